Source: an optimization exercise on an open RTL-to-GDS flow (aim: small area, a short achievable clock period and few clock cycles per item). Production flows keep margins and buffers that such runs may drop.
At most, simulation tests tie the RTL to the original design; equivalence was not proved.
The runs stand in the order in which they began. Some may have run side by side, so a run need not build on the results above it, and the first need not be the original design.
Some runs may be left out. An edit can pass the tests and still lose a function that they never use.
Only the layout flow was run in runs 3 to 12 and 15 to 17; the RTL was not checked for function there.
Power figures rest on the tool's default switching activity, not on a simulated workload. The clock port is modelled as an ideal driver; clocking choices that lean on that would not hold on a real chip.

==> flow/design.v <==
package gaussian_pyramid_pkg;
  localparam int NORM_SHIFT = 4;
endpackage
import gaussian_pyramid_pkg::*;
module blur_free
#(
  parameter int W = 64,
  parameter int BIT_DEPTH = 8
) (
  input  logic                 clk,
  input  logic [BIT_DEPTH-1:0] in_pixel,
  input  logic                 border,
  output logic [BIT_DEPTH-1:0] out_pixel,
  output logic [BIT_DEPTH-1:0] out_centre
);
  localparam int VW = BIT_DEPTH + 2;
  localparam int SW = BIT_DEPTH + 4;
  logic [W-1:0][BIT_DEPTH-1:0] sra, srb;
  logic [VW-1:0] va, vb, vc;
  logic [BIT_DEPTH-1:0] ca, cb;
  logic [SW-1:0] h;
  assign h = SW'(vc) + (SW'(vb) << 1) + SW'(va);
  always_ff @(posedge clk) begin
    sra <= {sra[W-2:0], in_pixel};
    srb <= {srb[W-2:0], sra[W-1]};
    va <= VW'(srb[W-1]) + (VW'(sra[W-1]) << 1) + VW'(in_pixel);
    vb <= va;
    vc <= vb;
    ca <= sra[W-1];
    cb <= ca;
    out_pixel <= border ? cb : h[SW-1:NORM_SHIFT];
    out_centre <= cb;
  end
endmodule
module blur_ev
#(
  parameter int W = 32,
  parameter int H = 32,
  parameter int BIT_DEPTH = 8
) (
  input  logic                       clk,
  input  logic                       rst_n,
  input  logic                       clr,
  input  logic                       in_valid,
  input  logic [BIT_DEPTH-1:0]       in_pixel,
  output logic                       out_valid,
  output logic                       out_keep,
  output logic [$clog2(W*H)-1:0]     out_addr,
  output logic [BIT_DEPTH-1:0]       out_pixel,
  output logic [BIT_DEPTH-1:0]       out_centre
);
  localparam int AW = $clog2(W * H);
  localparam int LW = $clog2(W);
  localparam int VW = BIT_DEPTH + 2;
  localparam int SW = BIT_DEPTH + 4;
  localparam logic [AW:0] NP = (AW + 1)'(W * H);
  localparam logic [AW:0] LP = (AW + 1)'(W + 1);
  localparam logic [AW:0] FP = (AW + 1)'(W * H + W + 1);
  logic [AW:0] pos;
  logic [W-1:0][BIT_DEPTH-1:0] sra, srb;
  logic [VW-1:0] va, vb, vc;
  logic [BIT_DEPTH-1:0] ca, cb;
  logic [SW-1:0] h;
  logic beat, emit, emit_d, border;
  logic [AW-1:0] nidx;
  assign beat = (in_valid && pos < NP) || (pos >= NP && pos < FP);
  assign emit = beat && pos >= LP;
  assign h = SW'(vc) + (SW'(vb) << 1) + SW'(va);
  assign nidx = out_addr + 1'b1;
  assign border = nidx[AW-1:LW] == '0 || &nidx[AW-1:LW] || nidx[LW-1:0] == '0 || &nidx[LW-1:0];
  always_ff @(posedge clk) begin
    if (beat) begin
      sra <= {sra[W-2:0], in_pixel};
      srb <= {srb[W-2:0], sra[W-1]};
      va <= VW'(srb[W-1]) + (VW'(sra[W-1]) << 1) + VW'(in_pixel);
      vb <= va;
      vc <= vb;
      ca <= sra[W-1];
      cb <= ca;
    end
    if (emit_d) begin
      out_pixel <= border ? cb : h[SW-1:NORM_SHIFT];
      out_centre <= cb;
    end
  end
  always_ff @(posedge clk or negedge rst_n) begin
    if (!rst_n) begin
      pos <= '0;
      emit_d <= 1'b0;
      out_valid <= 1'b0;
      out_keep <= 1'b0;
      out_addr <= '1;
    end else begin
      pos <= clr ? '0 : beat ? pos + 1'b1 : pos;
      emit_d <= emit && !clr;
      out_valid <= emit_d;
      out_keep <= emit_d && !nidx[LW] && !nidx[0];
      out_addr <= clr ? '1 : emit_d ? nidx : out_addr;
    end
  end
endmodule
import gaussian_pyramid_pkg::*;
module gaussian_pyramid_core
#(
  parameter int BIT_DEPTH = 8,
  parameter int TOP_WIDTH = 64,
  parameter int TOP_HEIGHT = 64,
  parameter int READ_LATENCY = 2,
  localparam int A1 = $clog2(TOP_WIDTH * TOP_HEIGHT),
  localparam int A2 = $clog2((TOP_WIDTH >> 1) * (TOP_HEIGHT >> 1)),
  localparam int A3 = $clog2((TOP_WIDTH >> 2) * (TOP_HEIGHT >> 2))
) (
  input  logic                 clk_in,
  input  logic                 rst_in,
  input  logic                 start_in,
  output logic [A1-1:0]        ext_read_addr,
  output logic                 ext_read_addr_valid,
  input  logic [BIT_DEPTH-1:0] ext_pixel_in,
  output logic [A1-1:0]        O1L1_write_addr, O1L2_write_addr, O1L3_write_addr,
  output logic                 O1L1_write_valid, O1L2_write_valid, O1L3_write_valid,
  output logic [BIT_DEPTH-1:0] O1L1_pixel_out, O1L2_pixel_out, O1L3_pixel_out,
  output logic [A2-1:0]        O2L1_write_addr, O2L2_write_addr, O2L3_write_addr,
  output logic                 O2L1_write_valid, O2L2_write_valid, O2L3_write_valid,
  output logic [BIT_DEPTH-1:0] O2L1_pixel_out, O2L2_pixel_out, O2L3_pixel_out,
  output logic [A3-1:0]        O3L1_write_addr, O3L2_write_addr, O3L3_write_addr,
  output logic                 O3L1_write_valid, O3L2_write_valid, O3L3_write_valid,
  output logic [BIT_DEPTH-1:0] O3L1_pixel_out, O3L2_pixel_out, O3L3_pixel_out,
  output logic                 pyramid_done
);
  localparam int W2 = TOP_WIDTH >> 1;
  localparam int H2 = TOP_HEIGHT >> 1;
  localparam int W3 = TOP_WIDTH >> 2;
  localparam int H3 = TOP_HEIGHT >> 2;
  localparam int LW1 = $clog2(TOP_WIDTH);
  localparam int LW2 = $clog2(W2);
  localparam int LW3 = $clog2(W3);
  localparam int N1 = TOP_WIDTH * TOP_HEIGHT;
  localparam int CW = A1 + 1;
  localparam int LAT1 = READ_LATENCY + 1 + TOP_WIDTH + 2;
  localparam int LAT2 = LAT1 + TOP_WIDTH + 3;
  localparam int DONE_AT = N1 + 9;
  logic start_r, busy;
  logic [READ_LATENCY:0] vld_dly;
  logic [BIT_DEPTH-1:0] px;
  logic [CW-1:0] b1, b2;
  logic brd1, brd2, v23;
  logic [A1-1:0] a1, a23;
  always_ff @(posedge clk_in or negedge rst_in) begin
    if (!rst_in) begin
      start_r <= 1'b0;
      busy <= 1'b0;
      ext_read_addr_valid <= 1'b0;
      ext_read_addr <= '0;
      vld_dly <= '0;
      a1 <= '0;
      b1 <= '0;
      b2 <= '0;
      v23 <= 1'b0;
      O2L1_write_valid <= 1'b0;
      pyramid_done <= 1'b0;
    end else begin
      start_r <= start_in && !busy && !start_r;
      if (start_r) begin
        busy <= 1'b1;
        ext_read_addr_valid <= 1'b1;
        ext_read_addr <= '0;
        a1 <= '0;
        b1 <= CW'(-LAT1);
        b2 <= CW'(-LAT2);
      end else begin
        if (pyramid_done) busy <= 1'b0;
        if (&ext_read_addr) ext_read_addr_valid <= 1'b0;
        if (ext_read_addr_valid) ext_read_addr <= ext_read_addr + 1'b1;
        if (O1L1_write_valid) a1 <= a1 + 1'b1;
        if (busy) begin
          b1 <= b1 + 1'b1;
          b2 <= b2 + 1'b1;
        end
      end
      vld_dly <= {vld_dly[READ_LATENCY-1:0], ext_read_addr_valid};
      v23 <= busy && !b2[CW-1];
      O2L1_write_valid <= busy && !b2[CW-1] && !b2[LW1] && !b2[0];
      pyramid_done <= busy && !pyramid_done && b2 == CW'(DONE_AT);
    end
  end
  always_ff @(posedge clk_in) begin
    px <= ext_pixel_in;
    a23 <= b2[A1-1:0];
  end
  assign brd1 = b1[A1-1:LW1] == '0 || &b1[A1-1:LW1] || b1[LW1-1:0] == '0 || &b1[LW1-1:0];
  assign brd2 = b2[A1-1:LW1] == '0 || &b2[A1-1:LW1] || b2[LW1-1:0] == '0 || &b2[LW1-1:0];
  assign O1L1_write_valid = vld_dly[READ_LATENCY];
  assign O1L1_write_addr = a1;
  assign O1L1_pixel_out = px;
  logic [BIT_DEPTH-1:0] l2;
  blur_free #(.W(TOP_WIDTH), .BIT_DEPTH(BIT_DEPTH)) u_b11 (
    .clk(clk_in), .in_pixel(px), .border(brd1), .out_pixel(l2), .out_centre());
  blur_free #(.W(TOP_WIDTH), .BIT_DEPTH(BIT_DEPTH)) u_b12 (
    .clk(clk_in), .in_pixel(l2), .border(brd2), .out_pixel(O1L3_pixel_out), .out_centre(O1L2_pixel_out));
  assign O1L2_write_valid = v23;
  assign O1L3_write_valid = v23;
  assign O1L2_write_addr = a23;
  assign O1L3_write_addr = a23;
  assign O2L1_write_addr = {a23[A1-1:LW1+1], a23[LW1-1:1]};
  assign O2L1_pixel_out = O1L3_pixel_out;
  logic o2v, o2k, o3v, o3k, O2L3_keep, O3L3_keep;
  logic [A2-1:0] o2a1;
  logic [A3-1:0] o3a1;
  logic [BIT_DEPTH-1:0] o2p1, o3p1;
  blur_ev #(.W(W2), .H(H2), .BIT_DEPTH(BIT_DEPTH)) u_b21 (
    .clk(clk_in), .rst_n(rst_in), .clr(start_r),
    .in_valid(O2L1_write_valid), .in_pixel(O1L3_pixel_out),
    .out_valid(o2v), .out_keep(o2k), .out_addr(o2a1), .out_pixel(o2p1), .out_centre());
  blur_ev #(.W(W2), .H(H2), .BIT_DEPTH(BIT_DEPTH)) u_b22 (
    .clk(clk_in), .rst_n(rst_in), .clr(start_r),
    .in_valid(o2v), .in_pixel(o2p1),
    .out_valid(O2L3_write_valid), .out_keep(O2L3_keep), .out_addr(O2L3_write_addr),
    .out_pixel(O2L3_pixel_out), .out_centre(O2L2_pixel_out));
  assign O2L2_write_valid = O2L3_write_valid;
  assign O2L2_write_addr = O2L3_write_addr;
  assign O3L1_write_addr = {O2L3_write_addr[A2-1:LW2+1], O2L3_write_addr[LW2-1:1]};
  assign O3L1_pixel_out = O2L3_pixel_out;
  assign O3L1_write_valid = O2L3_keep;
  blur_ev #(.W(W3), .H(H3), .BIT_DEPTH(BIT_DEPTH)) u_b31 (
    .clk(clk_in), .rst_n(rst_in), .clr(start_r),
    .in_valid(O3L1_write_valid), .in_pixel(O2L3_pixel_out),
    .out_valid(o3v), .out_keep(o3k), .out_addr(o3a1), .out_pixel(o3p1), .out_centre());
  blur_ev #(.W(W3), .H(H3), .BIT_DEPTH(BIT_DEPTH)) u_b32 (
    .clk(clk_in), .rst_n(rst_in), .clr(start_r),
    .in_valid(o3v), .in_pixel(o3p1),
    .out_valid(O3L3_write_valid), .out_keep(O3L3_keep), .out_addr(O3L3_write_addr),
    .out_pixel(O3L3_pixel_out), .out_centre(O3L2_pixel_out));
  assign O3L2_write_valid = O3L3_write_valid;
  assign O3L2_write_addr = O3L3_write_addr;
endmodule
==> flow/run.sh <==
#!/bin/bash
# synth_recipe.tcl (not shown) runs the flow's synth.tcl, then flattens the netlist and writes it again
# the make line also repeats each setting of config.mk as NAME=value (left out here)
make -C /OpenROAD-flow-scripts/flow DESIGN_CONFIG=/design/flow/config.mk WORK_HOME=/design/flow/orfs CLKGATE_MAP_FILE= SYNTH_SCRIPT=/design/flow/synth_recipe.tcl finish
==> flow/config.mk <==
export PLATFORM = sky130hd
export DESIGN_NAME = gaussian_pyramid_core
export DESIGN_NICKNAME = gaussian_pyramid_core
export VERILOG_FILES = /design/flow/design.v
export SDC_FILE = /design/flow/constraint.sdc
export NUM_CORES = 4
export LEC_CHECK = 0
export CAP_MARGIN = 20
export CORE_MARGIN = 2
export CORE_UTILIZATION = 40
export SLEW_MARGIN = 20
==> flow/constraint.sdc <==
create_clock -name core_clock -period 10.0 [get_ports {clk_in}]
set_input_delay 2.0000 -clock core_clock [delete_from_list [all_inputs] [get_ports {clk_in}]]
set_output_delay 2.0000 -clock core_clock [all_outputs]
set_load 0.01 [all_outputs]
==> metrics.md, run 1 <==
| Metric | Value |
|---|---|
| DR iter-0 viols | `2644` |
| Critical path startpoint category | `register` |
| Pins over their slew limit | `0` |
| Register area share after synthesis | `0.901` |
| Post-synthesis register bit count | `approximately 4000` |
| Dominant synthesized flop cell | `dfxtp_1` |
| CP endpoint kind | `register` |
| Cells after DPL | `9058` |
| Hpwl dp | `78.0 mm` |
| Run status | `timing/DRC/antenna clean` |
| Hold slack | `about 280 ps` |
| Ys async rst share | `0.0358` |
| CP max FO | `roughly 180` |
| Worst Hold Depth | `0` |
| Drt wl/cell | `~15 um` |
| Post-route ant nets | `0` |
| Total gr overflow | `0` |
| Fill cells | `22100` |
| Power Density | `265 mW/mm^2` |
| Required time of the critical path | `10420 ps` |
| Gate power share | `0.036` |
| Initial antenna violation count | `9` |
| Arr. time, crit path | `4820 ps` |
| Top Ports | `196` |
| Period utilization | `0.439` |
| Initial Util | `0.401` |
| Number of global-route vias before repair | `just over 40000` |
| Core region area | `~0.27 sq mm` |
| Synth area leader | `edfxtp_1` |
| Top cell type's share of synthesized area | `0.472` |
| Final setup vio count | `0` |
| Pint | `roughly 27000 uW` |
| CTS max path bufs | `4` |
| Num rows | `191` |
| Max Clock Skew | `roughly 82 ps` |
| Distinct cell type count after synthesis | `65` |
| Clock Latency Late Sink | `between 800 and 900 ps` |
| Clock network power share | `0.423` |
| VDD IR max | `222 uV` |
| Seq. cell area | `0.0977 sq mm` |
| Setup tns final | `0 ps` |
| DRT Wirelength | `~140 mm` |
| Relative slew margins | `0.273` |
| Area taken by multi-input logic gates | `about 0.0096 sq mm` |
| DR vias | `41400` |
| Share of cells above drive strength 1 | `0.114` |
| # H-tree levels | `5` |
| Synth Area per Inst | `20.1 sq um` |
| Min cycle time layout | `4390 ps` |
| Mapped Cells | `5389` |
| LEAKAGE | `0.0454 uW` |
| Final Non-Filler Cells | `about 10000` |
| Largest net degree at the start of global routing | `~200` |
| Top post-synthesis cells by count | `dfxtp_1, edfxtp_1, ha_1` |
| First-pass GRT wire length | `228 mm` |
| Fmax | `~230 MHz` |
| Most common cell in the synthesized netlist | `dfxtp_1` |
| Total GRT Usage | `0.103` |
| I/O Buffers | `a little under 200` |
| Synth Warn # | `4` |
| Area after DPL | `between 0.1 and 0.15 sq mm` |
| Worst min-delay path class | `register to register` |
| Reg power frac | `0.541` |
| CTS Buf Count | `365` |
| Nets | `6105` |
| Crit path kind | `register to register` |
| Post-CTS Setup Inserts | `0` |
| CTS Hold Bufs | `0` |
| Switching share of power | `0.203` |
| PostCTS Resize Cnt | `0` |
| Die Y | `about 520 um` |
| Final Hold Viols | `0` |
| CTS tree | `done` |
| Final Cell Area | `~0.13 sq mm` |
| Routability Congestion | `0.723` |
| Post-synth EDFFs | `1704` |
| Synthesis-to-layout area growth | `17.1%` |
| Chip Width | `about 520 um` |
| Worst-path clk slew | `around 60 ps` |
| Worst slew pin tran | `1090 ps` |
| Synthesized area | `0.109 sq mm` |
| Main area contributors after synthesis | `edfxtp_1, dfxtp_1, dfrtp_1, fa_1, ha_1` |
| Vias per Instance | `4.26` |
| First-pass DRT Iterations | `5` |
| Drt drc | `0` |
| Max_cap viols | `0` |
| Switch Pwr | `6830 uW` |
| Clk root buf | `clkbuf_16` |
| RSZ-0062 raised after global routing | `no` |
| Die area | `0.275 sq mm` |
| Reg2Reg Depth | `5` |
| Post-synthesis net count | `5639` |
| CTS Sinks | `about 4000` |
-- sequential cells by signal, summed over array words and instances, names as in the netlist, 242 cells and up --
name and flops:
u_b11.srb 498, u_b22.srb 242, u_b22.sra 256, u_b12.srb 491, u_b12.sra 512, u_b11.sra 512
u_b21.sra 256, u_b21.srb 242
-- worst paths after layout --
kind                                           from                  endpoint  slack, ps
min reg2reg                  u_b11.srb[284]$_DFF_P_    u_b11.srb[292]$_DFF_P_        280
min in group asynchronous                    rst_in  u_b22.out_keep$_DFF_PN0_       1180
max in group asynchronous                    rst_in         start_r$_DFF_PN0_       7210
max reg2reg                u_b22.pos[4]$_DFFE_PN0P_   u_b22.srb[15]$_DFFE_PP_       5610
max                        u_b22.pos[4]$_DFFE_PN0P_   u_b22.srb[15]$_DFFE_PP_       5610
min                          u_b11.srb[284]$_DFF_P_    u_b11.srb[292]$_DFF_P_        280
-- logic make-up after synthesis --
logic type	Yosys count	share of synthesized area
DFF	3991	0.901
adders and majority gates	239	0.0346
AOI/OAI and AO/OA	229	0.0139
buffers and inverters	244	0.0112
and+or+nand+nor	461	0.0206
xor gates and xnor gates	177	0.0143
muxes	48	0.00488
-- power groups by stage --
stage | clock [uW] | combinational, uW | sequential (uW)
2_1_floorplan | 0 | 737 | 18400
3_3_place_gp | 0 | 1200 | 18600
3_5_place_dp | 0 | 1230 | 18600
4_1_cts | 14700 | 1230 | 18300
5_1_grt | 15300 | 1340 | 18300
6_report | 14200 | 1210 | 18200
-- metrics by stage --
step	util	power [uW]	worst slack [ps]
CTS	0.470	34200	5540
global placement	0.423	19800	5730
floorplan	-	19200	669
finish	0.470	33700	5610
global route	0.470	35000	5210
detailed placement	0.423	19800	5600
-- worst max-delay path, stage by stage, from the launching register on --
cell and delay, ps:
dfrtp_1 410, or4_1 560, o21ai_0 390, a31o_4 850, buf_12 700, buf_4 900
-- routing by layer --
layer / GRT usage / part of all wire
met3: 0.0230 / 0.046
met1: 0.150 / 0.50
met4: 0.0404 / 0.032
met2: 0.149 / 0.43
met5: 0 / 0
-- area by class of cell --
| type | count | area share |
|---|---|---|
| Sequential cell | 3991 | 0.769 |
| Clock buffer | 473 | 0.0801 |
| Multi-Input combinational cell | 1154 | 0.0756 |
| Tap cell | 3570 | 0.0351 |
| Clock inverter | 195 | 0.0194 |
| Timing Repair Buffer | 216 | 0.0170 |
| Inverter | 127 | 0.00375 |
| Antenna cell | 2 | 0.0000394 |
-- layout by cell type, fill, tap and decap left out, types with 30 or more instances in the layout --
cell	n
xnor2_1	76
nor2_1	134
ha_1	137
o21ai_0	50
inv_1	126
fa_1	102
a21oi_1	70
clkbuf_8	45
mux2_2	39
dfxtp_1	2144
dfrtp_1	105
nand2_1	104
xor2_1	101
nand3_1	51
clkdlybuf4s50_1	194
clkbuf_1	52
clkinv_2	61
edfxtp_1	1704
dfstp_2	36
bufinv_16	48
nand4_1	47
clkbuf_16	374
clkinv_1	30
Testbench counts, summed over its fixed seeds: cycles 135,840, frames 32.
==> run 2, diff against run 1 <==
--- a/flow/design.v
+++ b/flow/design.v
@@ -34,3 +34,22 @@
 endmodule
-module blur_ev
+module line_ring
+#(
+  parameter int L = 64,
+  parameter int BIT_DEPTH = 8
+) (
+  input  logic                 clk,
+  input  logic                 we0,
+  input  logic [BIT_DEPTH-1:0] d0,
+  input  logic                 we1,
+  input  logic [BIT_DEPTH-1:0] d1,
+  output logic [BIT_DEPTH-1:0] q1,
+  output logic [BIT_DEPTH-1:0] q2
+);
+  logic [L-1:0][BIT_DEPTH-1:0] s;
+  assign q1 = s[L-1];
+  assign q2 = s[L-2];
+  always_ff @(posedge clk)
+    s <= {s[L-2:0], we0 ? d0 : we1 ? d1 : s[L-1]};
+endmodule
+module blur_ring
 #(
@@ -43,4 +62,8 @@
   input  logic                       clr,
-  input  logic                       in_valid,
+  input  logic                       ev,
   input  logic [BIT_DEPTH-1:0]       in_pixel,
+  input  logic [BIT_DEPTH-1:0]       ring_q1,
+  input  logic [BIT_DEPTH-1:0]       ring_q2,
+  output logic                       ring_we,
+  output logic [BIT_DEPTH-1:0]       ring_d,
   output logic                       out_valid,
@@ -53,9 +76,6 @@
   localparam int LW = $clog2(W);
+  localparam int KW = $clog2(W + 2);
   localparam int VW = BIT_DEPTH + 2;
   localparam int SW = BIT_DEPTH + 4;
-  localparam logic [AW:0] NP = (AW + 1)'(W * H);
-  localparam logic [AW:0] LP = (AW + 1)'(W + 1);
-  localparam logic [AW:0] FP = (AW + 1)'(W * H + W + 1);
-  logic [AW:0] pos;
-  logic [W-1:0][BIT_DEPTH-1:0] sra, srb;
+  logic [KW-1:0] k;
   logic [VW-1:0] va, vb, vc;
@@ -63,6 +83,5 @@
   logic [SW-1:0] h;
-  logic beat, emit, emit_d, border;
+  logic ev_d, emit, emit_d, border;
   logic [AW-1:0] nidx;
-  assign beat = (in_valid && pos < NP) || (pos >= NP && pos < FP);
-  assign emit = beat && pos >= LP;
+  assign emit = ev && k == KW'(W + 1);
   assign h = SW'(vc) + (SW'(vb) << 1) + SW'(va);
@@ -70,10 +89,10 @@
   assign border = nidx[AW-1:LW] == '0 || &nidx[AW-1:LW] || nidx[LW-1:0] == '0 || &nidx[LW-1:0];
+  assign ring_we = ev || ev_d;
+  assign ring_d = ev ? in_pixel : ca;
   always_ff @(posedge clk) begin
-    if (beat) begin
-      sra <= {sra[W-2:0], in_pixel};
-      srb <= {srb[W-2:0], sra[W-1]};
-      va <= VW'(srb[W-1]) + (VW'(sra[W-1]) << 1) + VW'(in_pixel);
+    if (ev) begin
+      va <= VW'(ring_q2) + (VW'(ring_q1) << 1) + VW'(in_pixel);
       vb <= va;
       vc <= vb;
-      ca <= sra[W-1];
+      ca <= ring_q1;
       cb <= ca;
@@ -87,3 +106,4 @@
     if (!rst_n) begin
-      pos <= '0;
+      k <= '0;
+      ev_d <= 1'b0;
       emit_d <= 1'b0;
@@ -93,3 +113,4 @@
     end else begin
-      pos <= clr ? '0 : beat ? pos + 1'b1 : pos;
+      k <= clr ? '0 : (ev && k != KW'(W + 1)) ? k + 1'b1 : k;
+      ev_d <= ev && !clr;
       emit_d <= emit && !clr;
@@ -140,3 +161,7 @@
   localparam int LAT2 = LAT1 + TOP_WIDTH + 3;
-  localparam int DONE_AT = N1 + 9;
+  localparam int DONE_AT = N1 + 144;
+  localparam int FL21 = N1 - 64;
+  localparam int FL22 = N1 + 4;
+  localparam int FL31 = N1 + 8;
+  localparam int FL32 = N1 + 78;
   logic start_r, busy;
@@ -205,2 +230,4 @@
   assign O2L1_pixel_out = O1L3_pixel_out;
+  logic f21, f22, f31, f32;
+  logic ev21, ev22, ev31, ev32;
   logic o2v, o2k, o3v, o3k, O2L3_keep, O3L3_keep;
@@ -209,9 +236,34 @@
   logic [BIT_DEPTH-1:0] o2p1, o3p1;
-  blur_ev #(.W(W2), .H(H2), .BIT_DEPTH(BIT_DEPTH)) u_b21 (
-    .clk(clk_in), .rst_n(rst_in), .clr(start_r),
-    .in_valid(O2L1_write_valid), .in_pixel(O1L3_pixel_out),
+  logic r21we, r22we, r31we, r32we;
+  logic [BIT_DEPTH-1:0] r21d, r22d, r31d, r32d, r21q1, r21q2, r22q1, r22q2, r3q1, r3q2;
+  always_ff @(posedge clk_in or negedge rst_in) begin
+    if (!rst_in) begin
+      f21 <= 1'b0;
+      f22 <= 1'b0;
+      f31 <= 1'b0;
+      f32 <= 1'b0;
+    end else begin
+      f21 <= busy && b2 >= CW'(FL21) && b2 <= CW'(FL21 + 2 * W2) && b2[0] == FL21[0];
+      f22 <= busy && b2 >= CW'(FL22) && b2 <= CW'(FL22 + 2 * W2) && b2[0] == FL22[0];
+      f31 <= busy && b2 >= CW'(FL31) && b2 <= CW'(FL31 + 4 * W3) && b2[1:0] == FL31[1:0];
+      f32 <= busy && b2 >= CW'(FL32) && b2 <= CW'(FL32 + 4 * W3) && b2[1:0] == FL32[1:0];
+    end
+  end
+  assign ev21 = O2L1_write_valid || f21;
+  assign ev22 = o2v || f22;
+  assign ev31 = O3L1_write_valid || f31;
+  assign ev32 = o3v || f32;
+  line_ring #(.L(TOP_WIDTH), .BIT_DEPTH(BIT_DEPTH)) u_r21 (
+    .clk(clk_in), .we0(r21we), .d0(r21d), .we1(1'b0), .d1(r21d), .q1(r21q1), .q2(r21q2));
+  line_ring #(.L(TOP_WIDTH), .BIT_DEPTH(BIT_DEPTH)) u_r22 (
+    .clk(clk_in), .we0(r22we), .d0(r22d), .we1(1'b0), .d1(r22d), .q1(r22q1), .q2(r22q2));
+  line_ring #(.L(TOP_WIDTH), .BIT_DEPTH(BIT_DEPTH)) u_r3 (
+    .clk(clk_in), .we0(r31we), .d0(r31d), .we1(r32we), .d1(r32d), .q1(r3q1), .q2(r3q2));
+  blur_ring #(.W(W2), .H(H2), .BIT_DEPTH(BIT_DEPTH)) u_b21 (
+    .clk(clk_in), .rst_n(rst_in), .clr(start_r), .ev(ev21), .in_pixel(O1L3_pixel_out),
+    .ring_q1(r21q1), .ring_q2(r21q2), .ring_we(r21we), .ring_d(r21d),
     .out_valid(o2v), .out_keep(o2k), .out_addr(o2a1), .out_pixel(o2p1), .out_centre());
-  blur_ev #(.W(W2), .H(H2), .BIT_DEPTH(BIT_DEPTH)) u_b22 (
-    .clk(clk_in), .rst_n(rst_in), .clr(start_r),
-    .in_valid(o2v), .in_pixel(o2p1),
+  blur_ring #(.W(W2), .H(H2), .BIT_DEPTH(BIT_DEPTH)) u_b22 (
+    .clk(clk_in), .rst_n(rst_in), .clr(start_r), .ev(ev22), .in_pixel(o2p1),
+    .ring_q1(r22q1), .ring_q2(r22q2), .ring_we(r22we), .ring_d(r22d),
     .out_valid(O2L3_write_valid), .out_keep(O2L3_keep), .out_addr(O2L3_write_addr),
@@ -223,9 +275,9 @@
   assign O3L1_write_valid = O2L3_keep;
-  blur_ev #(.W(W3), .H(H3), .BIT_DEPTH(BIT_DEPTH)) u_b31 (
-    .clk(clk_in), .rst_n(rst_in), .clr(start_r),
-    .in_valid(O3L1_write_valid), .in_pixel(O2L3_pixel_out),
+  blur_ring #(.W(W3), .H(H3), .BIT_DEPTH(BIT_DEPTH)) u_b31 (
+    .clk(clk_in), .rst_n(rst_in), .clr(start_r), .ev(ev31), .in_pixel(O2L3_pixel_out),
+    .ring_q1(r3q1), .ring_q2(r3q2), .ring_we(r31we), .ring_d(r31d),
     .out_valid(o3v), .out_keep(o3k), .out_addr(o3a1), .out_pixel(o3p1), .out_centre());
-  blur_ev #(.W(W3), .H(H3), .BIT_DEPTH(BIT_DEPTH)) u_b32 (
-    .clk(clk_in), .rst_n(rst_in), .clr(start_r),
-    .in_valid(o3v), .in_pixel(o3p1),
+  blur_ring #(.W(W3), .H(H3), .BIT_DEPTH(BIT_DEPTH)) u_b32 (
+    .clk(clk_in), .rst_n(rst_in), .clr(start_r), .ev(ev32), .in_pixel(o3p1),
+    .ring_q1(r3q1), .ring_q2(r3q2), .ring_we(r32we), .ring_d(r32d),
     .out_valid(O3L3_write_valid), .out_keep(O3L3_keep), .out_addr(O3L3_write_addr),
==> run 2 against run 1 <==
Final area is 11% lower. Clock skew is 0.83 ps lower. Worst setup slack better by 150 ps. Critical path type is now register to primary output. Critical endpoint is now O2L1_pixel_out[4]. Largest cell class unchanged.
==> metrics.md, run 2 <==
| Metric | Value |
|---|---|
| Clock Latency Late Sink | `950 ps` |
| Worst slew pin tran | `around 1000 ps` |
| Initial antenna violation count | `3` |
| PostCTS Resize Cnt | `0` |
| Worst-path clk slew | `approximately 60 ps` |
| Area taken by multi-input logic gates | `0.00973 sq mm` |
| Multiplexer share of the synthesized area | `0.00777` |
| Slowest CP cell | `clkdlybuf4s50_1` |
| Final Hold Viols | `0` |
| Post-synthesis adder-cell area fraction | `0.0367` |
| Seq. cell area | `between 0.08 and 0.09 sq mm` |
| Final setup vio count | `0` |
| Post-synthesis net count | `around 5700` |
| Arr. time, crit path | `2240 ps` |
| First-pass GRT wire length | `~200 mm` |
| Chip Width | `~490 um` |
| Initial Util | `0.403` |
| Num rows | `between 150 and 200` |
| Area after DPL | `0.100 sq mm` |
| Synthesis-to-layout area growth | `18.7%` |
| Hold path start | `u_b11.sra[458]$_DFF_P_` |
| Crit path kind | `register to primary output` |
| Simple-gate share of the synthesized area | `0.0239` |
| CP max FO | `4` |
| CP delay by family, top | `buffers and inverters` |
| VDD IR max | `178 uV` |
| Commonest cells after routing, fill and taps aside | `dfxtp_1, clkbuf_16, edfxtp_1, clkdlybuf4s50_1, nand2_1` |
| WL met2 | `51.2 mm` |
| Post-synth EDFFs | `approximately 230` |
| Synth Warn # | `5` |
| Post-synthesis register bit count | `around 4000` |
| Worst Hold Depth | `0` |
| DRT Wirelength | `121 mm` |
| Largest net degree at the start of global routing | `between 70 and 80` |
| Synth Area per Inst | `17.3 sq um` |
| Relative slew margins | `0.320` |
| LEAKAGE | `approximately 0.045 uW` |
| Crit-path max cell delay | `800 ps` |
| R2r setup slk | `6820 ps` |
| Worst path cell trace | `clkdlybuf4s50_1` |
| Most common cell after layout, fill and taps aside | `dfxtp_1` |
| Synthesized area | `approximately 0.095 sq mm` |
| Setup tns final | `0 ps` |
| Nets | `6198` |
| Die Y | `491 um` |
| Wire length on met3 | `5.93 mm` |
| Total GRT Usage | `0.101` |
| # H-tree levels | `5` |
| Dominant synthesized flop cell | `dfxtp_1` |
| Vias per Instance | `4.01` |
| Share of cells above drive strength 1 | `0.111` |
| DR top layer | `met4` |
| Worst min-delay path class | `register to register` |
| Max_cap viols | `0` |
| Compound-gate portion of the synthesized area | `0.0195` |
| Post-route ant nets | `0` |
| Mapped Cells | `5505` |
| Post-CTS Setup Inserts | `0` |
| Top Ports | `196` |
| Drt drc | `0` |
| Die area | `0.241 sq mm` |
| Fmax | `236 MHz` |
| Top cell type's share of synthesized area | `0.776` |
| Period utilization | `0.424` |
| Main combinational cell family by area after synthesis | `adder cells` |
| Fill cells | `19800` |
| Main area contributors after synthesis | `dfxtp_1, edfxtp_1, dfrtp_1, fa_1, ha_1` |
| Met1 wire length | `roughly 61 mm` |
| Min cycle time layout | `4240 ps` |
| Top post-synthesis cells by count | `dfxtp_1, edfxtp_1, nand2_1` |
| Core region area | `0.236 sq mm` |
| Run status | `timing/DRC/antenna clean` |
| Max Clock Skew | `81.6 ps` |
| Most common cell in the synthesized netlist | `dfxtp_1` |
| Hold EP | `u_b11.sra[466]$_DFF_P_` |
| Pins over their slew limit | `0` |
| Synth area leader | `dfxtp_1` |
| CTS tree | `done` |
| RR Startpoint | `u_r3.s[504]$_DFF_P_` |
| Clk root buf | `clkbuf_16` |
| Distinct cell type count after synthesis | `between 70 and 80` |
| Ys async rst share | `0.0329` |
| Total gr overflow | `0` |
| R2r endpoint | `u_b31.va[9]$_DFFE_PN_` |
| Worst path bufs/invs | `1` |
| CP endpoint kind | `primary output` |
| CTS Sinks | `4045` |
| Final Cell Area | `roughly 0.11 sq mm` |
| DR iter-0 viols | `around 1700` |
| First-pass DRT Iterations | `6` |
| CTS Hold Bufs | `0` |
| DR vias | `37700` |
| Register area share after synthesis | `0.885` |
| Power Density | `293 mW/mm^2` |
| Drt wl/cell | `12.9 um` |
| Required time of the critical path | `8000 ps` |
| I/O Buffers | `a little under 200` |
| CTS Buf Count | `about 380` |
| RSZ-0062 raised after global routing | `no` |
| XOR/XNOR share of the synthesized area | `0.0146` |
| CTS max path bufs | `4` |
| Number of global-route vias before repair | `between 30000 and 40000` |
| Critical path startpoint category | `register` |
| Reg2Reg Depth | `13` |
| Routability Congestion | `0.752` |
| Hpwl dp | `69.0 mm` |
[run 2: cell count changes after synthesis, sizes merged, moves of 13 or more]
cell and change:
o21ai +34, edfxtp -1472, a211oi +14, mux2i +28, fa -13, xor2 -13, nand2 +40, dfxtp +1536
[run 2: cell type report]
cell class                      instances  share of cell area
Antenna cell                            2           0.0000444
Clock inverter                        123              0.0129
Clock buffer                          549              0.0987
Multi-Input combinational cell       1214              0.0863
Sequential cell                      4045               0.745
Timing Repair Buffer                  203              0.0179
Inverter                              120             0.00401
Tap cell                             3150              0.0350
[run 2: kinds of logic (layout without fill, tap and decap cells)]
logic type,after synthesis,after routing
xor+xnor,158,158
flops,4045,4045
fa+ha+maj,225,225
mux,67,67
compound gates,287,287
simple gates,477,477
other cells,0,2
buf+inv,246,995
[run 2: worst max path at each step]
stage | end | startpoint | depth (start not counted) | slack (ps)
after floorplan | u_b22.out_pixel[6]$_DFFE_PP_ | u_b22.vc[2]$_DFFE_PN_ | 10 | 7200
after global placement | start_r$_DFF_PN0_ | rst_in | 2 | 6470
after detailed placement | start_r$_DFF_PN0_ | rst_in | 2 | 6440
after CTS | O2L1_pixel_out[4] | u_b12.out_pixel[4]$_DFF_P_ | 1 | 5550
after global routing | O2L1_pixel_out[4] | u_b12.out_pixel[4]$_DFF_P_ | 1 | 5640
final | O2L1_pixel_out[4] | u_b12.out_pixel[4]$_DFF_P_ | 1 | 5760
[run 2: where the power goes]
part	internal [uW]	switching, uW	leakage, uW
clock	8440	5620	0.00621
combinational	611	638	0.00559
sequential	17300	450	0.0336
total	26300	6710	0.0454
[run 2: through the flow]
stage / setup WS (ps) / cells / hold WS [ps] / total power [uW] / util
final: 5760 / 9406 / 268 / 33000 / 0.478
after global routing: 5640 / 9404 / 272 / 34400 / 0.478
after CTS: 5550 / 9404 / 269 / 33500 / 0.478
after detailed placement: 6440 / 8732 / 312 / 19300 / 0.425
after global placement: 6470 / 8732 / 310 / 19300 / 0.425
after floorplan: 7200 / 5505 / 310 / 18700 / -
[run 2: per-layer routing]
layer	GRT usage	up-vias
li1	-	18700
met1	0.141	18000
met2	0.149	741
met3	0.0259	309
met4	0.0422	0
met5	0	-
Testbench counts for the RTL of run 2, summed over its fixed seeds: cycles 140,160, frames 32.
==> run 3, diff against run 2 <==
--- a/flow/design.v
+++ b/flow/design.v
@@ -57,3 +57,4 @@
   parameter int H = 32,
-  parameter int BIT_DEPTH = 8
+  parameter int BIT_DEPTH = 8,
+  parameter bit FINAL = 1'b0
 ) (
@@ -81,5 +82,5 @@
   logic [VW-1:0] va, vb, vc;
-  logic [BIT_DEPTH-1:0] ca, cb;
+  logic [BIT_DEPTH-1:0] ca, cb, xd;
   logic [SW-1:0] h;
-  logic ev_d, emit, emit_d, border;
+  logic ev_d, emit, emit_d, border, copy_d, left_d, jump, wr_d;
   logic [AW-1:0] nidx;
@@ -87,3 +88,3 @@
   assign h = SW'(vc) + (SW'(vb) << 1) + SW'(va);
-  assign nidx = out_addr + 1'b1;
+  assign nidx = out_addr + (jump ? AW'(-W) : AW'(1));
   assign border = nidx[AW-1:LW] == '0 || &nidx[AW-1:LW] || nidx[LW-1:0] == '0 || &nidx[LW-1:0];
@@ -91,2 +92,3 @@
   assign ring_d = ev ? in_pixel : ca;
+  assign wr_d = emit_d || copy_d || left_d;
   always_ff @(posedge clk) begin
@@ -98,2 +100,3 @@
       cb <= ca;
+      xd <= in_pixel;
     end
@@ -102,2 +105,8 @@
       out_centre <= cb;
+    end else if (copy_d) begin
+      out_pixel <= xd;
+      out_centre <= xd;
+    end else if (left_d) begin
+      out_pixel <= ca;
+      out_centre <= ca;
     end
@@ -109,2 +118,5 @@
       emit_d <= 1'b0;
+      copy_d <= 1'b0;
+      left_d <= 1'b0;
+      jump <= 1'b0;
       out_valid <= 1'b0;
@@ -116,5 +128,18 @@
       emit_d <= emit && !clr;
-      out_valid <= emit_d;
-      out_keep <= emit_d && !nidx[LW] && !nidx[0];
-      out_addr <= clr ? '1 : emit_d ? nidx : out_addr;
+      copy_d <= FINAL && emit_d && !clr && (nidx >= AW'(W * (H - 2) - 1));
+      left_d <= FINAL && copy_d && !clr && out_addr == AW'(W * H - W - 2);
+      out_valid <= wr_d;
+      if (emit_d || left_d) begin
+        out_keep <= !nidx[LW] && !nidx[0];
+        out_addr <= nidx;
+      end else if (copy_d) begin
+        out_keep <= 1'b0;
+        out_addr <= out_addr + AW'(W + 1);
+      end else
+        out_keep <= 1'b0;
+      if (clr) begin
+        out_addr <= '1;
+        jump <= 1'b0;
+      end else if (wr_d)
+        jump <= copy_d;
     end
@@ -161,7 +186,5 @@
   localparam int LAT2 = LAT1 + TOP_WIDTH + 3;
-  localparam int DONE_AT = N1 + 144;
+  localparam int DONE_AT = N1 + 78;
   localparam int FL21 = N1 - 64;
-  localparam int FL22 = N1 + 4;
   localparam int FL31 = N1 + 8;
-  localparam int FL32 = N1 + 78;
   logic start_r, busy;
@@ -230,3 +253,3 @@
   assign O2L1_pixel_out = O1L3_pixel_out;
-  logic f21, f22, f31, f32;
+  logic f21, f31;
   logic ev21, ev22, ev31, ev32;
@@ -241,10 +264,6 @@
       f21 <= 1'b0;
-      f22 <= 1'b0;
       f31 <= 1'b0;
-      f32 <= 1'b0;
     end else begin
       f21 <= busy && b2 >= CW'(FL21) && b2 <= CW'(FL21 + 2 * W2) && b2[0] == FL21[0];
-      f22 <= busy && b2 >= CW'(FL22) && b2 <= CW'(FL22 + 2 * W2) && b2[0] == FL22[0];
       f31 <= busy && b2 >= CW'(FL31) && b2 <= CW'(FL31 + 4 * W3) && b2[1:0] == FL31[1:0];
-      f32 <= busy && b2 >= CW'(FL32) && b2 <= CW'(FL32 + 4 * W3) && b2[1:0] == FL32[1:0];
     end
@@ -252,5 +271,5 @@
   assign ev21 = O2L1_write_valid || f21;
-  assign ev22 = o2v || f22;
+  assign ev22 = o2v;
   assign ev31 = O3L1_write_valid || f31;
-  assign ev32 = o3v || f32;
+  assign ev32 = o3v;
   line_ring #(.L(TOP_WIDTH), .BIT_DEPTH(BIT_DEPTH)) u_r21 (
@@ -265,3 +284,3 @@
     .out_valid(o2v), .out_keep(o2k), .out_addr(o2a1), .out_pixel(o2p1), .out_centre());
-  blur_ring #(.W(W2), .H(H2), .BIT_DEPTH(BIT_DEPTH)) u_b22 (
+  blur_ring #(.W(W2), .H(H2), .BIT_DEPTH(BIT_DEPTH), .FINAL(1'b1)) u_b22 (
     .clk(clk_in), .rst_n(rst_in), .clr(start_r), .ev(ev22), .in_pixel(o2p1),
@@ -279,3 +298,3 @@
     .out_valid(o3v), .out_keep(o3k), .out_addr(o3a1), .out_pixel(o3p1), .out_centre());
-  blur_ring #(.W(W3), .H(H3), .BIT_DEPTH(BIT_DEPTH)) u_b32 (
+  blur_ring #(.W(W3), .H(H3), .BIT_DEPTH(BIT_DEPTH), .FINAL(1'b1)) u_b32 (
     .clk(clk_in), .rst_n(rst_in), .clr(start_r), .ev(ev32), .in_pixel(o3p1),
--- a/flow/config.mk
+++ b/flow/config.mk
@@ -10,2 +10,2 @@
 export CORE_UTILIZATION = 40
-export SLEW_MARGIN = 20
+export SLEW_MARGIN = 70
==> run 3 against run 2 <==
Count of clock-buffer cells in the layout decreased by 11. Worst setup slack better by 23 ps. Flip-flop and latch count up 20. Core utilization down 0.12 points. Clock power about the same. Worst hold slack got worse by 37 ps. Synthesized cell count up 3.4%. Non-clock buffer count is 14 higher.
==> metrics.md, run 3 <==
| Metric | Value |
|---|---|
| Run status | `timing/DRC/antenna clean` |
| RR Startpoint | `u_r3.s[504]$_DFF_P_` |
| Post-synth EDFFs | `248` |
| Post-route ant nets | `0` |
| Crit-path max cell delay | `760 ps` |
| Ys async rst share | `0.0337` |
| Worst path bufs/invs | `1` |
| Hold path start | `u_b12.sra[364]$_DFF_P_` |
| Chip Width | `495 um` |
| Period utilization | `0.421` |
| Most common cell after layout, fill and taps aside | `dfxtp_1` |
| Worst slew pin tran | `457 ps` |
| Pint | `26400 uW` |
| Synth Area per Inst | `16.9 sq um` |
| Reg power frac | `0.537` |
| Most common cell in the synthesized netlist | `dfxtp_1` |
| Post-CTS Setup Inserts | `0` |
| Drt wl/cell | `13.2 um` |
| Largest net degree at the start of global routing | `60` |
| LEAKAGE | `around 0.046 uW` |
| Share of cells above drive strength 1 | `0.115` |
| Max_cap viols | `0` |
| Area taken by multi-input logic gates | `0.0106 sq mm` |
| Final Non-Filler Cells | `9624` |
| Total GRT Usage | `0.104` |
| CTS tree | `done` |
| Distinct cell type count after synthesis | `79` |
| PostCTS Resize Cnt | `0` |
| Total gr overflow | `0` |
| Final setup vio count | `0` |
| First-pass GRT wire length | `206 mm` |
| I/O Buffers | `195` |
| Clk root buf | `clkbuf_16` |
| CTS max path bufs | `4` |
| Clock network power share | `0.423` |
| CTS Sinks | `4065` |
| Seq. cell area | `0.0846 sq mm` |
| Top cell type's share of synthesized area | `0.764` |
| Stages on the worst setup path | `1` |
| R2r endpoint | `u_b31.va[9]$_DFFE_PN_` |
| Fmax | `237 MHz` |
| Nets | `6404` |
| Drt drc | `0` |
| CP endpoint kind | `primary output` |
| Synthesized area | `0.0965 sq mm` |
| Core region area | `between 0.2 and 0.25 sq mm` |
| CTS Hold Bufs | `0` |
| Synth Warn # | `7` |
| Gate power share | `0.039` |
| R2r setup slk | `6700 ps` |
| Worst path cell trace | `clkdlybuf4s50_1` |
| Worst Hold Depth | `0` |
| Hold EP | `u_b12.sra[372]$_DFF_P_` |
| Worst-path clk slew | `approximately 60 ps` |
| Required time of the critical path | `8000 ps` |
| Relative slew margins | `0.693` |
| Crit path kind | `register to primary output` |
| Mapped Cells | `5693` |
| Cells after DPL | `8962` |
| Hpwl dp | `73.9 mm` |
| Die Y | `roughly 500 um` |
| Dominant synthesized flop cell | `dfxtp_1` |
| Max Clock Skew | `103 ps` |
| Initial Util | `0.402` |
| CP delay by family, top | `flip-flops` |
| Switch Pwr | `6740 uW` |
| Critical path startpoint category | `register` |
| Die area | `0.245 sq mm` |
| Initial antenna violation count | `8` |
| First-pass DRT Iterations | `4` |
| Arr. time, crit path | `2210 ps` |
| Synthesis-to-layout area growth | `18.8%` |
| Register area share after synthesis | `0.877` |
| Clock Latency Late Sink | `940 ps` |
| Switching share of power | `0.204` |
| Power Density | `289 mW/mm^2` |
| RSZ-0062 raised after global routing | `no` |
| # H-tree levels | `5` |
| Post-synthesis net count | `5940` |
| CP max FO | `13` |
| Main area contributors after synthesis | `dfxtp_1, edfxtp_1, dfrtp_1, ha_1, fa_1` |
| Post-synthesis register bit count | `~4100` |
| Number of global-route vias before repair | `roughly 40000` |
| Slowest CP cell | `dfstp_4` |
| Min cycle time layout | `around 4200 ps` |
| Final Hold Viols | `0` |
| Vias per Instance | `4.04` |
| Fill cells | `20100` |
| DR iter-0 viols | `approximately 1600` |
| Commonest cells after routing, fill and taps aside | `dfxtp_1, clkbuf_16, edfxtp_1, clkdlybuf4s50_1, nand2_1` |
| Pins over their slew limit | `0` |
| VDD IR max | `about 170 uV` |
| CTS Buf Count | `around 380` |
| Worst min-delay path class | `register to register` |
| Top post-synthesis cells by count | `dfxtp_1, edfxtp_1, nand2_1` |
| Routability Congestion | `0.768` |
| Top Ports | `~200` |
| Reg2Reg Depth | `13` |
| DRT Wirelength | `127 mm` |
| Setup tns final | `0 ps` |
| Num rows | `180` |
| DR vias | `38900` |
| Synth area leader | `dfxtp_1` |
-- run 3: cell families (layout without fill, tap and decap cells) --
kind of cell             after synthesis  count (layout)  synth area share
other                                  0               3                 0
adder cells (fa/ha/maj)              236             236            0.0375
AO/OA/AOI/OAI                        370             370            0.0237
AND/OR/NAND/NOR                      520             520            0.0261
flip-flops                          4065            4065             0.877
buffers and inverters                277            1020            0.0143
multiplexers                          59              59           0.00633
XOR/XNOR                             166             166            0.0151
-- run 3: how the worst max path moves through the flow --
stage	from	end	slack [ps]
2_1_floorplan	u_b32.vc[2]$_DFFE_PP_	u_b32.out_pixel[6]$_DFFE_PP_	7010
3_3_place_gp	u_b12.out_pixel[1]$_DFF_P_	O1L3_pixel_out[1]	6400
3_5_place_dp	u_b22.out_addr[1]$_DFFE_PN1P_	O3L1_write_addr[0]	6610
4_1_cts	u_b22.out_addr[1]$_DFFE_PN1P_	O3L1_write_addr[0]	5630
5_1_grt	u_b22.out_addr[1]$_DFFE_PN1P_	O3L1_write_addr[0]	5640
6_report	u_b22.out_addr[1]$_DFFE_PN1P_	O3L1_write_addr[0]	5790
-- run 3: cell type report --
cell class              count  area share
inverters                 145     0.00482
well taps                3185      0.0348
diodes                      3   0.0000655
repair buffers            217      0.0197
multi-input cells        1351      0.0928
flip-flops and latches   4065       0.739
clock inverters           120      0.0127
clock buffers             538      0.0965
-- run 3: power by group through the flow --
stage	combinational [uW]	clock [uW]	sequential [uW]
floorplan	845	0	18000
global placement	1270	0	18100
detailed placement	1320	0	18200
CTS	1330	14500	17800
global route	1460	15100	17900
finish	1300	14000	17800
-- run 3: metal layers --
metal  wire, um  global-route usage  share of wire  vias to the layer above
met2      53000               0.152           0.42                      750
met5         14                   0        0.00011                        -
met1      62800               0.145           0.50                    18500
met4       4330              0.0456          0.034                        2
met3       6570              0.0287          0.052                      309
li1           -                   -              -                    19300
-- run 3: through the flow --
stage	total power (uW)	area [sq um]	hold slack [ps]	setup slack, ps	utilization
floorplan	18800	96500	310	7010	-
global placement	19400	102000	310	6400	0.423
detailed placement	19500	102000	312	6610	0.425
CTS	33600	114000	219	5630	0.477
global route	34500	115000	232	5640	0.477
finish	33100	115000	230	5790	0.477
==> run 4, diff against run 3 <==
--- a/flow/config.mk
+++ b/flow/config.mk
@@ -10,2 +10,4 @@
 export CORE_UTILIZATION = 40
-export SLEW_MARGIN = 70
+export CTS_BUF_LIST = sky130_fd_sc_hd__clkbuf_8
+export CTS_CLUSTER_SIZE = 30
+export SLEW_MARGIN = 20
==> run 4 against run 3 <==
Via count grew 2.9%. Final area shrank 0.99%. Worst setup slack lost 270 ps. Sequential share of layout area grew 0.70 points. Sequential power is essentially flat. Final cell count grew 3.8%. Flip-flop and latch count is the same. Critical path type unchanged. Largest cell class unchanged.
==> metrics.md, run 4 <==
| Metric | Value |
|---|---|
| Run status | `timing/DRC/antenna clean` |
| Arr. time, crit path | `2480 ps` |
| # H-tree levels | `6` |
| Distinct cell type count after synthesis | `between 70 and 80` |
| First-pass DRT Iterations | `5` |
| Worst path bufs/invs | `1` |
| Synth Warn # | `7` |
| Die Y | `495 um` |
| Number of global-route vias before repair | `41600` |
| Register area share after synthesis | `0.877` |
| VDD IR max | `160 uV` |
| Relative slew margins | `0.332` |
| Power Density | `280 mW/mm^2` |
| Drt wl/cell | `about 13 um` |
| DR vias | `40000` |
| First-pass GRT wire length | `212 mm` |
| RSZ-0062 raised after global routing | `no` |
| Top post-synthesis cells by count | `dfxtp_1, edfxtp_1, nand2_1` |
| PostCTS Resize Cnt | `0` |
| Hold slack | `approximately 220 ps` |
| Most common cell in the synthesized netlist | `dfxtp_1` |
| Worst min-delay path class | `register to register` |
| Total gr overflow | `0` |
| Crit path kind | `register to primary output` |
| Nets | `about 6600` |
| CTS Hold Bufs | `0` |
| Critical path startpoint category | `register` |
| CTS tree | `done` |
| Max_cap viols | `0` |
| Final core occ | `0.473` |
| Synthesized area | `~0.096 sq mm` |
| Total GRT Usage | `0.107` |
| Initial antenna violation count | `7` |
| Slowest CP cell | `clkdlybuf4s50_1` |
| CTS max path bufs | `4` |
| Max Clock Skew | `113 ps` |
| LEAKAGE | `approximately 0.046 uW` |
| Gate power share | `0.040` |
| Pins over their slew limit | `0` |
| DR iter-0 viols | `1717` |
| Switch Pwr | `6850 uW` |
| Clock Latency Late Sink | `1050 ps` |
| CP endpoint kind | `primary output` |
| I/O Buffers | `195` |
| Final Cell Area | `0.113 sq mm` |
| Routability Congestion | `approximately 0.77` |
| Drt drc | `0` |
| Period utilization | `0.448` |
| Dominant synthesized flop cell | `dfxtp_1` |
| Pint | `between 20000 and 25000 uW` |
| DRT Wirelength | `~130 mm` |
| Worst slew pin tran | `approximately 1000 ps` |
| Post-synth EDFFs | `248` |
| CTS Sinks | `4065` |
| Final setup vio count | `0` |
| Top cell type's share of synthesized area | `0.764` |
| Post-CTS Setup Inserts | `0` |
| Post-synthesis register bit count | `4065` |
| Post-route ant nets | `0` |
| CTS Buf Count | `between 600 and 700` |
| Mapped Cells | `5693` |
| Share of cells above drive strength 1 | `0.135` |
| CP delay by family, top | `buffers and inverters` |
| Final Hold Viols | `0` |
| Fill cells | `20400` |
| Top Ports | `between 150 and 200` |
| Post-synthesis net count | `5940` |
| Required time of the critical path | `about 8000 ps` |
| Clock network power share | `0.399` |
| Min cycle time layout | `4480 ps` |
| Commonest cells after routing, fill and taps aside | `dfxtp_1, clkbuf_8, inv_1, edfxtp_1, clkdlybuf4s50_1` |
| Vias per Instance | `4.01` |
| Synth Area per Inst | `16.9 sq um` |
| Main area contributors after synthesis | `dfxtp_1, edfxtp_1, dfrtp_1, ha_1, fa_1` |
| Chip Width | `495 um` |
| Die area | `0.245 sq mm` |
| Initial Util | `0.402` |
| Num rows | `180` |
| Core region area | `~0.24 sq mm` |
| Hpwl dp | `73.3 mm` |
| Most common cell after layout, fill and taps aside | `dfxtp_1` |
| Reg power frac | `0.561` |
| Worst-path clk slew | `60 ps` |
| Clk root buf | `clkbuf_8` |
| Ys async rst share | `0.0337` |
| Switching share of power | `0.216` |
| Synth area leader | `dfxtp_1` |
| Worst path cell trace | `clkdlybuf4s50_1` |
| CP max FO | `7` |
| Area after DPL | `0.102 sq mm` |
| Synthesis-to-layout area growth | `17.6%` |
| Largest net degree at the start of global routing | `86` |
| Setup tns final | `0 ps` |
| Crit-path max cell delay | `890 ps` |
| Fmax | `223 MHz` |
[run 4: metal layers]
metal	vias up	global-route usage	share of wire
met3	343	0.0324	0.056
met2	885	0.152	0.42
met5	-	0	0
met4	0	0.0580	0.036
met1	19000	0.145	0.49
li1	19800	-	-
[run 4: kinds of logic after synthesis]
| group | synth area share |
|---|---|
| AOI/OAI and AO/OA | 0.0237 |
| xor gates and xnor gates | 0.0151 |
| adders and majority gates | 0.0375 |
| buffers and inverters | 0.0143 |
| DFF | 0.877 |
| muxes | 0.00633 |
| and+or+nand+nor | 0.0261 |
[run 4: cell type report]
type,count,area (sq um),area share
flip-flops and latches,4065,84600,0.746
multi-input cells,1351,10500,0.0925
clock buffers,730,10000,0.0886
well taps,3185,3990,0.0351
repair buffers,208,2050,0.0181
clock inverters,301,1710,0.0151
inverters,145,546,0.00481
diodes,6,15.0,0.000132
[run 4: power groups by stage]
stage          clock network [uW]  logic, uW  registers [uW]
6_report                    12600       1280           17800
5_1_grt                     13900       1430           17900
4_1_cts                     13100       1310           17800
3_5_place_dp                    0       1310           18200
3_3_place_gp                    0       1270           18100
2_1_floorplan                   0        845           18000
[run 4: stage by stage]
step           setup slack, ps  power (uW)  cells
2_1_floorplan             7010       18800   5693
3_3_place_gp              6400       19400   8954
3_5_place_dp              6400       19500   8954
4_1_cts                   5250       32300   9985
5_1_grt                   5330       33200   9987
6_report                  5520       31700   9991
[run 4: path summary, 6_finish.rpt]
kind                       cells past startpoint                             to  slack [ps]                     startpoint
min reg2reg                                    0         u_b12.sra[317]$_DFF_P_         220         u_b12.sra[309]$_DFF_P_
min in group asynchronous                      1  ext_read_addr[10]$_DFFE_PN0P_        1050                         rst_in
max                                            1             O2L3_write_addr[5]        5520  u_b22.out_addr[5]$_DFFE_PN1P_
min                                            0         u_b12.sra[317]$_DFF_P_         220         u_b12.sra[309]$_DFF_P_
max in group asynchronous                      2              start_r$_DFF_PN0_        7690                         rst_in
max reg2reg                                    8   u_b22.out_pixel[7]$_DFFE_PP_        6660  u_b22.out_addr[0]$_DFFE_PN1P_
==> run 5, diff against run 4 <==
==> flow/flow/run.sh (new file) <==
#!/bin/bash
# Standard layout with buf_4 port buffers, and timing repair aiming at 6.5 ns of setup slack
# (a 3.5 ns period) while the constraints stay at the design's 10 ns clock.
export BUFFER_PORTS_ARGS="-buffer_cell sky130_fd_sc_hd__buf_4"
export SETUP_SLACK_MARGIN=6.5
bash standard.sh > standard.log 2>&1
==> flow/standard.sh (new file) <==
#!/bin/bash
# synth_recipe.tcl (not shown) runs the flow's synth.tcl, then flattens the netlist and writes it again
# the make line also repeats each setting of config.mk as NAME=value (left out here)
make -C /OpenROAD-flow-scripts/flow DESIGN_CONFIG=/design/flow/config.mk WORK_HOME=/design/flow/orfs CLKGATE_MAP_FILE= SYNTH_SCRIPT=/design/flow/synth_recipe.tcl "${@:-finish}"
--- a/flow/config.mk
+++ b/flow/config.mk
@@ -10,4 +10,2 @@
 export CORE_UTILIZATION = 40
-export CTS_BUF_LIST = sky130_fd_sc_hd__clkbuf_8
-export CTS_CLUSTER_SIZE = 30
 export SLEW_MARGIN = 20
removed: flow/run.sh
==> run 5 against run 4 <==
Highest routed layer unchanged. Still clean. Worst hold slack better by 31 ps. Critical path depth did not move. Flip-flop and latch count did not move. Sequential power barely moved. Core utilization grew 0.75 points.
==> metrics.md, run 5 <==
| Metric | Value |
|---|---|
| Run status | `timing/DRC/antenna clean` |
| Power Density | `290 mW/mm^2` |
| Arr. time, crit path | `1770 ps` |
| Multiplexer share of the synthesized area | `0.00633` |
| Post-synth EDFFs | `248` |
| Num rows | `between 150 and 200` |
| Top post-synthesis cells by count | `dfxtp_1, edfxtp_1, nand2_1` |
| Worst min-delay path class | `register to register` |
| LEAKAGE | `between 0.04 and 0.05 uW` |
| R2r setup slk | `6690 ps` |
| Largest net degree at the start of global routing | `slightly below 80` |
| Clock Latency Late Sink | `940 ps` |
| Required time of the critical path | `approximately 8000 ps` |
| Final core occ | `0.480` |
| Ys async rst share | `0.0337` |
| CTS Sinks | `4065` |
| Die area | `0.245 sq mm` |
| Max Clock Skew | `approximately 84 ps` |
| Pins over their slew limit | `0` |
| XOR/XNOR share of the synthesized area | `0.0151` |
| Synth Warn # | `7` |
| Top Ports | `196` |
| Top cell type's share of synthesized area | `0.764` |
| First-pass DRT Iterations | `5` |
| VDD IR max | `167 uV` |
| Routability Congestion | `just under 0.8` |
| Total power | `33400 uW` |
| Setup tns final | `0 ps` |
| Slowest CP cell | `dfstp_4` |
| Final Hold Viols | `0` |
| CP max FO | `4` |
| Fmax | `~270 MHz` |
| DR vias | `39100` |
| Nets | `6467` |
| Main combinational cell family by area after synthesis | `adder cells` |
| Chip Width | `495 um` |
| Synth area leader | `dfxtp_1` |
| Hpwl dp | `72.7 mm` |
| Synthesis-to-layout area growth | `19.5%` |
| Worst-path clk slew | `60 ps` |
| Crit path kind | `register to primary output` |
| Mapped Cells | `around 5700` |
| Clk root buf | `clkbuf_16` |
| Post-synthesis register bit count | `4065` |
| Post-route ant nets | `0` |
| CTS tree | `done` |
| Max_cap viols | `0` |
| Commonest cells after routing, fill and taps aside | `dfxtp_1, clkbuf_16, edfxtp_1, buf_6, nand2_1` |
| Total gr overflow | `0` |
| Core region area | `0.240 sq mm` |
| Initial antenna violation count | `6` |
| Worst path bufs/invs | `1` |
| Number of global-route vias before repair | `39900` |
| Initial Util | `0.402` |
| Worst slew pin tran | `1090 ps` |
| First-pass GRT wire length | `209 mm` |
| Drt wl/cell | `13.2 um` |
| CTS Buf Count | `between 300 and 400` |
| Most common cell after layout, fill and taps aside | `dfxtp_1` |
| Relative slew margins | `0.275` |
| Synth Area per Inst | `16.9 sq um` |
| Min cycle time layout | `3770 ps` |
| DRT Wirelength | `128 mm` |
| Dominant synthesized flop cell | `dfxtp_1` |
| Post-synthesis net count | `5940` |
| I/O Buffers | `195` |
| CP endpoint kind | `primary output` |
| Final setup vio count | `0` |
| Compound-gate portion of the synthesized area | `0.0237` |
| Register area share after synthesis | `0.877` |
| CTS max path bufs | `4` |
| # H-tree levels | `5` |
| Simple-gate share of the synthesized area | `0.0261` |
| Crit-path max cell delay | `700 ps` |
| Most common cell in the synthesized netlist | `dfxtp_1` |
| Critical path startpoint category | `register` |
| Synthesized area | `0.0965 sq mm` |
| Post-synthesis adder-cell area fraction | `0.0375` |
| Worst path cell trace | `buf_6` |
| Total GRT Usage | `0.105` |
| Period utilization | `0.377` |
| Drt drc | `0` |
| Main area contributors after synthesis | `dfxtp_1, edfxtp_1, dfrtp_1, ha_1, fa_1` |
| CTS Hold Bufs | `0` |
| Share of cells above drive strength 1 | `0.155` |
| Vias per Instance | `4.03` |
| RSZ-0062 raised after global routing | `yes` |
| Die Y | `roughly 500 um` |
| CP delay by family, top | `flip-flops` |
| Distinct cell type count after synthesis | `79` |
| DR iter-0 viols | `1752` |
==> run 5: cell counts after synthesis <==
Identical to the previous run, type by type.
==> run 5: repair_timing <==
action,in CTS,in global routing
gates resized for setup,234,8
setup buffers,67,9
hold endpoints to repair,0,0
cloned,0,0
setup endpoints to repair,167,150
==> run 5: per-layer routing <==
metal  up-vias  track usage  part of all wire
met1     18600        0.149              0.51
li1      19500            -                 -
met3       327       0.0263             0.047
met4         0       0.0429             0.030
met2       765        0.154              0.42
met5         -            0                 0
==> run 5: final timing paths <==
check                                               from                           end  cells after the start
max                        u_b22.out_addr[1]$_DFFE_PN1P_            O2L3_write_addr[1]                      1
min                               u_b12.srb[350]$_DFF_P_        u_b12.srb[358]$_DFF_P_                      0
max reg2reg                u_b32.out_addr[4]$_DFFE_PN1P_  u_b32.out_pixel[7]$_DFFE_PP_                     10
min reg2reg                       u_b12.srb[350]$_DFF_P_        u_b12.srb[358]$_DFF_P_                      0
max in group asynchronous                         rst_in     u_b21.out_valid$_DFF_PN0_                      2
min in group asynchronous                         rst_in  ext_read_addr[7]$_DFFE_PN0P_                      1
==> run 5: area by class of cell <==
type | count | area [sq um]
fill | 20100 | 125000
clock inverter | 135 | 1690
clock buffer | 542 | 11100
sequential | 4065 | 84700
timing repair buffer | 278 | 2680
multi-input combinational | 1351 | 10500
antenna | 1 | 2.50
inverter | 145 | 546
tap | 3185 | 3990
==> run 5: metrics by stage <==
stage | setup slack [ps] | std cells | instance area [sq um] | hold slack [ps]
4_1_cts | 6100 | 9692 | 115000 | 246
3_5_place_dp | 6360 | 8948 | 101000 | 312
6_report | 6230 | 9702 | 115000 | 248
5_1_grt | 6140 | 9702 | 115000 | 244
2_1_floorplan | 7010 | 5693 | 96500 | 310
3_3_place_gp | 6450 | 8948 | 101000 | 310
==> run 5: kinds of logic (layout without fill, tap and decap cells) <==
group / count (synthesis) / in the layout
mux: 59 / 59
xor+xnor: 166 / 166
fa+ha+maj: 236 / 236
flops: 4065 / 4065
compound gates: 370 / 370
other cells: 0 / 1
simple gates: 520 / 520
buf+inv: 277 / 1100
==> run 5: power by group <==
| group | leakage (uW) | total, uW | internal [uW] | switching, uW |
|---|---|---|---|---|
| sequential | 0.0335 | 17800 | 17400 | 441 |
| clock | 0.00630 | 14300 | 8600 | 5660 |
| combinational | 0.00678 | 1360 | 671 | 685 |
==> run 6, diff against run 5 <==
--- a/flow/design.v
+++ b/flow/design.v
@@ -13,2 +13,3 @@
   output logic [BIT_DEPTH-1:0] out_pixel,
+  output logic [BIT_DEPTH-1:0] out_copy,
   output logic [BIT_DEPTH-1:0] out_centre
@@ -19,5 +20,6 @@
   logic [VW-1:0] va, vb, vc;
-  logic [BIT_DEPTH-1:0] ca, cb;
+  logic [BIT_DEPTH-1:0] ca, cb, res;
   logic [SW-1:0] h;
   assign h = SW'(vc) + (SW'(vb) << 1) + SW'(va);
+  assign res = border ? cb : h[SW-1:NORM_SHIFT];
   always_ff @(posedge clk) begin
@@ -30,3 +32,4 @@
     cb <= ca;
-    out_pixel <= border ? cb : h[SW-1:NORM_SHIFT];
+    out_pixel <= res;
+    out_copy <= res;
     out_centre <= cb;
@@ -70,5 +73,8 @@
   output logic                       out_valid,
+  output logic                       out_valid_int,
   output logic                       out_keep,
+  output logic                       out_keep_int,
   output logic [$clog2(W*H)-1:0]     out_addr,
   output logic [BIT_DEPTH-1:0]       out_pixel,
+  output logic [BIT_DEPTH-1:0]       out_pixel_int,
   output logic [BIT_DEPTH-1:0]       out_centre
@@ -81,11 +87,10 @@
   logic [KW-1:0] k;
+  logic [AW-1:0] cnt;
   logic [VW-1:0] va, vb, vc;
-  logic [BIT_DEPTH-1:0] ca, cb, xd;
+  logic [BIT_DEPTH-1:0] ca, cb, xd, res, cen;
   logic [SW-1:0] h;
-  logic ev_d, emit, emit_d, border, copy_d, left_d, jump, wr_d;
-  logic [AW-1:0] nidx;
+  logic ev_d, emit, emit_d, border, copy_d, left_d, wr_d, keep;
   assign emit = ev && k == KW'(W + 1);
   assign h = SW'(vc) + (SW'(vb) << 1) + SW'(va);
-  assign nidx = out_addr + (jump ? AW'(-W) : AW'(1));
-  assign border = nidx[AW-1:LW] == '0 || &nidx[AW-1:LW] || nidx[LW-1:0] == '0 || &nidx[LW-1:0];
+  assign border = cnt[AW-1:LW] == '0 || &cnt[AW-1:LW] || cnt[LW-1:0] == '0 || &cnt[LW-1:0];
   assign ring_we = ev || ev_d;
@@ -93,2 +98,15 @@
   assign wr_d = emit_d || copy_d || left_d;
+  assign keep = (emit_d || left_d) && !cnt[LW] && !cnt[0];
+  always_comb begin
+    if (emit_d) begin
+      res = border ? cb : h[SW-1:NORM_SHIFT];
+      cen = cb;
+    end else if (copy_d) begin
+      res = xd;
+      cen = xd;
+    end else begin
+      res = ca;
+      cen = ca;
+    end
+  end
   always_ff @(posedge clk) begin
@@ -102,11 +120,7 @@
     end
-    if (emit_d) begin
-      out_pixel <= border ? cb : h[SW-1:NORM_SHIFT];
-      out_centre <= cb;
-    end else if (copy_d) begin
-      out_pixel <= xd;
-      out_centre <= xd;
-    end else if (left_d) begin
-      out_pixel <= ca;
-      out_centre <= ca;
+    if (wr_d) begin
+      out_pixel <= res;
+      out_pixel_int <= res;
+      out_centre <= cen;
+      out_addr <= copy_d ? {cnt[AW-1:LW] + 1'b1, cnt[LW-1:0]} : cnt;
     end
@@ -116,2 +130,3 @@
       k <= '0;
+      cnt <= '0;
       ev_d <= 1'b0;
@@ -120,26 +135,17 @@
       left_d <= 1'b0;
-      jump <= 1'b0;
       out_valid <= 1'b0;
+      out_valid_int <= 1'b0;
       out_keep <= 1'b0;
-      out_addr <= '1;
+      out_keep_int <= 1'b0;
     end else begin
       k <= clr ? '0 : (ev && k != KW'(W + 1)) ? k + 1'b1 : k;
+      cnt <= clr ? '0 : (emit_d || left_d) ? cnt + 1'b1 : cnt;
       ev_d <= ev && !clr;
       emit_d <= emit && !clr;
-      copy_d <= FINAL && emit_d && !clr && (nidx >= AW'(W * (H - 2) - 1));
-      left_d <= FINAL && copy_d && !clr && out_addr == AW'(W * H - W - 2);
+      copy_d <= FINAL && emit_d && !clr && cnt >= AW'(W * (H - 2) - 1);
+      left_d <= FINAL && copy_d && !clr && cnt == AW'(W * (H - 1) - 1);
       out_valid <= wr_d;
-      if (emit_d || left_d) begin
-        out_keep <= !nidx[LW] && !nidx[0];
-        out_addr <= nidx;
-      end else if (copy_d) begin
-        out_keep <= 1'b0;
-        out_addr <= out_addr + AW'(W + 1);
-      end else
-        out_keep <= 1'b0;
-      if (clr) begin
-        out_addr <= '1;
-        jump <= 1'b0;
-      end else if (wr_d)
-        jump <= copy_d;
+      out_valid_int <= wr_d;
+      out_keep <= keep;
+      out_keep_int <= keep;
     end
@@ -189,7 +195,7 @@
   localparam int FL31 = N1 + 8;
-  logic start_r, busy;
+  logic start_r, busy, rd_en, v1_int, o2v1_int;
   logic [READ_LATENCY:0] vld_dly;
-  logic [BIT_DEPTH-1:0] px;
+  logic [BIT_DEPTH-1:0] px, px_int;
   logic [CW-1:0] b1, b2;
-  logic brd1, brd2, v23;
+  logic brd1, brd2, v23, o2l1;
   logic [A1-1:0] a1, a23;
@@ -199,2 +205,3 @@
       busy <= 1'b0;
+      rd_en <= 1'b0;
       ext_read_addr_valid <= 1'b0;
@@ -202,2 +209,4 @@
       vld_dly <= '0;
+      O1L1_write_valid <= 1'b0;
+      v1_int <= 1'b0;
       a1 <= '0;
@@ -207,2 +216,3 @@
       O2L1_write_valid <= 1'b0;
+      o2v1_int <= 1'b0;
       pyramid_done <= 1'b0;
@@ -212,2 +222,3 @@
         busy <= 1'b1;
+        rd_en <= 1'b1;
         ext_read_addr_valid <= 1'b1;
@@ -219,5 +230,8 @@
         if (pyramid_done) busy <= 1'b0;
-        if (&ext_read_addr) ext_read_addr_valid <= 1'b0;
-        if (ext_read_addr_valid) ext_read_addr <= ext_read_addr + 1'b1;
-        if (O1L1_write_valid) a1 <= a1 + 1'b1;
+        if (&ext_read_addr) begin
+          rd_en <= 1'b0;
+          ext_read_addr_valid <= 1'b0;
+        end
+        if (rd_en) ext_read_addr <= ext_read_addr + 1'b1;
+        if (v1_int) a1 <= a1 + 1'b1;
         if (busy) begin
@@ -227,5 +241,8 @@
       end
-      vld_dly <= {vld_dly[READ_LATENCY-1:0], ext_read_addr_valid};
+      vld_dly <= {vld_dly[READ_LATENCY-1:0], rd_en};
+      O1L1_write_valid <= vld_dly[READ_LATENCY-1];
+      v1_int <= vld_dly[READ_LATENCY-1];
       v23 <= busy && !b2[CW-1];
-      O2L1_write_valid <= busy && !b2[CW-1] && !b2[LW1] && !b2[0];
+      O2L1_write_valid <= o2l1;
+      o2v1_int <= o2l1;
       pyramid_done <= busy && !pyramid_done && b2 == CW'(DONE_AT);
@@ -235,14 +252,16 @@
     px <= ext_pixel_in;
+    px_int <= ext_pixel_in;
     a23 <= b2[A1-1:0];
   end
+  assign o2l1 = busy && !b2[CW-1] && !b2[LW1] && !b2[0];
   assign brd1 = b1[A1-1:LW1] == '0 || &b1[A1-1:LW1] || b1[LW1-1:0] == '0 || &b1[LW1-1:0];
   assign brd2 = b2[A1-1:LW1] == '0 || &b2[A1-1:LW1] || b2[LW1-1:0] == '0 || &b2[LW1-1:0];
-  assign O1L1_write_valid = vld_dly[READ_LATENCY];
   assign O1L1_write_addr = a1;
   assign O1L1_pixel_out = px;
-  logic [BIT_DEPTH-1:0] l2;
+  logic [BIT_DEPTH-1:0] l2, l3_int;
   blur_free #(.W(TOP_WIDTH), .BIT_DEPTH(BIT_DEPTH)) u_b11 (
-    .clk(clk_in), .in_pixel(px), .border(brd1), .out_pixel(l2), .out_centre());
+    .clk(clk_in), .in_pixel(px_int), .border(brd1), .out_pixel(), .out_copy(l2), .out_centre());
   blur_free #(.W(TOP_WIDTH), .BIT_DEPTH(BIT_DEPTH)) u_b12 (
-    .clk(clk_in), .in_pixel(l2), .border(brd2), .out_pixel(O1L3_pixel_out), .out_centre(O1L2_pixel_out));
+    .clk(clk_in), .in_pixel(l2), .border(brd2), .out_pixel(O1L3_pixel_out), .out_copy(l3_int),
+    .out_centre(O1L2_pixel_out));
   assign O1L2_write_valid = v23;
@@ -255,6 +274,4 @@
   logic ev21, ev22, ev31, ev32;
-  logic o2v, o2k, o3v, o3k, O2L3_keep, O3L3_keep;
-  logic [A2-1:0] o2a1;
-  logic [A3-1:0] o3a1;
-  logic [BIT_DEPTH-1:0] o2p1, o3p1;
+  logic o2v, o3v, o3k_int;
+  logic [BIT_DEPTH-1:0] o2p1, o3p1, o2p2;
   logic r21we, r22we, r31we, r32we;
@@ -270,5 +287,5 @@
   end
-  assign ev21 = O2L1_write_valid || f21;
+  assign ev21 = o2v1_int || f21;
   assign ev22 = o2v;
-  assign ev31 = O3L1_write_valid || f31;
+  assign ev31 = o3k_int || f31;
   assign ev32 = o3v;
@@ -281,5 +298,6 @@
   blur_ring #(.W(W2), .H(H2), .BIT_DEPTH(BIT_DEPTH)) u_b21 (
-    .clk(clk_in), .rst_n(rst_in), .clr(start_r), .ev(ev21), .in_pixel(O1L3_pixel_out),
+    .clk(clk_in), .rst_n(rst_in), .clr(start_r), .ev(ev21), .in_pixel(l3_int),
     .ring_q1(r21q1), .ring_q2(r21q2), .ring_we(r21we), .ring_d(r21d),
-    .out_valid(o2v), .out_keep(o2k), .out_addr(o2a1), .out_pixel(o2p1), .out_centre());
+    .out_valid(), .out_valid_int(o2v), .out_keep(), .out_keep_int(), .out_addr(),
+    .out_pixel(), .out_pixel_int(o2p1), .out_centre());
   blur_ring #(.W(W2), .H(H2), .BIT_DEPTH(BIT_DEPTH), .FINAL(1'b1)) u_b22 (
@@ -287,4 +305,5 @@
     .ring_q1(r22q1), .ring_q2(r22q2), .ring_we(r22we), .ring_d(r22d),
-    .out_valid(O2L3_write_valid), .out_keep(O2L3_keep), .out_addr(O2L3_write_addr),
-    .out_pixel(O2L3_pixel_out), .out_centre(O2L2_pixel_out));
+    .out_valid(O2L3_write_valid), .out_valid_int(), .out_keep(O3L1_write_valid), .out_keep_int(o3k_int),
+    .out_addr(O2L3_write_addr), .out_pixel(O2L3_pixel_out), .out_pixel_int(o2p2),
+    .out_centre(O2L2_pixel_out));
   assign O2L2_write_valid = O2L3_write_valid;
@@ -293,7 +312,7 @@
   assign O3L1_pixel_out = O2L3_pixel_out;
-  assign O3L1_write_valid = O2L3_keep;
   blur_ring #(.W(W3), .H(H3), .BIT_DEPTH(BIT_DEPTH)) u_b31 (
-    .clk(clk_in), .rst_n(rst_in), .clr(start_r), .ev(ev31), .in_pixel(O2L3_pixel_out),
+    .clk(clk_in), .rst_n(rst_in), .clr(start_r), .ev(ev31), .in_pixel(o2p2),
     .ring_q1(r3q1), .ring_q2(r3q2), .ring_we(r31we), .ring_d(r31d),
-    .out_valid(o3v), .out_keep(o3k), .out_addr(o3a1), .out_pixel(o3p1), .out_centre());
+    .out_valid(), .out_valid_int(o3v), .out_keep(), .out_keep_int(), .out_addr(),
+    .out_pixel(), .out_pixel_int(o3p1), .out_centre());
   blur_ring #(.W(W3), .H(H3), .BIT_DEPTH(BIT_DEPTH), .FINAL(1'b1)) u_b32 (
@@ -301,4 +320,5 @@
     .ring_q1(r3q1), .ring_q2(r3q2), .ring_we(r32we), .ring_d(r32d),
-    .out_valid(O3L3_write_valid), .out_keep(O3L3_keep), .out_addr(O3L3_write_addr),
-    .out_pixel(O3L3_pixel_out), .out_centre(O3L2_pixel_out));
+    .out_valid(O3L3_write_valid), .out_valid_int(), .out_keep(), .out_keep_int(),
+    .out_addr(O3L3_write_addr), .out_pixel(O3L3_pixel_out), .out_pixel_int(),
+    .out_centre(O3L2_pixel_out));
   assign O3L2_write_valid = O3L3_write_valid;
--- a/flow/config.mk
+++ b/flow/config.mk
@@ -7,2 +7,3 @@
 export LEC_CHECK = 0
+export ABC_CLOCK_PERIOD_IN_PS = 3000
 export CAP_MARGIN = 20
==> run 6 against run 5 <==
Die area down 0.22%. Total power shrank 1.7%. Combinational power shrank 25%. Still clean on timing, DRC and antenna. Critical path type unchanged. Clock power hardly changed. Critical endpoint is now O3L3_write_addr[1]. Count of clock-buffer cells in the layout down 10.
==> metrics.md, run 6 <==
| Metric | Value |
|---|---|
| Core region area | `0.240 sq mm` |
| RSZ-0062 raised after global routing | `yes` |
| Synth Area per Inst | `approximately 17 sq um` |
| Largest net degree at the start of global routing | `83` |
| Fill cells | `approximately 20000` |
| Clk root buf | `clkbuf_16` |
| Nets | `6375` |
| Main combinational cell family by area after synthesis | `adder cells` |
| # H-tree levels | `5` |
| Setup tns final | `0 ps` |
| Die Y | `495 um` |
| Most common cell after layout, fill and taps aside | `dfxtp_1` |
| CTS tree | `done` |
| Met1 Resource Use GR | `0.146` |
| Final setup vio count | `0` |
| Relative slew margins | `0.305` |
| Share of cells above drive strength 1 | `0.145` |
| Hpwl dp | `69.4 mm` |
| Post-synth EDFFs | `266` |
| Clock Latency Late Sink | `940 ps` |
| Post-synthesis adder-cell area fraction | `0.0372` |
| Vias per Instance | `4.01` |
| Power Density | `about 290 mW/mm^2` |
| Worst path bufs/invs | `1` |
| Arr. time, crit path | `1540 ps` |
| Most common cell in the synthesized netlist | `dfxtp_1` |
| Drt drc | `0` |
| DRT Wirelength | `roughly 120 mm` |
| Register area share after synthesis | `0.884` |
| Critical path startpoint category | `register` |
| CTS Sinks | `4081` |
| Dominant synthesized flop cell | `dfxtp_1` |
| Worst-path clk slew | `about 60 ps` |
| Min cycle time layout | `3540 ps` |
| Drt wl/cell | `12.9 um` |
| Top post-synthesis cells by count | `dfxtp_1, edfxtp_1, nor2_1` |
| Crit path kind | `register to primary output` |
| CTS max path bufs | `4` |
| Top cell type's share of synthesized area | `0.765` |
| Synth area leader | `dfxtp_1` |
| Crit-path max cell delay | `roughly 460 ps` |
| CTS Buf Count | `around 380` |
| Chip Width | `495 um` |
| Fmax | `around 280 MHz` |
| Worst path cell trace | `buf_4` |
| Initial antenna violation count | `6` |
| Slowest CP cell | `edfxtp_1` |
| Routability Congestion | `0.797` |
| Period utilization | `0.354` |
| Main area contributors after synthesis | `dfxtp_1, edfxtp_1, dfrtp_1, ha_1, fa_1` |
| Worst min-delay path class | `register to register` |
| Synthesized area | `0.0962 sq mm` |
| CP max FO | `2` |
| DR iter-0 viols | `1757` |
| Mapped Cells | `5619` |
| Met2 usage | `0.147` |
| Distinct cell type count after synthesis | `71` |
| Post-route ant nets | `0` |
| Total gr overflow | `0` |
| First-pass GRT wire length | `204 mm` |
| GRT met3 Usage | `0.0252` |
| Ys async rst share | `0.0331` |
| Compound-gate portion of the synthesized area | `0.0204` |
| Multiplexer share of the synthesized area | `0.00446` |
| Required time of the critical path | `~8000 ps` |
| CP delay by family, top | `flip-flops` |
| Final Hold Viols | `0` |
| Max Clock Skew | `about 79 ps` |
| Worst slew pin tran | `1040 ps` |
| Commonest cells after routing, fill and taps aside | `dfxtp_1, clkbuf_16, edfxtp_1, nor2_1, ha_1` |
| Total GRT Usage | `0.102` |
| Synthesis-to-layout area growth | `19.0%` |
| XOR/XNOR share of the synthesized area | `0.0140` |
| Synth Warn # | `7` |
| Post-synthesis net count | `5863` |
| R2r setup slk | `6600 ps` |
| First-pass DRT Iterations | `5` |
| Initial Util | `0.401` |
| Die area | `0.245 sq mm` |
| Max_cap viols | `0` |
| Simple-gate share of the synthesized area | `0.0271` |
| Num rows | `180` |
| CP endpoint kind | `primary output` |
| DR vias | `38500` |
| Post-synthesis register bit count | `4081` |
| Top Ports | `196` |
| GR peak layer | `met2` |
| Pins over their slew limit | `0` |
| VDD IR max | `190 uV` |
| Number of global-route vias before repair | `39400` |
| Run status | `timing/DRC/antenna clean` |
| I/O Buffers | `195` |
| Final core occ | `0.478` |
| LEAKAGE | `0.0461 uW` |
[run 6: area by class of cell]
cell class                      count  area (sq um)  share of cell area
Sequential cell                  4081         85100               0.743
Clock buffer                      532         11000              0.0964
Antenna cell                        3          7.51           0.0000655
Clock inverter                    142          1600              0.0139
Multi-Input combinational cell   1277          9950              0.0869
Timing Repair Buffer              257          2360              0.0206
Inverter                          135           507             0.00442
Tap cell                         3185          3990              0.0348
[run 6: routing by layer]
metal  part of all wire  routed length, um
met3              0.047               5820
met1               0.51              63000
met5                  0                  0
met4              0.031               3840
met2               0.41              51000
[run 6: metrics by stage]
step	setup WS, ps	instances	total power (uW)	instance area, sq um	hold WS, ps
2_1_floorplan	6720	5619	18600	96200	310
5_1_grt	6370	9610	34200	115000	252
3_3_place_gp	6310	8880	19000	101000	310
3_5_place_dp	6360	8880	19000	101000	312
4_1_cts	6350	9608	33300	114000	241
6_report	6460	9612	32900	115000	258
[run 6: what timing repair did]
action / CTS / global route
setup buffers: 54 / 1
hold buffers: 0 / 0
setup endpoints to repair: 155 / 96
gates resized for setup: 146 / 16
pin swaps: 1 / 1
[run 6: cell families after synthesis]
group / Yosys count
xor gates and xnor gates: 154
adders and majority gates: 233
and+or+nand+nor: 544
DFF: 4081
AOI/OAI and AO/OA: 304
buffers and inverters: 261
muxes: 42
[run 6: power breakdown]
group | internal [uW] | total (uW) | switching, uW | leakage (uW)
registers | 17300 | 17700 | 365 | 0.0337
clock network | 8430 | 14100 | 5720 | 0.00621
logic | 469 | 1020 | 550 | 0.00616
total | 26200 | 32900 | 6640 | 0.0461
[run 6: path summary, 6_finish.rpt]
check                                                 start                   endpoint  cells past startpoint
worst max-delay path            u_b32.out_addr[1]$_DFFE_PP_         O3L3_write_addr[1]                      1
worst min-delay path                     u_r3.s[10]$_DFF_P_         u_r3.s[18]$_DFF_P_                      0
worst max register to register          u_r3.s[504]$_DFF_P_      u_b32.va[9]$_DFFE_PP_                     15
worst min register to register           u_r3.s[10]$_DFF_P_         u_r3.s[18]$_DFF_P_                      0
max in group asynchronous                            rst_in           v1_int$_DFF_PN0_                      2
min in group asynchronous                            rst_in  u_b22.out_valid$_DFF_PN0_                      1
==> run 7, diff against run 6 <==
--- a/flow/config.mk
+++ b/flow/config.mk
@@ -7,3 +7,2 @@
 export LEC_CHECK = 0
-export ABC_CLOCK_PERIOD_IN_PS = 3000
 export CAP_MARGIN = 20
==> run 7 against run 6 <==
Still clean on timing, DRC and antenna. Global-route usage is the same. Routed wire length stayed put. Maximum frequency stayed put. Synthesized cell count is the same. Worst setup slack unchanged.
==> metrics.md, run 7 <==
| Metric | Value |
|---|---|
| Run status | `timing/DRC/antenna clean` |
| Commonest cells after routing, fill and taps aside | `dfxtp_1, clkbuf_16, edfxtp_1, nor2_1, ha_1` |
| CTS Hold Bufs | `0` |
| Post-synthesis register bit count | `4081` |
| Post-synth EDFFs | `266` |
| Most common cell in the synthesized netlist | `dfxtp_1` |
| DR vias | `38500` |
| Synthesized area | `between 0.09 and 0.1 sq mm` |
| Worst slew pin tran | `about 1000 ps` |
| CTS Buf Count | `approximately 380` |
| Pins over their slew limit | `0` |
| Final Non-Filler Cells | `9612` |
| CTS tree | `done` |
| Routability Congestion | `0.797` |
| Hold path start | `u_r3.s[10]$_DFF_P_` |
| Clock network power share | `0.431` |
| First-pass DRT Iterations | `5` |
| RSZ-0062 raised after global routing | `yes` |
| Total gr overflow | `0` |
| Largest net degree at the start of global routing | `83` |
| Hpwl dp | `69.4 mm` |
| Ys async rst share | `0.0331` |
| Final setup vio count | `0` |
| DR iter-0 viols | `1757` |
| Core region area | `approximately 0.24 sq mm` |
| Initial antenna violation count | `6` |
| DRT Wirelength | `between 100 and 150 mm` |
| Crit path kind | `register to primary output` |
| Initial Util | `0.401` |
| Synthesis-to-layout area growth | `19.0%` |
| I/O Buffers | `195` |
| Min cycle time layout | `3540 ps` |
| Num rows | `180` |
| Die Y | `495 um` |
| Max Clock Skew | `slightly below 80 ps` |
| Post-route ant nets | `0` |
| Total GRT Usage | `0.102` |
| CP max FO | `2` |
| Pint | `26200 uW` |
| Distinct cell type count after synthesis | `between 70 and 80` |
| RR Startpoint | `u_r3.s[504]$_DFF_P_` |
| Final Hold Viols | `0` |
| First-pass GRT wire length | `roughly 200 mm` |
| Vias per Instance | `4.01` |
| Top Ports | `roughly 200` |
| Post-synthesis net count | `5863` |
| Switching share of power | `0.202` |
| Top post-synthesis cells by count | `dfxtp_1, edfxtp_1, nor2_1` |
| Relative slew margins | `0.305` |
| Slowest CP cell | `edfxtp_1` |
| Setup tns final | `0 ps` |
| Drt wl/cell | `approximately 13 um` |
| Gate power share | `0.031` |
| Max_cap viols | `0` |
| Top cell type's share of synthesized area | `0.765` |
| CTS Sinks | `4081` |
| Dominant synthesized flop cell | `dfxtp_1` |
| Period utilization | `0.354` |
| Cells after DPL | `8880` |
| Power Density | `roughly 290 mW/mm^2` |
| Critical path startpoint category | `register` |
| Drt drc | `0` |
| Clock Latency Late Sink | `940 ps` |
| Total power | `32900 uW` |
| CTS max path bufs | `4` |
| Worst path cell trace | `buf_4` |
| Synth Warn # | `7` |
| Arr. time, crit path | `1540 ps` |
| Number of global-route vias before repair | `39400` |
| Die area | `0.245 sq mm` |
| Synth Area per Inst | `17.1 sq um` |
| Most common cell after layout, fill and taps aside | `dfxtp_1` |
| Final core occ | `0.478` |
| Clk root buf | `clkbuf_16` |
| Crit-path max cell delay | `between 400 and 500 ps` |
| Mapped Cells | `~5600` |
| # H-tree levels | `5` |
| Chip Width | `495 um` |
| VDD IR max | `about 190 uV` |
| Reg power frac | `0.538` |
| Main area contributors after synthesis | `dfxtp_1, edfxtp_1, dfrtp_1, ha_1, fa_1` |
| LEAKAGE | `0.0461 uW` |
| Register area share after synthesis | `0.884` |
| Synth area leader | `dfxtp_1` |
| Crit path from | `u_b32.out_addr[1]$_DFFE_PP_` |
| Share of cells above drive strength 1 | `0.145` |
| Worst path bufs/invs | `1` |
| Switch Pwr | `6640 uW` |
| CP endpoint kind | `primary output` |
| Required time of the critical path | `8000 ps` |
| Fmax | `283 MHz` |
| Worst-path clk slew | `roughly 60 ps` |
| CP delay by family, top | `flip-flops` |
| Nets | `6375` |
| Worst min-delay path class | `register to register` |
[run 7: per-layer routing]
metal / track usage / vias up / wire length [um] / share of wire
met1: 0.146 / 18300 / 63000 / 0.51
met5: 0 / - / 0 / 0
met2: 0.147 / 698 / 51000 / 0.41
met4: 0.0430 / 0 / 3840 / 0.031
met3: 0.0252 / 328 / 5820 / 0.047
li1: - / 19200 / - / -
[run 7: worst reg2reg max path: stages, from the launching register on]
cell,delay (ps)
dfxtp_2,340
ha_1,170
inv_1,60
fa_1,390
nor2b_1,120
o21ai_0,110
a21boi_1,220
o21a_1,130
nor2_1,40
xnor2_1,160
ha_1,220
or4_4,500
or2_2,300
o221ai_2,140
nand2b_1,130
a22oi_1,80
[run 7: worst paths after layout]
check	depth (start not counted)	slack, ps	to
setup reg to reg	15	6600	u_b32.va[9]$_DFFE_PP_
min in group asynchronous	1	1050	u_b22.out_valid$_DFF_PN0_
hold / removal	0	260	u_r3.s[18]$_DFF_P_
hold reg to reg	0	260	u_r3.s[18]$_DFF_P_
max in group asynchronous	2	7760	v1_int$_DFF_PN0_
setup / recovery	1	6460	O3L3_write_addr[1]
[run 7: area by class of cell]
cell class | count | area [sq um]
Fill cell | 20000 | 125000
Clock buffer | 532 | 11000
Sequential cell | 4081 | 85100
Inverter | 135 | 507
Antenna cell | 3 | 7.51
Tap cell | 3185 | 3990
Clock inverter | 142 | 1600
Timing Repair Buffer | 257 | 2360
Multi-Input combinational cell | 1277 | 9950
[run 7: repair_timing]
item	4_1_cts	5_1_grt
setup buffers	54	1
gates resized for setup	146	16
pin swaps	1	1
endpoints found under the setup margin	155	96
[run 7: kinds of logic (layout without fill, tap and decap cells)]
group,Yosys count,count (layout),synth area share
DFF,4081,4081,0.884
and+or+nand+nor,544,544,0.0271
AOI/OAI and AO/OA,304,304,0.0204
buffers and inverters,261,1066,0.0133
adders and majority gates,233,233,0.0372
xor gates and xnor gates,154,154,0.0140
muxes,42,42,0.00446
other,0,3,0
[run 7: power groups by stage]
stage	sequential (uW)	combinational, uW	clock, uW
floorplan	17900	645	0
global placement	18000	924	0
detailed placement	18100	948	0
CTS	17700	1040	14600
global route	17800	1150	15200
finish	17700	1020	14100
[run 7: stage by stage]
step                      hold slack, ps  cell area, sq um  setup slack [ps]
final                                258            115000              6460
after global routing                 252            115000              6370
after CTS                            241            114000              6350
after detailed placement             312            101000              6360
after global placement               310            101000              6310
after floorplan                      310             96200              6720
==> run 8, diff against run 7 <==
==> flow/flow/run.sh (replaced) <==
#!/bin/bash
# Standard layout with buf_4 port buffers, timing repair aiming at 6.5 ns of setup slack
# (a 3.5 ns period) while the constraints stay at the design's 10 ns clock, and larger
# clock-tree sink clusters.
export BUFFER_PORTS_ARGS="-buffer_cell sky130_fd_sc_hd__buf_4"
export SETUP_SLACK_MARGIN=6.5
export CTS_ARGS="-sink_clustering_enable -repair_clock_nets -sink_buffer_max_cap_derate 0.05 -dont_use_dummy_load"
bash standard.sh > standard.log 2>&1
==> run 8 against run 7 <==
Still clean. Critical path depth stayed put. Synthesized cell count did not move. Synthesized area stayed put. Count of clock-buffer cells in the layout down 153. Highest routed layer unchanged.
==> metrics.md, run 8 <==
| Metric | Value |
|---|---|
| Run status | `timing/DRC/antenna clean` |
| Synth Area per Inst | `17.1 sq um` |
| Routability Congestion | `about 0.8` |
| Total GRT Usage | `0.101` |
| Initial antenna violation count | `6` |
| Critical path startpoint category | `register` |
| DRT Wirelength | `approximately 120 mm` |
| Max_cap viols | `0` |
| VDD IR max | `approximately 160 uV` |
| Ys async rst share | `0.0331` |
| Post-synthesis net count | `slightly below 6000` |
| Slowest CP cell | `edfxtp_1` |
| Top post-synthesis cells by count | `dfxtp_1, edfxtp_1, nor2_1` |
| Most common cell in the synthesized netlist | `dfxtp_1` |
| Gate power share | `0.036` |
| Share of cells above drive strength 1 | `0.118` |
| Max Clock Skew | `~150 ps` |
| Setup tns final | `0 ps` |
| Clk root buf | `clkbuf_8` |
| Top Ports | `196` |
| CTS Hold Bufs | `0` |
| CP endpoint kind | `primary output` |
| Vias per Instance | `4.08` |
| # H-tree levels | `5` |
| Clock Latency Late Sink | `1210 ps` |
| Final Hold Viols | `0` |
| Crit-path max cell delay | `490 ps` |
| Worst path bufs/invs | `1` |
| Core region area | `0.240 sq mm` |
| First-pass GRT wire length | `~200 mm` |
| CTS tree | `done` |
| Mapped Cells | `between 5000 and 6000` |
| Synth Warn # | `7` |
| Dominant synthesized flop cell | `dfxtp_1` |
| Clock network power share | `0.377` |
| LEAKAGE | `0.0445 uW` |
| Total gr overflow | `0` |
| Final core occ | `0.464` |
| Reg2Reg Depth | `15` |
| Number of global-route vias before repair | `around 39000` |
| Die Y | `495 um` |
| RSZ-0062 raised after global routing | `yes` |
| DR vias | `between 30000 and 40000` |
| CP max FO | `2` |
| Drt wl/cell | `between 10 and 15 um` |
| Worst min-delay path class | `register to register` |
| Num rows | `180` |
| Worst-path clk slew | `around 60 ps` |
| Final setup vio count | `0` |
| Switching share of power | `0.200` |
| Synth area leader | `dfxtp_1` |
| Total power | `roughly 30000 uW` |
| Main area contributors after synthesis | `dfxtp_1, edfxtp_1, dfrtp_1, ha_1, fa_1` |
| Period utilization | `0.373` |
| Initial Util | `0.401` |
| I/O Buffers | `195` |
| Post-synthesis register bit count | `4081` |
| Switch Pwr | `6020 uW` |
| Nets | `6377` |
| Crit path kind | `register to primary output` |
| Hpwl dp | `roughly 69 mm` |
| Min cycle time layout | `3730 ps` |
| Worst Hold Depth | `0` |
| Register area share after synthesis | `0.884` |
| Pins over their slew limit | `0` |
| Die area | `about 0.24 sq mm` |
| Stages on the worst setup path | `1` |
| Hold slack | `189 ps` |
| CTS Buf Count | `379` |
| Final Non-Filler Cells | `9320` |
| Top cell type's share of synthesized area | `0.765` |
| Largest net degree at the start of global routing | `83` |
| Synthesis-to-layout area growth | `15.7%` |
| Distinct cell type count after synthesis | `71` |
| First-pass DRT Iterations | `5` |
| Fmax | `roughly 270 MHz` |
| Multiplexer share of the synthesized area | `0.00446` |
| Main combinational cell family by area after synthesis | `adder cells` |
| Pint | `24100 uW` |
| CP delay by family, top | `flip-flops` |
| Reg power frac | `0.588` |
| CTS Sinks | `around 4100` |
| Required time of the critical path | `8000 ps` |
| Compound-gate portion of the synthesized area | `0.0204` |
| Post-route ant nets | `0` |
| Synthesized area | `0.0962 sq mm` |
| CTS max path bufs | `4` |
| DR iter-0 viols | `1701` |
| Chip Width | `495 um` |
| XOR/XNOR share of the synthesized area | `0.0140` |
| Cells after DPL | `8880` |
| Most common cell after layout, fill and taps aside | `dfxtp_1` |
| Post-synthesis adder-cell area fraction | `0.0372` |
| Commonest cells after routing, fill and taps aside | `dfxtp_1, clkbuf_16, edfxtp_1, buf_6, nor2_1` |
| Simple-gate share of the synthesized area | `0.0271` |
| Worst slew pin tran | `1040 ps` |
| Arr. time, crit path | `1730 ps` |
| Worst path cell trace | `buf_6` |
| Power Density | `271 mW/mm^2` |
| Post-synth EDFFs | `roughly 270` |
| Relative slew margins | `0.306` |
| Drt drc | `0` |
[run 8: cell counts after synthesis]
No cell type changed its count.
[run 8: per-stage QoR]
step	cell area [sq um]	worst slack, ps
6_report	111000	6270
5_1_grt	111000	6140
4_1_cts	111000	6100
3_5_place_dp	101000	6360
3_3_place_gp	101000	6310
2_1_floorplan	96200	6720
[run 8: what timing repair did]
item	CTS	global route
cloned	0	0
setup buffers	54	3
hold endpoints to repair	0	0
pin swaps	1	2
setup endpoints to repair	186	187
resized for setup	232	28
[run 8: power groups by stage]
| stage | Sequential [uW] | Combinational, uW | Clock [uW] |
|---|---|---|---|
| 6_report | 17700 | 1070 | 11400 |
| 5_1_grt | 17800 | 1210 | 12400 |
| 4_1_cts | 17700 | 1090 | 11800 |
| 3_5_place_dp | 18100 | 948 | 0 |
| 3_3_place_gp | 18000 | 924 | 0 |
| 2_1_floorplan | 17900 | 645 | 0 |
[run 8: cell families after synthesis]
family                   Yosys count
AND/OR/NAND/NOR                  544
adder cells (fa/ha/maj)          233
buffers and inverters            261
XOR/XNOR                         154
multiplexers                      42
AO/OA/AOI/OAI                    304
flip-flops                      4081
[run 8: cell type report]
type                    count  area [sq um]
diodes                      4          10.0
clock buffers             379          9110
fillers                 20300        128000
inverters                 135           507
multi-input cells        1277          9970
flip-flops and latches   4081         85200
well taps                3185          3990
repair buffers            259          2640
[run 8: worst paths after layout]
kind / startpoint / to / slack [ps]
max: u_b32.out_addr[6]$_DFFE_PP_ / O3L3_write_addr[6] / 6270
max reg2reg: u_r3.s[504]$_DFF_P_ / u_b32.va[9]$_DFFE_PP_ / 6660
min reg2reg: u_r3.s[148]$_DFF_P_ / u_r3.s[156]$_DFF_P_ / 190
min: u_r3.s[148]$_DFF_P_ / u_r3.s[156]$_DFF_P_ / 190
min in group asynchronous: rst_in / u_b31.cnt[6]$_DFFE_PN0P_ / 850
max in group asynchronous: rst_in / v1_int$_DFF_PN0_ / 7930
[run 8: metal layers]
metal  share of wire  up-vias  global-route usage
met5               0        -                   0
met4           0.032        0              0.0436
met3           0.049      352              0.0248
met2            0.41      724               0.147
met1            0.51    18100               0.144
li1                -    18900                   -
==> run 9, diff against run 8 <==
--- a/flow/flow/run.sh
+++ b/flow/flow/run.sh
@@ -6,3 +6,3 @@
 export SETUP_SLACK_MARGIN=6.5
-export CTS_ARGS="-sink_clustering_enable -repair_clock_nets -sink_buffer_max_cap_derate 0.05 -dont_use_dummy_load"
+export CTS_ARGS="-sink_clustering_enable -repair_clock_nets -sink_buffer_max_cap_derate 0.05"
 bash standard.sh > standard.log 2>&1
==> run 9 against run 8 <==
Worst hold slack improved by 14 ps. Die area is the same. Global-route usage up 0.072 points. Final area increased by 2.8%. Maximum frequency is 1.3% lower. Clock power is about 20% higher. Critical endpoint is now O3L3_write_addr[1]. Largest cell class unchanged. Largest power group unchanged.
==> metrics.md, run 9 <==
| Metric | Value |
|---|---|
| Register area share after synthesis | `0.884` |
| CTS Buf Count | `379` |
| Vias per Instance | `4.01` |
| Drt drc | `0` |
| CP delay by family, top | `flip-flops` |
| Synthesis-to-layout area growth | `19.0%` |
| CTS Sinks | `4081` |
| CTS tree | `done` |
| Most common cell in the synthesized netlist | `dfxtp_1` |
| Distinct cell type count after synthesis | `around 70` |
| Synthesized area | `0.0962 sq mm` |
| VDD IR max | `189 uV` |
| Worst slew pin tran | `roughly 1000 ps` |
| Share of cells above drive strength 1 | `0.148` |
| DR iter-0 viols | `about 1800` |
| Die Y | `slightly below 500 um` |
| Reg power frac | `0.545` |
| Worst min-delay path class | `register to register` |
| Run status | `timing/DRC/antenna clean` |
| Die area | `0.245 sq mm` |
| Top post-synthesis cells by count | `dfxtp_1, edfxtp_1, nor2_1` |
| Switching share of power | `0.203` |
| Period utilization | `0.378` |
| Total GRT Usage | `0.102` |
| Final Hold Viols | `0` |
| Arr. time, crit path | `1780 ps` |
| Power Density | `284 mW/mm^2` |
| Main area contributors after synthesis | `dfxtp_1, edfxtp_1, dfrtp_1, ha_1, fa_1` |
| Dominant synthesized flop cell | `dfxtp_1` |
| Most common cell after layout, fill and taps aside | `dfxtp_1` |
| Gate power share | `0.033` |
| First-pass DRT Iterations | `5` |
| Initial antenna violation count | `6` |
| Slowest CP cell | `edfxtp_1` |
| Top Ports | `196` |
| Post-route ant nets | `0` |
| LEAKAGE | `0.0461 uW` |
| I/O Buffers | `195` |
| Setup tns final | `0 ps` |
| Fmax | `264 MHz` |
| Worst path cell trace | `buf_6` |
| Post-synth EDFFs | `266` |
| Drt wl/cell | `12.9 um` |
| Synth Area per Inst | `17.1 sq um` |
| Nets | `6378` |
| CP max FO | `2` |
| Mapped Cells | `5619` |
| DR vias | `38600` |
| Pins over their slew limit | `0` |
| Worst-path clk slew | `60 ps` |
| Area after DPL | `0.101 sq mm` |
| DRT Wirelength | `between 100 and 150 mm` |
| Cells after DPL | `8880` |
| Clock network power share | `0.422` |
| Relative slew margins | `0.304` |
| Final Non-Filler Cells | `between 9000 and 10000` |
| Total gr overflow | `0` |
| Commonest cells after routing, fill and taps aside | `dfxtp_1, clkbuf_16, edfxtp_1, buf_6, nor2_1` |
| Worst path bufs/invs | `1` |
| Critical path startpoint category | `register` |
| First-pass GRT wire length | `204 mm` |
| Chip Width | `495 um` |
| Worst Setup Slack, final | `6220 ps` |
| Num rows | `180` |
| Crit-path max cell delay | `roughly 500 ps` |
| Switch Pwr | `6600 uW` |
| Clock Latency Late Sink | `approximately 1200 ps` |
| Final Cell Area | `0.115 sq mm` |
| Required time of the critical path | `8000 ps` |
| # H-tree levels | `5` |
| Max Clock Skew | `135 ps` |
| Setup Slack @ Placement | `6360 ps` |
| Crit path kind | `register to primary output` |
| Hpwl dp | `69.4 mm` |
| Max_cap viols | `0` |
| Top cell type's share of synthesized area | `0.765` |
| Post-synthesis register bit count | `4081` |
| CTS max path bufs | `4` |
| Synth Warn # | `7` |
| RSZ-0062 raised after global routing | `yes` |
| Synth area leader | `dfxtp_1` |
| Final setup vio count | `0` |
| Core region area | `0.240 sq mm` |
| Number of global-route vias before repair | `39500` |
| Pint | `25900 uW` |
| Largest net degree at the start of global routing | `between 80 and 90` |
| Min cycle time layout | `between 3000 and 4000 ps` |
| Post-synthesis net count | `5863` |
| Routability Congestion | `roughly 0.8` |
| Ys async rst share | `0.0331` |
| Clk root buf | `clkbuf_8` |
| CP endpoint kind | `primary output` |
| Initial Util | `0.401` |
[run 9: through the flow]
step                      total power (uW)  hold WS (ps)  utilization
after global routing                 33800           188        0.478
after floorplan                      18600           310            -
after global placement               19000           310        0.421
final                                32500           204        0.478
after detailed placement             19000           312        0.421
after CTS                            33000           172        0.477
[run 9: cell type report]
type / count / area, sq um
fill: 20100 / 125000
sequential: 4081 / 85200
clock buffer: 532 / 10700
multi-input combinational: 1277 / 9970
tap: 3185 / 3990
timing repair buffer: 260 / 2650
clock inverter: 142 / 1600
inverter: 135 / 507
antenna: 3 / 7.51
[run 9: cell families (layout without fill, tap and decap cells)]
group,count (synthesis),in the layout,share of synthesized area
buf+inv,261,1069,0.0133
simple gates,544,544,0.0271
flops,4081,4081,0.884
compound gates,304,304,0.0204
other cells,0,3,0
mux,42,42,0.00446
xor+xnor,154,154,0.0140
fa+ha+maj,233,233,0.0372
[run 9: power by group through the flow]
stage	Sequential [uW]	Combinational [uW]	Clock (uW)
after floorplan	17900	645	0
after global placement	18000	924	0
after detailed placement	18100	948	0
after CTS	17700	1090	14200
after global routing	17800	1210	14800
final	17700	1070	13700
[run 9: path summary, 6_finish.rpt]
kind | from | end | slack (ps) | depth (start not counted)
setup / recovery | u_b32.out_addr[1]$_DFFE_PP_ | O3L3_write_addr[1] | 6220 | 1
hold / removal | u_r3.s[148]$_DFF_P_ | u_r3.s[156]$_DFF_P_ | 200 | 0
setup reg to reg | u_r3.s[504]$_DFF_P_ | u_b32.va[9]$_DFFE_PP_ | 6670 | 15
hold reg to reg | u_r3.s[148]$_DFF_P_ | u_r3.s[156]$_DFF_P_ | 200 | 0
max in group asynchronous | rst_in | v1_int$_DFF_PN0_ | 7960 | 2
min in group asynchronous | rst_in | u_b22.out_valid$_DFF_PN0_ | 830 | 1
[run 9: layer usage]
metal / vias up / part of all wire / wire, um / global-route usage
li1: 19200 / - / - / -
met1: 18400 / 0.51 / 63000 / 0.146
met2: 716 / 0.41 / 51200 / 0.147
met3: 309 / 0.048 / 5880 / 0.0252
met4: 0 / 0.030 / 3750 / 0.0426
met5: - / 0 / 0 / 0
[run 9: what timing repair did]
| item | CTS | global route |
|---|---|---|
| pin swaps | 1 | 2 |
| setup buffers | 54 | 4 |
| gates resized for setup | 232 | 30 |
| hold buffers | 0 | 0 |
| endpoints found under the setup margin | 187 | 187 |
==> run 10, diff against run 9 <==
==> flow/flow/run.sh (replaced) <==
#!/bin/bash
# Standard layout with buf_4 port buffers, and timing repair aiming at 6.5 ns of setup slack
# (a 3.5 ns period) while the constraints stay at the design's 10 ns clock.
export BUFFER_PORTS_ARGS="-buffer_cell sky130_fd_sc_hd__buf_4"
export SETUP_SLACK_MARGIN=6.5
bash standard.sh > standard.log 2>&1
--- a/flow/config.mk
+++ b/flow/config.mk
@@ -9,3 +9,3 @@
 export CORE_MARGIN = 2
-export CORE_UTILIZATION = 40
+export CORE_UTILIZATION = 60
 export SLEW_MARGIN = 20
==> run 10 against run 9 <==
Final cell count is 12% lower. Worst hold slack better by 90 ps. Sequential share of layout area is 1.3 points higher. Combinational power is 8% lower. Die area is 33% lower. Total power is 0.82% lower. Critical endpoint is now O2L3_pixel_out[0].
==> metrics.md, run 10 <==
| Metric | Value |
|---|---|
| Distinct cell type count after synthesis | `71` |
| Vias per Instance | `4.51` |
| First-pass GRT wire length | `approximately 200 mm` |
| VDD IR max | `~220 uV` |
| Power Density | `~290 mW/mm^2` |
| CP max FO | `4` |
| Post-synth EDFFs | `266` |
| CTS tree | `done` |
| Setup tns final | `0 ps` |
| Max Clock Skew | `~42 ps` |
| Arr. time, crit path | `about 1600 ps` |
| Synthesis-to-layout area growth | `16.9%` |
| Worst slew pin tran | `about 1100 ps` |
| CTS Hold Bufs | `0` |
| Worst Setup Slack, final | `6370 ps` |
| Share of cells above drive strength 1 | `0.139` |
| Most common cell after layout, fill and taps aside | `dfxtp_1` |
| Run status | `timing/DRC/antenna clean` |
| Drt wl/cell | `14.7 um` |
| Post-route ant nets | `0` |
| Reg2Reg Depth | `15` |
| Max_cap viols | `0` |
| Synth Area per Inst | `17.1 sq um` |
| First-pass DRT Iterations | `5` |
| Post-synthesis register bit count | `4081` |
| LEAKAGE | `between 0.04 and 0.05 uW` |
| # H-tree levels | `5` |
| Crit path to | `O2L3_pixel_out[0]` |
| CTS Sinks | `4081` |
| Crit path from | `u_b22.out_pixel[0]$_DFFE_PP_` |
| Slowest CP cell | `edfxtp_1` |
| R2r endpoint | `u_b32.va[9]$_DFFE_PP_` |
| Top post-synthesis cells by count | `dfxtp_1, edfxtp_1, nor2_1` |
| Total gr overflow | `0` |
| Fill cells | `10300` |
| Top cell type's share of synthesized area | `0.765` |
| R2r setup slk | `around 6500 ps` |
| Worst path bufs/invs | `1` |
| Worst min-delay path class | `register to register` |
| Core region area | `0.159 sq mm` |
| CTS Buf Count | `369` |
| Mapped Cells | `5619` |
| Most common cell in the synthesized netlist | `dfxtp_1` |
| Routability Congestion | `approximately 0.81` |
| Pins over their slew limit | `0` |
| Number of global-route vias before repair | `38700` |
| Final Non-Filler Cells | `around 8500` |
| Dominant synthesized flop cell | `dfxtp_1` |
| Fmax | `275 MHz` |
| RSZ-0062 raised after global routing | `yes` |
| CP delay by family, top | `flip-flops` |
| RR Startpoint | `u_r3.s[504]$_DFF_P_` |
| Required time of the critical path | `8000 ps` |
| Top Ports | `196` |
| Drt drc | `0` |
| DR iter-0 viols | `about 1800` |
| Synth Warn # | `7` |
| DR vias | `about 38000` |
| Total power | `32300 uW` |
| Hpwl dp | `70.0 mm` |
| Final Hold Viols | `0` |
| Main area contributors after synthesis | `dfxtp_1, edfxtp_1, dfrtp_1, ha_1, fa_1` |
| Initial Util | `0.606` |
| Register area share after synthesis | `0.884` |
| Largest net degree at the start of global routing | `76` |
| CP endpoint kind | `primary output` |
| Post-synthesis net count | `5863` |
| Chip Width | `roughly 400 um` |
| Initial antenna violation count | `2` |
| Synth area leader | `dfxtp_1` |
| Num rows | `146` |
| Ys async rst share | `0.0331` |
| Setup Slack @ Placement | `6400 ps` |
| CTS max path bufs | `4` |
| Nets | `6364` |
| Min cycle time layout | `3630 ps` |
| Total GRT Usage | `0.156` |
| Clock Latency Late Sink | `910 ps` |
| Final setup vio count | `0` |
| Clk root buf | `clkbuf_16` |
| Crit path kind | `register to primary output` |
| DRT Wirelength | `124 mm` |
| Die Y | `405 um` |
| Worst path cell trace | `buf_6` |
| I/O Buffers | `195` |
| Period utilization | `0.363` |
| Relative slew margins | `0.257` |
| Synthesized area | `about 0.096 sq mm` |
| Die area | `0.164 sq mm` |
| Stages on the worst setup path | `1` |
| Crit-path max cell delay | `540 ps` |
| Worst Hold Depth | `0` |
| Commonest cells after routing, fill and taps aside | `dfxtp_1, clkbuf_16, edfxtp_1, nor2_1, buf_4` |
| Cells after DPL | `7768` |
| Critical path startpoint category | `register` |
| Worst-path clk slew | `60 ps` |
run 10: cell counts after synthesis:
Identical to the previous run, type by type.
run 10: layout make-up:
type                    count  area, sq um  share of cell area
flip-flops and latches   4081        85100               0.757
clock buffers             530        10800              0.0961
multi-input cells        1277         9940              0.0884
well taps                2072         2590              0.0230
repair buffers            256         2330              0.0207
clock inverters           114         1190              0.0106
inverters                 135          507             0.00450
diodes                      2         5.00           0.0000445
run 10: per-stage QoR:
| step | instance area (sq um) | hold slack (ps) | utilization |
|---|---|---|---|
| 6_report | 112000 | 294 | 0.708 |
| 5_1_grt | 112000 | 295 | 0.708 |
| 4_1_cts | 112000 | 291 | 0.707 |
| 3_5_place_dp | 99600 | 312 | 0.627 |
| 3_3_place_gp | 99600 | 310 | 0.627 |
| 2_1_floorplan | 96200 | 310 | - |
run 10: where the power goes:
part           total, uW  switching [uW]  internal (uW)
combinational        983             516            467
sequential         17700             368          17300
clock              13600            5560           8030
run 10: repair_timing:
item / in CTS / in global routing
setup buffers: 50 / 3
setup endpoints to repair: 149 / 93
pin swaps: 1 / 1
gates resized for setup: 144 / 12
run 10: logic make-up after synthesis:
logic type               after synthesis  share of synthesized area
AO/OA/AOI/OAI                        304                     0.0204
XOR/XNOR                             154                     0.0140
adder cells (fa/ha/maj)              233                     0.0372
buffers and inverters                261                     0.0133
flip-flops                          4081                      0.884
multiplexers                          42                    0.00446
AND/OR/NAND/NOR                      544                     0.0271
run 10: worst min path at each step:
stage	startpoint	endpoint	slack, ps
2_1_floorplan	u_b11.sra[92]$_DFF_P_	u_b11.sra[100]$_DFF_P_	310
3_3_place_gp	u_r22.s[461]$_DFF_P_	u_r22.s[469]$_DFF_P_	310
3_5_place_dp	u_b11.sra[368]$_DFF_P_	u_b11.sra[376]$_DFF_P_	310
4_1_cts	u_r3.s[396]$_DFF_P_	u_r3.s[404]$_DFF_P_	290
5_1_grt	u_r21.s[63]$_DFF_P_	u_r21.s[71]$_DFF_P_	290
6_report	u_r3.s[396]$_DFF_P_	u_r3.s[404]$_DFF_P_	290
run 10: per-layer routing:
metal	global-route usage	vias to the layer above	wire, um
met5	0	-	0
met4	0.0681	0	3960
met2	0.225	620	52200
met1	0.227	18100	62800
met3	0.0347	301	5120
li1	-	19100	-
==> run 11, diff against run 10 <==
--- a/flow/design.v
+++ b/flow/design.v
@@ -19,6 +19,7 @@
   logic [W-1:0][BIT_DEPTH-1:0] sra, srb;
-  logic [VW-1:0] va, vb, vc;
+  logic [VW-1:0] va, vb;
+  logic [SW-1:0] w;
   logic [BIT_DEPTH-1:0] ca, cb, res;
   logic [SW-1:0] h;
-  assign h = SW'(vc) + (SW'(vb) << 1) + SW'(va);
+  assign h = w + SW'(va);
   assign res = border ? cb : h[SW-1:NORM_SHIFT];
@@ -29,3 +30,3 @@
     vb <= va;
-    vc <= vb;
+    w <= SW'(vb) + (SW'(va) << 1);
     ca <= sra[W-1];
@@ -42,9 +43,10 @@
 ) (
-  input  logic                 clk,
-  input  logic                 we0,
-  input  logic [BIT_DEPTH-1:0] d0,
-  input  logic                 we1,
-  input  logic [BIT_DEPTH-1:0] d1,
-  output logic [BIT_DEPTH-1:0] q1,
-  output logic [BIT_DEPTH-1:0] q2
+  input  logic                   clk,
+  input  logic                   we0,
+  input  logic [BIT_DEPTH-1:0]   d0,
+  input  logic                   we1,
+  input  logic [BIT_DEPTH-1:0]   d1,
+  output logic [BIT_DEPTH-1:0]   q1,
+  output logic [BIT_DEPTH-1:0]   q2,
+  output logic [BIT_DEPTH+1:0]   r
 );
@@ -53,4 +55,6 @@
   assign q2 = s[L-2];
-  always_ff @(posedge clk)
+  always_ff @(posedge clk) begin
     s <= {s[L-2:0], we0 ? d0 : we1 ? d1 : s[L-1]};
+    r <= (BIT_DEPTH + 2)'(s[L-3]) + ((BIT_DEPTH + 2)'(s[L-2]) << 1);
+  end
 endmodule
@@ -69,3 +73,3 @@
   input  logic [BIT_DEPTH-1:0]       ring_q1,
-  input  logic [BIT_DEPTH-1:0]       ring_q2,
+  input  logic [BIT_DEPTH+1:0]       ring_r,
   output logic                       ring_we,
@@ -88,3 +92,4 @@
   logic [AW-1:0] cnt;
-  logic [VW-1:0] va, vb, vc;
+  logic [VW-1:0] va, vb;
+  logic [SW-1:0] w;
   logic [BIT_DEPTH-1:0] ca, cb, xd, res, cen;
@@ -93,3 +98,3 @@
   assign emit = ev && k == KW'(W + 1);
-  assign h = SW'(vc) + (SW'(vb) << 1) + SW'(va);
+  assign h = w + SW'(va);
   assign border = cnt[AW-1:LW] == '0 || &cnt[AW-1:LW] || cnt[LW-1:0] == '0 || &cnt[LW-1:0];
@@ -113,5 +118,5 @@
     if (ev) begin
-      va <= VW'(ring_q2) + (VW'(ring_q1) << 1) + VW'(in_pixel);
+      va <= ring_r + VW'(in_pixel);
       vb <= va;
-      vc <= vb;
+      w <= SW'(vb) + (SW'(va) << 1);
       ca <= ring_q1;
@@ -277,3 +282,4 @@
   logic r21we, r22we, r31we, r32we;
-  logic [BIT_DEPTH-1:0] r21d, r22d, r31d, r32d, r21q1, r21q2, r22q1, r22q2, r3q1, r3q2;
+  logic [BIT_DEPTH-1:0] r21d, r22d, r31d, r32d, r21q1, r22q1, r3q1;
+  logic [BIT_DEPTH+1:0] r21r, r22r, r3r;
   always_ff @(posedge clk_in or negedge rst_in) begin
@@ -292,10 +298,10 @@
   line_ring #(.L(TOP_WIDTH), .BIT_DEPTH(BIT_DEPTH)) u_r21 (
-    .clk(clk_in), .we0(r21we), .d0(r21d), .we1(1'b0), .d1(r21d), .q1(r21q1), .q2(r21q2));
+    .clk(clk_in), .we0(r21we), .d0(r21d), .we1(1'b0), .d1(r21d), .q1(r21q1), .q2(), .r(r21r));
   line_ring #(.L(TOP_WIDTH), .BIT_DEPTH(BIT_DEPTH)) u_r22 (
-    .clk(clk_in), .we0(r22we), .d0(r22d), .we1(1'b0), .d1(r22d), .q1(r22q1), .q2(r22q2));
+    .clk(clk_in), .we0(r22we), .d0(r22d), .we1(1'b0), .d1(r22d), .q1(r22q1), .q2(), .r(r22r));
   line_ring #(.L(TOP_WIDTH), .BIT_DEPTH(BIT_DEPTH)) u_r3 (
-    .clk(clk_in), .we0(r31we), .d0(r31d), .we1(r32we), .d1(r32d), .q1(r3q1), .q2(r3q2));
+    .clk(clk_in), .we0(r31we), .d0(r31d), .we1(r32we), .d1(r32d), .q1(r3q1), .q2(), .r(r3r));
   blur_ring #(.W(W2), .H(H2), .BIT_DEPTH(BIT_DEPTH)) u_b21 (
     .clk(clk_in), .rst_n(rst_in), .clr(start_r), .ev(ev21), .in_pixel(l3_int),
-    .ring_q1(r21q1), .ring_q2(r21q2), .ring_we(r21we), .ring_d(r21d),
+    .ring_q1(r21q1), .ring_r(r21r), .ring_we(r21we), .ring_d(r21d),
     .out_valid(), .out_valid_int(o2v), .out_keep(), .out_keep_int(), .out_addr(),
@@ -304,3 +310,3 @@
     .clk(clk_in), .rst_n(rst_in), .clr(start_r), .ev(ev22), .in_pixel(o2p1),
-    .ring_q1(r22q1), .ring_q2(r22q2), .ring_we(r22we), .ring_d(r22d),
+    .ring_q1(r22q1), .ring_r(r22r), .ring_we(r22we), .ring_d(r22d),
     .out_valid(O2L3_write_valid), .out_valid_int(), .out_keep(O3L1_write_valid), .out_keep_int(o3k_int),
@@ -314,3 +320,3 @@
     .clk(clk_in), .rst_n(rst_in), .clr(start_r), .ev(ev31), .in_pixel(o2p2),
-    .ring_q1(r3q1), .ring_q2(r3q2), .ring_we(r31we), .ring_d(r31d),
+    .ring_q1(r3q1), .ring_r(r3r), .ring_we(r31we), .ring_d(r31d),
     .out_valid(), .out_valid_int(o3v), .out_keep(), .out_keep_int(), .out_addr(),
@@ -319,3 +325,3 @@
     .clk(clk_in), .rst_n(rst_in), .clr(start_r), .ev(ev32), .in_pixel(o3p1),
-    .ring_q1(r3q1), .ring_q2(r3q2), .ring_we(r32we), .ring_d(r32d),
+    .ring_q1(r3q1), .ring_r(r3r), .ring_we(r32we), .ring_d(r32d),
     .out_valid(O3L3_write_valid), .out_valid_int(), .out_keep(), .out_keep_int(),
==> flow/flow/run.sh (replaced) <==
#!/bin/bash
# Standard layout with buf_4 port buffers, timing repair aiming at 6.5 ns of setup slack
# (a 3.5 ns period) while the constraints stay at the design's 10 ns clock, and larger
# clock-tree sink clusters.
export BUFFER_PORTS_ARGS="-buffer_cell sky130_fd_sc_hd__buf_4"
export SETUP_SLACK_MARGIN=6.5
export CTS_ARGS="-sink_clustering_enable -repair_clock_nets -sink_clustering_size 30 -sink_clustering_max_diameter 100 -dont_use_dummy_load"
bash standard.sh > standard.log 2>&1
--- a/flow/config.mk
+++ b/flow/config.mk
@@ -9,3 +9,3 @@
 export CORE_MARGIN = 2
-export CORE_UTILIZATION = 60
+export CORE_UTILIZATION = 40
 export SLEW_MARGIN = 20
==> run 11 against run 10 <==
Largest power group unchanged. Count of clock-buffer cells in the layout fell by 368. Sequential share of layout area rose by 4.4 points. Worst setup slack improved by 170 ps. Flip-flop and latch count rose by 39. Maximum frequency rose by 5.0%.
==> metrics.md, run 11 <==
| Metric | Value |
|---|---|
| Run status | `timing/DRC/antenna clean` |
| Final Hold Viols | `0` |
| Post-route ant nets | `0` |
| CTS max path bufs | `3` |
| DRT Wirelength | `121 mm` |
| Vias per Instance | `4.11` |
| Main area contributors after synthesis | `dfxtp_1, edfxtp_1, dfrtp_1, ha_1, xnor2_1` |
| R2r endpoint | `u_b12.va[9]$_DFF_P_` |
| Reg2Reg Depth | `12` |
| Final core occ | `0.441` |
| Routability Congestion | `0.743` |
| Drt drc | `0` |
| Worst Hold Depth | `0` |
| First-pass DRT Iterations | `5` |
| Fill cells | `21100` |
| Max Clock Skew | `97.3 ps` |
| Clk root buf | `clkbuf_16` |
| Synthesis-to-layout area growth | `9.44%` |
| Post-synthesis register bit count | `4120` |
| Clock Latency Late Sink | `between 800 and 900 ps` |
| Synthesized area | `between 0.09 and 0.1 sq mm` |
| Fmax | `289 MHz` |
| CTS Hold Bufs | `0` |
| Setup tns final | `0 ps` |
| Initial antenna violation count | `3` |
| Stages on the worst setup path | `1` |
| Initial Util | `0.403` |
| Worst min-delay path class | `register to register` |
| Pins over their slew limit | `0` |
| Crit path kind | `register to primary output` |
| Crit-path max cell delay | `~480 ps` |
| Worst path cell trace | `buf_6` |
| Synth Area per Inst | `approximately 17 sq um` |
| CP max FO | `3` |
| R2r setup slk | `7310 ps` |
| Top post-synthesis cells by count | `dfxtp_1, edfxtp_1, ha_1` |
| DR vias | `approximately 38000` |
| Most common cell in the synthesized netlist | `dfxtp_1` |
| Largest net degree at the start of global routing | `80` |
| CTS tree | `done` |
| Worst path bufs/invs | `1` |
| Synth area leader | `dfxtp_1` |
| Chip Width | `499 um` |
| Most common cell after layout, fill and taps aside | `dfxtp_1` |
| Max_cap viols | `0` |
| Min cycle time layout | `3460 ps` |
| CTS Buf Count | `~160` |
| Total GRT Usage | `0.0958` |
| # H-tree levels | `4` |
| RSZ-0062 raised after global routing | `yes` |
| Distinct cell type count after synthesis | `67` |
| Crit path from | `u_b22.out_pixel[7]$_DFFE_PP_` |
| Required time of the critical path | `8000 ps` |
| VDD IR max | `174 uV` |
| Post-synthesis net count | `6081` |
| Core region area | `0.243 sq mm` |
| Number of global-route vias before repair | `approximately 38000` |
| Period utilization | `0.346` |
| RR Startpoint | `u_b11.out_copy[1]$_DFF_P_` |
| Power Density | `between 200 and 250 mW/mm^2` |
| Crit path to | `O2L3_pixel_out[7]` |
| Ys async rst share | `0.0328` |
| LEAKAGE | `0.0427 uW` |
| Dominant synthesized flop cell | `dfxtp_1` |
| First-pass GRT wire length | `196 mm` |
| CP delay by family, top | `flip-flops` |
| Die Y | `between 400 and 500 um` |
| CP endpoint kind | `primary output` |
| Nets | `6349` |
| I/O Buffers | `195` |
| Final setup vio count | `0` |
| Relative slew margins | `0.330` |
| Post-synth EDFFs | `~270` |
| Drt wl/cell | `between 10 and 15 um` |
| Slowest CP cell | `edfxtp_1` |
| Arr. time, crit path | `1460 ps` |
| Worst-path clk slew | `about 110 ps` |
| Commonest cells after routing, fill and taps aside | `dfxtp_1, edfxtp_1, ha_1, buf_4, nor2_1` |
| Critical path startpoint category | `register` |
| Top cell type's share of synthesized area | `0.758` |
| Total gr overflow | `0` |
| Synth Warn # | `7` |
| Mapped Cells | `5831` |
| Die area | `about 0.25 sq mm` |
| Hpwl dp | `~72 mm` |
| Register area share after synthesis | `0.876` |
| Worst slew pin tran | `1010 ps` |
| Top Ports | `196` |
| CTS Sinks | `~4100` |
| DR iter-0 viols | `1937` |
| Share of cells above drive strength 1 | `0.0733` |
| Num rows | `181` |
## run 11: cell types whose count changed after synthesis, sizes merged, moves of 11 or more
| cell | previous run | this run |
|---|---|---|
| xnor2 | 74 | 114 |
| a21oi | 83 | 167 |
| xor2 | 80 | 107 |
| inv | 133 | 75 |
| o21bai | 6 | 26 |
| a21o | 19 | 46 |
| dfxtp | 3680 | 3711 |
| nand2 | 136 | 147 |
| fa | 89 | 29 |
| ha | 144 | 210 |
## run 11: worst min-delay path by stage
stage	from	to	slack (ps)
after global routing	u_b12.sra[271]$_DFF_P_	u_b12.sra[279]$_DFF_P_	250
after floorplan	u_b11.sra[92]$_DFF_P_	u_b11.sra[100]$_DFF_P_	310
after detailed placement	u_b11.sra[130]$_DFF_P_	u_b11.sra[138]$_DFF_P_	310
final	u_b12.srb[313]$_DFF_P_	u_b12.srb[321]$_DFF_P_	240
after CTS	u_r22.s[52]$_DFF_P_	u_r22.s[60]$_DFF_P_	250
after global placement	u_b12.srb[6]$_DFF_P_	u_b12.srb[14]$_DFF_P_	310
## run 11: routing by layer
metal,up-vias,part of all wire,track usage
met5,-,0,0
met4,0,0.026,0.0329
met3,205,0.041,0.0198
met2,480,0.41,0.141
met1,18200,0.52,0.140
li1,19300,-,-
## run 11: stage by stage
| stage | hold slack (ps) | std cells | setup WS [ps] | area, sq um | power, uW |
|---|---|---|---|---|---|
| after floorplan | 310 | 5831 | 7330 | 98100 | 18900 |
| after global placement | 310 | 9111 | 6370 | 103000 | 19400 |
| after detailed placement | 312 | 9111 | 6310 | 103000 | 19400 |
| after CTS | 250 | 9298 | 6450 | 107000 | 26700 |
| after global routing | 247 | 9299 | 6420 | 107000 | 27500 |
| final | 241 | 9300 | 6540 | 107000 | 26400 |
## run 11: cell families (layout without fill, tap and decap cells)
family          Yosys count  in the layout  share of synthesized area
compound gates          436            436                     0.0288
xor+xnor                221            221                     0.0197
fa+ha+maj               239            239                     0.0327
buf+inv                 201            467                     0.0106
flops                  4120           4120                      0.876
mux                      43             43                    0.00453
other cells               0              1                          0
simple gates            571            571                     0.0278
## run 11: cell type report
type                       count  area, sq um  share of cell area
tap                         3202         4010              0.0373
timing repair buffer         229         1900              0.0177
clock buffer                 162         4050              0.0378
antenna                        1         2.50           0.0000233
sequential                  4120        85900               0.801
multi-input combinational   1510        11100               0.104
inverter                      76          287             0.00267
## run 11: what timing repair did
item	in CTS	in global routing
gates resized for setup	66	7
setup buffers	25	1
setup endpoints to repair	86	46
## run 11: power breakdown
part	switching [uW]	leakage, uW	internal [uW]
clock network	4430	0.00200	2910
logic	541	0.00655	454
registers	403	0.0341	17600
total	5370	0.0427	21000
==> run 12, diff against run 11 <==
--- a/flow/flow/run.sh
+++ b/flow/flow/run.sh
@@ -6,3 +6,3 @@
 export SETUP_SLACK_MARGIN=6.5
-export CTS_ARGS="-sink_clustering_enable -repair_clock_nets -sink_clustering_size 30 -sink_clustering_max_diameter 100 -dont_use_dummy_load"
+export CTS_ARGS="-sink_clustering_enable -repair_clock_nets -sink_clustering_size 24 -sink_clustering_max_diameter 80 -dont_use_dummy_load"
 bash standard.sh > standard.log 2>&1
==> run 12 against run 11 <==
Worst setup slack gained 45 ps. Synthesized cell count is the same. Total power up 2.4%. Final area up 0.53%. Final cell count rose by 0.23%. Via count rose by 0.62%. Clock power rose by 8.9%. Flip-flop and latch count unchanged.
==> metrics.md, run 12 <==
| Metric | Value |
|---|---|
| Run status | `timing/DRC/antenna clean` |
| Max_cap viols | `0` |
| Period utilization | `0.342` |
| Largest net degree at the start of global routing | `80` |
| Max Clock Skew | `87.3 ps` |
| Initial antenna violation count | `4` |
| Worst slew pin tran | `998 ps` |
| Share of cells above drive strength 1 | `0.0760` |
| Drt drc | `0` |
| Hold path start | `u_b11.srb[183]$_DFF_P_` |
| Synth area leader | `dfxtp_1` |
| Worst Hold Depth | `0` |
| Crit-path max cell delay | `about 460 ps` |
| Relative slew margins | `0.334` |
| Most common cell in the synthesized netlist | `dfxtp_1` |
| Commonest cells after routing, fill and taps aside | `dfxtp_1, edfxtp_1, ha_1, buf_4, clkbuf_16` |
| Routability Congestion | `0.743` |
| Total gr overflow | `0` |
| RR Startpoint | `u_b11.out_copy[1]$_DFF_P_` |
| Dominant synthesized flop cell | `dfxtp_1` |
| Arr. time, crit path | `1420 ps` |
| Hpwl dp | `~72 mm` |
| Distinct cell type count after synthesis | `between 60 and 70` |
| CP delay by family, top | `flip-flops` |
| Post-synthesis register bit count | `~4000` |
| Seq. cell area | `0.0859 sq mm` |
| Post-route ant nets | `0` |
| CTS tree | `done` |
| R2r endpoint | `u_b12.va[9]$_DFF_P_` |
| Synthesized area | `0.0981 sq mm` |
| First-pass DRT Iterations | `5` |
| Core region area | `0.243 sq mm` |
| Crit path kind | `register to primary output` |
| Fill cells | `21100` |
| Drt wl/cell | `roughly 13 um` |
| Die Y | `499 um` |
| Main area contributors after synthesis | `dfxtp_1, edfxtp_1, dfrtp_1, ha_1, xnor2_1` |
| Clk root buf | `clkbuf_16` |
| Number of global-route vias before repair | `37900` |
| Required time of the critical path | `about 8000 ps` |
| Area after DPL | `0.103 sq mm` |
| LEAKAGE | `between 0.04 and 0.05 uW` |
| Worst path bufs/invs | `1` |
| Num rows | `181` |
| Clock Latency Late Sink | `830 ps` |
| Pint | `21500 uW` |
| VDD IR max | `171 uV` |
| Reg power frac | `0.668` |
| Switch Pwr | `5460 uW` |
| Switching share of power | `0.202` |
| Area taken by multi-input logic gates | `0.0111 sq mm` |
| Synth Warn # | `7` |
| Pins over their slew limit | `0` |
| Reg2Reg Depth | `12` |
| CP max FO | `3` |
| CTS Hold Bufs | `0` |
| Mapped Cells | `5831` |
| Top Ports | `196` |
| CTS Sinks | `4120` |
| CTS max path bufs | `3` |
| Chip Width | `499 um` |
| Nets | `6367` |
| DRT Wirelength | `121 mm` |
| Worst min-delay path class | `register to register` |
| Top post-synthesis cells by count | `dfxtp_1, edfxtp_1, ha_1` |
| Gate power share | `0.036` |
| Total power | `27000 uW` |
| CP endpoint kind | `primary output` |
| Synthesis-to-layout area growth | `10.0%` |
| Synth Area per Inst | `16.8 sq um` |
| Die area | `approximately 0.25 sq mm` |
| Initial Util | `0.403` |
| Worst path cell trace | `buf_4` |
| Hold EP | `u_b11.srb[191]$_DFF_P_` |
| DR iter-0 viols | `1940` |
| Critical path startpoint category | `register` |
| Post-synth EDFFs | `274` |
| Fmax | `approximately 290 MHz` |
| Ys async rst share | `0.0328` |
| CTS Buf Count | `roughly 200` |
| Final Non-Filler Cells | `9321` |
| First-pass GRT wire length | `about 200 mm` |
| Top cell type's share of synthesized area | `0.758` |
| Final Cell Area | `approximately 0.11 sq mm` |
| Worst-path clk slew | `around 90 ps` |
| Final Hold Viols | `0` |
| Total GRT Usage | `0.0968` |
| Register area share after synthesis | `0.876` |
| RSZ-0062 raised after global routing | `yes` |
| Vias per Instance | `4.12` |
| Power Density | `250 mW/mm^2` |
| Most common cell after layout, fill and taps aside | `dfxtp_1` |
| # H-tree levels | `4` |
| Post-synthesis net count | `6081` |
| Clock network power share | `0.296` |
| Final setup vio count | `0` |
| R2r setup slk | `7310 ps` |
| DR vias | `38400` |
| Min cycle time layout | `between 3000 and 4000 ps` |
| Slowest CP cell | `edfxtp_1` |
| Setup tns final | `0 ps` |
| Cells after DPL | `9111` |
| I/O Buffers | `195` |
==> run 12: stage by stage <==
step | setup WS, ps | utilization | hold slack (ps)
CTS | 6470 | 0.443 | 253
finish | 6580 | 0.443 | 259
global placement | 6370 | 0.423 | 310
global route | 6460 | 0.443 | 256
detailed placement | 6310 | 0.423 | 312
floorplan | 7330 | - | 310
==> run 12: power by group through the flow <==
| stage | logic [uW] | registers, uW | clock network [uW] |
|---|---|---|---|
| after floorplan | 648 | 18200 | 0 |
| after global placement | 958 | 18400 | 0 |
| after detailed placement | 980 | 18400 | 0 |
| after CTS | 995 | 18100 | 8360 |
| after global routing | 1090 | 18200 | 8920 |
| final | 964 | 18000 | 7990 |
==> run 12: final cells by class <==
class                      count  share of cell area
antenna                        4           0.0000928
clock buffer                 195              0.0452
timing repair buffer         214              0.0153
sequential                  4120               0.796
inverter                      76             0.00266
tap                         3202              0.0371
multi-input combinational   1510               0.103
==> run 12: cells by family (layout without fill, tap and decap cells) <==
| group | count (synthesis) | after routing | synth area share |
|---|---|---|---|
| muxes | 43 | 43 | 0.00453 |
| other | 0 | 4 | 0 |
| AOI/OAI and AO/OA | 436 | 436 | 0.0288 |
| adders and majority gates | 239 | 239 | 0.0327 |
| DFF | 4120 | 4120 | 0.876 |
| and+or+nand+nor | 571 | 571 | 0.0278 |
| buffers and inverters | 201 | 485 | 0.0106 |
| xor gates and xnor gates | 221 | 221 | 0.0197 |
==> run 12: routing by layer <==
metal  track usage  vias to the layer above  routed length (um)
li1              -                    19300                   -
met1         0.142                    18400               63000
met2         0.142                      504               50000
met3        0.0215                      216                5210
met4        0.0302                        0                2900
met5             0                        -                   0
==> run 12: what timing repair did <==
item	4_1_cts	5_1_grt
setup buffers	11	0
resized for setup	30	1
setup endpoints to repair	49	11
==> run 12: how the worst max path moves through the flow <==
| stage | slack, ps | cells after the start | end | start |
|---|---|---|---|---|
| after CTS | 6470 | 1 | O1L2_write_valid | v23$_DFF_PN0_ |
| after detailed placement | 6310 | 2 | start_r$_DFF_PN0_ | rst_in |
| final | 6580 | 1 | O2L2_write_addr[9] | u_b22.out_addr[9]$_DFFE_PP_ |
| after floorplan | 7330 | 1 | O3L1_pixel_out[1] | u_b22.out_pixel[1]$_DFFE_PP_ |
| after global routing | 6460 | 1 | O2L3_pixel_out[7] | u_b22.out_pixel[7]$_DFFE_PP_ |
| after global placement | 6370 | 2 | start_r$_DFF_PN0_ | rst_in |
==> run 12: worst register-to-register path: cells and delay by family, from the launching register on <==
kind / cells / cell delay (ps)
compound gates: 5 / 880
fa+ha+maj: 3 / 1140
buf+inv: 2 / 100
flops: 1 / 330
simple gates: 2 / 140
==> run 13, diff against run 12 <==
--- a/flow/design.v
+++ b/flow/design.v
@@ -125,8 +125,6 @@
     end
-    if (wr_d) begin
-      out_pixel <= res;
-      out_pixel_int <= res;
-      out_centre <= cen;
-      out_addr <= copy_d ? {cnt[AW-1:LW] + 1'b1, cnt[LW-1:0]} : cnt;
-    end
+    out_pixel <= res;
+    out_pixel_int <= res;
+    out_centre <= cen;
+    out_addr <= copy_d ? {cnt[AW-1:LW] + 1'b1, cnt[LW-1:0]} : cnt;
   end
==> run 13 against run 12 <==
Count of clock-buffer cells in the layout did not move. Total power fell by 0.41%. Flip-flop and latch count did not move. Largest cell class unchanged. Core utilization fell by 0.15 points. Non-clock buffer count fell by 7. Highest routed layer is now met5. Still clean. Global-route usage barely moved.
==> metrics.md, run 13 <==
| Metric | Value |
|---|---|
| VDD IR max | `186 uV` |
| Fmax | `295 MHz` |
| Worst-path clk slew | `90 ps` |
| Stages on the worst setup path | `1` |
| Crit path from | `u_b12.out_pixel[6]$_DFF_P_` |
| Crit path kind | `register to primary output` |
| Mapped Cells | `5901` |
| Seq. cell area | `around 0.085 sq mm` |
| RSZ-0062 raised after global routing | `no` |
| Area taken by multi-input logic gates | `about 0.011 sq mm` |
| Ys async rst share | `0.0328` |
| Die area | `0.248 sq mm` |
| Vias per Instance | `roughly 4.1` |
| Max_cap viols | `0` |
| CP max FO | `4` |
| Clock Latency Late Sink | `about 800 ps` |
| Pins over their slew limit | `0` |
| Final Cell Area | `0.107 sq mm` |
| WL met2 | `50.2 mm` |
| Nets | `about 6400` |
| DRT Wirelength | `121 mm` |
| Post-synthesis net count | `between 6000 and 7000` |
| Synthesis-to-layout area growth | `9.96%` |
| Synth area leader | `dfxtp_1` |
| Routability Congestion | `0.802` |
| CTS Buf Count | `195` |
| Main area contributors after synthesis | `dfxtp_1, edfxtp_1, dfrtp_1, ha_1, xnor2_1` |
| Worst path bufs/invs | `1` |
| Relative slew margins | `0.291` |
| # H-tree levels | `4` |
| Worst slew pin tran | `1060 ps` |
| Synth Area per Inst | `16.5 sq um` |
| Min cycle time layout | `3390 ps` |
| Drt drc | `0` |
| Total GRT Usage | `0.0972` |
| First-pass GRT wire length | `198 mm` |
| Hold path start | `u_b11.srb[144]$_DFF_P_` |
| Arr. time, crit path | `1390 ps` |
| First-pass DRT Iterations | `5` |
| Distinct cell type count after synthesis | `62` |
| Period utilization | `0.339` |
| Top Ports | `196` |
| Num rows | `between 150 and 200` |
| Final core occ | `0.442` |
| Drt wl/cell | `12.9 um` |
| Wire length on met3 | `5.14 mm` |
| Chip Width | `~500 um` |
| Critical path startpoint category | `register` |
| Crit-path max cell delay | `430 ps` |
| Dominant synthesized flop cell | `dfxtp_1` |
| Initial antenna violation count | `5` |
| Post-synthesis register bit count | `4120` |
| Required time of the critical path | `around 8000 ps` |
| Post-route ant nets | `0` |
| Final Hold Viols | `0` |
| Worst Hold Depth | `0` |
| CTS max path bufs | `3` |
| RR Startpoint | `u_b32.va[0]$_DFFE_PP_` |
| Register area share after synthesis | `0.874` |
| Clk root buf | `clkbuf_16` |
| Commonest cells after routing, fill and taps aside | `dfxtp_1, nor2_1, ha_1, edfxtp_1, buf_4` |
| Initial Util | `0.402` |
| Run status | `timing/DRC/antenna clean` |
| Setup tns final | `0 ps` |
| LEAKAGE | `0.0431 uW` |
| Largest net degree at the start of global routing | `79` |
| Slowest CP cell | `dfxtp_2` |
| Reg2Reg Depth | `8` |
| Hpwl dp | `72.2 mm` |
| Worst min-delay path class | `register to register` |
| Met1 wire length | `62.0 mm` |
| CTS tree | `done` |
| Power Density | `251 mW/mm^2` |
| Synth Warn # | `7` |
| CTS Hold Bufs | `0` |
| DR vias | `roughly 38000` |
| Most common cell after layout, fill and taps aside | `dfxtp_1` |
| I/O Buffers | `about 200` |
| DR top layer | `met5` |
| Die Y | `498 um` |
| Top post-synthesis cells by count | `dfxtp_1, nor2_1, ha_1` |
| Synthesized area | `0.0975 sq mm` |
| Fill cells | `21200` |
| DR iter-0 viols | `1805` |
| Final setup vio count | `0` |
| Area after DPL | `0.102 sq mm` |
| Worst path cell trace | `buf_4` |
| Core region area | `0.243 sq mm` |
| Share of cells above drive strength 1 | `0.0737` |
| CP endpoint kind | `primary output` |
| CP delay by family, top | `flip-flops` |
| Number of global-route vias before repair | `about 38000` |
| Most common cell in the synthesized netlist | `dfxtp_1` |
| Total gr overflow | `0` |
| CTS Sinks | `between 4000 and 5000` |
| Max Clock Skew | `77.8 ps` |
| Top cell type's share of synthesized area | `0.775` |
| Post-synth EDFFs | `208` |
==> run 13: cell type report <==
cell class,instances,share of cell area
multi-input combinational,1578,0.105
timing repair buffer,207,0.0146
clock buffer,195,0.0455
sequential,4120,0.795
tap,3202,0.0374
antenna,4,0.0000933
inverter,74,0.00259
==> run 13: worst paths after layout <==
| path | slack [ps] | endpoint |
|---|---|---|
| max | 6610 | O1L3_pixel_out[6] |
| min | 290 | u_b11.srb[152]$_DFF_P_ |
| max reg2reg | 7210 | u_b32.w[11]$_DFFE_PP_ |
| min reg2reg | 290 | u_b11.srb[152]$_DFF_P_ |
| max in group asynchronous | 7620 | a1[0]$_DFFE_PN0P_ |
| min in group asynchronous | 1150 | u_b22.out_keep$_DFF_PN0_ |
==> run 13: cells by family after synthesis <==
group                      after synthesis  synth area share
xor gates and xnor gates               221            0.0198
buffers and inverters                  203            0.0108
adders and majority gates              239            0.0329
muxes                                   42           0.00434
DFF                                   4120             0.874
and+or+nand+nor                        649            0.0313
AOI/OAI and AO/OA                      427            0.0268
==> run 13: stage by stage <==
step | setup WS (ps) | std cells | hold WS (ps) | total power [uW]
after floorplan | 7410 | 5901 | 310 | 18800
after global placement | 6480 | 9180 | 310 | 19200
after detailed placement | 6410 | 9180 | 312 | 19300
after CTS | 6500 | 9376 | 288 | 27200
after global routing | 6510 | 9378 | 285 | 28000
final | 6610 | 9380 | 287 | 26900
==> run 13: worst register-to-register path: cells and delay by family, from the launching register on <==
family / cells / cell delay [ps]
flops: 1 / 420
fa+ha+maj: 2 / 650
simple gates: 1 / 90
compound gates: 5 / 1380
==> run 13: repair_timing <==
item | in CTS | in global routing
setup buffers | 1 | 0
setup endpoints to repair | 35 | 3
resized for setup | 21 | 3
gates cloned | 0 | 0
==> run 13: where the power goes <==
| part | leakage (uW) | total (uW) | internal, uW | switching, uW |
|---|---|---|---|---|
| clock network | 0.00240 | 7990 | 3470 | 4520 |
| logic | 0.00637 | 983 | 448 | 535 |
| registers | 0.0343 | 17900 | 17500 | 376 |
| total | 0.0431 | 26900 | 21400 | 5430 |
==> run 13: routing by layer <==
layer  track usage  vias up
met4        0.0334        2
li1              -    19400
met5             0        -
met1         0.138    18100
met2         0.146      533
met3        0.0224      226
Testbench counts for the RTL of run 13, summed over its fixed seeds: cycles 138,048, frames 32.
==> run 14, diff against run 13 <==
==> flow/flow/run.sh (replaced) <==
#!/bin/bash
# Standard layout with buf_4 port buffers, timing repair aiming at 7.0 ns of setup slack
# (a 3.0 ns period) while the constraints stay at the design's 10 ns clock, and larger
# clock-tree sink clusters.
export BUFFER_PORTS_ARGS="-buffer_cell sky130_fd_sc_hd__buf_4"
export SETUP_SLACK_MARGIN=7.0
export CTS_ARGS="-sink_clustering_enable -repair_clock_nets -sink_clustering_size 24 -sink_clustering_max_diameter 80 -dont_use_dummy_load"
bash standard.sh > standard.log 2>&1
==> run 14 against run 13 <==
Still clean. Worst hold slack about the same. Total power up 0.62%. Combinational power up 15%. Largest power group unchanged.
==> metrics.md, run 14 <==
| Metric | Value |
|---|---|
| XOR/XNOR share of the synthesized area | `0.0198` |
| Synth area leader | `dfxtp_1` |
| Distinct cell type count after synthesis | `62` |
| RSZ-0062 raised after global routing | `yes` |
| Worst min-delay path class | `register to register` |
| Hold slack | `287 ps` |
| Chip Width | `~500 um` |
| CP max FO | `2` |
| Core region area | `between 0.2 and 0.25 sq mm` |
| Final Non-Filler Cells | `~9400` |
| Routability Congestion | `0.802` |
| Crit path kind | `register to primary output` |
| Register area share after synthesis | `0.874` |
| Critical path startpoint category | `register` |
| Post-synthesis register bit count | `4120` |
| Clock Latency Late Sink | `800 ps` |
| Required time of the critical path | `8000 ps` |
| Fill cells | `roughly 21000` |
| Final Hold Viols | `0` |
| Post-synth EDFFs | `208` |
| Num rows | `181` |
| CTS Sinks | `between 4000 and 5000` |
| Total gr overflow | `0` |
| Worst-path clk slew | `90 ps` |
| Worst path cell trace | `buf_6` |
| Post-route ant nets | `0` |
| # H-tree levels | `4` |
| Clk root buf | `clkbuf_16` |
| Nets | `6486` |
| Period utilization | `0.337` |
| Top Ports | `196` |
| Worst Setup Slack, final | `6630 ps` |
| Mapped Cells | `5901` |
| I/O Buffers | `195` |
| CP endpoint kind | `primary output` |
| Hpwl dp | `72.2 mm` |
| Arr. time, crit path | `1370 ps` |
| Max Clock Skew | `79.3 ps` |
| Drt wl/cell | `12.9 um` |
| Compound-gate portion of the synthesized area | `0.0268` |
| Synthesis-to-layout area growth | `11.3%` |
| Drt drc | `0` |
| Main combinational cell family by area after synthesis | `adder cells` |
| Worst path bufs/invs | `1` |
| CP delay by family, top | `flip-flops` |
| Top cell type's share of synthesized area | `0.775` |
| Synthesized area | `0.0975 sq mm` |
| Simple-gate share of the synthesized area | `0.0313` |
| Main area contributors after synthesis | `dfxtp_1, edfxtp_1, dfrtp_1, ha_1, xnor2_1` |
| Most common cell in the synthesized netlist | `dfxtp_1` |
| DRT Wirelength | `122 mm` |
| Initial Util | `0.402` |
| LEAKAGE | `0.0436 uW` |
| Commonest cells after routing, fill and taps aside | `dfxtp_1, nor2_1, ha_1, edfxtp_1, clkbuf_16` |
| DR iter-0 viols | `1854` |
| Setup tns final | `0 ps` |
| VDD IR max | `186 uV` |
| Number of global-route vias before repair | `a little under 40000` |
| Relative slew margins | `0.296` |
| Min cycle time layout | `3370 ps` |
| CTS max path bufs | `3` |
| DR vias | `38700` |
| Post-synthesis adder-cell area fraction | `0.0329` |
| Largest net degree at the start of global routing | `79` |
| Die area | `0.248 sq mm` |
| First-pass DRT Iterations | `5` |
| Crit-path max cell delay | `420 ps` |
| Fmax | `297 MHz` |
| Power Density | `249 mW/mm^2` |
| Final core occ | `0.447` |
| Slowest CP cell | `dfrtp_1` |
| Multiplexer share of the synthesized area | `0.00434` |
| First-pass GRT wire length | `200 mm` |
| Top post-synthesis cells by count | `dfxtp_1, nor2_1, ha_1` |
| Max_cap viols | `0` |
| Vias per Instance | `4.10` |
| Run status | `timing/DRC/antenna clean` |
| Cells after DPL | `between 9000 and 10000` |
| CTS Buf Count | `195` |
| Initial antenna violation count | `4` |
| Most common cell after layout, fill and taps aside | `dfxtp_1` |
| Dominant synthesized flop cell | `dfxtp_1` |
| Setup Slack @ Placement | `6410 ps` |
| Post-synthesis net count | `6151` |
| Synth Area per Inst | `16.5 sq um` |
| Die Y | `498 um` |
| Total GRT Usage | `0.0980` |
| Ys async rst share | `0.0328` |
| Pins over their slew limit | `0` |
| Final setup vio count | `0` |
| Synth Warn # | `7` |
| CTS tree | `done` |
| Share of cells above drive strength 1 | `0.0926` |
| Worst slew pin tran | `1060 ps` |
run 14: power by group:
group	internal, uW	switching, uW	total (uW)
registers	17500	375	17900
clock network	3470	4520	7990
logic	554	576	1130
total	21600	5480	27000
run 14: metal layers:
layer | GRT usage | wire, um | up-vias
met5 | 0 | 0 | -
li1 | - | - | 19600
met1 | 0.139 | 62500 | 18300
met4 | 0.0331 | 3380 | 0
met2 | 0.148 | 51100 | 570
met3 | 0.0215 | 4990 | 223
run 14: timing repair:
item,4_1_cts,5_1_grt
setup buffers,52,8
resized for setup,296,14
endpoints found under the setup margin,185,185
hold buffers,0,0
run 14: kinds of logic (layout without fill, tap and decap cells):
kind of cell,Yosys count,count (layout)
adder cells (fa/ha/maj),239,239
XOR/XNOR,221,221
buffers and inverters,203,536
multiplexers,42,42
AO/OA/AOI/OAI,427,427
AND/OR/NAND/NOR,649,649
other,0,4
flip-flops,4120,4120
run 14: final timing paths:
| path | endpoint | cells past startpoint | from | slack (ps) |
|---|---|---|---|---|
| min reg2reg | u_b11.srb[152]$_DFF_P_ | 0 | u_b11.srb[144]$_DFF_P_ | 290 |
| max reg2reg | u_b32.w[11]$_DFFE_PP_ | 8 | u_b32.va[0]$_DFFE_PP_ | 7230 |
| min | u_b11.srb[152]$_DFF_P_ | 0 | u_b11.srb[144]$_DFF_P_ | 290 |
| min in group asynchronous | u_b22.cnt[3]$_DFFE_PN0P_ | 1 | rst_in | 1150 |
| max in group asynchronous | a1[0]$_DFFE_PN0P_ | 3 | rst_in | 7600 |
| max | O2L3_write_valid | 1 | u_b22.out_valid$_DFF_PN0_ | 6630 |
run 14: worst register-to-register path, stage by stage (launching register included):
cell and delay [ps]:
edfxtp_1 420, ha_1 230, fa_1 410, a21o_1 200, a21oi_1 230, nor2b_1 90, o21a_1 190, o41ai_1 560
o21ai_0 190
run 14: metrics by stage:
stage | instance area, sq um | total power (uW)
after floorplan | 97500 | 18800
after global placement | 102000 | 19200
after detailed placement | 102000 | 19300
after CTS | 108000 | 27400
after global routing | 109000 | 28200
final | 109000 | 27000
run 14: cell type report:
type	instances	area, sq um	share of cell area
Inverter	74	278	0.00256
Multi-Input combinational cell	1578	11200	0.103
Sequential cell	4120	85500	0.787
Clock buffer	195	4880	0.0449
Timing Repair Buffer	267	2720	0.0250
Antenna cell	4	10.0	0.0000922
Tap cell	3202	4010	0.0369
==> run 15, diff against run 14 <==
--- a/flow/design.v
+++ b/flow/design.v
@@ -198,8 +198,7 @@
   localparam int FL31 = N1 + 8;
-  logic start_r, busy, rd_en, v1_int, o2v1_int;
-  logic [READ_LATENCY:0] vld_dly;
-  logic [BIT_DEPTH-1:0] px, px_int;
+  logic start_r, busy, rd_en, o2v1_int;
+  logic [BIT_DEPTH-1:0] px;
   logic [CW-1:0] b1, b2;
   logic brd1, brd2, v23, o2l1;
-  logic [A1-1:0] a1, a23;
+  logic [A1-1:0] a11, a23;
   always_ff @(posedge clk_in or negedge rst_in) begin
@@ -211,6 +210,3 @@
       ext_read_addr <= '0;
-      vld_dly <= '0;
       O1L1_write_valid <= 1'b0;
-      v1_int <= 1'b0;
-      a1 <= '0;
       b1 <= '0;
@@ -228,3 +224,2 @@
         ext_read_addr <= '0;
-        a1 <= '0;
         b1 <= CW'(-LAT1);
@@ -238,3 +233,2 @@
         if (rd_en) ext_read_addr <= ext_read_addr + 1'b1;
-        if (v1_int) a1 <= a1 + 1'b1;
         if (busy) begin
@@ -244,5 +238,3 @@
       end
-      vld_dly <= {vld_dly[READ_LATENCY-1:0], rd_en};
-      O1L1_write_valid <= vld_dly[READ_LATENCY-1];
-      v1_int <= vld_dly[READ_LATENCY-1];
+      O1L1_write_valid <= busy && !b1[CW-1];
       v23 <= busy && !b2[CW-1];
@@ -255,3 +247,3 @@
     px <= ext_pixel_in;
-    px_int <= ext_pixel_in;
+    a11 <= b1[A1-1:0];
     a23 <= b2[A1-1:0];
@@ -261,7 +253,6 @@
   assign brd2 = b2[A1-1:LW1] == '0 || &b2[A1-1:LW1] || b2[LW1-1:0] == '0 || &b2[LW1-1:0];
-  assign O1L1_write_addr = a1;
-  assign O1L1_pixel_out = px;
+  assign O1L1_write_addr = a11;
   logic [BIT_DEPTH-1:0] l2, l3_int;
   blur_free #(.W(TOP_WIDTH), .BIT_DEPTH(BIT_DEPTH)) u_b11 (
-    .clk(clk_in), .in_pixel(px_int), .border(brd1), .out_pixel(), .out_copy(l2), .out_centre());
+    .clk(clk_in), .in_pixel(px), .border(brd1), .out_pixel(), .out_copy(l2), .out_centre(O1L1_pixel_out));
   blur_free #(.W(TOP_WIDTH), .BIT_DEPTH(BIT_DEPTH)) u_b12 (
==> run 15 against run 14 <==
Final area fell by 0.34%. Total power fell by 0.33%. Synthesized area barely moved. Global-route usage rose by 0.12 points. Clock power barely moved. Sequential power barely moved. Sequential share of layout area rose by 0.19 points. Synthesized cell count fell by 0.44%. Final cell count fell by 0.61%. Flip-flop and latch count fell by 1. Largest cell class unchanged. Highest routed layer unchanged.
==> metrics.md, run 15 <==
| Metric | Value |
|---|---|
| Most common cell in the synthesized netlist | `dfxtp_1` |
| Dominant synthesized flop cell | `dfxtp_1` |
| Clock Latency Late Sink | `870 ps` |
| Total power | `26900 uW` |
| Crit-path max cell delay | `about 440 ps` |
| CTS max path bufs | `3` |
| Synth Warn # | `7` |
| Synth area leader | `dfxtp_1` |
| Final Non-Filler Cells | `9382` |
| Initial antenna violation count | `8` |
| DR vias | `slightly below 40000` |
| Arr. time, crit path | `1370 ps` |
| VDD IR max | `201 uV` |
| Largest net degree at the start of global routing | `89` |
| Total GRT Usage | `0.0993` |
| Area taken by multi-input logic gates | `approximately 0.011 sq mm` |
| Worst path cell trace | `buf_6` |
| Drt drc | `0` |
| Post-synthesis net count | `6124` |
| Slowest CP cell | `dfrtp_2` |
| Worst-path clk slew | `90 ps` |
| First-pass DRT Iterations | `5` |
| Top post-synthesis cells by count | `dfxtp_1, nor2_1, ha_1` |
| RR Startpoint | `u_b12.out_pixel[0]$_DFF_P_` |
| Distinct cell type count after synthesis | `70` |
| Most common cell after layout, fill and taps aside | `dfxtp_1` |
| Hold EP | `u_r21.s[319]$_DFF_P_` |
| Post-synth EDFFs | `208` |
| Relative slew margins | `0.312` |
| Die Y | `approximately 500 um` |
| DR iter-0 viols | `2010` |
| First-pass GRT wire length | `roughly 200 mm` |
| Synthesis-to-layout area growth | `11.0%` |
| CTS Hold Bufs | `0` |
| RSZ-0062 raised after global routing | `yes` |
| Cells after DPL | `9145` |
| Reg2Reg Depth | `9` |
| Fmax | `296 MHz` |
| Top Ports | `196` |
| Post-synthesis register bit count | `4119` |
| Top cell type's share of synthesized area | `0.778` |
| R2r setup slk | `7230 ps` |
| Setup tns final | `0 ps` |
| Main area contributors after synthesis | `dfxtp_1, edfxtp_1, dfrtp_1, ha_1, xnor2_1` |
| Crit path kind | `register to primary output` |
| Critical path startpoint category | `register` |
| Final setup vio count | `0` |
| Mapped Cells | `around 6000` |
| Chip Width | `498 um` |
| I/O Buffers | `about 200` |
| DRT Wirelength | `~120 mm` |
| Period utilization | `0.337` |
| Worst path bufs/invs | `1` |
| Initial Util | `0.401` |
| Worst slew pin tran | `1030 ps` |
| Worst Hold Depth | `0` |
| CTS Buf Count | `194` |
| R2r endpoint | `u_b21.va[8]$_DFFE_PN_` |
| LEAKAGE | `0.0432 uW` |
| CP endpoint kind | `primary output` |
| Vias per Instance | `a little over 4` |
| Die area | `0.248 sq mm` |
| Drt wl/cell | `13.1 um` |
| Fill cells | `around 21000` |
| Nets | `6427` |
| Setup Slack @ Placement | `6430 ps` |
| Min cycle time layout | `3370 ps` |
| Commonest cells after routing, fill and taps aside | `dfxtp_1, nor2_1, ha_1, edfxtp_1, clkbuf_16` |
| Clk root buf | `clkbuf_16` |
| CTS tree | `done` |
| Required time of the critical path | `8000 ps` |
| Core region area | `0.243 sq mm` |
| Num rows | `181` |
| Worst Setup Slack, final | `6630 ps` |
| Hold path start | `u_r21.s[311]$_DFF_P_` |
| Run status | `timing/DRC/antenna clean` |
| Share of cells above drive strength 1 | `0.0905` |
| Total gr overflow | `0` |
| Number of global-route vias before repair | `a little under 40000` |
| Synthesized area | `0.0974 sq mm` |
| Max_cap viols | `0` |
| Hold slack | `257 ps` |
| Final Hold Viols | `0` |
| Ys async rst share | `0.0296` |
| Hpwl dp | `73.6 mm` |
| Max Clock Skew | `77.2 ps` |
| Post-route ant nets | `0` |
| # H-tree levels | `4` |
| Stages on the worst setup path | `1` |
| Synth Area per Inst | `16.6 sq um` |
| Seq. cell area | `approximately 0.085 sq mm` |
| CTS Sinks | `about 4000` |
| CP delay by family, top | `flip-flops` |
| Power Density | `249 mW/mm^2` |
| CP max FO | `2` |
| Pins over their slew limit | `0` |
| Register area share after synthesis | `0.874` |
| Routability Congestion | `0.781` |
| Worst min-delay path class | `register to register` |
-- run 15: changes by cell type after synthesis, moves of 10 or more --
cell	previous run	this run
o21a_1	15	28
nor3_1	44	62
a21oi_2	12	0
dfxtp_1	3777	3789
dfrtp_1	135	122
nand2_1	172	151
xnor2_1	113	124
xor2_1	108	83
o21ai_0	104	80
a31oi_1	22	12
o21ai_1	24	3
-- run 15: metrics by stage --
| step | util | instance area (sq um) |
|---|---|---|
| 6_report | 0.446 | 108000 |
| 5_1_grt | 0.446 | 108000 |
| 4_1_cts | 0.445 | 108000 |
| 3_5_place_dp | 0.421 | 102000 |
| 3_3_place_gp | 0.421 | 102000 |
| 2_1_floorplan | - | 97400 |
-- run 15: repair_timing --
action,CTS,global route
gates resized for setup,306,13
setup endpoints to repair,185,186
setup buffers,34,5
-- run 15: cell type report --
type / count / area share
flip-flops and latches: 4119 / 0.789
multi-input cells: 1551 / 0.103
clock buffers: 194 / 0.0449
well taps: 3202 / 0.0370
repair buffers: 244 / 0.0233
inverters: 68 / 0.00236
diodes: 4 / 0.0000925
-- run 15: worst max path at each step --
stage | start | slack [ps] | to
floorplan | u_b22.out_keep$_DFF_PN0_ | 7300 | u_r3.s[6]$_DFF_P_
CTS | u_b12.out_pixel[2]$_DFF_P_ | 6500 | O1L3_pixel_out[2]
finish | ext_read_addr_valid$_DFFE_PN0P_ | 6630 | ext_read_addr_valid
global route | u_b12.out_pixel[2]$_DFF_P_ | 6510 | O1L3_pixel_out[2]
detailed placement | rst_in | 6430 | u_b21.out_valid_int$_DFF_PN0_
global placement | rst_in | 6470 | u_b21.out_valid_int$_DFF_PN0_
-- run 15: logic make-up after synthesis --
| logic type | Yosys count | share of synthesized area |
|---|---|---|
| AOI/OAI and AO/OA | 416 | 0.0275 |
| xor gates and xnor gates | 207 | 0.0186 |
| DFF | 4119 | 0.874 |
| muxes | 43 | 0.00444 |
| and+or+nand+nor | 647 | 0.0314 |
| buffers and inverters | 205 | 0.0114 |
| adders and majority gates | 238 | 0.0328 |
-- run 15: metal layers --
metal / track usage / wire [um] / vias to the layer above
li1: - / - / 19500
met1: 0.140 / 61900 / 18500
met2: 0.149 / 51000 / 638
met3: 0.0224 / 5730 / 258
met4: 0.0395 / 4320 / 0
met5: 0 / 0 / -
-- run 15: report_power, final --
part | internal, uW | switching, uW | leakage (uW)
clock | 3450 | 4510 | 0.00239
combinational | 501 | 505 | 0.00661
sequential | 17600 | 405 | 0.0342
==> run 16, diff against run 15 <==
==> flow/flow/run.sh (replaced) <==
#!/bin/bash
# Standard layout with buf_4 port buffers, timing repair aiming at 6.5 ns of setup slack
# (a 3.5 ns period) while the constraints stay at the design's 10 ns clock, and larger
# clock-tree sink clusters.
export BUFFER_PORTS_ARGS="-buffer_cell sky130_fd_sc_hd__buf_4"
export SETUP_SLACK_MARGIN=6.5
export CTS_ARGS="-sink_clustering_enable -repair_clock_nets -sink_clustering_size 24 -sink_clustering_max_diameter 80 -dont_use_dummy_load"
bash standard.sh > standard.log 2>&1
==> run 16 against run 15 <==
Still clean. Clock skew shrank 0.60 ps. Total power shrank 0.36%. Clock power is essentially flat. Worst setup slack lost 24 ps. Critical path depth is the same. Maximum frequency shrank 0.72%. Sequential power is essentially flat. Non-clock buffer count shrank 25.
==> metrics.md, run 16 <==
| Metric | Value |
|---|---|
| Slowest CP cell | `dfrtp_1` |
| Post-synthesis net count | `6124` |
| Ys async rst share | `0.0296` |
| Met1 Resource Use GR | `0.140` |
| Top Ports | `a little under 200` |
| Crit path from | `ext_read_addr[6]$_DFFE_PN0P_` |
| Critical path startpoint category | `register` |
| Reg2Reg Depth | `8` |
| Worst min-delay path class | `register to register` |
| Die area | `0.248 sq mm` |
| Post-route ant nets | `0` |
| Run status | `timing/DRC/antenna clean` |
| Min cycle time layout | `3400 ps` |
| CTS tree | `done` |
| DR iter-0 viols | `slightly above 2000` |
| Max_cap viols | `0` |
| Synth Warn # | `7` |
| Initial Util | `0.401` |
| Top cell type's share of synthesized area | `0.778` |
| Routability Congestion | `0.781` |
| Main area contributors after synthesis | `dfxtp_1, edfxtp_1, dfrtp_1, ha_1, xnor2_1` |
| Largest net degree at the start of global routing | `89` |
| Top post-synthesis cells by count | `dfxtp_1, nor2_1, ha_1` |
| Required time of the critical path | `8000 ps` |
| Final Hold Viols | `0` |
| Total gr overflow | `0` |
| Pins over their slew limit | `0` |
| I/O Buffers | `195` |
| RSZ-0062 raised after global routing | `no` |
| Share of cells above drive strength 1 | `0.0733` |
| CTS Buf Count | `194` |
| Crit path to | `ext_read_addr[6]` |
| Die Y | `approximately 500 um` |
| Worst path cell trace | `buf_4` |
| CTS Hold Bufs | `0` |
| First-pass DRT Iterations | `5` |
| Drt wl/cell | `13.1 um` |
| # H-tree levels | `4` |
| Total GRT Usage | `0.0988` |
| Final setup vio count | `0` |
| Stages on the worst setup path | `1` |
| Fmax | `294 MHz` |
| Power Density | `~250 mW/mm^2` |
| Mapped Cells | `5875` |
| Max Clock Skew | `76.6 ps` |
| Most common cell in the synthesized netlist | `dfxtp_1` |
| Dominant synthesized flop cell | `dfxtp_1` |
| Total power | `26800 uW` |
| CP max FO | `4` |
| Synth Area per Inst | `between 15 and 20 sq um` |
| CP endpoint kind | `primary output` |
| R2r setup slk | `7240 ps` |
| Worst slew pin tran | `between 1000 and 1500 ps` |
| Synthesized area | `0.0974 sq mm` |
| Synth area leader | `dfxtp_1` |
| Worst-path clk slew | `90 ps` |
| Initial antenna violation count | `8` |
| Vias per Instance | `a little over 4` |
| Arr. time, crit path | `1400 ps` |
| Relative slew margins | `0.310` |
| Post-synthesis register bit count | `slightly above 4000` |
| Most common cell after layout, fill and taps aside | `dfxtp_1` |
| CTS max path bufs | `3` |
| Core region area | `approximately 0.24 sq mm` |
| RR Startpoint | `u_b31.va[0]$_DFFE_PN_` |
| Synthesis-to-layout area growth | `10.0%` |
| GRT met3 Usage | `0.0222` |
| LEAKAGE | `about 0.043 uW` |
| Chip Width | `around 500 um` |
| Worst path bufs/invs | `1` |
| DR vias | `roughly 39000` |
| VDD IR max | `202 uV` |
| Distinct cell type count after synthesis | `70` |
| Period utilization | `0.340` |
| Hpwl dp | `73.6 mm` |
| DRT Wirelength | `122 mm` |
| Post-synth EDFFs | `~210` |
| Num rows | `181` |
| Clk root buf | `clkbuf_16` |
| Drt drc | `0` |
| Met2 usage | `0.148` |
| GR peak layer | `met2` |
| Fill cells | `approximately 21000` |
| Clock Latency Late Sink | `840 ps` |
| CTS Sinks | `4119` |
| Setup tns final | `0 ps` |
| Crit-path max cell delay | `430 ps` |
| Number of global-route vias before repair | `38400` |
| Nets | `6402` |
| Commonest cells after routing, fill and taps aside | `dfxtp_1, nor2_1, buf_4, ha_1, edfxtp_1` |
| First-pass GRT wire length | `201 mm` |
| Crit path kind | `register to primary output` |
| Register area share after synthesis | `0.874` |
| R2r endpoint | `u_b31.w[11]$_DFFE_PN_` |
| CP delay by family, top | `flip-flops` |
## run 16: changes by cell type in the layout (fill, tap and decap cells not counted), sizes merged
cell / change
buf: -25
## run 16: how the worst min path moves through the flow
stage / endpoint / startpoint / slack [ps] / cells after the start
after global routing: u_r21.s[398]$_DFF_P_ / u_r21.s[390]$_DFF_P_ / 250 / 0
final: u_r21.s[319]$_DFF_P_ / u_r21.s[311]$_DFF_P_ / 260 / 0
after global placement: u_b12.srb[50]$_DFF_P_ / u_b12.srb[42]$_DFF_P_ / 310 / 0
after CTS: u_r21.s[319]$_DFF_P_ / u_r21.s[311]$_DFF_P_ / 240 / 0
after detailed placement: u_b11.sra[414]$_DFF_P_ / u_b11.sra[406]$_DFF_P_ / 310 / 0
after floorplan: u_b11.sra[100]$_DFF_P_ / u_b11.sra[92]$_DFF_P_ / 310 / 0
## run 16: layout make-up
type / count / area (sq um) / share of cell area
flip-flops and latches: 4119 / 85200 / 0.795
multi-input cells: 1551 / 11200 / 0.104
clock buffers: 194 / 4850 / 0.0453
well taps: 3202 / 4010 / 0.0374
repair buffers: 219 / 1690 / 0.0158
inverters: 68 / 255 / 0.00238
diodes: 4 / 10.0 / 0.0000934
## run 16: timing repair
item / in CTS / in global routing
setup endpoints to repair: 37 / 5
setup buffers: 10 / 3
resized for setup: 30 / 2
gates cloned: 0 / 0
## run 16: metrics by stage
step                       util  area [sq um]  worst slack, ps  hold WS [ps]  std cells
final                     0.442        107000             6600           257       9357
after detailed placement  0.421        102000             6430           312       9145
after global placement    0.421        102000             6470           310       9145
after global routing      0.441        107000             6500           253       9354
after CTS                 0.441        107000             6490           242       9349
after floorplan               -         97400             7300           310       5875
## run 16: power by group
| group | total [uW] | internal (uW) | switching, uW |
|---|---|---|---|
| sequential | 17900 | 17600 | 387 |
| clock | 7970 | 3450 | 4520 |
| combinational | 935 | 436 | 499 |
## run 16: layer usage
| layer | wire length (um) | share of wire |
|---|---|---|
| met1 | 61900 | 0.51 |
| met2 | 50800 | 0.42 |
| met3 | 5630 | 0.046 |
| met4 | 3980 | 0.033 |
| met5 | 0 | 0 |
## run 16: logic make-up (layout without fill, tap and decap cells)
kind of cell / count (synthesis) / count (layout) / synth area share
AOI/OAI and AO/OA: 416 / 416 / 0.0275
xor gates and xnor gates: 207 / 207 / 0.0186
DFF: 4119 / 4119 / 0.874
and+or+nand+nor: 647 / 647 / 0.0314
muxes: 43 / 43 / 0.00444
adders and majority gates: 238 / 238 / 0.0328
buffers and inverters: 205 / 481 / 0.0114
other: 0 / 4 / 0
==> run 17, diff against run 16 <==
--- a/flow/design.v
+++ b/flow/design.v
@@ -13,2 +13,3 @@
   output logic [BIT_DEPTH-1:0] out_pixel,
+  output logic [BIT_DEPTH-1:0] out_pixel_k,
   output logic [BIT_DEPTH-1:0] out_copy,
@@ -34,2 +35,3 @@
     out_pixel <= res;
+    out_pixel_k <= res;
     out_copy <= res;
@@ -80,4 +82,8 @@
   output logic                       out_keep_int,
+  output logic                       out_valid_b,
   output logic [$clog2(W*H)-1:0]     out_addr,
+  output logic [$clog2(W*H)-1:0]     out_addr_b,
+  output logic [$clog2(W*H)-3:0]     out_addr_k,
   output logic [BIT_DEPTH-1:0]       out_pixel,
+  output logic [BIT_DEPTH-1:0]       out_pixel_k,
   output logic [BIT_DEPTH-1:0]       out_pixel_int,
@@ -91,3 +97,3 @@
   logic [KW-1:0] k;
-  logic [AW-1:0] cnt;
+  logic [AW-1:0] cnt, addr;
   logic [VW-1:0] va, vb;
@@ -103,2 +109,3 @@
   assign wr_d = emit_d || copy_d || left_d;
+  assign addr = copy_d ? {cnt[AW-1:LW] + 1'b1, cnt[LW-1:0]} : cnt;
   assign keep = (emit_d || left_d) && !cnt[LW] && !cnt[0];
@@ -126,5 +133,8 @@
     out_pixel <= res;
+    out_pixel_k <= res;
     out_pixel_int <= res;
     out_centre <= cen;
-    out_addr <= copy_d ? {cnt[AW-1:LW] + 1'b1, cnt[LW-1:0]} : cnt;
+    out_addr <= addr;
+    out_addr_b <= addr;
+    out_addr_k <= {addr[AW-1:LW+1], addr[LW-1:1]};
   end
@@ -139,2 +149,3 @@
       out_valid <= 1'b0;
+      out_valid_b <= 1'b0;
       out_valid_int <= 1'b0;
@@ -150,2 +161,3 @@
       out_valid <= wr_d;
+      out_valid_b <= wr_d;
       out_valid_int <= wr_d;
@@ -201,4 +213,4 @@
   logic [CW-1:0] b1, b2;
-  logic brd1, brd2, v23, o2l1;
-  logic [A1-1:0] a11, a23;
+  logic brd1, brd2, o2l1;
+  logic [A1-1:0] a11;
   always_ff @(posedge clk_in or negedge rst_in) begin
@@ -213,3 +225,4 @@
       b2 <= '0;
-      v23 <= 1'b0;
+      O1L2_write_valid <= 1'b0;
+      O1L3_write_valid <= 1'b0;
       O2L1_write_valid <= 1'b0;
@@ -239,3 +252,4 @@
       O1L1_write_valid <= busy && !b1[CW-1];
-      v23 <= busy && !b2[CW-1];
+      O1L2_write_valid <= busy && !b2[CW-1];
+      O1L3_write_valid <= busy && !b2[CW-1];
       O2L1_write_valid <= o2l1;
@@ -248,3 +262,5 @@
     a11 <= b1[A1-1:0];
-    a23 <= b2[A1-1:0];
+    O1L2_write_addr <= b2[A1-1:0];
+    O1L3_write_addr <= b2[A1-1:0];
+    O2L1_write_addr <= {b2[A1-1:LW1+1], b2[LW1-1:1]};
   end
@@ -256,12 +272,8 @@
   blur_free #(.W(TOP_WIDTH), .BIT_DEPTH(BIT_DEPTH)) u_b11 (
-    .clk(clk_in), .in_pixel(px), .border(brd1), .out_pixel(), .out_copy(l2), .out_centre(O1L1_pixel_out));
+    .clk(clk_in), .in_pixel(px), .border(brd1), .out_pixel(), .out_pixel_k(), .out_copy(l2),
+    .out_centre(O1L1_pixel_out));
   blur_free #(.W(TOP_WIDTH), .BIT_DEPTH(BIT_DEPTH)) u_b12 (
-    .clk(clk_in), .in_pixel(l2), .border(brd2), .out_pixel(O1L3_pixel_out), .out_copy(l3_int),
+    .clk(clk_in), .in_pixel(l2), .border(brd2), .out_pixel(O1L3_pixel_out), .out_pixel_k(O2L1_pixel_out),
+    .out_copy(l3_int),
     .out_centre(O1L2_pixel_out));
-  assign O1L2_write_valid = v23;
-  assign O1L3_write_valid = v23;
-  assign O1L2_write_addr = a23;
-  assign O1L3_write_addr = a23;
-  assign O2L1_write_addr = {a23[A1-1:LW1+1], a23[LW1-1:1]};
-  assign O2L1_pixel_out = O1L3_pixel_out;
   logic f21, f31;
@@ -295,4 +307,4 @@
     .ring_q1(r21q1), .ring_r(r21r), .ring_we(r21we), .ring_d(r21d),
-    .out_valid(), .out_valid_int(o2v), .out_keep(), .out_keep_int(), .out_addr(),
-    .out_pixel(), .out_pixel_int(o2p1), .out_centre());
+    .out_valid(), .out_valid_int(o2v), .out_keep(), .out_keep_int(), .out_valid_b(), .out_addr(),
+    .out_addr_b(), .out_addr_k(), .out_pixel(), .out_pixel_k(), .out_pixel_int(o2p1), .out_centre());
   blur_ring #(.W(W2), .H(H2), .BIT_DEPTH(BIT_DEPTH), .FINAL(1'b1)) u_b22 (
@@ -301,8 +313,5 @@
     .out_valid(O2L3_write_valid), .out_valid_int(), .out_keep(O3L1_write_valid), .out_keep_int(o3k_int),
-    .out_addr(O2L3_write_addr), .out_pixel(O2L3_pixel_out), .out_pixel_int(o2p2),
-    .out_centre(O2L2_pixel_out));
-  assign O2L2_write_valid = O2L3_write_valid;
-  assign O2L2_write_addr = O2L3_write_addr;
-  assign O3L1_write_addr = {O2L3_write_addr[A2-1:LW2+1], O2L3_write_addr[LW2-1:1]};
-  assign O3L1_pixel_out = O2L3_pixel_out;
+    .out_valid_b(O2L2_write_valid), .out_addr(O2L3_write_addr), .out_addr_b(O2L2_write_addr),
+    .out_addr_k(O3L1_write_addr), .out_pixel(O2L3_pixel_out), .out_pixel_k(O3L1_pixel_out),
+    .out_pixel_int(o2p2), .out_centre(O2L2_pixel_out));
   blur_ring #(.W(W3), .H(H3), .BIT_DEPTH(BIT_DEPTH)) u_b31 (
@@ -310,4 +319,4 @@
     .ring_q1(r3q1), .ring_r(r3r), .ring_we(r31we), .ring_d(r31d),
-    .out_valid(), .out_valid_int(o3v), .out_keep(), .out_keep_int(), .out_addr(),
-    .out_pixel(), .out_pixel_int(o3p1), .out_centre());
+    .out_valid(), .out_valid_int(o3v), .out_keep(), .out_keep_int(), .out_valid_b(), .out_addr(),
+    .out_addr_b(), .out_addr_k(), .out_pixel(), .out_pixel_k(), .out_pixel_int(o3p1), .out_centre());
   blur_ring #(.W(W3), .H(H3), .BIT_DEPTH(BIT_DEPTH), .FINAL(1'b1)) u_b32 (
@@ -316,6 +325,5 @@
     .out_valid(O3L3_write_valid), .out_valid_int(), .out_keep(), .out_keep_int(),
-    .out_addr(O3L3_write_addr), .out_pixel(O3L3_pixel_out), .out_pixel_int(),
+    .out_valid_b(O3L2_write_valid), .out_addr(O3L3_write_addr), .out_addr_b(O3L2_write_addr),
+    .out_addr_k(), .out_pixel(O3L3_pixel_out), .out_pixel_k(), .out_pixel_int(),
     .out_centre(O3L2_pixel_out));
-  assign O3L2_write_valid = O3L3_write_valid;
-  assign O3L2_write_addr = O3L3_write_addr;
 endmodule
==> run 17 against run 16 <==
Routed wire length up 1.1%. Still clean. Worst hold slack got worse by 2.3 ps. Combinational power is 2% higher. Critical endpoint is now ext_read_addr[7]. Clock skew up 17 ps. First-iteration DRC count up 2.2%. Clock power increased by 0.8%. Non-clock buffer count shrank 6. Core utilization hardly changed. Final area about the same. Largest cell class unchanged. Sequential share of layout area shrank 0.055 points. Flip-flop and latch count stayed put.
==> metrics.md, run 17 <==
| Metric | Value |
|---|---|
| Top Ports | `196` |
| Post-synthesis register bit count | `4119` |
| Synthesis-to-layout area growth | `10.0%` |
| XOR/XNOR share of the synthesized area | `0.0189` |
| Most common cell in the synthesized netlist | `dfxtp_1` |
| VDD IR max | `173 uV` |
| Initial antenna violation count | `13` |
| Synth Area per Inst | `16.6 sq um` |
| CTS Sinks | `4119` |
| Dominant synthesized flop cell | `dfxtp_1` |
| CP max FO | `5` |
| Core region area | `0.243 sq mm` |
| I/O Buffers | `~200` |
| Worst Setup Slack, final | `roughly 6600 ps` |
| Most common cell after layout, fill and taps aside | `dfxtp_1` |
| Hpwl dp | `75.9 mm` |
| Simple-gate share of the synthesized area | `0.0312` |
| Final Cell Area | `0.107 sq mm` |
| Critical path startpoint category | `register` |
| Final setup vio count | `0` |
| Drt wl/cell | `13.2 um` |
| Fmax | `295 MHz` |
| Vias per Instance | `4.12` |
| Register area share after synthesis | `0.874` |
| Die Y | `498 um` |
| Post-route ant nets | `0` |
| Compound-gate portion of the synthesized area | `0.0279` |
| Slowest CP cell | `dfrtp_2` |
| Setup tns final | `0 ps` |
| Largest net degree at the start of global routing | `just under 80` |
| DR vias | `38600` |
| Synth Warn # | `7` |
| Number of global-route vias before repair | `roughly 38000` |
| Min cycle time layout | `3400 ps` |
| Worst path cell trace | `buf_4` |
| Total gr overflow | `0` |
| Worst min-delay path class | `register to register` |
| Multiplexer share of the synthesized area | `0.00393` |
| CP delay by family, top | `flip-flops` |
| First-pass DRT Iterations | `7` |
| Power Density | `252 mW/mm^2` |
| Relative slew margins | `0.394` |
| Post-synthesis adder-cell area fraction | `0.0328` |
| Drt drc | `0` |
| Main combinational cell family by area after synthesis | `adder cells` |
| Distinct cell type count after synthesis | `77` |
| Total GRT Usage | `0.0999` |
| Post-synth EDFFs | `208` |
| Initial Util | `0.401` |
| Setup Slack @ Placement | `6740 ps` |
| Worst path bufs/invs | `1` |
| Worst slew pin tran | `909 ps` |
| # H-tree levels | `4` |
| Arr. time, crit path | `1400 ps` |
| CTS Hold Bufs | `0` |
| Pins over their slew limit | `0` |
| CTS max path bufs | `3` |
| Post-synthesis net count | `6122` |
| Max_cap viols | `0` |
| Share of cells above drive strength 1 | `0.0738` |
| Run status | `timing/DRC/antenna clean` |
| Area after DPL | `0.102 sq mm` |
| Clock Latency Late Sink | `around 860 ps` |
| Crit-path max cell delay | `450 ps` |
| Worst-path clk slew | `approximately 90 ps` |
| CTS Buf Count | `197` |
| Num rows | `181` |
| LEAKAGE | `between 0.04 and 0.05 uW` |
| Period utilization | `0.340` |
| Routability Congestion | `roughly 0.77` |
| CP endpoint kind | `primary output` |
| Nets | `6401` |
| DR iter-0 viols | `about 2100` |
| Die area | `between 0.2 and 0.25 sq mm` |
| Commonest cells after routing, fill and taps aside | `dfxtp_1, ha_1, edfxtp_1, buf_4, nor2_1` |
| Synth area leader | `dfxtp_1` |
| First-pass GRT wire length | `202 mm` |
| RSZ-0062 raised after global routing | `yes` |
| Final Hold Viols | `0` |
| Crit path kind | `register to primary output` |
| Synthesized area | `approximately 0.097 sq mm` |
| Top cell type's share of synthesized area | `0.778` |
| Max Clock Skew | `93.7 ps` |
| Top post-synthesis cells by count | `dfxtp_1, ha_1, edfxtp_1` |
| Clk root buf | `clkbuf_16` |
| Mapped Cells | `5873` |
| Chip Width | `498 um` |
| Final core occ | `0.442` |
| Main area contributors after synthesis | `dfxtp_1, edfxtp_1, dfrtp_1, ha_1, xnor2_1` |
| DRT Wirelength | `124 mm` |
| Ys async rst share | `0.0296` |
| CTS tree | `done` |
| Required time of the critical path | `8000 ps` |
## run 17: area by class of cell
class | instances | area, sq um
diodes | 3 | 7.51
clock buffers | 197 | 4930
fillers | 21100 | 136000
inverters | 80 | 300
multi-input cells | 1541 | 11200
flip-flops and latches | 4119 | 85200
well taps | 3202 | 4010
repair buffers | 213 | 1630
## run 17: path summary, 6_finish.rpt
| check | to | from | slack (ps) | depth (start not counted) |
|---|---|---|---|---|
| setup reg to reg | u_b31.va[8]$_DFFE_PN_ | u_r3.s[496]$_DFF_P_ | 7320 | 8 |
| max in group asynchronous | rd_en$_DFFE_PN0P_ | rst_in | 7670 | 2 |
| min in group asynchronous | u_b22.cnt[2]$_DFFE_PN0P_ | rst_in | 1220 | 1 |
| hold / removal | u_b11.sra[272]$_DFF_P_ | u_b11.sra[264]$_DFF_P_ | 250 | 0 |
| hold reg to reg | u_b11.sra[272]$_DFF_P_ | u_b11.sra[264]$_DFF_P_ | 250 | 0 |
| setup / recovery | ext_read_addr[7] | ext_read_addr[7]$_DFFE_PN0P_ | 6600 | 1 |
## run 17: stage by stage
| stage | power (uW) | std cells | hold WS [ps] |
|---|---|---|---|
| floorplan | 18900 | 5873 | 310 |
| global placement | 19400 | 9148 | 310 |
| detailed placement | 19400 | 9148 | 312 |
| CTS | 27400 | 9351 | 244 |
| global route | 28200 | 9353 | 247 |
| finish | 27000 | 9355 | 255 |
## run 17: cell families after synthesis
| family | Yosys count |
|---|---|
| adders and majority gates | 238 |
| AOI/OAI and AO/OA | 412 |
| buffers and inverters | 213 |
| muxes | 38 |
| DFF | 4119 |
| xor gates and xnor gates | 210 |
| and+or+nand+nor | 643 |
## run 17: layer usage
| metal | GRT usage | vias to the layer above | share of wire |
|---|---|---|---|
| li1 | - | 19400 | - |
| met1 | 0.142 | 18300 | 0.51 |
| met2 | 0.150 | 577 | 0.42 |
| met3 | 0.0204 | 249 | 0.042 |
| met4 | 0.0382 | 0 | 0.032 |
| met5 | 0 | - | 0 |
## run 17: power by group
group | internal (uW) | switching (uW)
Combinational | 436 | 516
Sequential | 17600 | 438
Clock | 3500 | 4530
Total | 21500 | 5490
## run 17: repair_timing
item / 4_1_cts / 5_1_grt
hold endpoints to repair: 0 / 0
gates resized for setup: 30 / 2
setup endpoints to repair: 43 / 6
setup buffers: 6 / 1
==> run 18, diff against run 17 <==
--- a/flow/design.v
+++ b/flow/design.v
@@ -13,3 +13,2 @@
   output logic [BIT_DEPTH-1:0] out_pixel,
-  output logic [BIT_DEPTH-1:0] out_pixel_k,
   output logic [BIT_DEPTH-1:0] out_copy,
@@ -35,3 +34,2 @@
     out_pixel <= res;
-    out_pixel_k <= res;
     out_copy <= res;
@@ -43,3 +41,4 @@
   parameter int L = 64,
-  parameter int BIT_DEPTH = 8
+  parameter int BIT_DEPTH = 8,
+  parameter bit AHEAD = 1'b0
 ) (
@@ -57,5 +56,9 @@
   assign q2 = s[L-2];
-  always_ff @(posedge clk) begin
+  always_ff @(posedge clk)
     s <= {s[L-2:0], we0 ? d0 : we1 ? d1 : s[L-1]};
-    r <= (BIT_DEPTH + 2)'(s[L-3]) + ((BIT_DEPTH + 2)'(s[L-2]) << 1);
+  if (AHEAD) begin : g_ahead
+    always_ff @(posedge clk)
+      r <= (BIT_DEPTH + 2)'(s[L-3]) + ((BIT_DEPTH + 2)'(s[L-2]) << 1);
+  end else begin : g_now
+    assign r = (BIT_DEPTH + 2)'(q2) + ((BIT_DEPTH + 2)'(q1) << 1);
   end
@@ -82,8 +85,4 @@
   output logic                       out_keep_int,
-  output logic                       out_valid_b,
   output logic [$clog2(W*H)-1:0]     out_addr,
-  output logic [$clog2(W*H)-1:0]     out_addr_b,
-  output logic [$clog2(W*H)-3:0]     out_addr_k,
   output logic [BIT_DEPTH-1:0]       out_pixel,
-  output logic [BIT_DEPTH-1:0]       out_pixel_k,
   output logic [BIT_DEPTH-1:0]       out_pixel_int,
@@ -97,3 +96,3 @@
   logic [KW-1:0] k;
-  logic [AW-1:0] cnt, addr;
+  logic [AW-1:0] cnt;
   logic [VW-1:0] va, vb;
@@ -109,3 +108,2 @@
   assign wr_d = emit_d || copy_d || left_d;
-  assign addr = copy_d ? {cnt[AW-1:LW] + 1'b1, cnt[LW-1:0]} : cnt;
   assign keep = (emit_d || left_d) && !cnt[LW] && !cnt[0];
@@ -133,8 +131,5 @@
     out_pixel <= res;
-    out_pixel_k <= res;
     out_pixel_int <= res;
     out_centre <= cen;
-    out_addr <= addr;
-    out_addr_b <= addr;
-    out_addr_k <= {addr[AW-1:LW+1], addr[LW-1:1]};
+    out_addr <= copy_d ? {cnt[AW-1:LW] + 1'b1, cnt[LW-1:0]} : cnt;
   end
@@ -149,3 +144,2 @@
       out_valid <= 1'b0;
-      out_valid_b <= 1'b0;
       out_valid_int <= 1'b0;
@@ -161,3 +155,2 @@
       out_valid <= wr_d;
-      out_valid_b <= wr_d;
       out_valid_int <= wr_d;
@@ -213,4 +206,4 @@
   logic [CW-1:0] b1, b2;
-  logic brd1, brd2, o2l1;
-  logic [A1-1:0] a11;
+  logic brd1, brd2, v23, o2l1;
+  logic [A1-1:0] a11, a23;
   always_ff @(posedge clk_in or negedge rst_in) begin
@@ -225,4 +218,3 @@
       b2 <= '0;
-      O1L2_write_valid <= 1'b0;
-      O1L3_write_valid <= 1'b0;
+      v23 <= 1'b0;
       O2L1_write_valid <= 1'b0;
@@ -252,4 +244,3 @@
       O1L1_write_valid <= busy && !b1[CW-1];
-      O1L2_write_valid <= busy && !b2[CW-1];
-      O1L3_write_valid <= busy && !b2[CW-1];
+      v23 <= busy && !b2[CW-1];
       O2L1_write_valid <= o2l1;
@@ -262,5 +253,3 @@
     a11 <= b1[A1-1:0];
-    O1L2_write_addr <= b2[A1-1:0];
-    O1L3_write_addr <= b2[A1-1:0];
-    O2L1_write_addr <= {b2[A1-1:LW1+1], b2[LW1-1:1]};
+    a23 <= b2[A1-1:0];
   end
@@ -272,8 +261,12 @@
   blur_free #(.W(TOP_WIDTH), .BIT_DEPTH(BIT_DEPTH)) u_b11 (
-    .clk(clk_in), .in_pixel(px), .border(brd1), .out_pixel(), .out_pixel_k(), .out_copy(l2),
-    .out_centre(O1L1_pixel_out));
+    .clk(clk_in), .in_pixel(px), .border(brd1), .out_pixel(), .out_copy(l2), .out_centre(O1L1_pixel_out));
   blur_free #(.W(TOP_WIDTH), .BIT_DEPTH(BIT_DEPTH)) u_b12 (
-    .clk(clk_in), .in_pixel(l2), .border(brd2), .out_pixel(O1L3_pixel_out), .out_pixel_k(O2L1_pixel_out),
-    .out_copy(l3_int),
+    .clk(clk_in), .in_pixel(l2), .border(brd2), .out_pixel(O1L3_pixel_out), .out_copy(l3_int),
     .out_centre(O1L2_pixel_out));
+  assign O1L2_write_valid = v23;
+  assign O1L3_write_valid = v23;
+  assign O1L2_write_addr = a23;
+  assign O1L3_write_addr = a23;
+  assign O2L1_write_addr = {a23[A1-1:LW1+1], a23[LW1-1:1]};
+  assign O2L1_pixel_out = O1L3_pixel_out;
   logic f21, f31;
@@ -302,3 +295,3 @@
     .clk(clk_in), .we0(r22we), .d0(r22d), .we1(1'b0), .d1(r22d), .q1(r22q1), .q2(), .r(r22r));
-  line_ring #(.L(TOP_WIDTH), .BIT_DEPTH(BIT_DEPTH)) u_r3 (
+  line_ring #(.L(TOP_WIDTH), .BIT_DEPTH(BIT_DEPTH), .AHEAD(1'b1)) u_r3 (
     .clk(clk_in), .we0(r31we), .d0(r31d), .we1(r32we), .d1(r32d), .q1(r3q1), .q2(), .r(r3r));
@@ -307,4 +300,4 @@
     .ring_q1(r21q1), .ring_r(r21r), .ring_we(r21we), .ring_d(r21d),
-    .out_valid(), .out_valid_int(o2v), .out_keep(), .out_keep_int(), .out_valid_b(), .out_addr(),
-    .out_addr_b(), .out_addr_k(), .out_pixel(), .out_pixel_k(), .out_pixel_int(o2p1), .out_centre());
+    .out_valid(), .out_valid_int(o2v), .out_keep(), .out_keep_int(), .out_addr(),
+    .out_pixel(), .out_pixel_int(o2p1), .out_centre());
   blur_ring #(.W(W2), .H(H2), .BIT_DEPTH(BIT_DEPTH), .FINAL(1'b1)) u_b22 (
@@ -313,5 +306,8 @@
     .out_valid(O2L3_write_valid), .out_valid_int(), .out_keep(O3L1_write_valid), .out_keep_int(o3k_int),
-    .out_valid_b(O2L2_write_valid), .out_addr(O2L3_write_addr), .out_addr_b(O2L2_write_addr),
-    .out_addr_k(O3L1_write_addr), .out_pixel(O2L3_pixel_out), .out_pixel_k(O3L1_pixel_out),
-    .out_pixel_int(o2p2), .out_centre(O2L2_pixel_out));
+    .out_addr(O2L3_write_addr), .out_pixel(O2L3_pixel_out), .out_pixel_int(o2p2),
+    .out_centre(O2L2_pixel_out));
+  assign O2L2_write_valid = O2L3_write_valid;
+  assign O2L2_write_addr = O2L3_write_addr;
+  assign O3L1_write_addr = {O2L3_write_addr[A2-1:LW2+1], O2L3_write_addr[LW2-1:1]};
+  assign O3L1_pixel_out = O2L3_pixel_out;
   blur_ring #(.W(W3), .H(H3), .BIT_DEPTH(BIT_DEPTH)) u_b31 (
@@ -319,4 +315,4 @@
     .ring_q1(r3q1), .ring_r(r3r), .ring_we(r31we), .ring_d(r31d),
-    .out_valid(), .out_valid_int(o3v), .out_keep(), .out_keep_int(), .out_valid_b(), .out_addr(),
-    .out_addr_b(), .out_addr_k(), .out_pixel(), .out_pixel_k(), .out_pixel_int(o3p1), .out_centre());
+    .out_valid(), .out_valid_int(o3v), .out_keep(), .out_keep_int(), .out_addr(),
+    .out_pixel(), .out_pixel_int(o3p1), .out_centre());
   blur_ring #(.W(W3), .H(H3), .BIT_DEPTH(BIT_DEPTH), .FINAL(1'b1)) u_b32 (
@@ -325,5 +321,6 @@
     .out_valid(O3L3_write_valid), .out_valid_int(), .out_keep(), .out_keep_int(),
-    .out_valid_b(O3L2_write_valid), .out_addr(O3L3_write_addr), .out_addr_b(O3L2_write_addr),
-    .out_addr_k(), .out_pixel(O3L3_pixel_out), .out_pixel_k(), .out_pixel_int(),
+    .out_addr(O3L3_write_addr), .out_pixel(O3L3_pixel_out), .out_pixel_int(),
     .out_centre(O3L2_pixel_out));
+  assign O3L2_write_valid = O3L3_write_valid;
+  assign O3L2_write_addr = O3L3_write_addr;
 endmodule
==> run 18 against run 17 <==
Core utilization up 0.18 points. Largest cell class unchanged. Clock power about the same. Sequential share of layout area about the same. Register-to-register slack worse by 100 ps. Combinational power up 8%. Worst setup slack worse by 9.2 ps. Count of clock-buffer cells in the layout unchanged. Maximum frequency down 0.27%. Synthesized cell count down 0.75%. First-iteration DRC count down 15%. Die area down 0.54%. Sequential power about the same. Still clean on timing, DRC and antenna.
==> metrics.md, run 18 <==
| Metric | Value |
|---|---|
| Initial antenna violation count | `13` |
| Crit path kind | `register to primary output` |
| CTS max path bufs | `3` |
| Worst path cell trace | `buf_6` |
| Post-synth EDFFs | `208` |
| Mapped Cells | `5829` |
| CTS Hold Bufs | `0` |
| Most common cell after layout, fill and taps aside | `dfxtp_1` |
| Pins over their slew limit | `0` |
| Largest net degree at the start of global routing | `79` |
| Hold path start | `u_b12.srb[134]$_DFF_P_` |
| Max Clock Skew | `117 ps` |
| Top cell type's share of synthesized area | `0.779` |
| Period utilization | `0.340` |
| Total GRT Usage | `0.0998` |
| Die Y | `roughly 500 um` |
| Post-synthesis net count | `between 6000 and 7000` |
| Synth Warn # | `8` |
| CP max FO | `2` |
| I/O Buffers | `195` |
| Required time of the critical path | `about 8000 ps` |
| Arr. time, crit path | `about 1400 ps` |
| Slowest CP cell | `dfrtp_2` |
| Register area share after synthesis | `0.875` |
| Worst slew pin tran | `1100 ps` |
| Crit-path max cell delay | `430 ps` |
| CP delay by family, top | `flip-flops` |
| Min cycle time layout | `3400 ps` |
| Main area contributors after synthesis | `dfxtp_1, edfxtp_1, dfrtp_1, ha_1, xnor2_1` |
| Num rows | `180` |
| Clock Latency Late Sink | `850 ps` |
| VDD IR max | `~150 uV` |
| Synth area leader | `dfxtp_1` |
| First-pass DRT Iterations | `5` |
| Commonest cells after routing, fill and taps aside | `dfxtp_1, buf_4, edfxtp_1, ha_1, clkbuf_16` |
| Fmax | `roughly 290 MHz` |
| DR iter-0 viols | `around 1800` |
| R2r endpoint | `u_b21.va[9]$_DFFE_PN_` |
| Critical path startpoint category | `register` |
| Relative slew margins | `0.266` |
| Clk root buf | `clkbuf_16` |
| Setup tns final | `0 ps` |
| Hold EP | `u_b12.srb[142]$_DFF_P_` |
| Number of global-route vias before repair | `37800` |
| Post-route ant nets | `0` |
| Drt drc | `0` |
| Dominant synthesized flop cell | `dfxtp_1` |
| CTS Buf Count | `197` |
| CTS Sinks | `4101` |
| Reg2Reg Depth | `10` |
| Run status | `timing/DRC/antenna clean` |
| DR vias | `38500` |
| Worst Hold Depth | `0` |
| RSZ-0062 raised after global routing | `yes` |
| First-pass GRT wire length | `~200 mm` |
| Final Hold Viols | `0` |
| Initial Util | `0.403` |
| Total gr overflow | `0` |
| Synthesis-to-layout area growth | `10.2%` |
| Power Density | `252 mW/mm^2` |
| LEAKAGE | `0.0430 uW` |
| Drt wl/cell | `roughly 13 um` |
| Nets | `6363` |
| RR Startpoint | `u_b12.out_pixel[1]$_DFF_P_` |
| Final setup vio count | `0` |
| CP endpoint kind | `primary output` |
| Distinct cell type count after synthesis | `74` |
| Fill cells | `around 21000` |
| Routability Congestion | `0.798` |
| Ys async rst share | `0.0297` |
| Synth Area per Inst | `16.6 sq um` |
| Hpwl dp | `75.0 mm` |
| # H-tree levels | `4` |
| Worst path bufs/invs | `1` |
| Share of cells above drive strength 1 | `0.0753` |
| Hold slack | `233 ps` |
| Max_cap viols | `0` |
| CTS tree | `done` |
| Top Ports | `196` |
| Worst min-delay path class | `register to register` |
| Worst-path clk slew | `roughly 90 ps` |
| DRT Wirelength | `123 mm` |
| Core region area | `0.241 sq mm` |
| R2r setup slk | `roughly 7200 ps` |
| Most common cell in the synthesized netlist | `dfxtp_1` |
| Synthesized area | `between 0.09 and 0.1 sq mm` |
| Vias per Instance | `4.13` |
| Post-synthesis register bit count | `~4000` |
| Top post-synthesis cells by count | `dfxtp_1, edfxtp_1, ha_1, nor2_1, nand2_1` |
| Chip Width | `496 um` |
| Die area | `0.246 sq mm` |
==> run 18: changes by cell type in the layout (fill, tap and decap cells not counted), sizes merged, moves of 8 or more <==
cell | before | now
dfxtp | 3789 | 3771
xnor2 | 128 | 111
a21oi | 122 | 136
fa | 29 | 41
ha | 209 | 197
nor3 | 61 | 50
and3 | 19 | 29
buf | 213 | 222
nand3 | 52 | 44
o21ai | 73 | 81
==> run 18: worst max-delay path by stage <==
stage,start,endpoint,slack (ps),cells after the start
finish,ext_read_addr[2]$_DFFE_PN0P_,ext_read_addr[2],6600,1
global route,pyramid_done$_DFF_PN0_,pyramid_done,6500,1
CTS,u_b12.out_pixel[0]$_DFF_P_,O2L1_pixel_out[0],6430,1
detailed placement,rst_in,start_r$_DFF_PN0_,6440,2
global placement,rst_in,start_r$_DFF_PN0_,6500,2
floorplan,u_b22.out_keep$_DFF_PN0_,u_b31.ca[0]$_DFFE_PN_,7270,4
==> run 18: routing by layer <==
metal,vias to the layer above,GRT usage,part of all wire
met3,224,0.0198,0.041
met1,18400,0.143,0.51
met2,543,0.150,0.42
met4,0,0.0343,0.026
li1,19300,-,-
met5,-,0,0
==> run 18: logic make-up (layout without fill, tap and decap cells) <==
| group | Yosys count | after routing | synth area share |
|---|---|---|---|
| AOI/OAI and AO/OA | 409 | 409 | 0.0269 |
| buffers and inverters | 216 | 499 | 0.0116 |
| adders and majority gates | 238 | 238 | 0.0339 |
| and+or+nand+nor | 632 | 632 | 0.0312 |
| other | 0 | 4 | 0 |
| muxes | 40 | 40 | 0.00421 |
| xor gates and xnor gates | 193 | 193 | 0.0174 |
| DFF | 4101 | 4101 | 0.875 |
==> run 18: final cells by class <==
class	instances	area [sq um]	area share
Antenna cell	4	10.0	0.0000937
Clock buffer	197	4930	0.0462
Inverter	80	302	0.00282
Multi-Input combinational cell	1512	11000	0.103
Sequential cell	4101	84800	0.794
Tap cell	3185	3990	0.0373
Timing Repair Buffer	222	1720	0.0161
==> run 18: timing repair <==
action,CTS,global route
endpoints found under the setup margin,57,5
resized for setup,34,1
setup buffers,11,3
==> run 18: through the flow <==
step	setup WS, ps	area (sq um)	std cells	total power, uW	utilization
4_1_cts	6430	107000	9294	27400	0.443
6_report	6600	107000	9301	27000	0.444
3_5_place_dp	6440	102000	9086	19300	0.422
5_1_grt	6500	107000	9298	28200	0.444
3_3_place_gp	6500	102000	9086	19300	0.422
2_1_floorplan	7270	96900	5829	18800	-
==> run 18: power breakdown <==
part           internal (uW)  total [uW]  switching [uW]  leakage (uW)
clock                   3500        8020            4520       0.00243
sequential             17500       17900             410        0.0342
combinational            472        1030             560       0.00643
Testbench counts for the RTL of run 18, summed over its fixed seeds: cycles 138,048, frames 32.
==> run 19, diff against run 18 <==
--- a/flow/flow/run.sh
+++ b/flow/flow/run.sh
@@ -6,3 +6,3 @@
 export SETUP_SLACK_MARGIN=6.5
-export CTS_ARGS="-sink_clustering_enable -repair_clock_nets -sink_clustering_size 24 -sink_clustering_max_diameter 80 -dont_use_dummy_load"
+export CTS_ARGS="-sink_clustering_enable -repair_clock_nets -sink_clustering_size 30 -sink_clustering_max_diameter 100 -dont_use_dummy_load"
 bash standard.sh > standard.log 2>&1
==> run 19 against run 18 <==
Still clean. Non-clock buffer count is 13 lower. Routed wire length down 0.65%. Core utilization down 0.47 points. Synthesized cell count unchanged. Critical endpoint is now O3L1_pixel_out[1]. Largest cell class unchanged. Highest routed layer unchanged.
==> metrics.md, run 19 <==
| Metric | Value |
|---|---|
| Run status | `timing/DRC/antenna clean` |
| CTS Hold Bufs | `0` |
| Dominant synthesized flop cell | `dfxtp_1` |
| CP endpoint kind | `primary output` |
| Clock Latency Late Sink | `830 ps` |
| First-pass GRT wire length | `197 mm` |
| Area after DPL | `0.102 sq mm` |
| Switch Pwr | `5350 uW` |
| Most common cell in the synthesized netlist | `dfxtp_1` |
| CTS Buf Count | `158` |
| CP max FO | `5` |
| Worst min-delay path class | `register to register` |
| Power Density | `between 200 and 250 mW/mm^2` |
| Mapped Cells | `around 5800` |
| Most common cell after layout, fill and taps aside | `dfxtp_1` |
| Clock network power share | `0.277` |
| Worst slew pin tran | `1120 ps` |
| Slowest CP cell | `dfxtp_2` |
| DRT Wirelength | `122 mm` |
| Final Cell Area | `about 0.11 sq mm` |
| DR iter-0 viols | `approximately 1700` |
| Required time of the critical path | `8000 ps` |
| Ys async rst share | `0.0297` |
| Worst Setup Slack, final | `6600 ps` |
| Vias per Instance | `4.11` |
| Drt wl/cell | `13.2 um` |
| XOR/XNOR share of the synthesized area | `0.0174` |
| Gate power share | `0.038` |
| RSZ-0062 raised after global routing | `no` |
| Crit-path max cell delay | `450 ps` |
| Main area contributors after synthesis | `dfxtp_1, edfxtp_1, dfrtp_1, ha_1, xnor2_1` |
| CP delay by family, top | `flip-flops` |
| Distinct cell type count after synthesis | `74` |
| Synthesized area | `0.0969 sq mm` |
| Share of cells above drive strength 1 | `0.0663` |
| Crit path to | `O3L1_pixel_out[1]` |
| Initial Util | `0.403` |
| Total GRT Usage | `0.0989` |
| Pins over their slew limit | `0` |
| Max_cap viols | `0` |
| Synthesis-to-layout area growth | `9.01%` |
| Number of global-route vias before repair | `37300` |
| VDD IR max | `177 uV` |
| R2r setup slk | `7210 ps` |
| Period utilization | `0.340` |
| Worst path cell trace | `buf_4` |
| Synth area leader | `dfxtp_1` |
| Fill cells | `around 21000` |
| CTS Sinks | `4101` |
| Crit path from | `u_b22.out_pixel[1]$_DFF_P_` |
| Final setup vio count | `0` |
| Pint | `20800 uW` |
| Simple-gate share of the synthesized area | `0.0312` |
| Min cycle time layout | `roughly 3400 ps` |
| Relative slew margins | `0.250` |
| Drt drc | `0` |
| Final Hold Viols | `0` |
| CTS max path bufs | `3` |
| Nets | `6311` |
| Die area | `0.246 sq mm` |
| Hold slack | `248 ps` |
| Setup Slack @ Placement | `6440 ps` |
| Critical path startpoint category | `register` |
| LEAKAGE | `roughly 0.042 uW` |
| Post-synthesis net count | `6078` |
| Worst-path clk slew | `approximately 120 ps` |
| Synth Area per Inst | `16.6 sq um` |
| Commonest cells after routing, fill and taps aside | `dfxtp_1, buf_4, edfxtp_1, ha_1, nor2_1` |
| Main combinational cell family by area after synthesis | `adder cells` |
| Switching share of power | `0.205` |
| Post-route ant nets | `0` |
| Fmax | `294 MHz` |
| Reg power frac | `0.685` |
| Reg2Reg Depth | `10` |
| DR vias | `38000` |
| Largest net degree at the start of global routing | `79` |
| Initial antenna violation count | `13` |
| Clk root buf | `clkbuf_16` |
| First-pass DRT Iterations | `5` |
| I/O Buffers | `195` |
| Die Y | `496 um` |
| R2r endpoint | `u_b21.va[9]$_DFFE_PN_` |
| Setup tns final | `0 ps` |
| Multiplexer share of the synthesized area | `0.00421` |
| Chip Width | `496 um` |
| Post-synthesis adder-cell area fraction | `0.0339` |
| # H-tree levels | `4` |
| Routability Congestion | `roughly 0.80` |
| Register area share after synthesis | `0.875` |
| Top cell type's share of synthesized area | `0.779` |
| Worst path bufs/invs | `1` |
| Arr. time, crit path | `1400 ps` |
| Hpwl dp | `75.0 mm` |
| Post-synthesis register bit count | `4101` |
| Total gr overflow | `0` |
| RR Startpoint | `u_b12.out_pixel[1]$_DFF_P_` |
| Post-synth EDFFs | `208` |
| Top Ports | `196` |
| Crit path kind | `register to primary output` |
| Top post-synthesis cells by count | `dfxtp_1, edfxtp_1, ha_1, nor2_1, nand2_1` |
| Synth Warn # | `8` |
| Compound-gate portion of the synthesized area | `0.0269` |
| CTS tree | `done` |
| Max Clock Skew | `slightly below 80 ps` |
| Core region area | `0.241 sq mm` |
| Stages on the worst setup path | `1` |
| Num rows | `180` |
-- run 19: final cells by class --
class                           instances  area (sq um)  area share
Antenna cell                            5          12.5    0.000118
Inverter                               80           302     0.00285
Timing Repair Buffer                  209          1570      0.0149
Sequential cell                      4101         84800       0.803
Tap cell                             3185          3990      0.0377
Multi-Input combinational cell       1512         11000       0.104
Clock buffer                          158          3950      0.0374
-- run 19: metrics by stage --
step	util	cells	total power, uW
after floorplan	-	5829	18800
after global placement	0.422	9086	19300
after detailed placement	0.422	9086	19300
after CTS	0.439	9244	26500
after global routing	0.439	9246	27300
final	0.439	9250	26200
-- run 19: logic make-up (layout without fill, tap and decap cells) --
| kind of cell | after synthesis | in the layout |
|---|---|---|
| AO/OA/AOI/OAI | 409 | 409 |
| XOR/XNOR | 193 | 193 |
| adder cells (fa/ha/maj) | 238 | 238 |
| buffers and inverters | 216 | 447 |
| flip-flops | 4101 | 4101 |
| multiplexers | 40 | 40 |
| other | 0 | 5 |
| AND/OR/NAND/NOR | 632 | 632 |
-- run 19: routing by layer --
metal,vias up,GRT usage,routed length [um]
li1,19200,-,-
met1,18100,0.143,62800
met2,527,0.147,50700
met3,221,0.0203,5080
met4,0,0.0358,3800
met5,-,0,0
-- run 19: power groups by stage --
stage | clock [uW] | combinational (uW) | sequential (uW)
CTS | 7570 | 1010 | 18000
floorplan | 0 | 657 | 18100
global route | 8140 | 1130 | 18000
finish | 7240 | 993 | 17900
global placement | 0 | 999 | 18300
detailed placement | 0 | 1010 | 18300
-- run 19: repair_timing --
action / in CTS / in global routing
gates resized for setup: 16 / 1
setup buffers: 0 / 1
gates cloned: 0 / 0
pin swaps: 0 / 0
setup endpoints to repair: 28 / 3
-- run 19: worst min path at each step --
stage | from | endpoint | slack [ps] | cells after the start
2_1_floorplan | u_b11.sra[92]$_DFF_P_ | u_b11.sra[100]$_DFF_P_ | 310 | 0
3_3_place_gp | u_r22.s[447]$_DFF_P_ | u_r22.s[455]$_DFF_P_ | 310 | 0
3_5_place_dp | u_b11.sra[235]$_DFF_P_ | u_b11.sra[243]$_DFF_P_ | 310 | 0
4_1_cts | u_b12.srb[385]$_DFF_P_ | u_b12.srb[393]$_DFF_P_ | 250 | 0
5_1_grt | u_b12.srb[385]$_DFF_P_ | u_b12.srb[393]$_DFF_P_ | 250 | 0
6_report | u_b12.srb[385]$_DFF_P_ | u_b12.srb[393]$_DFF_P_ | 250 | 0
==> run 20, diff against run 19 <==
--- a/flow/flow/run.sh
+++ b/flow/flow/run.sh
@@ -6,3 +6,3 @@
 export SETUP_SLACK_MARGIN=6.5
-export CTS_ARGS="-sink_clustering_enable -repair_clock_nets -sink_clustering_size 30 -sink_clustering_max_diameter 100 -dont_use_dummy_load"
+export CTS_ARGS="-sink_clustering_enable -repair_clock_nets -sink_clustering_size 24 -sink_clustering_max_diameter 80 -dont_use_dummy_load"
 bash standard.sh > standard.log 2>&1
--- a/flow/config.mk
+++ b/flow/config.mk
@@ -10,2 +10,3 @@
 export CORE_UTILIZATION = 40
+export PLACE_DENSITY = 0.8
 export SLEW_MARGIN = 20
==> run 20 against run 19 <==
Worst setup slack got worse by 13 ps. Clock skew hardly changed. Synthesized cell count unchanged.
==> metrics.md, run 20 <==
| Metric | Value |
|---|---|
| Total gr overflow | `0` |
| Pint | `21400 uW` |
| Initial Util | `0.403` |
| Max_cap viols | `0` |
| Synthesized area | `~0.097 sq mm` |
| Commonest cells after routing, fill and taps aside | `dfxtp_1, buf_4, edfxtp_1, ha_1, nor2_1` |
| Worst slew pin tran | `1100 ps` |
| Routability Congestion | `0.806` |
| Crit-path max cell delay | `about 460 ps` |
| Die area | `0.246 sq mm` |
| DR vias | `39000` |
| Register area share after synthesis | `0.875` |
| Synth Area per Inst | `16.6 sq um` |
| Most common cell in the synthesized netlist | `dfxtp_1` |
| Pins over their slew limit | `0` |
| Main area contributors after synthesis | `dfxtp_1, edfxtp_1, dfrtp_1, ha_1, xnor2_1` |
| Slowest CP cell | `dfxtp_1` |
| CTS tree | `done` |
| Power Density | `253 mW/mm^2` |
| Synth area leader | `dfxtp_1` |
| Setup tns final | `0 ps` |
| Switching share of power | `0.207` |
| Final Hold Viols | `0` |
| Final setup vio count | `0` |
| First-pass DRT Iterations | `5` |
| Worst path bufs/invs | `1` |
| Post-synth EDFFs | `208` |
| Vias per Instance | `about 4.2` |
| Num rows | `180` |
| RSZ-0062 raised after global routing | `no` |
| CTS Buf Count | `just under 200` |
| Fmax | `293 MHz` |
| DR iter-0 viols | `2472` |
| Reg power frac | `0.666` |
| Top Ports | `196` |
| # H-tree levels | `4` |
| I/O Buffers | `roughly 200` |
| Worst-path clk slew | `90 ps` |
| Clk root buf | `clkbuf_16` |
| Hpwl dp | `82.8 mm` |
| Max Clock Skew | `79.0 ps` |
| Chip Width | `496 um` |
| Die Y | `496 um` |
| Min cycle time layout | `3420 ps` |
| Synth Warn # | `8` |
| Largest net degree at the start of global routing | `85` |
| Switch Pwr | `5600 uW` |
| Drt wl/cell | `15.2 um` |
| Worst path cell trace | `buf_4` |
| Drt drc | `0` |
| CTS Hold Bufs | `0` |
| Period utilization | `0.342` |
| VDD IR max | `approximately 180 uV` |
| Top post-synthesis cells by count | `dfxtp_1, edfxtp_1, ha_1, nor2_1, nand2_1` |
| CP endpoint kind | `primary output` |
| CTS Sinks | `4101` |
| First-pass GRT wire length | `225 mm` |
| Critical path startpoint category | `register` |
| Post-synthesis net count | `6078` |
| Worst min-delay path class | `register to register` |
| Post-route ant nets | `0` |
| Required time of the critical path | `8000 ps` |
| Relative slew margins | `0.262` |
| Mapped Cells | `5829` |
| Total GRT Usage | `0.115` |
| Clock network power share | `0.297` |
| Share of cells above drive strength 1 | `0.0733` |
| DRT Wirelength | `142 mm` |
| Synthesis-to-layout area growth | `9.97%` |
| Ys async rst share | `0.0297` |
| Distinct cell type count after synthesis | `74` |
| Crit path kind | `register to primary output` |
| Run status | `timing/DRC/antenna clean` |
| Dominant synthesized flop cell | `dfxtp_1` |
| Initial antenna violation count | `10` |
| Final core occ | `0.443` |
| CP max FO | `4` |
| Arr. time, crit path | `1420 ps` |
| Nets | `6350` |
| Number of global-route vias before repair | `~41000` |
| Core region area | `0.241 sq mm` |
| CP delay by family, top | `flip-flops` |
| Top cell type's share of synthesized area | `0.779` |
| CTS max path bufs | `3` |
| Clock Latency Late Sink | `840 ps` |
| Most common cell after layout, fill and taps aside | `dfxtp_1` |
| LEAKAGE | `0.0429 uW` |
| Post-synthesis register bit count | `4101` |
| Gate power share | `0.037` |
run 20: cell counts after synthesis:
No cell type changed its count.
run 20: metrics by stage:
stage                     std cells  hold slack (ps)  instance area (sq um)  total power [uW]  setup WS, ps
after global routing           9284              278                 107000             28000          6510
final                          9285              275                 107000             27000          6580
after CTS                      9283              276                 107000             27300          6500
after global placement         9082              310                 102000             19200          6490
after detailed placement       9082              312                 102000             19300          6390
after floorplan                5829              310                  96900             18800          7270
run 20: final cells by class:
cell class | instances | area, sq um
diodes | 1 | 2.50
clock buffers | 193 | 4830
fillers | 20000 | 134000
inverters | 80 | 300
multi-input cells | 1512 | 11000
flip-flops and latches | 4101 | 84800
well taps | 3185 | 3990
repair buffers | 213 | 1620
run 20: per-layer routing:
metal	routed length (um)	global-route usage	part of all wire	vias up
met5	0	0	0	-
met3	5690	0.0196	0.040	239
met2	68600	0.197	0.48	798
met4	3550	0.0361	0.025	0
met1	63700	0.148	0.45	18700
li1	-	-	-	19200
run 20: final timing paths:
kind / startpoint / end / slack, ps / cells after the start
max: u_b22.out_pixel[0]$_DFF_P_ / O3L1_pixel_out[0] / 6580 / 1
min: u_b11.srb[497]$_DFF_P_ / u_b11.srb[505]$_DFF_P_ / 270 / 0
max reg2reg: u_b12.out_pixel[1]$_DFF_P_ / u_b21.va[9]$_DFFE_PN_ / 7060 / 11
min reg2reg: u_b11.srb[497]$_DFF_P_ / u_b11.srb[505]$_DFF_P_ / 270 / 0
max in group asynchronous: rst_in / b1[0]$_DFFE_PN0P_ / 7360 / 2
min in group asynchronous: rst_in / u_b21.k[1]$_DFFE_PN0P_ / 1250 / 1
run 20: what timing repair did:
item | in CTS | in global routing
endpoints found under the setup margin | 41 | 2
gates resized for setup | 30 | 1
pin swaps | 0 | 0
setup buffers | 8 | 0
hold endpoints to repair | 0 | 0
run 20: logic make-up after synthesis:
family | Yosys count | share of synthesized area
adder cells (fa/ha/maj) | 238 | 0.0339
flip-flops | 4101 | 0.875
XOR/XNOR | 193 | 0.0174
multiplexers | 40 | 0.00421
buffers and inverters | 216 | 0.0116
AO/OA/AOI/OAI | 409 | 0.0269
AND/OR/NAND/NOR | 632 | 0.0312
run 20: power groups by stage:
stage	combinational, uW	clock [uW]	sequential (uW)
finish	1000	8010	18000
global route	1120	8800	18100
CTS	1010	8260	18000
detailed placement	975	0	18400
global placement	934	0	18300
floorplan	657	0	18100
==> run 21, diff against run 20 <==
--- a/flow/flow/run.sh
+++ b/flow/flow/run.sh
@@ -6,3 +6,3 @@
 export SETUP_SLACK_MARGIN=6.5
-export CTS_ARGS="-sink_clustering_enable -repair_clock_nets -sink_clustering_size 24 -sink_clustering_max_diameter 80 -dont_use_dummy_load"
+export CTS_ARGS="-sink_clustering_enable -repair_clock_nets -sink_clustering_size 27 -sink_clustering_max_diameter 90 -dont_use_dummy_load"
 bash standard.sh > standard.log 2>&1
--- a/flow/config.mk
+++ b/flow/config.mk
@@ -10,3 +10,2 @@
 export CORE_UTILIZATION = 40
-export PLACE_DENSITY = 0.8
 export SLEW_MARGIN = 20
==> run 21 against run 20 <==
Synthesized cell count stayed put. Clock power shrank 5.2%. Combinational power hardly changed. Sequential power is essentially flat. First-iteration DRC count shrank 28%. Still clean on timing, DRC and antenna. Register-to-register slack better by 150 ps. Critical path type unchanged. Total power is 1.9% lower. Global-route usage decreased by 1.6 points. Critical path depth did not move. Synthesized area unchanged. Count of clock-buffer cells in the layout fell by 17.
==> metrics.md, run 21 <==
| Metric | Value |
|---|---|
| Final Hold Viols | `0` |
| Crit path kind | `register to primary output` |
| Fmax | `295 MHz` |
| Post-synthesis register bit count | `roughly 4000` |
| Run status | `timing/DRC/antenna clean` |
| CP max FO | `6` |
| Period utilization | `0.339` |
| Synthesized area | `a little under 0.1 sq mm` |
| Initial antenna violation count | `13` |
| # H-tree levels | `4` |
| Ys async rst share | `0.0297` |
| LEAKAGE | `0.0427 uW` |
| Drt wl/cell | `13.2 um` |
| Worst min-delay path class | `register to register` |
| Clock network power share | `0.286` |
| Area after DPL | `roughly 0.10 sq mm` |
| Pins over their slew limit | `0` |
| GRT met3 Usage | `0.0208` |
| Register area share after synthesis | `0.875` |
| Commonest cells after routing, fill and taps aside | `dfxtp_1, buf_4, edfxtp_1, ha_1, nor2_1` |
| Share of cells above drive strength 1 | `0.0696` |
| Met2 usage | `0.147` |
| Top Ports | `roughly 200` |
| Mapped Cells | `about 5800` |
| Cells after DPL | `just over 9000` |
| Switch Pwr | `roughly 5400 uW` |
| Clock Latency Late Sink | `approximately 840 ps` |
| Vias per Instance | `4.13` |
| Routability Congestion | `between 0.7 and 0.8` |
| GR peak layer | `met2` |
| Relative slew margins | `0.250` |
| Post-synthesis net count | `between 6000 and 7000` |
| Required time of the critical path | `around 8000 ps` |
| Critical path startpoint category | `register` |
| VDD IR max | `approximately 170 uV` |
| Die area | `between 0.2 and 0.25 sq mm` |
| Most common cell after layout, fill and taps aside | `dfxtp_1` |
| I/O Buffers | `around 200` |
| Max_cap viols | `0` |
| Most common cell in the synthesized netlist | `dfxtp_1` |
| Worst-path clk slew | `90 ps` |
| Core region area | `approximately 0.24 sq mm` |
| Gate power share | `0.037` |
| Largest net degree at the start of global routing | `79` |
| CTS max path bufs | `3` |
| CTS Sinks | `4101` |
| Max Clock Skew | `roughly 85 ps` |
| Top post-synthesis cells by count | `dfxtp_1, edfxtp_1, ha_1, nor2_1, nand2_1` |
| Nets | `6330` |
| Number of global-route vias before repair | `between 30000 and 40000` |
| Arr. time, crit path | `between 1000 and 1500 ps` |
| Synth Area per Inst | `16.6 sq um` |
| Crit-path max cell delay | `440 ps` |
| RSZ-0062 raised after global routing | `no` |
| Distinct cell type count after synthesis | `74` |
| Clk root buf | `clkbuf_16` |
| Num rows | `180` |
| Main area contributors after synthesis | `dfxtp_1, edfxtp_1, dfrtp_1, ha_1, xnor2_1` |
| Synthesis-to-layout area growth | `9.48%` |
| CP endpoint kind | `primary output` |
| Hold slack | `241 ps` |
| Post-synth EDFFs | `about 210` |
| CTS tree | `done` |
| Pint | `around 21000 uW` |
| Chip Width | `496 um` |
| Initial Util | `0.403` |
| Reg power frac | `0.676` |
| Total power | `between 20000 and 30000 uW` |
| Setup tns final | `0 ps` |
| Total GRT Usage | `0.0992` |
| First-pass DRT Iterations | `5` |
| Power Density | `250 mW/mm^2` |
| Synth area leader | `dfxtp_1` |
| Synth Warn # | `8` |
| Worst path bufs/invs | `1` |
| Post-route ant nets | `0` |
| Switching share of power | `0.204` |
| CTS Buf Count | `approximately 180` |
| Dominant synthesized flop cell | `dfxtp_1` |
| Worst slew pin tran | `1120 ps` |
| CP delay by family, top | `flip-flops` |
| Final Non-Filler Cells | `~9300` |
| First-pass GRT wire length | `198 mm` |
| Total gr overflow | `0` |
| Final setup vio count | `0` |
| R2r setup slk | `7210 ps` |
| Final Cell Area | `0.106 sq mm` |
| Drt drc | `0` |
| Worst path cell trace | `buf_4` |
| DR iter-0 viols | `1781` |
| Hpwl dp | `75.0 mm` |
| DRT Wirelength | `122 mm` |
| Top cell type's share of synthesized area | `0.779` |
| Die Y | `between 400 and 500 um` |
| DR vias | `38200` |
| Slowest CP cell | `dfrtp_1` |
| Min cycle time layout | `3390 ps` |
| Met1 Resource Use GR | `0.143` |
## run 21: changes by cell type in the layout (fill, tap and decap cells not counted), sizes merged
cell and change:
inv -1, diode +3, clkbuf -17, clkinv +1
buf -3
## run 21: layout make-up
cell class,count,area (sq um)
antenna,4,10.0
clock buffer,176,4400
fill,20900,135000
inverter,80,302
multi-input combinational,1512,11000
sequential,4101,84800
tap,3185,3990
timing repair buffer,210,1580
## run 21: path summary, 6_finish.rpt
path,startpoint,to,depth (start not counted)
max reg2reg,u_b12.out_pixel[1]$_DFF_P_,u_b21.va[9]$_DFFE_PN_,10
min,u_b12.sra[210]$_DFF_P_,u_b12.sra[218]$_DFF_P_,0
min reg2reg,u_b12.sra[210]$_DFF_P_,u_b12.sra[218]$_DFF_P_,0
max,ext_read_addr[6]$_DFFE_PN0P_,ext_read_addr[6],1
max in group asynchronous,rst_in,start_r$_DFF_PN0_,2
min in group asynchronous,rst_in,O1L1_write_valid$_DFF_PN0_,1
## run 21: power by group through the flow
stage,registers (uW),clock network (uW),logic [uW]
CTS,18000,7940,1010
global route,18000,8510,1130
global placement,18300,0,999
floorplan,18100,0,657
detailed placement,18300,0,1010
finish,17900,7590,992
## run 21: cells by family (layout without fill, tap and decap cells)
kind of cell	Yosys count	count (layout)	synth area share
buffers and inverters	216	466	0.0116
AOI/OAI and AO/OA	409	409	0.0269
xor gates and xnor gates	193	193	0.0174
DFF	4101	4101	0.875
other	0	4	0
and+or+nand+nor	632	632	0.0312
muxes	40	40	0.00421
adders and majority gates	238	238	0.0339
## run 21: timing repair
item                       in CTS  in global routing
gates resized for setup        13                  6
setup endpoints to repair      22                 11
hold buffers                    0                  0
setup buffers                   1                  1
## run 21: routing by layer
metal  vias to the layer above  routed length [um]
li1                      19200                   -
met1                     18300               62300
met2                       544               51100
met3                       240                5140
met4                         0                3870
met5                         -                   0
## run 21: stage by stage
stage | setup slack, ps | utilization
floorplan | 7270 | -
global placement | 6500 | 0.422
detailed placement | 6440 | 0.422
CTS | 6490 | 0.441
global route | 6500 | 0.441
finish | 6610 | 0.441
==> run 22, diff against run 21 <==
--- a/flow/design.v
+++ b/flow/design.v
@@ -76,2 +76,3 @@
   input  logic                       ev,
+  input  logic                       go,
   input  logic [BIT_DEPTH-1:0]       in_pixel,
@@ -92,6 +93,4 @@
   localparam int LW = $clog2(W);
-  localparam int KW = $clog2(W + 2);
   localparam int VW = BIT_DEPTH + 2;
   localparam int SW = BIT_DEPTH + 4;
-  logic [KW-1:0] k;
   logic [AW-1:0] cnt;
@@ -102,3 +101,3 @@
   logic ev_d, emit, emit_d, border, copy_d, left_d, wr_d, keep;
-  assign emit = ev && k == KW'(W + 1);
+  assign emit = ev && go;
   assign h = w + SW'(va);
@@ -137,3 +136,2 @@
     if (!rst_n) begin
-      k <= '0;
       cnt <= '0;
@@ -148,3 +146,2 @@
     end else begin
-      k <= clr ? '0 : (ev && k != KW'(W + 1)) ? k + 1'b1 : k;
       cnt <= clr ? '0 : (emit_d || left_d) ? cnt + 1'b1 : cnt;
@@ -203,3 +200,7 @@
   localparam int FL31 = N1 + 8;
-  logic start_r, busy, rd_en, o2v1_int;
+  localparam int GO21 = 2 * TOP_WIDTH + 3;
+  localparam int GO22 = GO21 + 2 * TOP_WIDTH + 4;
+  localparam int GO31 = GO21 + 6 * TOP_WIDTH + 10;
+  localparam int GO32 = GO21 + 10 * TOP_WIDTH + 16;
+  logic start, busy, rd_en, o2v1_int;
   logic [BIT_DEPTH-1:0] px;
@@ -210,3 +211,2 @@
     if (!rst_in) begin
-      start_r <= 1'b0;
       busy <= 1'b0;
@@ -223,4 +223,3 @@
     end else begin
-      start_r <= start_in && !busy && !start_r;
-      if (start_r) begin
+      if (start) begin
         busy <= 1'b1;
@@ -255,2 +254,3 @@
   end
+  assign start = start_in && !busy;
   assign o2l1 = busy && !b2[CW-1] && !b2[LW1] && !b2[0];
@@ -298,3 +298,3 @@
   blur_ring #(.W(W2), .H(H2), .BIT_DEPTH(BIT_DEPTH)) u_b21 (
-    .clk(clk_in), .rst_n(rst_in), .clr(start_r), .ev(ev21), .in_pixel(l3_int),
+    .clk(clk_in), .rst_n(rst_in), .clr(start), .ev(ev21), .go(b2 >= CW'(GO21)), .in_pixel(l3_int),
     .ring_q1(r21q1), .ring_r(r21r), .ring_we(r21we), .ring_d(r21d),
@@ -303,3 +303,3 @@
   blur_ring #(.W(W2), .H(H2), .BIT_DEPTH(BIT_DEPTH), .FINAL(1'b1)) u_b22 (
-    .clk(clk_in), .rst_n(rst_in), .clr(start_r), .ev(ev22), .in_pixel(o2p1),
+    .clk(clk_in), .rst_n(rst_in), .clr(start), .ev(ev22), .go(b2 >= CW'(GO22)), .in_pixel(o2p1),
     .ring_q1(r22q1), .ring_r(r22r), .ring_we(r22we), .ring_d(r22d),
@@ -313,3 +313,3 @@
   blur_ring #(.W(W3), .H(H3), .BIT_DEPTH(BIT_DEPTH)) u_b31 (
-    .clk(clk_in), .rst_n(rst_in), .clr(start_r), .ev(ev31), .in_pixel(o2p2),
+    .clk(clk_in), .rst_n(rst_in), .clr(start), .ev(ev31), .go(b2 >= CW'(GO31)), .in_pixel(o2p2),
     .ring_q1(r3q1), .ring_r(r3r), .ring_we(r31we), .ring_d(r31d),
@@ -318,3 +318,3 @@
   blur_ring #(.W(W3), .H(H3), .BIT_DEPTH(BIT_DEPTH), .FINAL(1'b1)) u_b32 (
-    .clk(clk_in), .rst_n(rst_in), .clr(start_r), .ev(ev32), .in_pixel(o3p1),
+    .clk(clk_in), .rst_n(rst_in), .clr(start), .ev(ev32), .go(b2 >= CW'(GO32)), .in_pixel(o3p1),
     .ring_q1(r3q1), .ring_r(r3r), .ring_we(r32we), .ring_d(r32d),
==> run 22 against run 21 <==
Critical path type unchanged. Non-clock buffer count rose by 1. Sequential share of layout area rose by 0.23 points. Total power rose by 8.4%. Combinational power rose by 110%. Worst hold slack improved by 42 ps. Synthesized cell count fell by 1.2%. Worst setup slack got worse by 1.3 ps. Clock skew rose by 13 ps.
==> metrics.md, run 22 <==
| Metric | Value |
|---|---|
| Run status | `timing/DRC/antenna clean` |
| Setup tns final | `0 ps` |
| Worst slew pin tran | `1100 ps` |
| Nets | `about 6200` |
| Worst path cell trace | `buf_4` |
| WL met2 | `roughly 50 mm` |
| Post-synthesis register bit count | `roughly 4100` |
| Hold EP | `u_r22.s[308]$_DFF_P_` |
| Hold path start | `u_r22.s[300]$_DFF_P_` |
| Worst path bufs/invs | `1` |
| Final setup vio count | `0` |
| Largest net degree at the start of global routing | `74` |
| Register area share after synthesis | `0.877` |
| Drt wl/cell | `roughly 13 um` |
| Final core occ | `0.441` |
| Total power | `28700 uW` |
| CTS Sinks | `roughly 4100` |
| Min cycle time layout | `3390 ps` |
| Critical path startpoint category | `register` |
| Number of global-route vias before repair | `37500` |
| DRT Wirelength | `122 mm` |
| Period utilization | `0.339` |
| Distinct cell type count after synthesis | `a little under 80` |
| Synth Area per Inst | `between 15 and 20 sq um` |
| R2r setup slk | `7350 ps` |
| Final Hold Viols | `0` |
| RSZ-0062 raised after global routing | `no` |
| Core region area | `around 0.24 sq mm` |
| Mapped Cells | `5757` |
| Total GRT Usage | `0.0998` |
| Reg2Reg Depth | `5` |
| Worst min-delay path class | `register to register` |
| Ys async rst share | `0.0243` |
| Share of cells above drive strength 1 | `0.0713` |
| Max_cap viols | `0` |
| DR top layer | `met4` |
| Post-route ant nets | `0` |
| Post-synth EDFFs | `208` |
| Initial Util | `0.403` |
| CP delay by family, top | `flip-flops` |
| Vias per Instance | `between 4 and 5` |
| Required time of the critical path | `8000 ps` |
| Final Non-Filler Cells | `9171` |
| Wire length on met3 | `5.35 mm` |
| R2r endpoint | `u_b12.out_pixel[1]$_DFF_P_` |
| Total gr overflow | `0` |
| Synthesized area | `slightly below 0.1 sq mm` |
| Main area contributors after synthesis | `dfxtp_1, edfxtp_1, dfrtp_1, ha_1, xnor2_1` |
| Top post-synthesis cells by count | `dfxtp_1, edfxtp_1, nor2_1` |
| CP endpoint kind | `primary output` |
| Clock Latency Late Sink | `800 ps` |
| Worst Hold Depth | `0` |
| Routability Congestion | `a little over 0.8` |
| Crit path kind | `register to primary output` |
| Cells after DPL | `8991` |
| Worst-path clk slew | `90 ps` |
| Top cell type's share of synthesized area | `0.786` |
| Synthesis-to-layout area growth | `9.40%` |
| Initial antenna violation count | `8` |
| Relative slew margins | `0.268` |
| Num rows | `179` |
| I/O Buffers | `195` |
| DR iter-0 viols | `a little over 2000` |
| VDD IR max | `168 uV` |
| Power Density | `273 mW/mm^2` |
| Chip Width | `494 um` |
| Hpwl dp | `74.5 mm` |
| Arr. time, crit path | `1390 ps` |
| Met1 wire length | `62.3 mm` |
| CTS tree | `done` |
| Die Y | `494 um` |
| Most common cell in the synthesized netlist | `dfxtp_1` |
| CP max FO | `5` |
| CTS max path bufs | `3` |
| Pins over their slew limit | `0` |
| # H-tree levels | `4` |
| DR vias | `37800` |
| Synth area leader | `dfxtp_1` |
| Post-synthesis net count | `5999` |
| CTS Buf Count | `172` |
| Commonest cells after routing, fill and taps aside | `dfxtp_1, buf_4, edfxtp_1, nor2_1, ha_1` |
| Dominant synthesized flop cell | `dfxtp_1` |
| Top Ports | `196` |
| RR Startpoint | `b2[1]$_DFFE_PN0P_` |
| Slowest CP cell | `dfrtp_2` |
| Max Clock Skew | `97.6 ps` |
| Most common cell after layout, fill and taps aside | `dfxtp_1` |
| Fmax | `approximately 290 MHz` |
| Drt drc | `0` |
| Synth Warn # | `8` |
| First-pass GRT wire length | `198 mm` |
| Crit-path max cell delay | `450 ps` |
| First-pass DRT Iterations | `5` |
| LEAKAGE | `0.0420 uW` |
| Clk root buf | `clkbuf_16` |
| Hold slack | `284 ps` |
| Die area | `0.244 sq mm` |
## run 22: cell count changes in the layout (fill, tap and decap cells not counted), moves of 19 or more
cell	before	now
and3_1	29	10
dfrtp_1	116	93
o21ai_0	19	78
o21ai_1	62	10
xor2_1	82	63
## run 22: routing by layer
layer | global-route usage | up-vias
met2 | 0.148 | 624
met4 | 0.0383 | 0
met3 | 0.0205 | 230
met1 | 0.143 | 18000
li1 | - | 19000
met5 | 0 | -
## run 22: logic make-up after synthesis
kind of cell / Yosys count / share of synthesized area
flip-flops: 4078 / 0.877
XOR/XNOR: 164 / 0.0150
AND/OR/NAND/NOR: 627 / 0.0310
AO/OA/AOI/OAI: 405 / 0.0275
adder cells (fa/ha/maj): 231 / 0.0333
buffers and inverters: 203 / 0.0116
multiplexers: 49 / 0.00514
## run 22: cell type report
| type | instances | area [sq um] |
|---|---|---|
| antenna | 3 | 7.51 |
| clock buffer | 172 | 4300 |
| fill | 20700 | 133000 |
| inverter | 64 | 240 |
| multi-input combinational | 1476 | 10800 |
| sequential | 4078 | 84300 |
| tap | 3167 | 3960 |
| timing repair buffer | 211 | 1580 |
## run 22: worst max path at each step
stage	end	start	cells after the start
final	ext_read_addr[4]	ext_read_addr[4]$_DFFE_PN0P_	1
after global routing	ext_read_addr[1]	ext_read_addr[1]$_DFFE_PN0P_	1
after CTS	ext_read_addr[3]	ext_read_addr[3]$_DFFE_PN0P_	1
after detailed placement	u_b22.cnt[7]$_DFFE_PN0P_	start_in	6
after global placement	u_b22.cnt[9]$_DFFE_PN0P_	start_in	6
after floorplan	ext_read_addr[10]$_DFFE_PN0P_	start_in	5
## run 22: worst register-to-register path, delay by kind of cell (launching register included)
kind	cells	cell delay [ps]
buffers and inverters	1	140
AOI/OAI and AO/OA	2	970
adders and majority gates	1	220
DFF	1	550
and+or+nand+nor	1	650
## run 22: stage by stage
stage	setup WS [ps]	instance area, sq um
6_report	6610	105000
5_1_grt	6500	105000
4_1_cts	6500	105000
3_5_place_dp	6520	101000
3_3_place_gp	6500	101000
2_1_floorplan	6870	96100
## run 22: timing repair
action                     CTS  global route
hold buffers                 0             0
cloned                       0             0
gates resized for setup     23             3
setup buffers                3             2
setup endpoints to repair   36             7
## run 22: power by group
group,switching [uW],internal (uW),total (uW)
sequential,801,18400,19200
clock,4390,3080,7480
combinational,1140,909,2050
Testbench counts for the RTL of run 22, summed over its fixed seeds: cycles 138,016, frames 32.
==> run 23, diff against run 22 <==
--- a/flow/config.mk
+++ b/flow/config.mk
@@ -9,3 +9,3 @@
 export CORE_MARGIN = 2
-export CORE_UTILIZATION = 40
+export CORE_UTILIZATION = 55
 export SLEW_MARGIN = 20
==> run 23 against run 22 <==
Still clean. Core utilization rose by 16 points. Global-route usage up 3.9 points. Total power fell by 0.12%.
==> metrics.md, run 23 <==
| Metric | Value |
|---|---|
| Run status | `timing/DRC/antenna clean` |
| Total power | `about 29000 uW` |
| Fmax | `290 MHz` |
| Power Density | `between 200 and 300 mW/mm^2` |
| # H-tree levels | `4` |
| Period utilization | `0.345` |
| Post-synthesis adder-cell area fraction | `0.0333` |
| Drt wl/cell | `14.6 um` |
| DR vias | `37600` |
| First-pass GRT wire length | `between 150 and 200 mm` |
| Compound-gate portion of the synthesized area | `0.0275` |
| Simple-gate share of the synthesized area | `0.0310` |
| Hpwl dp | `75.6 mm` |
| Die area | `around 0.18 sq mm` |
| Initial antenna violation count | `8` |
| Max Clock Skew | `60.3 ps` |
| LEAKAGE | `approximately 0.042 uW` |
| Most common cell after layout, fill and taps aside | `dfxtp_1` |
| Post-route ant nets | `0` |
| Clk root buf | `clkbuf_16` |
| Top Ports | `196` |
| Main combinational cell family by area after synthesis | `adder cells` |
| CP endpoint kind | `primary output` |
| Min cycle time layout | `3450 ps` |
| Main area contributors after synthesis | `dfxtp_1, edfxtp_1, dfrtp_1, ha_1, xnor2_1` |
| DR iter-0 viols | `2002` |
| Crit-path max cell delay | `a little under 500 ps` |
| Pint | `22400 uW` |
| Worst path cell trace | `buf_6` |
| DRT Wirelength | `122 mm` |
| Switching share of power | `0.220` |
| Seq. cell area | `0.0843 sq mm` |
| Worst slew pin tran | `1080 ps` |
| Synthesis-to-layout area growth | `8.32%` |
| Dominant synthesized flop cell | `dfxtp_1` |
| Switch Pwr | `6310 uW` |
| Gate power share | `0.069` |
| CTS Sinks | `4078` |
| Post-synthesis net count | `5999` |
| Relative slew margins | `0.282` |
| I/O Buffers | `195` |
| Reg power frac | `0.671` |
| Core region area | `0.174 sq mm` |
| Required time of the critical path | `8000 ps` |
| Clock Latency Late Sink | `820 ps` |
| Post-synthesis register bit count | `4078` |
| Synthesized area | `0.0961 sq mm` |
| Die Y | `between 400 and 500 um` |
| Top post-synthesis cells by count | `dfxtp_1, edfxtp_1, nor2_1` |
| Register area share after synthesis | `0.877` |
| Initial Util | `0.553` |
| XOR/XNOR share of the synthesized area | `0.0150` |
| CTS max path bufs | `3` |
| Worst path bufs/invs | `1` |
| Crit path kind | `register to primary output` |
| Worst-path clk slew | `90 ps` |
| Nets | `between 6000 and 7000` |
| Total gr overflow | `0` |
| Mapped Cells | `5757` |
| Synth Warn # | `8` |
| Fill cells | `roughly 13000` |
| Area taken by multi-input logic gates | `about 0.011 sq mm` |
| Total GRT Usage | `0.138` |
| Pins over their slew limit | `0` |
| Largest net degree at the start of global routing | `74` |
| Worst min-delay path class | `register to register` |
| Clock network power share | `0.260` |
| Post-synth EDFFs | `approximately 210` |
| Hold slack | `272 ps` |
| Distinct cell type count after synthesis | `78` |
| Slowest CP cell | `dfrtp_2` |
| Ys async rst share | `0.0243` |
| Synth Area per Inst | `16.7 sq um` |
| Arr. time, crit path | `1450 ps` |
| Commonest cells after routing, fill and taps aside | `dfxtp_1, edfxtp_1, buf_4, nor2_1, ha_1` |
| Critical path startpoint category | `register` |
| VDD IR max | `201 uV` |
| CTS tree | `done` |
| Multiplexer share of the synthesized area | `0.00514` |
| Num rows | `153` |
| Share of cells above drive strength 1 | `0.0705` |
| CP max FO | `2` |
| RSZ-0062 raised after global routing | `yes` |
| CTS Buf Count | `172` |
| Drt drc | `0` |
| Synth area leader | `dfxtp_1` |
| Max_cap viols | `0` |
| Number of global-route vias before repair | `37200` |
| Final setup vio count | `0` |
| CP delay by family, top | `flip-flops` |
| Setup tns final | `0 ps` |
| First-pass DRT Iterations | `5` |
| Vias per Instance | `approximately 4.5` |
| Chip Width | `422 um` |
| Routability Congestion | `between 0.7 and 0.8` |
| Most common cell in the synthesized netlist | `dfxtp_1` |
| Final Hold Viols | `0` |
| Top cell type's share of synthesized area | `0.786` |
## run 23: changes by cell type in the layout (fill, tap and decap cells not counted), sizes merged
cell and change:
buf -4, diode +2
## run 23: kinds of logic (layout without fill, tap and decap cells)
family | after synthesis | in the layout
buf+inv | 203 | 443
simple gates | 627 | 627
fa+ha+maj | 231 | 231
other cells | 0 | 5
compound gates | 405 | 405
flops | 4078 | 4078
xor+xnor | 164 | 164
mux | 49 | 49
## run 23: cell type report
type / count / area share
diodes: 5 / 0.000120
clock buffers: 172 / 0.0414
inverters: 64 / 0.00231
multi-input cells: 1476 / 0.103
flip-flops and latches: 4078 / 0.810
well taps: 2325 / 0.0280
repair buffers: 207 / 0.0150
## run 23: path summary, 6_finish.rpt
check	end	cells past startpoint	slack [ps]	start
worst max-delay path	O2L3_write_valid	1	6550	u_b22.out_valid$_DFF_PN0_
worst min-delay path	u_b11.srb[193]$_DFF_P_	0	270	u_b11.srb[185]$_DFF_P_
worst max register to register	u_b21.va[9]$_DFFE_PN_	8	7360	u_b12.out_pixel[1]$_DFF_P_
worst min register to register	u_b11.srb[193]$_DFF_P_	0	270	u_b11.srb[185]$_DFF_P_
max in group asynchronous	v23$_DFF_PN0_	2	7520	rst_in
min in group asynchronous	u_b22.cnt[4]$_DFFE_PN0P_	1	1150	rst_in
## run 23: timing repair
item	CTS	global route
setup buffers	1	3
endpoints found under the setup margin	41	3
cloned	0	0
gates resized for setup	36	0
hold buffers	0	0
## run 23: worst reg2reg max path, stage by stage, from the launching register on
cell and delay (ps):
dfxtp_4 390, fa_1 480, ha_1 240, fa_1 410, a21o_1 180, a21oi_1 220, o21bai_1 90, a21oi_1 220
o21ai_0 130
## run 23: power groups by stage
stage / registers, uW / clock network [uW] / logic (uW)
finish: 19300 / 7450 / 1980
global route: 19500 / 8350 / 2210
CTS: 19300 / 7760 / 2010
detailed placement: 19600 / 0 / 2000
global placement: 19600 / 0 / 1970
floorplan: 19300 / 0 / 1390
## run 23: layer usage
| layer | global-route usage | share of wire |
|---|---|---|
| met4 | 0.0536 | 0.033 |
| met1 | 0.197 | 0.50 |
| met2 | 0.211 | 0.43 |
| met3 | 0.0263 | 0.036 |
| met5 | 0 | 0 |
## run 23: metrics by stage
| stage | util | instances | worst slack, ps | cell area [sq um] |
|---|---|---|---|---|
| floorplan | - | 5757 | 6870 | 96100 |
| global placement | 0.574 | 8146 | 6470 | 99700 |
| detailed placement | 0.574 | 8146 | 6510 | 99700 |
| CTS | 0.599 | 8319 | 6450 | 104000 |
| global route | 0.599 | 8323 | 6460 | 104000 |
| finish | 0.599 | 8327 | 6550 | 104000 |
==> run 24, diff against run 23 <==
--- a/flow/flow/run.sh
+++ b/flow/flow/run.sh
@@ -6,3 +6,3 @@
 export SETUP_SLACK_MARGIN=6.5
-export CTS_ARGS="-sink_clustering_enable -repair_clock_nets -sink_clustering_size 27 -sink_clustering_max_diameter 90 -dont_use_dummy_load"
+export CTS_ARGS="-sink_clustering_enable -repair_clock_nets -sink_clustering_size 27 -sink_clustering_max_diameter 90 -dont_use_dummy_load -buf_list {sky130_fd_sc_hd__clkbuf_8 sky130_fd_sc_hd__clkbuf_16}"
 bash standard.sh > standard.log 2>&1
--- a/flow/config.mk
+++ b/flow/config.mk
@@ -9,3 +9,3 @@
 export CORE_MARGIN = 2
-export CORE_UTILIZATION = 55
+export CORE_UTILIZATION = 40
 export SLEW_MARGIN = 20
==> run 24 against run 23 <==
Routed wire length about the same. Critical path depth unchanged. First-iteration DRC count is 2.4% higher. Core utilization is 16 points lower. Sequential share of layout area is 0.83 points lower. Synthesized cell count unchanged. Non-clock buffer count rose by 4. Combinational power increased by 4%. Sequential power about the same. Flip-flop and latch count is the same. Total power up 0.12%.
==> metrics.md, run 24 <==
| Metric | Value |
|---|---|
| # H-tree levels | `4` |
| First-pass DRT Iterations | `5` |
| Worst-path clk slew | `90 ps` |
| Synthesis-to-layout area growth | `9.40%` |
| LEAKAGE | `0.0420 uW` |
| Clk root buf | `clkbuf_16` |
| Period utilization | `0.339` |
| RSZ-0062 raised after global routing | `no` |
| Most common cell after layout, fill and taps aside | `dfxtp_1` |
| I/O Buffers | `195` |
| Final setup vio count | `0` |
| CP max FO | `5` |
| Initial antenna violation count | `8` |
| Worst min-delay path class | `register to register` |
| Drt drc | `0` |
| Hpwl dp | `74.5 mm` |
| Top cell type's share of synthesized area | `0.786` |
| Vias per Instance | `between 4 and 5` |
| CP endpoint kind | `primary output` |
| Routability Congestion | `0.807` |
| Final Hold Viols | `0` |
| Crit-path max cell delay | `about 450 ps` |
| Synth Warn # | `8` |
| Setup tns final | `0 ps` |
| CP delay by family, top | `flip-flops` |
| DR vias | `around 38000` |
| Post-synthesis register bit count | `approximately 4000` |
| Drt wl/cell | `13.3 um` |
| Post-synth EDFFs | `approximately 210` |
| VDD IR max | `168 uV` |
| RR Startpoint | `b2[1]$_DFFE_PN0P_` |
| Synthesized area | `between 0.09 and 0.1 sq mm` |
| Die area | `0.244 sq mm` |
| Slowest CP cell | `dfrtp_2` |
| Post-route ant nets | `0` |
| Commonest cells after routing, fill and taps aside | `dfxtp_1, buf_4, edfxtp_1, nor2_1, ha_1` |
| Distinct cell type count after synthesis | `78` |
| Die Y | `494 um` |
| DRT Wirelength | `122 mm` |
| Largest net degree at the start of global routing | `74` |
| Number of global-route vias before repair | `around 38000` |
| Main area contributors after synthesis | `dfxtp_1, edfxtp_1, dfrtp_1, ha_1, xnor2_1` |
| CTS max path bufs | `3` |
| Critical path startpoint category | `register` |
| Crit path from | `ext_read_addr[4]$_DFFE_PN0P_` |
| Crit path to | `ext_read_addr[4]` |
| Max Clock Skew | `97.6 ps` |
| Hold path start | `u_r22.s[300]$_DFF_P_` |
| Core region area | `0.238 sq mm` |
| Initial Util | `0.403` |
| Synth Area per Inst | `16.7 sq um` |
| Total gr overflow | `0` |
| CTS Sinks | `between 4000 and 5000` |
| Register area share after synthesis | `0.877` |
| Pins over their slew limit | `0` |
| Clock Latency Late Sink | `800 ps` |
| Share of cells above drive strength 1 | `0.0713` |
| Synth area leader | `dfxtp_1` |
| Worst slew pin tran | `1100 ps` |
| Arr. time, crit path | `1390 ps` |
| Relative slew margins | `0.268` |
| Num rows | `approximately 180` |
| DR iter-0 viols | `approximately 2100` |
| Required time of the critical path | `8000 ps` |
| Top Ports | `196` |
| Reg2Reg Depth | `5` |
| Max_cap viols | `0` |
| Chip Width | `494 um` |
| Cells after DPL | `8991` |
| Run status | `timing/DRC/antenna clean` |
| Worst path bufs/invs | `1` |
| Final Non-Filler Cells | `9171` |
| R2r endpoint | `u_b12.out_pixel[1]$_DFF_P_` |
| Total GRT Usage | `0.0998` |
| CTS tree | `done` |
| Dominant synthesized flop cell | `dfxtp_1` |
| Worst path cell trace | `buf_4` |
| Fmax | `between 200 and 300 MHz` |
| Min cycle time layout | `around 3400 ps` |
| Nets | `between 6000 and 7000` |
| Top post-synthesis cells by count | `dfxtp_1, edfxtp_1, nor2_1` |
| Post-synthesis net count | `5999` |
| CTS Buf Count | `172` |
| Ys async rst share | `0.0243` |
| Stages on the worst setup path | `1` |
| Mapped Cells | `5757` |
| Most common cell in the synthesized netlist | `dfxtp_1` |
| Crit path kind | `register to primary output` |
| First-pass GRT wire length | `198 mm` |
| Power Density | `273 mW/mm^2` |
| R2r setup slk | `7350 ps` |
==> run 24: cell counts after synthesis <==
Identical to the previous run, type by type.
==> run 24: area by class of cell <==
class / count / area, sq um
sequential: 4078 / 84300
timing repair buffer: 211 / 1580
clock buffer: 172 / 4300
inverter: 64 / 240
tap: 3167 / 3960
antenna: 3 / 7.51
fill: 20700 / 133000
multi-input combinational: 1476 / 10800
==> run 24: stage by stage <==
step / power (uW) / instance area, sq um / utilization / hold WS (ps) / setup WS (ps)
6_report: 28700 / 105000 / 0.441 / 284 / 6610
3_3_place_gp: 21600 / 101000 / 0.423 / 310 / 6500
3_5_place_dp: 21600 / 101000 / 0.423 / 312 / 6520
4_1_cts: 29100 / 105000 / 0.441 / 282 / 6500
2_1_floorplan: 20700 / 96100 / - / 310 / 6870
5_1_grt: 30100 / 105000 / 0.441 / 280 / 6500
==> run 24: worst min path at each step <==
stage	to	slack [ps]	depth (start not counted)
final	u_r22.s[308]$_DFF_P_	280	0
after global routing	u_r22.s[308]$_DFF_P_	280	0
after CTS	u_r22.s[303]$_DFF_P_	280	0
after detailed placement	u_b11.sra[216]$_DFF_P_	310	0
after global placement	u_b11.srb[13]$_DFF_P_	310	0
after floorplan	u_b11.sra[100]$_DFF_P_	310	0
==> run 24: per-layer routing <==
layer,global-route usage,part of all wire,vias up,routed length [um]
li1,-,-,19000,-
met1,0.143,0.51,18000,62300
met2,0.148,0.41,624,50500
met3,0.0205,0.044,230,5350
met4,0.0383,0.031,0,3830
met5,0,0,-,0
==> run 24: repair_timing <==
item,4_1_cts,5_1_grt
resized for setup,23,3
hold buffers,0,0
gates cloned,0,0
endpoints found under the setup margin,36,7
setup buffers,3,2
==> run 24: logic make-up after synthesis <==
family                   after synthesis  share of synthesized area
AND/OR/NAND/NOR                      627                     0.0310
buffers and inverters                203                     0.0116
flip-flops                          4078                      0.877
multiplexers                          49                    0.00514
XOR/XNOR                             164                     0.0150
AO/OA/AOI/OAI                        405                     0.0275
adder cells (fa/ha/maj)              231                     0.0333
==> run 24: power by group <==
group | leakage, uW | internal (uW) | switching [uW]
Combinational | 0.00601 | 909 | 1140
Sequential | 0.0339 | 18400 | 801
Clock | 0.00212 | 3080 | 4390
==> run 25, diff against run 24 <==
--- a/flow/design.v
+++ b/flow/design.v
@@ -19,7 +19,6 @@
   logic [W-1:0][BIT_DEPTH-1:0] sra, srb;
-  logic [VW-1:0] va, vb;
-  logic [SW-1:0] w;
+  logic [VW-1:0] va, vb, vc;
   logic [BIT_DEPTH-1:0] ca, cb, res;
   logic [SW-1:0] h;
-  assign h = w + SW'(va);
+  assign h = SW'(vc) + (SW'(vb) << 1) + SW'(va);
   assign res = border ? cb : h[SW-1:NORM_SHIFT];
@@ -30,3 +29,3 @@
     vb <= va;
-    w <= SW'(vb) + (SW'(va) << 1);
+    vc <= vb;
     ca <= sra[W-1];
@@ -96,4 +95,3 @@
   logic [AW-1:0] cnt;
-  logic [VW-1:0] va, vb;
-  logic [SW-1:0] w;
+  logic [VW-1:0] va, vb, vc;
   logic [BIT_DEPTH-1:0] ca, cb, xd, res, cen;
@@ -102,3 +100,3 @@
   assign emit = ev && go;
-  assign h = w + SW'(va);
+  assign h = SW'(vc) + (SW'(vb) << 1) + SW'(va);
   assign border = cnt[AW-1:LW] == '0 || &cnt[AW-1:LW] || cnt[LW-1:0] == '0 || &cnt[LW-1:0];
@@ -124,3 +122,3 @@
       vb <= va;
-      w <= SW'(vb) + (SW'(va) << 1);
+      vc <= vb;
       ca <= ring_q1;
@@ -197,2 +195,3 @@
   localparam int LAT2 = LAT1 + TOP_WIDTH + 3;
+  localparam int LAG = LAT2 - LAT1;
   localparam int DONE_AT = N1 + 78;
@@ -206,3 +205,3 @@
   logic [BIT_DEPTH-1:0] px;
-  logic [CW-1:0] b1, b2;
+  logic [CW-1:0] b1, b2;   
   logic brd1, brd2, v23, o2l1;
@@ -216,3 +215,2 @@
       O1L1_write_valid <= 1'b0;
-      b1 <= '0;
       b2 <= '0;
@@ -228,6 +226,5 @@
         ext_read_addr <= '0;
-        b1 <= CW'(-LAT1);
         b2 <= CW'(-LAT2);
       end else begin
-        if (pyramid_done) busy <= 1'b0;
+        if (b2 == CW'(DONE_AT + 1)) busy <= 1'b0;
         if (&ext_read_addr) begin
@@ -237,6 +234,3 @@
         if (rd_en) ext_read_addr <= ext_read_addr + 1'b1;
-        if (busy) begin
-          b1 <= b1 + 1'b1;
-          b2 <= b2 + 1'b1;
-        end
+        if (busy) b2 <= b2 + 1'b1;
       end
@@ -246,3 +240,3 @@
       o2v1_int <= o2l1;
-      pyramid_done <= busy && !pyramid_done && b2 == CW'(DONE_AT);
+      pyramid_done <= busy && b2 == CW'(DONE_AT);
     end
@@ -255,2 +249,3 @@
   assign start = start_in && !busy;
+  assign b1 = b2 + CW'(LAG);
   assign o2l1 = busy && !b2[CW-1] && !b2[LW1] && !b2[0];
--- a/flow/flow/run.sh
+++ b/flow/flow/run.sh
@@ -6,3 +6,3 @@
 export SETUP_SLACK_MARGIN=6.5
-export CTS_ARGS="-sink_clustering_enable -repair_clock_nets -sink_clustering_size 27 -sink_clustering_max_diameter 90 -dont_use_dummy_load -buf_list {sky130_fd_sc_hd__clkbuf_8 sky130_fd_sc_hd__clkbuf_16}"
+export CTS_ARGS="-sink_clustering_enable -repair_clock_nets -sink_clustering_size 27 -sink_clustering_max_diameter 90 -dont_use_dummy_load"
 bash standard.sh > standard.log 2>&1
==> run 25 against run 24 <==
Critical path type unchanged. First-iteration DRC count down 15%. Register-to-register slack worse by 490 ps. Global-route usage down 0.16 points. Largest power group unchanged. Non-clock buffer count down 2. Total power up 0.24%. Core utilization down 0.093 points.
==> metrics.md, run 25 <==
| Metric | Value |
|---|---|
| Run status | `timing/DRC/antenna clean` |
| Fmax | `294 MHz` |
| Commonest cells after routing, fill and taps aside | `dfxtp_1, buf_4, edfxtp_1, clkbuf_16, inv_1` |
| Top post-synthesis cells by count | `dfxtp_1, edfxtp_1, inv_1` |
| CTS Sinks | `4053` |
| Mapped Cells | `between 5000 and 6000` |
| Pins over their slew limit | `0` |
| Vias per Instance | `roughly 4.0` |
| Most common cell in the synthesized netlist | `dfxtp_1` |
| Worst-path clk slew | `110 ps` |
| Synth Area per Inst | `roughly 17 sq um` |
| Top cell type's share of synthesized area | `0.801` |
| Min cycle time layout | `3400 ps` |
| Top Ports | `196` |
| Final Hold Viols | `0` |
| Worst min-delay path class | `register to register` |
| Cells after DPL | `8723` |
| DR vias | `35500` |
| CP endpoint kind | `primary output` |
| Critical path startpoint category | `register` |
| Hpwl dp | `71.0 mm` |
| CTS Buf Count | `around 170` |
| Crit-path max cell delay | `460 ps` |
| Main area contributors after synthesis | `dfxtp_1, edfxtp_1, dfrtp_1, fa_1, ha_1` |
| Arr. time, crit path | `1400 ps` |
| Drt wl/cell | `13.1 um` |
| CTS max path bufs | `3` |
| Period utilization | `0.340` |
| Synthesized area | `0.0942 sq mm` |
| Largest net degree at the start of global routing | `72` |
| CP delay by family, top | `flip-flops` |
| RSZ-0062 raised after global routing | `no` |
| First-pass GRT wire length | `190 mm` |
| VDD IR max | `172 uV` |
| Total gr overflow | `0` |
| Slowest CP cell | `dfxtp_2` |
| DR iter-0 viols | `between 1500 and 2000` |
| # H-tree levels | `4` |
| Initial Util | `0.401` |
| Post-synthesis net count | `5741` |
| LEAKAGE | `0.0417 uW` |
| Synthesis-to-layout area growth | `9.70%` |
| I/O Buffers | `195` |
| Final setup vio count | `0` |
| Ys async rst share | `0.0212` |
| Clock Latency Late Sink | `840 ps` |
| Routability Congestion | `around 0.76` |
| First-pass DRT Iterations | `5` |
| Worst path bufs/invs | `1` |
| CTS tree | `done` |
| Worst path cell trace | `buf_4` |
| CP max FO | `4` |
| Dominant synthesized flop cell | `dfxtp_1` |
| Max_cap viols | `0` |
| Die area | `0.239 sq mm` |
| Number of global-route vias before repair | `around 36000` |
| Relative slew margins | `0.277` |
| Initial antenna violation count | `9` |
| Share of cells above drive strength 1 | `0.0755` |
| Total GRT Usage | `0.0982` |
| Drt drc | `0` |
| Post-synthesis register bit count | `4053` |
| Post-synth EDFFs | `200` |
| Max Clock Skew | `117 ps` |
| Crit path kind | `register to primary output` |
| Worst Hold Depth | `0` |
| DRT Wirelength | `117 mm` |
| Synth area leader | `dfxtp_1` |
| Setup tns final | `0 ps` |
| Core region area | `between 0.2 and 0.25 sq mm` |
| Nets | `5988` |
| Worst slew pin tran | `1080 ps` |
| Post-route ant nets | `0` |
| Power Density | `279 mW/mm^2` |
| Clk root buf | `clkbuf_16` |
| Distinct cell type count after synthesis | `67` |
| Register area share after synthesis | `0.887` |
| Synth Warn # | `8` |
| Reg2Reg Depth | `8` |
| Most common cell after layout, fill and taps aside | `dfxtp_1` |
| Final Non-Filler Cells | `8907` |
| Die Y | `489 um` |
| Required time of the critical path | `8000 ps` |
| Num rows | `178` |
| Stages on the worst setup path | `1` |
| Chip Width | `489 um` |
-- run 25: cell types whose count changed after synthesis, moves of 13 or more --
cell / change
ha_1: -55
nand3_1: -25
fa_1: +48
a21oi_1: +21
nor3_1: -28
nand4_1: -15
xnor2_1: -29
o41ai_1: -14
o21ai_0: +17
inv_1: +86
nor2_1: -62
a21o_1: -14
dfrtp_1: -13
nand2_1: -57
-- run 25: cell type report --
class                   instances  area (sq um)
clock buffers                 174          4350
multi-input cells            1166          9240
well taps                    3150          3940
inverters                     149           559
fillers                     20500        131000
flip-flops and latches       4053         83600
diodes                          6          15.0
repair buffers                209          1600
-- run 25: stage by stage --
stage                     setup WS (ps)  power [uW]  utilization  hold slack, ps  instance area [sq um]
after floorplan                    7060       20700            -             310                  94200
after global placement             6570       21700        0.421             310                  98800
after detailed placement           6560       21700        0.421             312                  98800
after CTS                          6440       29200        0.440             204                 103000
after global routing               6500       30200        0.440             208                 103000
final                              6600       28800        0.440             216                 103000
-- run 25: repair_timing --
item | CTS | global route
hold buffers | 0 | 0
gates resized for setup | 29 | 1
setup buffers | 3 | 0
endpoints found under the setup margin | 39 | 1
endpoints found under the hold margin | 0 | 0
-- run 25: power breakdown --
part | internal [uW] | switching (uW)
Clock | 3110 | 4380
Combinational | 986 | 1170
Sequential | 18300 | 841
-- run 25: cell families (layout without fill, tap and decap cells) --
logic type	after synthesis	count (layout)	synth area share
buffers and inverters	287	532	0.0149
XOR/XNOR	135	135	0.0126
AO/OA/AOI/OAI	351	351	0.0225
other	0	6	0
flip-flops	4053	4053	0.887
AND/OR/NAND/NOR	404	404	0.0202
multiplexers	52	52	0.00562
adder cells (fa/ha/maj)	224	224	0.0369
-- run 25: path summary, 6_finish.rpt --
check	end	from	slack (ps)
hold / removal	u_r21.s[240]$_DFF_P_	u_r21.s[232]$_DFF_P_	220
min in group asynchronous	ext_read_addr[1]$_DFFE_PN0P_	rst_in	1080
setup reg to reg	u_b11.out_copy[5]$_DFF_P_	b2[0]$_DFFE_PN0P_	6860
max in group asynchronous	u_b31.out_valid_int$_DFF_PN0_	rst_in	7640
setup / recovery	O2L3_pixel_out[3]	u_b22.out_pixel[3]$_DFF_P_	6600
hold reg to reg	u_r21.s[240]$_DFF_P_	u_r21.s[232]$_DFF_P_	220
-- run 25: layer usage --
metal,vias to the layer above,routed length (um),track usage
met5,-,0,0
met4,0,2830,0.0301
met3,209,5380,0.0220
met2,479,47200,0.144
met1,17000,61400,0.145
li1,17800,-,-
Testbench counts for the RTL of run 25, summed over its fixed seeds: cycles 138,016, frames 32.
==> run 26, diff against run 25 <==
--- a/flow/design.v
+++ b/flow/design.v
@@ -290,3 +290,3 @@
     .clk(clk_in), .we0(r22we), .d0(r22d), .we1(1'b0), .d1(r22d), .q1(r22q1), .q2(), .r(r22r));
-  line_ring #(.L(TOP_WIDTH), .BIT_DEPTH(BIT_DEPTH), .AHEAD(1'b1)) u_r3 (
+  line_ring #(.L(TOP_WIDTH), .BIT_DEPTH(BIT_DEPTH)) u_r3 (
     .clk(clk_in), .we0(r31we), .d0(r31d), .we1(r32we), .d1(r32d), .q1(r3q1), .q2(), .r(r3r));
==> run 26 against run 25 <==
First-iteration DRC count grew 2.4%. Critical endpoint is now O3L1_pixel_out[2]. Still clean on timing, DRC and antenna. Worst setup slack gained 3.1 ps. Register-to-register slack gained 20 ps. Clock power is essentially flat. Sequential power shrank 2%. Non-clock buffer count grew 9. Critical path depth is the same. Largest power group unchanged. Total power shrank 2.2%. Core utilization is essentially flat.
==> metrics.md, run 26 <==
| Metric | Value |
|---|---|
| DR vias | `35400` |
| Required time of the critical path | `around 8000 ps` |
| Critical path startpoint category | `register` |
| DRT Wirelength | `119 mm` |
| CP endpoint kind | `primary output` |
| Period utilization | `0.340` |
| VDD IR max | `168 uV` |
| Initial Util | `0.401` |
| Drt wl/cell | `around 13 um` |
| First-pass GRT wire length | `between 150 and 200 mm` |
| Die Y | `489 um` |
| I/O Buffers | `195` |
| Max Clock Skew | `110 ps` |
| Largest net degree at the start of global routing | `71` |
| CTS Buf Count | `174` |
| CP delay by family, top | `flip-flops` |
| Fmax | `between 200 and 300 MHz` |
| Relative slew margins | `0.387` |
| Crit path kind | `register to primary output` |
| First-pass DRT Iterations | `5` |
| Setup tns final | `0 ps` |
| Drt drc | `0` |
| CTS Sinks | `4044` |
| Min cycle time layout | `3400 ps` |
| Post-synthesis net count | `between 5000 and 6000` |
| Mapped Cells | `5501` |
| Slowest CP cell | `dfxtp_2` |
| Hpwl dp | `between 70 and 80 mm` |
| Routability Congestion | `0.754` |
| Cells after DPL | `8712` |
| Synth Warn # | `7` |
| Top post-synthesis cells by count | `dfxtp_1, edfxtp_1, nor2_1` |
| Total GRT Usage | `0.100` |
| CTS tree | `done` |
| Worst path bufs/invs | `1` |
| Synth Area per Inst | `17.1 sq um` |
| Final setup vio count | `0` |
| Total gr overflow | `0` |
| Pins over their slew limit | `0` |
| Number of global-route vias before repair | `35400` |
| Top cell type's share of synthesized area | `0.800` |
| Vias per Instance | `3.98` |
| Post-synth EDFFs | `200` |
| Top Ports | `between 150 and 200` |
| Num rows | `178` |
| Chip Width | `489 um` |
| Clk root buf | `clkbuf_16` |
| Worst path cell trace | `buf_4` |
| Synthesis-to-layout area growth | `9.81%` |
| Run status | `timing/DRC/antenna clean` |
| Die area | `0.239 sq mm` |
| Synthesized area | `0.0941 sq mm` |
| Crit-path max cell delay | `roughly 460 ps` |
| RSZ-0062 raised after global routing | `yes` |
| Worst min-delay path class | `register to register` |
| Most common cell in the synthesized netlist | `dfxtp_1` |
| Arr. time, crit path | `1400 ps` |
| Worst-path clk slew | `roughly 100 ps` |
| Synth area leader | `dfxtp_1` |
| Nets | `5987` |
| Share of cells above drive strength 1 | `0.0781` |
| Dominant synthesized flop cell | `dfxtp_1` |
| Power Density | `~270 mW/mm^2` |
| Fill cells | `approximately 20000` |
| # H-tree levels | `4` |
| CTS Hold Bufs | `0` |
| Worst slew pin tran | `920 ps` |
| Commonest cells after routing, fill and taps aside | `dfxtp_1, buf_4, edfxtp_1, clkbuf_16, nor2_1` |
| DR iter-0 viols | `between 1500 and 2000` |
| Initial antenna violation count | `11` |
| Distinct cell type count after synthesis | `between 70 and 80` |
| Register area share after synthesis | `0.886` |
| Final Hold Viols | `0` |
| CP max FO | `4` |
| Main area contributors after synthesis | `dfxtp_1, edfxtp_1, dfrtp_1, fa_1, ha_1` |
| LEAKAGE | `about 0.042 uW` |
| Clock Latency Late Sink | `850 ps` |
| Core region area | `between 0.2 and 0.25 sq mm` |
| Most common cell after layout, fill and taps aside | `dfxtp_1` |
| Post-route ant nets | `0` |
| Final Non-Filler Cells | `8904` |
| Ys async rst share | `0.0213` |
| Max_cap viols | `0` |
| CTS max path bufs | `3` |
| Post-synthesis register bit count | `between 4000 and 5000` |
[run 26: power by group]
group | internal (uW) | switching, uW | leakage, uW
sequential | 18000 | 766 | 0.0335
combinational | 898 | 1050 | 0.00594
clock | 3110 | 4370 | 0.00214
total | 22000 | 6190 | 0.0416
[run 26: metrics by stage]
step | instance area, sq um | util | setup WS, ps | hold WS, ps | power [uW]
6_report | 103000 | 0.441 | 6600 | 269 | 28200
5_1_grt | 103000 | 0.441 | 6490 | 265 | 29500
4_1_cts | 103000 | 0.440 | 6470 | 267 | 28600
3_5_place_dp | 98700 | 0.421 | 6480 | 312 | 21000
3_3_place_gp | 98700 | 0.421 | 6420 | 310 | 21000
2_1_floorplan | 94100 | - | 7020 | 310 | 20100
[run 26: cell families after synthesis]
kind of cell,count (synthesis),synth area share
multiplexers,54,0.00585
flip-flops,4044,0.886
AND/OR/NAND/NOR,413,0.0211
buffers and inverters,282,0.0147
adder cells (fa/ha/maj),224,0.0369
XOR/XNOR,134,0.0125
AO/OA/AOI/OAI,350,0.0227
[run 26: what timing repair did]
action	in CTS	in global routing
setup buffers	12	2
setup endpoints to repair	56	11
pin swaps	0	1
resized for setup	50	0
[run 26: cell type report]
class                           instances  area (sq um)  share of cell area
Tap cell                             3150          3940              0.0381
Inverter                              139           524             0.00507
Antenna cell                            4          10.0           0.0000969
Sequential cell                      4044         83500               0.808
Multi-Input combinational cell       1175          9340              0.0904
Timing Repair Buffer                  218          1690              0.0164
Clock buffer                          174          4350              0.0421
[run 26: final timing paths]
kind                                             from                       endpoint  slack (ps)  depth (start not counted)
min in group asynchronous                      rst_in   ext_read_addr[9]$_DFFE_PN0P_        1110                          1
min                              u_r21.s[476]$_DFF_P_           u_r21.s[484]$_DFF_P_         270                          0
max reg2reg                       u_r3.s[504]$_DFF_P_          u_b32.va[9]$_DFFE_PP_        6880                         13
max                        u_b22.out_pixel[2]$_DFF_P_              O3L1_pixel_out[2]        6600                          1
min reg2reg                      u_r21.s[476]$_DFF_P_           u_r21.s[484]$_DFF_P_         270                          0
max in group asynchronous                      rst_in  u_b21.out_valid_int$_DFF_PN0_        7700                          2
[run 26: worst reg2reg max path, delay by kind of cell, from the launching register on]
kind	cells	cell delay, ps
AOI/OAI and AO/OA	4	480
buffers and inverters	1	60
adders and majority gates	3	930
xor gates and xnor gates	2	340
DFF	1	380
and+or+nand+nor	3	660
[run 26: routing by layer]
layer / vias up / part of all wire / global-route usage
met5: - / 0 / 0
met4: 0 / 0.027 / 0.0332
met3: 207 / 0.045 / 0.0216
met2: 494 / 0.41 / 0.146
met1: 16900 / 0.52 / 0.148
li1: 17800 / - / -
Testbench counts for the RTL of run 26, summed over its fixed seeds: cycles 138,016, frames 32.
==> run 27, diff against run 26 <==
--- a/flow/flow/run.sh
+++ b/flow/flow/run.sh
@@ -6,3 +6,3 @@
 export SETUP_SLACK_MARGIN=6.5
-export CTS_ARGS="-sink_clustering_enable -repair_clock_nets -sink_clustering_size 27 -sink_clustering_max_diameter 90 -dont_use_dummy_load"
+export CTS_ARGS="-sink_clustering_enable -repair_clock_nets -sink_clustering_size 29 -sink_clustering_max_diameter 96 -dont_use_dummy_load"
 bash standard.sh > standard.log 2>&1
==> run 27 against run 26 <==
Synthesized cell count did not move. Clock power shrank 3.1%. Maximum frequency decreased by 0.71%. Total power decreased by 0.88%. Critical path depth did not move. Critical endpoint is now O1L1_pixel_out[4]. Highest routed layer unchanged.
==> metrics.md, run 27 <==
| Metric | Value |
|---|---|
| Clock Latency Late Sink | `~820 ps` |
| Die area | `0.239 sq mm` |
| RR Startpoint | `u_b12.vc[2]$_DFF_P_` |
| Synth Warn # | `7` |
| Most common cell after layout, fill and taps aside | `dfxtp_1` |
| Chip Width | `489 um` |
| Power Density | `271 mW/mm^2` |
| Synthesis-to-layout area growth | `9.40%` |
| Initial antenna violation count | `10` |
| Ys async rst share | `0.0213` |
| Commonest cells after routing, fill and taps aside | `dfxtp_1, buf_4, edfxtp_1, clkbuf_16, nor2_1` |
| Clk root buf | `clkbuf_16` |
| Mapped Cells | `5501` |
| Core region area | `0.235 sq mm` |
| CTS tree | `done` |
| Setup Slack @ Placement | `between 6000 and 7000 ps` |
| Run status | `timing/DRC/antenna clean` |
| Cells after DPL | `8712` |
| CTS Buf Count | `163` |
| Synthesized area | `0.0941 sq mm` |
| Drt wl/cell | `13.4 um` |
| DR vias | `35200` |
| Worst Setup Slack, final | `about 6600 ps` |
| Max_cap viols | `0` |
| Most common cell in the synthesized netlist | `dfxtp_1` |
| Top Ports | `196` |
| Final Non-Filler Cells | `8883` |
| Drt drc | `0` |
| Total power | `around 28000 uW` |
| Num rows | `about 180` |
| Final setup vio count | `0` |
| First-pass GRT wire length | `191 mm` |
| R2r setup slk | `a little under 7000 ps` |
| Share of cells above drive strength 1 | `0.0744` |
| Setup tns final | `0 ps` |
| Worst min-delay path class | `register to register` |
| Fmax | `292 MHz` |
| Worst-path clk slew | `~100 ps` |
| CP max FO | `2` |
| Synth Area per Inst | `17.1 sq um` |
| Top cell type's share of synthesized area | `0.800` |
| CTS Hold Bufs | `0` |
| Worst path cell trace | `buf_4` |
| Register area share after synthesis | `0.886` |
| Post-synthesis net count | `between 5000 and 6000` |
| Pins over their slew limit | `0` |
| DR iter-0 viols | `1746` |
| Crit path kind | `register to primary output` |
| Largest net degree at the start of global routing | `71` |
| I/O Buffers | `between 150 and 200` |
| Final Hold Viols | `0` |
| Post-synth EDFFs | `200` |
| Distinct cell type count after synthesis | `73` |
| Die Y | `489 um` |
| Total GRT Usage | `0.100` |
| Post-synthesis register bit count | `4044` |
| LEAKAGE | `0.0414 uW` |
| First-pass DRT Iterations | `5` |
| VDD IR max | `about 170 uV` |
| Slowest CP cell | `dfxtp_1` |
| CTS Sinks | `roughly 4000` |
| Simple-gate share of the synthesized area | `0.0211` |
| Post-route ant nets | `0` |
| Top post-synthesis cells by count | `dfxtp_1, edfxtp_1, nor2_1` |
| Crit-path max cell delay | `440 ps` |
| Required time of the critical path | `roughly 8000 ps` |
| CP endpoint kind | `primary output` |
| Hold path start | `u_b11.srb[227]$_DFF_P_` |
| Worst slew pin tran | `955 ps` |
| Vias per Instance | `3.97` |
| Initial Util | `0.401` |
| Max Clock Skew | `91.8 ps` |
| Reg2Reg Depth | `11` |
| R2r endpoint | `u_b12.out_pixel[6]$_DFF_P_` |
| Arr. time, crit path | `1420 ps` |
| Main combinational cell family by area after synthesis | `adder cells` |
| CTS max path bufs | `3` |
| Hpwl dp | `72.6 mm` |
| Period utilization | `0.342` |
| Critical path startpoint category | `register` |
| CP delay by family, top | `flip-flops` |
| Min cycle time layout | `3420 ps` |
| Total gr overflow | `0` |
| RSZ-0062 raised after global routing | `yes` |
| DRT Wirelength | `between 100 and 150 mm` |
| Post-synthesis adder-cell area fraction | `0.0369` |
| Relative slew margins | `0.364` |
| Routability Congestion | `0.754` |
| Nets | `between 5000 and 6000` |
| Number of global-route vias before repair | `35100` |
| Main area contributors after synthesis | `dfxtp_1, edfxtp_1, dfrtp_1, fa_1, ha_1` |
| Compound-gate portion of the synthesized area | `0.0227` |
| Dominant synthesized flop cell | `dfxtp_1` |
| Hold EP | `u_b11.srb[235]$_DFF_P_` |
| Worst Hold Depth | `0` |
| Worst path bufs/invs | `1` |
| Synth area leader | `dfxtp_1` |
| Multiplexer share of the synthesized area | `0.00585` |
| XOR/XNOR share of the synthesized area | `0.0125` |
| # H-tree levels | `4` |
run 27: repair_timing:
action,in CTS,in global routing
pin swaps,0,1
setup buffers,3,1
setup endpoints to repair,50,10
cloned,0,0
gates resized for setup,38,0
run 27: power breakdown:
group | total [uW] | leakage [uW] | internal [uW] | switching (uW)
registers | 18700 | 0.0335 | 18000 | 772
logic | 1930 | 0.00589 | 887 | 1040
clock network | 7260 | 0.00201 | 2930 | 4330
run 27: logic make-up after synthesis:
| group | after synthesis |
|---|---|
| xor gates and xnor gates | 134 |
| and+or+nand+nor | 413 |
| adders and majority gates | 224 |
| muxes | 54 |
| buffers and inverters | 282 |
| AOI/OAI and AO/OA | 350 |
| DFF | 4044 |
run 27: stage by stage:
step,instance area (sq um),hold slack [ps],util
4_1_cts,103000,273,0.439
2_1_floorplan,94100,310,-
3_5_place_dp,98700,312,0.421
6_report,103000,265,0.439
5_1_grt,103000,274,0.439
3_3_place_gp,98700,310,0.421
run 27: layer usage:
metal	GRT usage	share of wire	wire length, um	vias up
met3	0.0203	0.043	5110	212
li1	-	-	-	17800
met5	0	0	0	-
met1	0.148	0.52	62300	16800
met4	0.0349	0.028	3320	0
met2	0.146	0.41	48100	473
run 27: layout make-up:
| class | count | area, sq um |
|---|---|---|
| antenna | 4 | 10.0 |
| clock buffer | 163 | 4080 |
| fill | 20500 | 132000 |
| inverter | 139 | 524 |
| multi-input combinational | 1175 | 9340 |
| sequential | 4044 | 83400 |
| tap | 3150 | 3940 |
| timing repair buffer | 208 | 1600 |
run 27: how the worst max path moves through the flow:
stage | to | slack (ps) | startpoint | depth (start not counted)
after floorplan | ext_read_addr[0]$_DFFE_PN0P_ | 7020 | start_in | 4
after global placement | u_b22.cnt[9]$_DFFE_PN0P_ | 6420 | start_in | 6
after detailed placement | u_b22.cnt[9]$_DFFE_PN0P_ | 6480 | start_in | 6
after CTS | O1L3_write_valid | 6470 | v23$_DFF_PN0_ | 1
after global routing | O1L3_write_valid | 6480 | v23$_DFF_PN0_ | 1
final | O1L1_pixel_out[4] | 6580 | u_b11.srb[20]$_DFF_P_ | 1
==> run 28, diff against run 27 <==
--- a/flow/flow/run.sh
+++ b/flow/flow/run.sh
@@ -6,3 +6,3 @@
 export SETUP_SLACK_MARGIN=6.5
-export CTS_ARGS="-sink_clustering_enable -repair_clock_nets -sink_clustering_size 29 -sink_clustering_max_diameter 96 -dont_use_dummy_load"
+export CTS_ARGS="-sink_clustering_enable -repair_clock_nets -sink_clustering_size 32 -sink_clustering_max_diameter 90 -dont_use_dummy_load"
 bash standard.sh > standard.log 2>&1
==> run 28 against run 27 <==
Sequential share of layout area up 0.19 points. Routed wire length about the same. Die area unchanged. Worst setup slack better by 10 ps. Combinational power about the same. Critical endpoint unchanged. Largest cell class unchanged.
==> metrics.md, run 28 <==
| Metric | Value |
|---|---|
| Run status | `timing/DRC/antenna clean` |
| Hold slack | `~260 ps` |
| Most common cell in the synthesized netlist | `dfxtp_1` |
| Clock Latency Late Sink | `820 ps` |
| Post-route ant nets | `0` |
| Hold path start | `u_b11.sra[53]$_DFF_P_` |
| Required time of the critical path | `8000 ps` |
| CTS Buf Count | `154` |
| Fmax | `about 290 MHz` |
| Clk root buf | `clkbuf_16` |
| Worst path bufs/invs | `1` |
| Worst path cell trace | `buf_4` |
| Commonest cells after routing, fill and taps aside | `dfxtp_1, buf_4, edfxtp_1, clkbuf_16, nor2_1` |
| Initial Util | `0.401` |
| Most common cell after layout, fill and taps aside | `dfxtp_1` |
| Die Y | `just under 500 um` |
| Total power | `approximately 28000 uW` |
| Largest net degree at the start of global routing | `slightly above 70` |
| Synthesis-to-layout area growth | `9.15%` |
| Max Clock Skew | `roughly 110 ps` |
| Mapped Cells | `5501` |
| Main area contributors after synthesis | `dfxtp_1, edfxtp_1, dfrtp_1, fa_1, ha_1` |
| Die area | `0.239 sq mm` |
| Routability Congestion | `0.754` |
| Worst min-delay path class | `register to register` |
| Total gr overflow | `0` |
| Relative slew margins | `0.382` |
| Worst Hold Depth | `0` |
| Total GRT Usage | `0.0997` |
| Post-synth EDFFs | `200` |
| CP max FO | `2` |
| Hold EP | `u_b11.sra[61]$_DFF_P_` |
| Period utilization | `0.341` |
| Num rows | `178` |
| Pins over their slew limit | `0` |
| Final Hold Viols | `0` |
| Top post-synthesis cells by count | `dfxtp_1, edfxtp_1, nor2_1` |
| LEAKAGE | `0.0413 uW` |
| VDD IR max | `170 uV` |
| Post-synthesis net count | `5736` |
| Synthesized area | `0.0941 sq mm` |
| Initial antenna violation count | `10` |
| Top cell type's share of synthesized area | `0.800` |
| Hpwl dp | `72.6 mm` |
| Worst slew pin tran | `927 ps` |
| R2r endpoint | `u_b32.va[9]$_DFFE_PP_` |
| RSZ-0062 raised after global routing | `no` |
| Share of cells above drive strength 1 | `0.0724` |
| Drt wl/cell | `around 13 um` |
| Crit path kind | `register to primary output` |
| RR Startpoint | `u_r3.s[504]$_DFF_P_` |
| Setup tns final | `0 ps` |
| Arr. time, crit path | `1410 ps` |
| R2r setup slk | `6880 ps` |
| Final setup vio count | `0` |
| Dominant synthesized flop cell | `dfxtp_1` |
| Nets | `5957` |
| CP delay by family, top | `flip-flops` |
| Distinct cell type count after synthesis | `73` |
| # H-tree levels | `4` |
| Post-synthesis register bit count | `4044` |
| First-pass DRT Iterations | `5` |
| Power Density | `270 mW/mm^2` |
| Min cycle time layout | `about 3400 ps` |
| DR vias | `35200` |
| First-pass GRT wire length | `190 mm` |
| Vias per Instance | `3.97` |
| Worst-path clk slew | `between 100 and 150 ps` |
| Top Ports | `between 150 and 200` |
| I/O Buffers | `195` |
| Synth Warn # | `7` |
| Synth area leader | `dfxtp_1` |
| Critical path startpoint category | `register` |
| DR iter-0 viols | `1866` |
| Number of global-route vias before repair | `between 30000 and 40000` |
| CTS Sinks | `4044` |
| CTS max path bufs | `3` |
| CTS tree | `done` |
| Chip Width | `489 um` |
| DRT Wirelength | `119 mm` |
| Crit-path max cell delay | `around 440 ps` |
| Drt drc | `0` |
| Core region area | `0.235 sq mm` |
| Max_cap viols | `0` |
| Synth Area per Inst | `around 17 sq um` |
| Reg2Reg Depth | `13` |
| CP endpoint kind | `primary output` |
| Ys async rst share | `0.0213` |
| Register area share after synthesis | `0.886` |
| Slowest CP cell | `dfxtp_1` |
## run 28: how the worst max path moves through the flow
stage,depth (start not counted),slack [ps],startpoint,endpoint
3_3_place_gp,6,6420,start_in,u_b22.cnt[9]$_DFFE_PN0P_
2_1_floorplan,4,7020,start_in,ext_read_addr[0]$_DFFE_PN0P_
3_5_place_dp,6,6480,start_in,u_b22.cnt[9]$_DFFE_PN0P_
5_1_grt,1,6500,v23$_DFF_PN0_,O1L3_write_valid
4_1_cts,1,6480,v23$_DFF_PN0_,O1L3_write_valid
6_report,1,6590,u_b11.srb[20]$_DFF_P_,O1L1_pixel_out[4]
## run 28: routing by layer
metal  track usage  routed length [um]  vias up
li1              -                   -    17800
met1         0.148               62300    16700
met2         0.145               47900      490
met3        0.0209                5240      196
met4        0.0331                3360        0
met5             0                   0        -
## run 28: cell families after synthesis
family                     after synthesis  share of synthesized area
AOI/OAI and AO/OA                      350                     0.0227
adders and majority gates              224                     0.0369
and+or+nand+nor                        413                     0.0211
DFF                                   4044                      0.886
buffers and inverters                  282                     0.0147
muxes                                   54                    0.00585
xor gates and xnor gates               134                     0.0125
## run 28: worst register-to-register path: cells and delay by family (launching register included)
| kind | cells | cell delay, ps |
|---|---|---|
| AO/OA/AOI/OAI | 4 | 480 |
| XOR/XNOR | 2 | 340 |
| adder cells (fa/ha/maj) | 3 | 930 |
| buffers and inverters | 1 | 60 |
| flip-flops | 1 | 380 |
| AND/OR/NAND/NOR | 3 | 660 |
## run 28: cell type report
cell class	count	area, sq um
Clock buffer	154	3850
Inverter	139	524
Sequential cell	4044	83400
Antenna cell	3	7.51
Multi-Input combinational cell	1175	9340
Fill cell	20500	132000
Tap cell	3150	3940
Timing Repair Buffer	208	1590
## run 28: what timing repair did
item	4_1_cts	5_1_grt
pin swaps	0	1
resized for setup	32	2
setup endpoints to repair	39	12
hold buffers	0	0
setup buffers	0	4
## run 28: power by group
part / leakage (uW) / internal [uW] / total (uW) / switching (uW)
sequential: 0.0335 / 18000 / 18700 / 777
clock: 0.00190 / 2780 / 7090 / 4310
combinational: 0.00588 / 879 / 1920 / 1040
## run 28: per-stage QoR
stage	setup WS, ps	cell area, sq um	util	cells
floorplan	7020	94100	-	5501
global placement	6420	98700	0.421	8712
detailed placement	6480	98700	0.421	8712
CTS	6480	103000	0.438	8866
global route	6500	103000	0.438	8871
finish	6590	103000	0.438	8873

## static timing again, ports no longer ideal
The flow's constraints put no driver on any port. The routed layouts listed below were extracted and timed again, unchanged, in two steps.
Step 1, drivers: a clkbuf_16 drives clk_in and a buf_2 each remaining input, both assumed.
Step 2 times the ports against the registers' clock, not the clock port: input delays grow and output delays shrink by t, the midpoint of the rising clock arrivals with the driver on.
Three values: no drivers, after step 1, after step 2; two values: the first two.
| run | t, ns | setup slack, ns | worst slew at a driven data input, ns | cell pins on the clock port's net |
|---|---|---|---|---|
| run 1 | 0.924 | 5.609 / 5.549 / 5.609 | 0.04 | 1 |
| run 2 | 0.985 | 5.764 / 5.688 / 6.474 | 0.08 | 1 |
| run 3 | 0.979 | 5.787 / 5.707 / 6.685 | 0.08 | 1 |
| run 4 | 1.073 | 5.517 / 5.441 / 6.514 | 0.09 | 1 |
| run 5 | 0.977 | 6.233 / 6.152 / 6.529 | 0.04 | 1 |
| run 6 | 0.984 | 6.461 / 6.379 / 6.602 | 0.05 | 1 |
| run 7 | 0.984 | 6.461 / 6.379 / 6.602 | 0.05 | 1 |
| run 8 | 1.203 | 6.268 / 6.189 / 6.660 | 0.04 | 1 |
| run 9 | 1.215 | 6.219 / 6.141 / 6.674 | 0.05 | 1 |
| run 10 | 0.965 | 6.368 / 6.294 / 6.537 | 0.08 | 1 |
| run 11 | 0.869 | 6.540 / 6.452 / 6.765 | 0.04 | 1 |
| run 12 | 0.882 | 6.584 / 6.498 / 6.780 | 0.04 | 1 |
| run 13 | 0.855 | 6.610 / 6.529 / 6.807 | 0.04 | 1 |
| run 14 | 0.856 | 6.634 / 6.553 / 6.768 | 0.05 | 1 |
| run 15 | 0.895 | 6.627 / 6.545 / 6.527 | 0.04 | 1 |
| run 16 | 0.895 | 6.603 / 6.520 / 7.067 | 0.03 | 1 |
| run 17 | 0.886 | 6.605 / 6.523 / 6.821 | 0.04 | 1 |
| run 18 | 0.879 | 6.595 / 6.518 / 6.501 | 0.04 | 1 |
| run 19 | 0.864 | 6.596 / 6.517 / 6.530 | 0.04 | 1 |
| run 20 | 0.892 | 6.582 / 6.498 / 6.521 | 0.04 | 1 |
| run 21 | 0.873 | 6.610 / 6.532 / 6.551 | 0.04 | 1 |
| run 22 | 0.845 | 6.609 / 6.527 / 6.492 | 0.03 | 1 |
| run 23 | 0.868 | 6.548 / 6.465 / 6.478 | 0.04 | 1 |
| run 24 | 0.845 | 6.609 / 6.527 / 6.492 | 0.03 | 1 |
| run 25 | 0.855 | 6.597 / 6.516 / 6.521 | 0.03 | 1 |
| run 26 | 0.875 | 6.600 / 6.513 / 6.367 | 0.09 | 1 |
| run 27 | 0.860 | 6.576 / 6.491 / 6.395 | 0.09 | 1 |
| run 28 | 0.848 | 6.586 / 6.502 / 6.382 | 0.09 | 1 |
After both steps every run listed still meets setup and hold. The setup slack of run 26, which loses most, moves by -0.087 ns with the drivers and by -0.233 ns with both steps. Setup slack includes reset recovery checks.
